What follows belongs to an exercise in optimizing a design on an open flow for small area, a short achievable clock period and few clock cycles; a production flow would make more cautious choices.
At most, simulation tests tie the RTL to the original design; equivalence was not proved.
Runs are listed by start time; runs that overlapped did not see each other's results, and the first one shown may already differ from the original design.
Not every run is shown, and edits may drop behaviour that the tests do not exercise.
Function not checked in runs 2, 8, 11, 12 and 16: the RTL went through the layout flow alone.

`flow/design.v`:
```
`default_nettype none
package ftdfr_pkg;
  localparam int unsigned PACKET_BYTES = 25;
  localparam int unsigned POS_W        = 5;
  localparam int unsigned HEADER_BYTES = 2;
  localparam int unsigned FIELD_FIRST  = 4;
  localparam int unsigned FIELD_COUNT  = 6;
  localparam int unsigned FIELD_BYTES  = 3;
  localparam int unsigned FIELD_END    = FIELD_FIRST + FIELD_BYTES * FIELD_COUNT;
  localparam int unsigned FORCE_FIELDS = 3;
  localparam int unsigned FIELD_IDX_W  = 3;
  localparam logic [7:0] SYNC_FIRST  = 8'h00;
  localparam logic [7:0] SYNC_SECOND = 8'h17;
  localparam int unsigned BYTE_W = 8;
  localparam int unsigned RAW_W  = 24;
  localparam int unsigned GAIN_W = 32;
  localparam int unsigned PROD_W = 56;
  localparam int unsigned SKIP_W = 16;
  localparam int unsigned QUEUE_DEPTH = 2;
  localparam int unsigned CFG_IDX_W = 2;
  localparam logic [CFG_IDX_W-1:0] CFG_FORCE_GAIN  = 2'd0;
  localparam logic [CFG_IDX_W-1:0] CFG_TORQUE_GAIN = 2'd1;
  localparam logic [GAIN_W-1:0] FORCE_GAIN_RST  = 32'd4294967;
  localparam logic [GAIN_W-1:0] TORQUE_GAIN_RST = 32'd42950;
  typedef enum logic [1:0] {
    PH_HUNT   = 2'd0,
    PH_ZERO   = 2'd1,
    PH_PACKET = 2'd2
  } frame_phase_e;
  typedef enum logic [1:0] {
    BK_IDLE  = 2'd0,
    BK_MUL   = 2'd1,
    BK_DRAIN = 2'd2,
    BK_DONE  = 2'd3
  } back_state_e;
  localparam int unsigned PKT_W = FIELD_COUNT * RAW_W + SKIP_W;
endpackage
`default_nettype wire
`default_nettype none
import ftdfr_pkg::*;
module ftdfr_queue (
  input  logic    clk_i,
  input  logic    rst_ni,
  input  logic    push_i,
  input  logic [PKT_W-1:0] data_i,
  output logic    full_o,
  input  logic    pop_i,
  output logic    empty_o,
  output logic [PKT_W-1:0] data_o
);
  localparam int unsigned PTR_W = $clog2(QUEUE_DEPTH);
  localparam int unsigned CNT_W = $clog2(QUEUE_DEPTH + 1);
  logic [PKT_W-1:0] mem_q [QUEUE_DEPTH];
  logic [PTR_W-1:0]  wr_ptr_q, rd_ptr_q;
  logic [CNT_W-1:0]  count_q;
  assign full_o  = (count_q == CNT_W'(QUEUE_DEPTH));
  assign empty_o = (count_q == '0);
  assign data_o  = mem_q[rd_ptr_q];
  always_ff @(posedge clk_i or negedge rst_ni) begin
    if (!rst_ni) begin
      wr_ptr_q <= '0;
      rd_ptr_q <= '0;
      count_q  <= '0;
    end else begin
      if (push_i) begin
        wr_ptr_q <= (wr_ptr_q == PTR_W'(QUEUE_DEPTH - 1)) ? '0 : wr_ptr_q + 1'b1;
      end
      if (pop_i) begin
        rd_ptr_q <= (rd_ptr_q == PTR_W'(QUEUE_DEPTH - 1)) ? '0 : rd_ptr_q + 1'b1;
      end
      if (push_i && !pop_i) begin
        count_q <= count_q + 1'b1;
      end else if (pop_i && !push_i) begin
        count_q <= count_q - 1'b1;
      end
    end
  end
  always_ff @(posedge clk_i) begin
    if (push_i) begin
      mem_q[wr_ptr_q] <= data_i;
    end
  end
endmodule
`default_nettype wire
`default_nettype none
import ftdfr_pkg::*;
module ftdfr_front (
  input  logic              clk_i,
  input  logic              rst_ni,
  input  logic              in_valid_i,
  output logic              in_stall_o,
  input  logic [BYTE_W-1:0] rx_byte_i,
  input  logic              q_full_i,
  output logic              q_push_o,
  output logic [PKT_W-1:0] q_data_o
);
  localparam logic [POS_W-1:0] POS_LAST  = POS_W'(PACKET_BYTES - 1);
  localparam logic [POS_W-1:0] POS_HDR   = POS_W'(HEADER_BYTES);
  localparam logic [POS_W-1:0] POS_FIRST = POS_W'(FIELD_FIRST);
  localparam logic [POS_W-1:0] POS_END   = POS_W'(FIELD_END);
  localparam logic [1:0]       DIGIT_LAST = 2'(FIELD_BYTES - 1);
  ftdfr_pkg::frame_phase_e           phase_q, phase_d;
  logic [POS_W-1:0]       pos_q, pos_d;
  logic [1:0]             digit_q, digit_d;
  logic [FIELD_IDX_W-1:0] field_q, field_d;
  logic [SKIP_W-1:0]      skip_q, skip_d;
  logic [15:0]            asm_q, asm_d;
  logic [RAW_W-1:0]       cap_q [FIELD_COUNT];
  logic              accept;
  logic              at_last;
  logic              cap_we;
  logic              skip_clr;
  logic [1:0]        skip_inc;
  logic [SKIP_W:0]   skip_sum;
  logic [RAW_W-1:0]  word;
  assign at_last    = (phase_q == PH_PACKET) && (pos_q == POS_LAST);
  assign in_stall_o = at_last && q_full_i;
  assign accept     = in_valid_i && !in_stall_o;
  assign word       = {asm_q, rx_byte_i};
  assign q_push_o   = accept && at_last;
  always_comb begin
    phase_d  = phase_q;
    pos_d    = pos_q;
    digit_d  = digit_q;
    field_d  = field_q;
    asm_d    = asm_q;
    cap_we   = 1'b0;
    skip_clr = 1'b0;
    skip_inc = 2'd0;
    if (accept) begin
      unique case (phase_q)
        PH_PACKET: begin
          if (pos_q >= POS_FIRST && pos_q < POS_END) begin
            asm_d = word[15:0];
            if (digit_q == DIGIT_LAST) begin
              cap_we  = 1'b1;
              digit_d = 2'd0;
              field_d = field_q + 1'b1;
            end else begin
              digit_d = digit_q + 1'b1;
            end
          end
          if (at_last) begin
            skip_clr = 1'b1;
            phase_d  = PH_HUNT;
            pos_d    = '0;
          end else begin
            pos_d = pos_q + 1'b1;
          end
        end
        PH_ZERO: begin
          if (rx_byte_i == SYNC_SECOND) begin
            phase_d = PH_PACKET;
            pos_d   = POS_HDR;
            digit_d = 2'd0;
            field_d = '0;
          end else if (rx_byte_i == SYNC_FIRST) begin
            skip_inc = 2'd1;
          end else begin
            skip_inc = 2'd2;
            phase_d  = PH_HUNT;
          end
        end
        default: begin
          if (rx_byte_i == SYNC_FIRST) begin
            phase_d = PH_ZERO;
          end else begin
            skip_inc = 2'd1;
            phase_d  = PH_HUNT;
          end
        end
      endcase
    end
    skip_sum = {1'b0, skip_q} + (SKIP_W + 1)'(skip_inc);
    skip_d   = skip_sum[SKIP_W] ? '1 : skip_sum[SKIP_W-1:0];
    if (skip_clr) begin
      skip_d = '0;
    end
  end
  always_comb begin
    for (int i = 0; i < FIELD_COUNT; i++) begin
      q_data_o[SKIP_W + RAW_W * i +: RAW_W] = (cap_we && (field_q == FIELD_IDX_W'(i))) ? word : cap_q[i];
    end
    q_data_o[SKIP_W-1:0] = skip_q;
  end
  always_ff @(posedge clk_i or negedge rst_ni) begin
    if (!rst_ni) begin
      phase_q <= PH_HUNT;
      pos_q   <= '0;
      digit_q <= '0;
      field_q <= '0;
      skip_q  <= '0;
    end else begin
      phase_q <= phase_d;
      pos_q   <= pos_d;
      digit_q <= digit_d;
      field_q <= field_d;
      skip_q  <= skip_d;
    end
  end
  always_ff @(posedge clk_i) begin
    asm_q <= asm_d;
    if (cap_we) begin
      cap_q[field_q] <= word;
    end
  end
endmodule
`default_nettype wire
`default_nettype none
import ftdfr_pkg::*;
module ftdfr_back (
  input  logic                     clk_i,
  input  logic                     rst_ni,
  input  logic                     q_empty_i,
  input  logic [PKT_W-1:0] q_data_i,
  output logic                     q_pop_o,
  input  logic [GAIN_W-1:0]        force_gain_i,
  input  logic [GAIN_W-1:0]        torque_gain_i,
  output logic                     out_valid_o,
  input  logic                     out_stall_i,
  output logic signed [PROD_W-1:0] force_x_o,
  output logic signed [PROD_W-1:0] force_y_o,
  output logic signed [PROD_W-1:0] force_z_o,
  output logic signed [PROD_W-1:0] torque_x_o,
  output logic signed [PROD_W-1:0] torque_y_o,
  output logic signed [PROD_W-1:0] torque_z_o,
  output logic [SKIP_W-1:0]        skipped_bytes_o
);
  localparam int unsigned MUL_W = PROD_W + 1;
  localparam logic [FIELD_IDX_W-1:0] IDX_LAST = FIELD_IDX_W'(FIELD_COUNT - 1);
  ftdfr_pkg::back_state_e            state_q, state_d;
  logic [FIELD_IDX_W-1:0] idx_q, idx_d;
  logic [PKT_W-1:0] work_q;
  logic [PROD_W-1:0]      prod_q;
  logic [FIELD_IDX_W-1:0] prod_idx_q;
  logic                   prod_vld_q;
  logic [PROD_W-1:0]      stage_q [FIELD_COUNT];
  logic signed [PROD_W-1:0] out_q [FIELD_COUNT];
  logic [SKIP_W-1:0]      out_skip_q;
  logic                   out_valid_q;
  logic                    issue;
  logic                    out_load;
  logic [RAW_W-1:0]        mul_raw;
  logic [GAIN_W-1:0]       mul_gain;
  logic signed [RAW_W-1:0] mul_a;
  logic signed [GAIN_W:0]  mul_b;
  logic signed [MUL_W-1:0] mul_p;
  assign mul_raw  = work_q[SKIP_W + RAW_W * idx_q +: RAW_W];
  assign mul_gain = (idx_q < FIELD_IDX_W'(FORCE_FIELDS)) ? force_gain_i : torque_gain_i;
  assign mul_a    = $signed(mul_raw);
  assign mul_b    = $signed({1'b0, mul_gain});
  assign mul_p    = mul_a * mul_b;
  assign out_load = (state_q == BK_DONE) && (!out_valid_q || !out_stall_i);
  always_comb begin
    state_d = state_q;
    idx_d   = idx_q;
    q_pop_o = 1'b0;
    issue   = 1'b0;
    unique case (state_q)
      BK_IDLE: begin
        if (!q_empty_i) begin
          q_pop_o = 1'b1;
          idx_d   = '0;
          state_d = BK_MUL;
        end
      end
      BK_MUL: begin
        issue = 1'b1;
        if (idx_q == IDX_LAST) begin
          state_d = BK_DRAIN;
        end else begin
          idx_d = idx_q + 1'b1;
        end
      end
      BK_DRAIN: begin
        state_d = BK_DONE;
      end
      BK_DONE: begin
        if (out_load) begin
          state_d = BK_IDLE;
        end
      end
      default: begin
        state_d = BK_IDLE;
      end
    endcase
  end
  always_ff @(posedge clk_i or negedge rst_ni) begin
    if (!rst_ni) begin
      state_q     <= BK_IDLE;
      idx_q       <= '0;
      prod_vld_q  <= 1'b0;
      out_valid_q <= 1'b0;
    end else begin
      state_q    <= state_d;
      idx_q      <= idx_d;
      prod_vld_q <= issue;
      if (out_load) begin
        out_valid_q <= 1'b1;
      end else if (!out_stall_i) begin
        out_valid_q <= 1'b0;
      end
    end
  end
  always_ff @(posedge clk_i) begin
    if (q_pop_o) begin
      work_q <= q_data_i;
    end
    if (issue) begin
      prod_q     <= mul_p[PROD_W-1:0];
      prod_idx_q <= idx_q;
    end
    if (prod_vld_q) begin
      stage_q[prod_idx_q] <= prod_q;
    end
    if (out_load) begin
      for (int i = 0; i < FIELD_COUNT; i++) begin
        out_q[i] <= $signed(stage_q[i]);
      end
      out_skip_q <= work_q[SKIP_W-1:0];
    end
  end
  assign out_valid_o     = out_valid_q;
  assign force_x_o       = out_q[0];
  assign force_y_o       = out_q[1];
  assign force_z_o       = out_q[2];
  assign torque_x_o      = out_q[3];
  assign torque_y_o      = out_q[4];
  assign torque_z_o      = out_q[5];
  assign skipped_bytes_o = out_skip_q;
endmodule
`default_nettype wire
`default_nettype none
import ftdfr_pkg::*;
module force_torque_packet_deframer_core (
  input  logic                     clk_i,
  input  logic                     rst_ni,
  input  logic                     in_valid_i,
  output logic                     in_stall_o,
  input  logic [BYTE_W-1:0]        rx_byte_i,
  output logic                     out_valid_o,
  input  logic                     out_stall_i,
  output logic signed [PROD_W-1:0] force_x_o,
  output logic signed [PROD_W-1:0] force_y_o,
  output logic signed [PROD_W-1:0] force_z_o,
  output logic signed [PROD_W-1:0] torque_x_o,
  output logic signed [PROD_W-1:0] torque_y_o,
  output logic signed [PROD_W-1:0] torque_z_o,
  output logic [SKIP_W-1:0]        skipped_bytes_o,
  input  logic                     cfg_valid_i,
  output logic                     cfg_ready_o,
  input  logic [CFG_IDX_W-1:0]     cfg_index_i,
  input  logic [GAIN_W-1:0]        cfg_data_i
);
  logic [GAIN_W-1:0] force_gain_q, force_gain_d;
  logic [GAIN_W-1:0] torque_gain_q, torque_gain_d;
  logic              cfg_we;
  logic    q_push;
  logic    q_pop;
  logic    q_full;
  logic    q_empty;
  logic [PKT_W-1:0] q_wdata;
  logic [PKT_W-1:0] q_rdata;
  assign cfg_ready_o = 1'b1;
  assign cfg_we      = cfg_valid_i && cfg_ready_o;
  always_comb begin
    force_gain_d  = force_gain_q;
    torque_gain_d = torque_gain_q;
    if (cfg_we) begin
      unique case (cfg_index_i)
        CFG_FORCE_GAIN:  force_gain_d  = cfg_data_i;
        CFG_TORQUE_GAIN: torque_gain_d = cfg_data_i;
        default: ;   
      endcase
    end
  end
  always_ff @(posedge clk_i or negedge rst_ni) begin
    if (!rst_ni) begin
      force_gain_q  <= FORCE_GAIN_RST;
      torque_gain_q <= TORQUE_GAIN_RST;
    end else begin
      force_gain_q  <= force_gain_d;
      torque_gain_q <= torque_gain_d;
    end
  end
  ftdfr_front u_front (
    .clk_i      (clk_i),
    .rst_ni     (rst_ni),
    .in_valid_i (in_valid_i),
    .in_stall_o (in_stall_o),
    .rx_byte_i  (rx_byte_i),
    .q_full_i   (q_full),
    .q_push_o   (q_push),
    .q_data_o   (q_wdata)
  );
  ftdfr_queue u_queue (
    .clk_i   (clk_i),
    .rst_ni  (rst_ni),
    .push_i  (q_push),
    .data_i  (q_wdata),
    .full_o  (q_full),
    .pop_i   (q_pop),
    .empty_o (q_empty),
    .data_o  (q_rdata)
  );
  ftdfr_back u_back (
    .clk_i           (clk_i),
    .rst_ni          (rst_ni),
    .q_empty_i       (q_empty),
    .q_data_i        (q_rdata),
    .q_pop_o         (q_pop),
    .force_gain_i    (force_gain_q),
    .torque_gain_i   (torque_gain_q),
    .out_valid_o     (out_valid_o),
    .out_stall_i     (out_stall_i),
    .force_x_o       (force_x_o),
    .force_y_o       (force_y_o),
    .force_z_o       (force_z_o),
    .torque_x_o      (torque_x_o),
    .torque_y_o      (torque_y_o),
    .torque_z_o      (torque_z_o),
    .skipped_bytes_o (skipped_bytes_o)
  );
endmodule
`default_nettype wire
```
`flow/run.sh`:
```
#!/bin/bash
# synth_recipe.tcl (not shown) runs the flow's synth.tcl, then flattens the netlist and writes it again
# the make line also repeats each setting of config.mk as NAME=value (left out here)
make -C /OpenROAD-flow-scripts/flow DESIGN_CONFIG=/design/flow/config.mk WORK_HOME=/design/flow/orfs CLKGATE_MAP_FILE= SYNTH_SCRIPT=/design/flow/synth_recipe.tcl finish
```
`flow/config.mk`:
```
export PLATFORM = sky130hd
export DESIGN_NAME = force_torque_packet_deframer_core
export DESIGN_NICKNAME = force_torque_packet_deframer_core
export VERILOG_FILES = /design/flow/design.v
export SDC_FILE = /design/flow/constraint.sdc
export NUM_CORES = 4
export LEC_CHECK = 0
export CAP_MARGIN = 20
export CORE_MARGIN = 2
export CORE_UTILIZATION = 40
export SLEW_MARGIN = 20
```
`flow/constraint.sdc`:
```
create_clock -name core_clock -period 11.0 [get_ports {clk_i}]
set_input_delay 2.2000 -clock core_clock [delete_from_list [all_inputs] [get_ports {clk_i}]]
set_output_delay 2.2000 -clock core_clock [all_outputs]
set_load 0.01 [all_outputs]
```
==> results of run 1 <==
critical path: cells and delay by family, from the launching register on:
kind,cells,cell delay (ns)
XOR/XNOR,1,0.32
AND/OR/NAND/NOR,4,0.54
flip-flops,1,0.44
adder cells (fa/ha/maj),11,5.07
buffers and inverters,8,1.29
AO/OA/AOI/OAI,8,2.17
multiplexers,1,0.54
kinds of logic after synthesis:
group | after synthesis | synth area share (%)
flops | 1490 | 56.1
simple gates | 1097 | 5.90
buf+inv | 1029 | 5.13
fa+ha+maj | 895 | 20.5
mux | 580 | 9.39
compound gates | 282 | 2.25
xor+xnor | 73 | 0.810
other cells | 1 | 0.00475
layer usage:
layer | up-vias | track usage, % | routed length (um)
li1 | 19466 | - | -
met1 | 23197 | 29.7 | 92400
met2 | 1764 | 33.2 | 97100
met3 | 353 | 4.18 | 15700
met4 | 6 | 6.94 | 7000
met5 | - | 0 | 41
cell type report:
cell class                      count  area (um2)  area share, %
Antenna cell                        2        5.00        0.00546
Tap cell                         2640        3300           3.60
Sequential cell                  1490       44300           48.2
Multi-Input combinational cell   2928       30900           33.7
Clock inverter                     94        1040           1.13
Inverter                          804        3020           3.29
Clock buffer                      188        4020           4.38
Timing Repair Buffer              550        5200           5.67
repair_timing:
| item | CTS | global route |
|---|---|---|
| endpoints found under the setup margin | 0 | 6 |
| gates resized for setup | 0 | 4 |
| setup buffers | 0 | 3 |
worst paths after layout:
| kind | start | end | depth (start not counted) |
|---|---|---|---|
| max | u_back.idx_q[1] | u_back.prod_q[55] | 33 |
| min | u_back.stage_q[5][50] | torque_z_o[50] | 0 |
| max reg2reg | u_back.idx_q[1] | u_back.prod_q[55] | 33 |
| min reg2reg | u_back.stage_q[5][50] | torque_z_o[50] | 0 |
| max in group asynchronous | rst_ni | torque_gain_q[17] | 2 |
| min in group asynchronous | rst_ni | u_front.skip_q[15] | 1 |
Yosys cell counts (5+ instances only):
cell      instances  area (um2)
a211o_1           5        43.8
a211oi_1         18         135
a21o_1           27         203
a21oi_1          84         420
a31oi_1          15        93.8
and2_1           23         144
and3_1           14        87.6
buf_2            76         380
buf_4            25         188
clkbuf_1        121         454
dfrtp_1          84        2100
dfstp_2          19         499
edfxtp_1       1387       41600
fa_1            660       13200
ha_1            235        2940
inv_1           803        3010
mux2_2          406        4570
mux2i_1          84         841
mux4_2           88        1980
nand2_1         479        1800
nand2b_1         21         131
nand3_1          72         360
nand4_1          10        62.6
nor2_1          386        1450
nor2b_1           9        56.3
nor3_1           39         195
nor3b_1           5        37.5
o21a_1           10        75.1
o21ai_0          58         290
o21bai_1          9        67.6
o22ai_1           8        50.1
o31ai_1           8        60.1
xnor2_1          42         368
xor2_1           31         272
flip-flops by register name, indices dropped and copies added, names as in the netlist, 32 cells and up:
signal / cells
force_x_o: 56
torque_gain_q: 32
u_back.prod_q: 56
force_y_o: 56
torque_y_o: 56
force_z_o: 56
u_queue.mem_q: 320
force_gain_q: 32
u_front.cap_q: 144
u_back.work_q: 160
torque_x_o: 56
u_back.stage_q: 336
torque_z_o: 56
stage by stage:
stage | hold WS [ns] | instance area, um2 | util, % | std cells
floorplan | 0.400 | 79000 | - | 5447
global placement | 0.401 | 86600 | 44.0 | 8409
detailed placement | 0.405 | 86600 | 44.0 | 8409
global route | 0.389 | 91700 | 46.6 | 8694
finish | 0.373 | 91700 | 46.6 | 8696
CTS | 0.387 | 91700 | 46.6 | 8691
==> results by group, run 1 <==
Synthesis
  – Synth Net Count: approximately 6400
  – Warnings, synthesis: 5
  – Number of flops mapped to enable cells by yosys: 1387
  – Main synth FF type: edfxtp_1
  – Synthesis-stage register bit count: about 1500
  – Synth Instances: 5447
  – Synthesized area: 78900 um2
  – Syn_area_per_cell: 14.5 um2
  – Netlist cell types: 82
  – Asr flop ratio synth: 6.91%
  – Sequential cell area fraction in the yosys report: between 50% and 60%

Clock tree
  – H-Tree Depth: 4
  – Clock slew seen by the registers of the worst setup and hold paths: 0.08 ns
  – CTS tree: built
  – # clock sinks: around 1500
  – Clock latency on the worst-skew pair: around 0.84 ns
  – Max clock buf depth: 3
  – CTS Root Cell: clkbuf_16
  – CTS Hold Buffers Added: 0
  – Number of CTS-inserted buffers: between 150 and 200

Hold path
  – Hold crit path type: reg -> reg

Global routing
  – Vias in the first global route: 46382
  – First-pass GRT wire length: between 300000 and 400000 um
  – Largest net degree at the start of global routing: 150
  – GRT overflow: 0
  – Initial antenna violation count: 7
  – Total track usage: 21.2%

Setup path
  – Worst-path fanout max: 21
  – R2r setup slk: 0.36 ns
  – CP startpoint kind: register
  – CP max stage delay: 0.56 ns
  – Required @ worst endpoint: ~12 ns
  – WP data arrival: approximately 11 ns
  – Max stage delay cell, worst path: fa_1
  – Most frequent CP cell: fa_1
  – CP endpoint kind: register
  – CP Class: reg -> reg

Route
  – Vias per cell: about 5.2
  – Router iterations before antenna repair: 6
  – WL per Instance: 24.4 um
  – Post-route DRC: 0
  – Final wirelength: 212000 um
  – Total number of vias: 44786
  – Routed Antenna Nets: 0
  – DRT iter0 DRCs: around 3800

Final layout
  – Share of cells above drive strength 1: roughly 16%
  – Most common cell after layout, fill and taps aside: edfxtp_1
  – Fill cells: ~17000
  – Most frequent cells in the layout: 1387 x edfxtp_1, 802 x inv_1, 660 x fa_1
  – Synth-to-Final Area Change: 16.2%
  – Final #Nets: 6870

STA
  – Final setup margin: 0.364 ns
  – Final clock skew: 0.0675 ns
  – Fmax: 94.0 MHz
  – Final count of hold timing violations: 0
  – Max_slew headroom: 29.5%
  – Crit path time final: ~11 ns
  – Tcrit/Tclk final: 96.7%
  – Pins Over Slew Limit: 0
  – Unrepaired setup endpoints after global routing: false
  – Worst-margin pin slew: 1.06 ns
  – Final Setup Violations: 0
  – Setup TNS Final: 0 ns

Floorplanning
  – Initial core utilization: 40.1%
  – Die Span Y: 448 um
  – Core Region: between 150000 and 200000 um2
  – Row count: 163
  – Die W: approximately 450 um
  – Die area: around 200000 um2
  – IO Count: 402

Run
  – Max cap viols: 0

Placed design
  – HPWL Detailed: 152000 um
  – Gpl congestion: 0.946
  – Port Buf Inserts: 400
  – Pre-CTS WS: between 0.15 and 0.2 ns

Status
  – Status: finished clean
Testbench counts, summed over its fixed seeds: cycles 30,633.
Power of run 1 is left out: the tool's default activity adds up to more than one toggle a clock period on the data nets, which glitch-free logic cannot reach.
==> run 2: changes to the inputs <==
==> flow/design.v (replaced) <==
`default_nettype none
package ftdfr_pkg;
  localparam int unsigned PACKET_BYTES = 25;
  localparam int unsigned FIELD_FIRST  = 4;
  localparam int unsigned FIELD_COUNT  = 6;
  localparam int unsigned FIELD_BYTES  = 3;
  localparam int unsigned FORCE_FIELDS = 3;
  localparam logic [7:0] SYNC_FIRST  = 8'h00;
  localparam logic [7:0] SYNC_SECOND = 8'h17;
  localparam int unsigned BYTE_W = 8;
  localparam int unsigned RAW_W  = 24;
  localparam int unsigned GAIN_W = 32;
  localparam int unsigned PROD_W = 56;
  localparam int unsigned SKIP_W = 16;
  localparam int unsigned CFG_IDX_W = 2;
  localparam logic [CFG_IDX_W-1:0] CFG_FORCE_GAIN  = 2'd0;
  localparam logic [CFG_IDX_W-1:0] CFG_TORQUE_GAIN = 2'd1;
  localparam logic [GAIN_W-1:0] FORCE_GAIN_RST  = 32'd4294967;
  localparam logic [GAIN_W-1:0] TORQUE_GAIN_RST = 32'd42950;
endpackage
`default_nettype wire
`default_nettype none
module ftdfr_mac (
  input  logic [55:0] bs_i,
  input  logic [55:0] bc_i,
  input  logic [3:0]  one_i,
  input  logic [3:0]  two_i,
  input  logic [3:0]  neg_i,
  input  logic        b7_i,
  input  logic        stp_i,
  input  logic [31:0] g_i,
  output logic [55:0] s_o,
  output logic [55:0] c_o
);
  wire [33:0] g1 = {2'b00, g_i};
  wire [33:0] g2 = {1'b0, g_i, 1'b0};
  wire [3:0]  nn = {4{stp_i}} & ~neg_i;
  wire [31:0] r7 = {32{b7_i}} & g_i;
  wire [33:0] x0 = (({34{one_i[0]}} & g1) | ({34{two_i[0]}} & g2)) ^ {34{neg_i[0]}};
  wire [33:0] x1 = (({34{one_i[1]}} & g1) | ({34{two_i[1]}} & g2)) ^ {34{neg_i[1]}};
  wire [33:0] x2 = (({34{one_i[2]}} & g1) | ({34{two_i[2]}} & g2)) ^ {34{neg_i[2]}};
  wire [33:0] x3 = (({34{one_i[3]}} & g1) | ({34{two_i[3]}} & g2)) ^ {34{neg_i[3]}};
  logic fs0, fc0;
  logic fs1, fc1;
  logic fs2, fc2;
  logic fs3, fc3;
  logic fs4, fc4;
  logic fs5, fc5;
  logic fs6, fc6;
  logic fs7, fc7;
  logic fs8, fc8;
  logic fs9, fc9;
  logic fs10, fc10;
  logic fs11, fc11;
  logic fs12, fc12;
  logic fs13, fc13;
  logic fs14, fc14;
  logic fs15, fc15;
  logic fs16, fc16;
  logic fs17, fc17;
  logic fs18, fc18;
  logic fs19, fc19;
  logic fs20, fc20;
  logic fs21, fc21;
  logic fs22, fc22;
  logic fs23, fc23;
  logic fs24, fc24;
  logic fs25, fc25;
  logic fs26, fc26;
  logic fs27, fc27;
  logic fs28, fc28;
  logic fs29, fc29;
  logic fs30, fc30;
  logic fs31, fc31;
  logic fs32, fc32;
  logic fs33, fc33;
  logic fs34, fc34;
  logic fs35, fc35;
  logic fs36, fc36;
  logic fs37, fc37;
  logic fs38, fc38;
  logic fs39, fc39;
  logic fs40, fc40;
  logic fs41, fc41;
  logic fs42, fc42;
  logic fs43, fc43;
  logic fs44, fc44;
  logic fs45, fc45;
  logic fs46, fc46;
  logic fs47, fc47;
  logic fs48, fc48;
  logic fs49, fc49;
  logic fs50, fc50;
  logic fs51, fc51;
  logic fs52, fc52;
  logic fs53, fc53;
  logic fs54, fc54;
  logic fs55, fc55;
  logic fs56, fc56;
  logic fs57, fc57;
  logic fs58, fc58;
  logic fs59, fc59;
  logic fs60, fc60;
  logic fs61, fc61;
  logic fs62, fc62;
  logic fs63, fc63;
  logic fs64, fc64;
  logic fs65, fc65;
  logic fs66, fc66;
  logic fs67, fc67;
  logic fs68, fc68;
  logic fs69, fc69;
  logic fs70, fc70;
  logic fs71, fc71;
  logic fs72, fc72;
  logic fs73, fc73;
  logic fs74, fc74;
  logic fs75, fc75;
  logic fs76, fc76;
  logic fs77, fc77;
  logic fs78, fc78;
  logic fs79, fc79;
  logic fs80, fc80;
  logic fs81, fc81;
  logic fs82, fc82;
  logic fs83, fc83;
  logic fs84, fc84;
  logic fs85, fc85;
  logic fs86, fc86;
  logic fs87, fc87;
  logic fs88, fc88;
  logic fs89, fc89;
  logic fs90, fc90;
  logic fs91, fc91;
  logic fs92, fc92;
  logic fs93, fc93;
  logic fs94, fc94;
  logic fs95, fc95;
  logic fs96, fc96;
  logic fs97, fc97;
  logic fs98, fc98;
  logic fs99, fc99;
  logic fs100, fc100;
  logic fs101, fc101;
  logic fs102, fc102;
  logic fs103, fc103;
  logic fs104, fc104;
  logic fs105, fc105;
  logic fs106, fc106;
  logic fs107, fc107;
  logic fs108, fc108;
  logic fs109, fc109;
  logic fs110, fc110;
  logic fs111, fc111;
  logic fs112, fc112;
  logic fs113, fc113;
  logic fs114, fc114;
  logic fs115, fc115;
  logic fs116, fc116;
  logic fs117, fc117;
  logic fs118, fc118;
  logic fs119, fc119;
  logic fs120, fc120;
  logic fs121, fc121;
  logic fs122, fc122;
  logic fs123, fc123;
  logic fs124, fc124;
  logic fs125, fc125;
  logic fs126, fc126;
  logic fs127, fc127;
  logic fs128, fc128;
  logic fs129, fc129;
  logic fs130, fc130;
  logic fs131, fc131;
  logic fs132, fc132;
  logic fs133, fc133;
  logic fs134, fc134;
  logic fs135, fc135;
  logic fs136, fc136;
  logic fs137, fc137;
  logic fs138, fc138;
  logic fs139, fc139;
  logic fs140, fc140;
  logic fs141, fc141;
  logic fs142, fc142;
  logic fs143, fc143;
  logic fs144, fc144;
  logic fs145, fc145;
  logic fs146, fc146;
  logic fs147, fc147;
  logic fs148, fc148;
  logic fs149, fc149;
  logic fs150, fc150;
  logic fs151, fc151;
  logic fs152, fc152;
  logic fs153, fc153;
  logic fs154, fc154;
  logic fs155, fc155;
  logic fs156, fc156;
  logic fs157, fc157;
  logic fs158, fc158;
  logic fs159, fc159;
  logic fs160, fc160;
  logic fs161, fc161;
  logic fs162, fc162;
  logic fs163, fc163;
  logic fs164, fc164;
  logic fs165, fc165;
  logic fs166, fc166;
  logic fs167, fc167;
  logic fs168, fc168;
  logic fs169, fc169;
  logic fs170, fc170;
  logic fs171, fc171;
  logic fs172, fc172;
  logic fs173, fc173;
  logic fs174, fc174;
  logic fs175, fc175;
  logic fs176, fc176;
  logic fs177, fc177;
  logic fs178, fc178;
  logic fs179, fc179;
  logic fs180, fc180;
  logic fs181, fc181;
  logic fs182, fc182;
  logic fs183, fc183;
  logic fs184, fc184;
  logic fs185, fc185;
  logic fs186, fc186;
  logic fs187, fc187;
  logic fs188, fc188;
  logic fs189, fc189;
  logic fs190, fc190;
  logic fs191, fc191;
  logic fs192, fc192;
  assign fs0 = neg_i[0] ^ x0[0] ^ bs_i[0];
  assign fc0 = (neg_i[0] & x0[0]) | (neg_i[0] & bs_i[0]) | (x0[0] & bs_i[0]);
  assign fs1 = x0[1] ^ bs_i[1] ^ bc_i[1];
  assign fc1 = (x0[1] & bs_i[1]) | (x0[1] & bc_i[1]) | (bs_i[1] & bc_i[1]);
  assign fs2 = neg_i[1] ^ x0[2] ^ x1[0];
  assign fc2 = (neg_i[1] & x0[2]) | (neg_i[1] & x1[0]) | (x0[2] & x1[0]);
  assign fs3 = bs_i[2] ^ bc_i[2] ^ fc1;
  assign fc3 = (bs_i[2] & bc_i[2]) | (bs_i[2] & fc1) | (bc_i[2] & fc1);
  assign fs4 = x0[3] ^ x1[1] ^ bs_i[3];
  assign fc4 = (x0[3] & x1[1]) | (x0[3] & bs_i[3]) | (x1[1] & bs_i[3]);
  assign fs5 = bc_i[3] ^ fc2 ^ fs4;
  assign fc5 = (bc_i[3] & fc2) | (bc_i[3] & fs4) | (fc2 & fs4);
  assign fs6 = neg_i[2] ^ x0[4] ^ x1[2];
  assign fc6 = (neg_i[2] & x0[4]) | (neg_i[2] & x1[2]) | (x0[4] & x1[2]);
  assign fs7 = x2[0] ^ bs_i[4] ^ bc_i[4];
  assign fc7 = (x2[0] & bs_i[4]) | (x2[0] & bc_i[4]) | (bs_i[4] & bc_i[4]);
  assign fs8 = fc4 ^ fs6 ^ fs7;
  assign fc8 = (fc4 & fs6) | (fc4 & fs7) | (fs6 & fs7);
  assign fs9 = x0[5] ^ x1[3] ^ x2[1];
  assign fc9 = (x0[5] & x1[3]) | (x0[5] & x2[1]) | (x1[3] & x2[1]);
  assign fs10 = bs_i[5] ^ bc_i[5] ^ fc6;
  assign fc10 = (bs_i[5] & bc_i[5]) | (bs_i[5] & fc6) | (bc_i[5] & fc6);
  assign fs11 = fc7 ^ fs9 ^ fs10;
  assign fc11 = (fc7 & fs9) | (fc7 & fs10) | (fs9 & fs10);
  assign fs12 = neg_i[3] ^ x0[6] ^ x1[4];
  assign fc12 = (neg_i[3] & x0[6]) | (neg_i[3] & x1[4]) | (x0[6] & x1[4]);
  assign fs13 = x2[2] ^ x3[0] ^ bs_i[6];
  assign fc13 = (x2[2] & x3[0]) | (x2[2] & bs_i[6]) | (x3[0] & bs_i[6]);
  assign fs14 = bc_i[6] ^ fc9 ^ fs12;
  assign fc14 = (bc_i[6] & fc9) | (bc_i[6] & fs12) | (fc9 & fs12);
  assign fs15 = fs13 ^ fc10 ^ fs14;
  assign fc15 = (fs13 & fc10) | (fs13 & fs14) | (fc10 & fs14);
  assign fs16 = x0[7] ^ x1[5] ^ x2[3];
  assign fc16 = (x0[7] & x1[5]) | (x0[7] & x2[3]) | (x1[5] & x2[3]);
  assign fs17 = x3[1] ^ bs_i[7] ^ bc_i[7];
  assign fc17 = (x3[1] & bs_i[7]) | (x3[1] & bc_i[7]) | (bs_i[7] & bc_i[7]);
  assign fs18 = fc12 ^ fc13 ^ fs16;
  assign fc18 = (fc12 & fc13) | (fc12 & fs16) | (fc13 & fs16);
  assign fs19 = fs17 ^ fc14 ^ fs18;
  assign fc19 = (fs17 & fc14) | (fs17 & fs18) | (fc14 & fs18);
  assign fs20 = r7[0] ^ x0[8] ^ x1[6];
  assign fc20 = (r7[0] & x0[8]) | (r7[0] & x1[6]) | (x0[8] & x1[6]);
  assign fs21 = x2[4] ^ x3[2] ^ bs_i[8];
  assign fc21 = (x2[4] & x3[2]) | (x2[4] & bs_i[8]) | (x3[2] & bs_i[8]);
  assign fs22 = bc_i[8] ^ fc16 ^ fc17;
  assign fc22 = (bc_i[8] & fc16) | (bc_i[8] & fc17) | (fc16 & fc17);
  assign fs23 = fs20 ^ fs21 ^ fc18;
  assign fc23 = (fs20 & fs21) | (fs20 & fc18) | (fs21 & fc18);
  assign fs24 = fs22 ^ fc19;
  assign fc24 = fs22 & fc19;
  assign fs25 = r7[1] ^ x0[9] ^ x1[7];
  assign fc25 = (r7[1] & x0[9]) | (r7[1] & x1[7]) | (x0[9] & x1[7]);
  assign fs26 = x2[5] ^ x3[3] ^ bs_i[9];
  assign fc26 = (x2[5] & x3[3]) | (x2[5] & bs_i[9]) | (x3[3] & bs_i[9]);
  assign fs27 = bc_i[9] ^ fc20 ^ fc21;
  assign fc27 = (bc_i[9] & fc20) | (bc_i[9] & fc21) | (fc20 & fc21);
  assign fs28 = fs25 ^ fs26 ^ fc22;
  assign fc28 = (fs25 & fs26) | (fs25 & fc22) | (fs26 & fc22);
  assign fs29 = fs27 ^ fc23 ^ fs28;
  assign fc29 = (fs27 & fc23) | (fs27 & fs28) | (fc23 & fs28);
  assign fs30 = r7[2] ^ x0[10] ^ x1[8];
  assign fc30 = (r7[2] & x0[10]) | (r7[2] & x1[8]) | (x0[10] & x1[8]);
  assign fs31 = x2[6] ^ x3[4] ^ bs_i[10];
  assign fc31 = (x2[6] & x3[4]) | (x2[6] & bs_i[10]) | (x3[4] & bs_i[10]);
  assign fs32 = bc_i[10] ^ fc25 ^ fc26;
  assign fc32 = (bc_i[10] & fc25) | (bc_i[10] & fc26) | (fc25 & fc26);
  assign fs33 = fs30 ^ fs31 ^ fc27;
  assign fc33 = (fs30 & fs31) | (fs30 & fc27) | (fs31 & fc27);
  assign fs34 = fs32 ^ fc28 ^ fs33;
  assign fc34 = (fs32 & fc28) | (fs32 & fs33) | (fc28 & fs33);
  assign fs35 = r7[3] ^ x0[11] ^ x1[9];
  assign fc35 = (r7[3] & x0[11]) | (r7[3] & x1[9]) | (x0[11] & x1[9]);
  assign fs36 = x2[7] ^ x3[5] ^ bs_i[11];
  assign fc36 = (x2[7] & x3[5]) | (x2[7] & bs_i[11]) | (x3[5] & bs_i[11]);
  assign fs37 = bc_i[11] ^ fc30 ^ fc31;
  assign fc37 = (bc_i[11] & fc30) | (bc_i[11] & fc31) | (fc30 & fc31);
  assign fs38 = fs35 ^ fs36 ^ fc32;
  assign fc38 = (fs35 & fs36) | (fs35 & fc32) | (fs36 & fc32);
  assign fs39 = fs37 ^ fc33 ^ fs38;
  assign fc39 = (fs37 & fc33) | (fs37 & fs38) | (fc33 & fs38);
  assign fs40 = r7[4] ^ x0[12] ^ x1[10];
  assign fc40 = (r7[4] & x0[12]) | (r7[4] & x1[10]) | (x0[12] & x1[10]);
  assign fs41 = x2[8] ^ x3[6] ^ bs_i[12];
  assign fc41 = (x2[8] & x3[6]) | (x2[8] & bs_i[12]) | (x3[6] & bs_i[12]);
  assign fs42 = bc_i[12] ^ fc35 ^ fc36;
  assign fc42 = (bc_i[12] & fc35) | (bc_i[12] & fc36) | (fc35 & fc36);
  assign fs43 = fs40 ^ fs41 ^ fc37;
  assign fc43 = (fs40 & fs41) | (fs40 & fc37) | (fs41 & fc37);
  assign fs44 = fs42 ^ fc38 ^ fs43;
  assign fc44 = (fs42 & fc38) | (fs42 & fs43) | (fc38 & fs43);
  assign fs45 = r7[5] ^ x0[13] ^ x1[11];
  assign fc45 = (r7[5] & x0[13]) | (r7[5] & x1[11]) | (x0[13] & x1[11]);
  assign fs46 = x2[9] ^ x3[7] ^ bs_i[13];
  assign fc46 = (x2[9] & x3[7]) | (x2[9] & bs_i[13]) | (x3[7] & bs_i[13]);
  assign fs47 = bc_i[13] ^ fc40 ^ fc41;
  assign fc47 = (bc_i[13] & fc40) | (bc_i[13] & fc41) | (fc40 & fc41);
  assign fs48 = fs45 ^ fs46 ^ fc42;
  assign fc48 = (fs45 & fs46) | (fs45 & fc42) | (fs46 & fc42);
  assign fs49 = fs47 ^ fc43 ^ fs48;
  assign fc49 = (fs47 & fc43) | (fs47 & fs48) | (fc43 & fs48);
  assign fs50 = r7[6] ^ x0[14] ^ x1[12];
  assign fc50 = (r7[6] & x0[14]) | (r7[6] & x1[12]) | (x0[14] & x1[12]);
  assign fs51 = x2[10] ^ x3[8] ^ bs_i[14];
  assign fc51 = (x2[10] & x3[8]) | (x2[10] & bs_i[14]) | (x3[8] & bs_i[14]);
  assign fs52 = bc_i[14] ^ fc45 ^ fc46;
  assign fc52 = (bc_i[14] & fc45) | (bc_i[14] & fc46) | (fc45 & fc46);
  assign fs53 = fs50 ^ fs51 ^ fc47;
  assign fc53 = (fs50 & fs51) | (fs50 & fc47) | (fs51 & fc47);
  assign fs54 = fs52 ^ fc48 ^ fs53;
  assign fc54 = (fs52 & fc48) | (fs52 & fs53) | (fc48 & fs53);
  assign fs55 = r7[7] ^ x0[15] ^ x1[13];
  assign fc55 = (r7[7] & x0[15]) | (r7[7] & x1[13]) | (x0[15] & x1[13]);
  assign fs56 = x2[11] ^ x3[9] ^ bs_i[15];
  assign fc56 = (x2[11] & x3[9]) | (x2[11] & bs_i[15]) | (x3[9] & bs_i[15]);
  assign fs57 = bc_i[15] ^ fc50 ^ fc51;
  assign fc57 = (bc_i[15] & fc50) | (bc_i[15] & fc51) | (fc50 & fc51);
  assign fs58 = fs55 ^ fs56 ^ fc52;
  assign fc58 = (fs55 & fs56) | (fs55 & fc52) | (fs56 & fc52);
  assign fs59 = fs57 ^ fc53 ^ fs58;
  assign fc59 = (fs57 & fc53) | (fs57 & fs58) | (fc53 & fs58);
  assign fs60 = r7[8] ^ x0[16] ^ x1[14];
  assign fc60 = (r7[8] & x0[16]) | (r7[8] & x1[14]) | (x0[16] & x1[14]);
  assign fs61 = x2[12] ^ x3[10] ^ bs_i[16];
  assign fc61 = (x2[12] & x3[10]) | (x2[12] & bs_i[16]) | (x3[10] & bs_i[16]);
  assign fs62 = bc_i[16] ^ fc55 ^ fc56;
  assign fc62 = (bc_i[16] & fc55) | (bc_i[16] & fc56) | (fc55 & fc56);
  assign fs63 = fs60 ^ fs61 ^ fc57;
  assign fc63 = (fs60 & fs61) | (fs60 & fc57) | (fs61 & fc57);
  assign fs64 = fs62 ^ fc58 ^ fs63;
  assign fc64 = (fs62 & fc58) | (fs62 & fs63) | (fc58 & fs63);
  assign fs65 = r7[9] ^ x0[17] ^ x1[15];
  assign fc65 = (r7[9] & x0[17]) | (r7[9] & x1[15]) | (x0[17] & x1[15]);
  assign fs66 = x2[13] ^ x3[11] ^ bs_i[17];
  assign fc66 = (x2[13] & x3[11]) | (x2[13] & bs_i[17]) | (x3[11] & bs_i[17]);
  assign fs67 = bc_i[17] ^ fc60 ^ fc61;
  assign fc67 = (bc_i[17] & fc60) | (bc_i[17] & fc61) | (fc60 & fc61);
  assign fs68 = fs65 ^ fs66 ^ fc62;
  assign fc68 = (fs65 & fs66) | (fs65 & fc62) | (fs66 & fc62);
  assign fs69 = fs67 ^ fc63 ^ fs68;
  assign fc69 = (fs67 & fc63) | (fs67 & fs68) | (fc63 & fs68);
  assign fs70 = r7[10] ^ x0[18] ^ x1[16];
  assign fc70 = (r7[10] & x0[18]) | (r7[10] & x1[16]) | (x0[18] & x1[16]);
  assign fs71 = x2[14] ^ x3[12] ^ bs_i[18];
  assign fc71 = (x2[14] & x3[12]) | (x2[14] & bs_i[18]) | (x3[12] & bs_i[18]);
  assign fs72 = bc_i[18] ^ fc65 ^ fc66;
  assign fc72 = (bc_i[18] & fc65) | (bc_i[18] & fc66) | (fc65 & fc66);
  assign fs73 = fs70 ^ fs71 ^ fc67;
  assign fc73 = (fs70 & fs71) | (fs70 & fc67) | (fs71 & fc67);
  assign fs74 = fs72 ^ fc68 ^ fs73;
  assign fc74 = (fs72 & fc68) | (fs72 & fs73) | (fc68 & fs73);
  assign fs75 = r7[11] ^ x0[19] ^ x1[17];
  assign fc75 = (r7[11] & x0[19]) | (r7[11] & x1[17]) | (x0[19] & x1[17]);
  assign fs76 = x2[15] ^ x3[13] ^ bs_i[19];
  assign fc76 = (x2[15] & x3[13]) | (x2[15] & bs_i[19]) | (x3[13] & bs_i[19]);
  assign fs77 = bc_i[19] ^ fc70 ^ fc71;
  assign fc77 = (bc_i[19] & fc70) | (bc_i[19] & fc71) | (fc70 & fc71);
  assign fs78 = fs75 ^ fs76 ^ fc72;
  assign fc78 = (fs75 & fs76) | (fs75 & fc72) | (fs76 & fc72);
  assign fs79 = fs77 ^ fc73 ^ fs78;
  assign fc79 = (fs77 & fc73) | (fs77 & fs78) | (fc73 & fs78);
  assign fs80 = r7[12] ^ x0[20] ^ x1[18];
  assign fc80 = (r7[12] & x0[20]) | (r7[12] & x1[18]) | (x0[20] & x1[18]);
  assign fs81 = x2[16] ^ x3[14] ^ bs_i[20];
  assign fc81 = (x2[16] & x3[14]) | (x2[16] & bs_i[20]) | (x3[14] & bs_i[20]);
  assign fs82 = bc_i[20] ^ fc75 ^ fc76;
  assign fc82 = (bc_i[20] & fc75) | (bc_i[20] & fc76) | (fc75 & fc76);
  assign fs83 = fs80 ^ fs81 ^ fc77;
  assign fc83 = (fs80 & fs81) | (fs80 & fc77) | (fs81 & fc77);
  assign fs84 = fs82 ^ fc78 ^ fs83;
  assign fc84 = (fs82 & fc78) | (fs82 & fs83) | (fc78 & fs83);
  assign fs85 = r7[13] ^ x0[21] ^ x1[19];
  assign fc85 = (r7[13] & x0[21]) | (r7[13] & x1[19]) | (x0[21] & x1[19]);
  assign fs86 = x2[17] ^ x3[15] ^ bs_i[21];
  assign fc86 = (x2[17] & x3[15]) | (x2[17] & bs_i[21]) | (x3[15] & bs_i[21]);
  assign fs87 = bc_i[21] ^ fc80 ^ fc81;
  assign fc87 = (bc_i[21] & fc80) | (bc_i[21] & fc81) | (fc80 & fc81);
  assign fs88 = fs85 ^ fs86 ^ fc82;
  assign fc88 = (fs85 & fs86) | (fs85 & fc82) | (fs86 & fc82);
  assign fs89 = fs87 ^ fc83 ^ fs88;
  assign fc89 = (fs87 & fc83) | (fs87 & fs88) | (fc83 & fs88);
  assign fs90 = r7[14] ^ x0[22] ^ x1[20];
  assign fc90 = (r7[14] & x0[22]) | (r7[14] & x1[20]) | (x0[22] & x1[20]);
  assign fs91 = x2[18] ^ x3[16] ^ bs_i[22];
  assign fc91 = (x2[18] & x3[16]) | (x2[18] & bs_i[22]) | (x3[16] & bs_i[22]);
  assign fs92 = bc_i[22] ^ fc85 ^ fc86;
  assign fc92 = (bc_i[22] & fc85) | (bc_i[22] & fc86) | (fc85 & fc86);
  assign fs93 = fs90 ^ fs91 ^ fc87;
  assign fc93 = (fs90 & fs91) | (fs90 & fc87) | (fs91 & fc87);
  assign fs94 = fs92 ^ fc88 ^ fs93;
  assign fc94 = (fs92 & fc88) | (fs92 & fs93) | (fc88 & fs93);
  assign fs95 = r7[15] ^ x0[23] ^ x1[21];
  assign fc95 = (r7[15] & x0[23]) | (r7[15] & x1[21]) | (x0[23] & x1[21]);
  assign fs96 = x2[19] ^ x3[17] ^ bs_i[23];
  assign fc96 = (x2[19] & x3[17]) | (x2[19] & bs_i[23]) | (x3[17] & bs_i[23]);
  assign fs97 = bc_i[23] ^ fc90 ^ fc91;
  assign fc97 = (bc_i[23] & fc90) | (bc_i[23] & fc91) | (fc90 & fc91);
  assign fs98 = fs95 ^ fs96 ^ fc92;
  assign fc98 = (fs95 & fs96) | (fs95 & fc92) | (fs96 & fc92);
  assign fs99 = fs97 ^ fc93 ^ fs98;
  assign fc99 = (fs97 & fc93) | (fs97 & fs98) | (fc93 & fs98);
  assign fs100 = r7[16] ^ x0[24] ^ x1[22];
  assign fc100 = (r7[16] & x0[24]) | (r7[16] & x1[22]) | (x0[24] & x1[22]);
  assign fs101 = x2[20] ^ x3[18] ^ bs_i[24];
  assign fc101 = (x2[20] & x3[18]) | (x2[20] & bs_i[24]) | (x3[18] & bs_i[24]);
  assign fs102 = bc_i[24] ^ fc95 ^ fc96;
  assign fc102 = (bc_i[24] & fc95) | (bc_i[24] & fc96) | (fc95 & fc96);
  assign fs103 = fs100 ^ fs101 ^ fc97;
  assign fc103 = (fs100 & fs101) | (fs100 & fc97) | (fs101 & fc97);
  assign fs104 = fs102 ^ fc98 ^ fs103;
  assign fc104 = (fs102 & fc98) | (fs102 & fs103) | (fc98 & fs103);
  assign fs105 = r7[17] ^ x0[25] ^ x1[23];
  assign fc105 = (r7[17] & x0[25]) | (r7[17] & x1[23]) | (x0[25] & x1[23]);
  assign fs106 = x2[21] ^ x3[19] ^ bs_i[25];
  assign fc106 = (x2[21] & x3[19]) | (x2[21] & bs_i[25]) | (x3[19] & bs_i[25]);
  assign fs107 = bc_i[25] ^ fc100 ^ fc101;
  assign fc107 = (bc_i[25] & fc100) | (bc_i[25] & fc101) | (fc100 & fc101);
  assign fs108 = fs105 ^ fs106 ^ fc102;
  assign fc108 = (fs105 & fs106) | (fs105 & fc102) | (fs106 & fc102);
  assign fs109 = fs107 ^ fc103 ^ fs108;
  assign fc109 = (fs107 & fc103) | (fs107 & fs108) | (fc103 & fs108);
  assign fs110 = r7[18] ^ x0[26] ^ x1[24];
  assign fc110 = (r7[18] & x0[26]) | (r7[18] & x1[24]) | (x0[26] & x1[24]);
  assign fs111 = x2[22] ^ x3[20] ^ bs_i[26];
  assign fc111 = (x2[22] & x3[20]) | (x2[22] & bs_i[26]) | (x3[20] & bs_i[26]);
  assign fs112 = bc_i[26] ^ fc105 ^ fc106;
  assign fc112 = (bc_i[26] & fc105) | (bc_i[26] & fc106) | (fc105 & fc106);
  assign fs113 = fs110 ^ fs111 ^ fc107;
  assign fc113 = (fs110 & fs111) | (fs110 & fc107) | (fs111 & fc107);
  assign fs114 = fs112 ^ fc108 ^ fs113;
  assign fc114 = (fs112 & fc108) | (fs112 & fs113) | (fc108 & fs113);
  assign fs115 = r7[19] ^ x0[27] ^ x1[25];
  assign fc115 = (r7[19] & x0[27]) | (r7[19] & x1[25]) | (x0[27] & x1[25]);
  assign fs116 = x2[23] ^ x3[21] ^ bs_i[27];
  assign fc116 = (x2[23] & x3[21]) | (x2[23] & bs_i[27]) | (x3[21] & bs_i[27]);
  assign fs117 = bc_i[27] ^ fc110 ^ fc111;
  assign fc117 = (bc_i[27] & fc110) | (bc_i[27] & fc111) | (fc110 & fc111);
  assign fs118 = fs115 ^ fs116 ^ fc112;
  assign fc118 = (fs115 & fs116) | (fs115 & fc112) | (fs116 & fc112);
  assign fs119 = fs117 ^ fc113 ^ fs118;
  assign fc119 = (fs117 & fc113) | (fs117 & fs118) | (fc113 & fs118);
  assign fs120 = r7[20] ^ x0[28] ^ x1[26];
  assign fc120 = (r7[20] & x0[28]) | (r7[20] & x1[26]) | (x0[28] & x1[26]);
  assign fs121 = x2[24] ^ x3[22] ^ bs_i[28];
  assign fc121 = (x2[24] & x3[22]) | (x2[24] & bs_i[28]) | (x3[22] & bs_i[28]);
  assign fs122 = bc_i[28] ^ fc115 ^ fc116;
  assign fc122 = (bc_i[28] & fc115) | (bc_i[28] & fc116) | (fc115 & fc116);
  assign fs123 = fs120 ^ fs121 ^ fc117;
  assign fc123 = (fs120 & fs121) | (fs120 & fc117) | (fs121 & fc117);
  assign fs124 = fs122 ^ fc118 ^ fs123;
  assign fc124 = (fs122 & fc118) | (fs122 & fs123) | (fc118 & fs123);
  assign fs125 = r7[21] ^ x0[29] ^ x1[27];
  assign fc125 = (r7[21] & x0[29]) | (r7[21] & x1[27]) | (x0[29] & x1[27]);
  assign fs126 = x2[25] ^ x3[23] ^ bs_i[29];
  assign fc126 = (x2[25] & x3[23]) | (x2[25] & bs_i[29]) | (x3[23] & bs_i[29]);
  assign fs127 = bc_i[29] ^ fc120 ^ fc121;
  assign fc127 = (bc_i[29] & fc120) | (bc_i[29] & fc121) | (fc120 & fc121);
  assign fs128 = fs125 ^ fs126 ^ fc122;
  assign fc128 = (fs125 & fs126) | (fs125 & fc122) | (fs126 & fc122);
  assign fs129 = fs127 ^ fc123 ^ fs128;
  assign fc129 = (fs127 & fc123) | (fs127 & fs128) | (fc123 & fs128);
  assign fs130 = r7[22] ^ x0[30] ^ x1[28];
  assign fc130 = (r7[22] & x0[30]) | (r7[22] & x1[28]) | (x0[30] & x1[28]);
  assign fs131 = x2[26] ^ x3[24] ^ bs_i[30];
  assign fc131 = (x2[26] & x3[24]) | (x2[26] & bs_i[30]) | (x3[24] & bs_i[30]);
  assign fs132 = bc_i[30] ^ fc125 ^ fc126;
  assign fc132 = (bc_i[30] & fc125) | (bc_i[30] & fc126) | (fc125 & fc126);
  assign fs133 = fs130 ^ fs131 ^ fc127;
  assign fc133 = (fs130 & fs131) | (fs130 & fc127) | (fs131 & fc127);
  assign fs134 = fs132 ^ fc128 ^ fs133;
  assign fc134 = (fs132 & fc128) | (fs132 & fs133) | (fc128 & fs133);
  assign fs135 = r7[23] ^ x0[31] ^ x1[29];
  assign fc135 = (r7[23] & x0[31]) | (r7[23] & x1[29]) | (x0[31] & x1[29]);
  assign fs136 = x2[27] ^ x3[25] ^ bs_i[31];
  assign fc136 = (x2[27] & x3[25]) | (x2[27] & bs_i[31]) | (x3[25] & bs_i[31]);
  assign fs137 = bc_i[31] ^ fc130 ^ fc131;
  assign fc137 = (bc_i[31] & fc130) | (bc_i[31] & fc131) | (fc130 & fc131);
  assign fs138 = fs135 ^ fs136 ^ fc132;
  assign fc138 = (fs135 & fs136) | (fs135 & fc132) | (fs136 & fc132);
  assign fs139 = fs137 ^ fc133 ^ fs138;
  assign fc139 = (fs137 & fc133) | (fs137 & fs138) | (fc133 & fs138);
  assign fs140 = r7[24] ^ x0[32] ^ x1[30];
  assign fc140 = (r7[24] & x0[32]) | (r7[24] & x1[30]) | (x0[32] & x1[30]);
  assign fs141 = x2[28] ^ x3[26] ^ bs_i[32];
  assign fc141 = (x2[28] & x3[26]) | (x2[28] & bs_i[32]) | (x3[26] & bs_i[32]);
  assign fs142 = bc_i[32] ^ fc135 ^ fc136;
  assign fc142 = (bc_i[32] & fc135) | (bc_i[32] & fc136) | (fc135 & fc136);
  assign fs143 = fs140 ^ fs141 ^ fc137;
  assign fc143 = (fs140 & fs141) | (fs140 & fc137) | (fs141 & fc137);
  assign fs144 = fs142 ^ fc138 ^ fs143;
  assign fc144 = (fs142 & fc138) | (fs142 & fs143) | (fc138 & fs143);
  assign fs145 = r7[25] ^ x0[33] ^ x1[31];
  assign fc145 = (r7[25] & x0[33]) | (r7[25] & x1[31]) | (x0[33] & x1[31]);
  assign fs146 = x2[29] ^ x3[27] ^ bs_i[33];
  assign fc146 = (x2[29] & x3[27]) | (x2[29] & bs_i[33]) | (x3[27] & bs_i[33]);
  assign fs147 = bc_i[33] ^ fc140 ^ fc141;
  assign fc147 = (bc_i[33] & fc140) | (bc_i[33] & fc141) | (fc140 & fc141);
  assign fs148 = fs145 ^ fs146 ^ fc142;
  assign fc148 = (fs145 & fs146) | (fs145 & fc142) | (fs146 & fc142);
  assign fs149 = fs147 ^ fc143 ^ fs148;
  assign fc149 = (fs147 & fc143) | (fs147 & fs148) | (fc143 & fs148);
  assign fs150 = nn[0] ^ r7[26] ^ x1[32];
  assign fc150 = (nn[0] & r7[26]) | (nn[0] & x1[32]) | (r7[26] & x1[32]);
  assign fs151 = x2[30] ^ x3[28] ^ bs_i[34];
  assign fc151 = (x2[30] & x3[28]) | (x2[30] & bs_i[34]) | (x3[28] & bs_i[34]);
  assign fs152 = bc_i[34] ^ fc145 ^ fc146;
  assign fc152 = (bc_i[34] & fc145) | (bc_i[34] & fc146) | (fc145 & fc146);
  assign fs153 = fs150 ^ fs151 ^ fc147;
  assign fc153 = (fs150 & fs151) | (fs150 & fc147) | (fs151 & fc147);
  assign fs154 = fs152 ^ fc148 ^ fs153;
  assign fc154 = (fs152 & fc148) | (fs152 & fs153) | (fc148 & fs153);
  assign fs155 = r7[27] ^ x1[33] ^ x2[31];
  assign fc155 = (r7[27] & x1[33]) | (r7[27] & x2[31]) | (x1[33] & x2[31]);
  assign fs156 = x3[29] ^ bs_i[35] ^ bc_i[35];
  assign fc156 = (x3[29] & bs_i[35]) | (x3[29] & bc_i[35]) | (bs_i[35] & bc_i[35]);
  assign fs157 = fc150 ^ fc151 ^ fs155;
  assign fc157 = (fc150 & fc151) | (fc150 & fs155) | (fc151 & fs155);
  assign fs158 = fs156 ^ fc152 ^ fs157;
  assign fc158 = (fs156 & fc152) | (fs156 & fs157) | (fc152 & fs157);
  assign fs159 = fc153 ^ fs158;
  assign fc159 = fc153 & fs158;
  assign fs160 = nn[1] ^ r7[28] ^ x2[32];
  assign fc160 = (nn[1] & r7[28]) | (nn[1] & x2[32]) | (r7[28] & x2[32]);
  assign fs161 = x3[30] ^ bs_i[36] ^ bc_i[36];
  assign fc161 = (x3[30] & bs_i[36]) | (x3[30] & bc_i[36]) | (bs_i[36] & bc_i[36]);
  assign fs162 = fc155 ^ fc156 ^ fs160;
  assign fc162 = (fc155 & fc156) | (fc155 & fs160) | (fc156 & fs160);
  assign fs163 = fs161 ^ fc157 ^ fs162;
  assign fc163 = (fs161 & fc157) | (fs161 & fs162) | (fc157 & fs162);
  assign fs164 = fc158 ^ fs163;
  assign fc164 = fc158 & fs163;
  assign fs165 = r7[29] ^ x2[33] ^ x3[31];
  assign fc165 = (r7[29] & x2[33]) | (r7[29] & x3[31]) | (x2[33] & x3[31]);
  assign fs166 = bs_i[37] ^ bc_i[37] ^ fc160;
  assign fc166 = (bs_i[37] & bc_i[37]) | (bs_i[37] & fc160) | (bc_i[37] & fc160);
  assign fs167 = fc161 ^ fs165 ^ fc162;
  assign fc167 = (fc161 & fs165) | (fc161 & fc162) | (fs165 & fc162);
  assign fs168 = fs166 ^ fc163 ^ fs167;
  assign fc168 = (fs166 & fc163) | (fs166 & fs167) | (fc163 & fs167);
  assign fs169 = nn[2] ^ r7[30] ^ x3[32];
  assign fc169 = (nn[2] & r7[30]) | (nn[2] & x3[32]) | (r7[30] & x3[32]);
  assign fs170 = bs_i[38] ^ bc_i[38] ^ fc165;
  assign fc170 = (bs_i[38] & bc_i[38]) | (bs_i[38] & fc165) | (bc_i[38] & fc165);
  assign fs171 = fs169 ^ fc166 ^ fs170;
  assign fc171 = (fs169 & fc166) | (fs169 & fs170) | (fc166 & fs170);
  assign fs172 = fc167 ^ fs171;
  assign fc172 = fc167 & fs171;
  assign fs173 = r7[31] ^ x3[33] ^ bs_i[39];
  assign fc173 = (r7[31] & x3[33]) | (r7[31] & bs_i[39]) | (x3[33] & bs_i[39]);
  assign fs174 = bc_i[39] ^ fc169 ^ fs173;
  assign fc174 = (bc_i[39] & fc169) | (bc_i[39] & fs173) | (fc169 & fs173);
  assign fs175 = fc170 ^ fs174 ^ fc171;
  assign fc175 = (fc170 & fs174) | (fc170 & fc171) | (fs174 & fc171);
  assign fs176 = nn[3] ^ bs_i[40] ^ bc_i[40];
  assign fc176 = (nn[3] & bs_i[40]) | (nn[3] & bc_i[40]) | (bs_i[40] & bc_i[40]);
  assign fs177 = fc173 ^ fs176 ^ fc174;
  assign fc177 = (fc173 & fs176) | (fc173 & fc174) | (fs176 & fc174);
  assign fs178 = bs_i[41] ^ bc_i[41] ^ fc176;
  assign fc178 = (bs_i[41] & bc_i[41]) | (bs_i[41] & fc176) | (bc_i[41] & fc176);
  assign fs179 = bs_i[42] ^ bc_i[42];
  assign fc179 = bs_i[42] & bc_i[42];
  assign fs180 = bs_i[43] ^ bc_i[43];
  assign fc180 = bs_i[43] & bc_i[43];
  assign fs181 = bs_i[44] ^ bc_i[44];
  assign fc181 = bs_i[44] & bc_i[44];
  assign fs182 = bs_i[45] ^ bc_i[45];
  assign fc182 = bs_i[45] & bc_i[45];
  assign fs183 = bs_i[46] ^ bc_i[46];
  assign fc183 = bs_i[46] & bc_i[46];
  assign fs184 = bs_i[47] ^ bc_i[47];
  assign fc184 = bs_i[47] & bc_i[47];
  assign fs185 = bs_i[48] ^ bc_i[48];
  assign fc185 = bs_i[48] & bc_i[48];
  assign fs186 = bs_i[49] ^ bc_i[49];
  assign fc186 = bs_i[49] & bc_i[49];
  assign fs187 = bs_i[50] ^ bc_i[50];
  assign fc187 = bs_i[50] & bc_i[50];
  assign fs188 = bs_i[51] ^ bc_i[51];
  assign fc188 = bs_i[51] & bc_i[51];
  assign fs189 = bs_i[52] ^ bc_i[52];
  assign fc189 = bs_i[52] & bc_i[52];
  assign fs190 = bs_i[53] ^ bc_i[53];
  assign fc190 = bs_i[53] & bc_i[53];
  assign fs191 = bs_i[54] ^ bc_i[54];
  assign fc191 = bs_i[54] & bc_i[54];
  assign fs192 = bs_i[55] ^ bc_i[55];
  assign fc192 = bs_i[55] & bc_i[55];
  assign s_o[0] = bc_i[0];
  assign c_o[0] = fs0;
  assign s_o[1] = fc0;
  assign c_o[1] = fs1;
  assign s_o[2] = fs2;
  assign c_o[2] = fs3;
  assign s_o[3] = fc3;
  assign c_o[3] = fs5;
  assign s_o[4] = fc5;
  assign c_o[4] = fs8;
  assign s_o[5] = fc8;
  assign c_o[5] = fs11;
  assign s_o[6] = fc11;
  assign c_o[6] = fs15;
  assign s_o[7] = fc15;
  assign c_o[7] = fs19;
  assign s_o[8] = fs23;
  assign c_o[8] = fs24;
  assign s_o[9] = fc24;
  assign c_o[9] = fs29;
  assign s_o[10] = fc29;
  assign c_o[10] = fs34;
  assign s_o[11] = fc34;
  assign c_o[11] = fs39;
  assign s_o[12] = fc39;
  assign c_o[12] = fs44;
  assign s_o[13] = fc44;
  assign c_o[13] = fs49;
  assign s_o[14] = fc49;
  assign c_o[14] = fs54;
  assign s_o[15] = fc54;
  assign c_o[15] = fs59;
  assign s_o[16] = fc59;
  assign c_o[16] = fs64;
  assign s_o[17] = fc64;
  assign c_o[17] = fs69;
  assign s_o[18] = fc69;
  assign c_o[18] = fs74;
  assign s_o[19] = fc74;
  assign c_o[19] = fs79;
  assign s_o[20] = fc79;
  assign c_o[20] = fs84;
  assign s_o[21] = fc84;
  assign c_o[21] = fs89;
  assign s_o[22] = fc89;
  assign c_o[22] = fs94;
  assign s_o[23] = fc94;
  assign c_o[23] = fs99;
  assign s_o[24] = fc99;
  assign c_o[24] = fs104;
  assign s_o[25] = fc104;
  assign c_o[25] = fs109;
  assign s_o[26] = fc109;
  assign c_o[26] = fs114;
  assign s_o[27] = fc114;
  assign c_o[27] = fs119;
  assign s_o[28] = fc119;
  assign c_o[28] = fs124;
  assign s_o[29] = fc124;
  assign c_o[29] = fs129;
  assign s_o[30] = fc129;
  assign c_o[30] = fs134;
  assign s_o[31] = fc134;
  assign c_o[31] = fs139;
  assign s_o[32] = fc139;
  assign c_o[32] = fs144;
  assign s_o[33] = fc144;
  assign c_o[33] = fs149;
  assign s_o[34] = fc149;
  assign c_o[34] = fs154;
  assign s_o[35] = fc154;
  assign c_o[35] = fs159;
  assign s_o[36] = fc159;
  assign c_o[36] = fs164;
  assign s_o[37] = fc164;
  assign c_o[37] = fs168;
  assign s_o[38] = fc168;
  assign c_o[38] = fs172;
  assign s_o[39] = fc172;
  assign c_o[39] = fs175;
  assign s_o[40] = fc175;
  assign c_o[40] = fs177;
  assign s_o[41] = fc177;
  assign c_o[41] = fs178;
  assign s_o[42] = fc178;
  assign c_o[42] = fs179;
  assign s_o[43] = fc179;
  assign c_o[43] = fs180;
  assign s_o[44] = fc180;
  assign c_o[44] = fs181;
  assign s_o[45] = fc181;
  assign c_o[45] = fs182;
  assign s_o[46] = fc182;
  assign c_o[46] = fs183;
  assign s_o[47] = fc183;
  assign c_o[47] = fs184;
  assign s_o[48] = fc184;
  assign c_o[48] = fs185;
  assign s_o[49] = fc185;
  assign c_o[49] = fs186;
  assign s_o[50] = fc186;
  assign c_o[50] = fs187;
  assign s_o[51] = fc187;
  assign c_o[51] = fs188;
  assign s_o[52] = fc188;
  assign c_o[52] = fs189;
  assign s_o[53] = fc189;
  assign c_o[53] = fs190;
  assign s_o[54] = fc190;
  assign c_o[54] = fs191;
  assign s_o[55] = fc191;
  assign c_o[55] = fs192;
endmodule
`default_nettype wire
`default_nettype none
import ftdfr_pkg::*;
module force_torque_packet_deframer_core (
  input  logic                     clk_i,
  input  logic                     rst_ni,
  input  logic                     in_valid_i,
  output logic                     in_stall_o,
  input  logic [BYTE_W-1:0]        rx_byte_i,
  output logic                     out_valid_o,
  input  logic                     out_stall_i,
  output logic signed [PROD_W-1:0] force_x_o,
  output logic signed [PROD_W-1:0] force_y_o,
  output logic signed [PROD_W-1:0] force_z_o,
  output logic signed [PROD_W-1:0] torque_x_o,
  output logic signed [PROD_W-1:0] torque_y_o,
  output logic signed [PROD_W-1:0] torque_z_o,
  output logic [SKIP_W-1:0]        skipped_bytes_o,
  input  logic                     cfg_valid_i,
  output logic                     cfg_ready_o,
  input  logic [CFG_IDX_W-1:0]     cfg_index_i,
  input  logic [GAIN_W-1:0]        cfg_data_i
);
  localparam logic [1:0] PH_HUNT = 2'd0, PH_ZERO = 2'd1, PH_PACKET = 2'd2;
  logic [GAIN_W-1:0] force_gain_q, torque_gain_q;
  assign cfg_ready_o = 1'b1;
  always_ff @(posedge clk_i or negedge rst_ni) begin
    if (!rst_ni) begin
      force_gain_q  <= FORCE_GAIN_RST;
      torque_gain_q <= TORQUE_GAIN_RST;
    end else if (cfg_valid_i) begin
      if (cfg_index_i == CFG_FORCE_GAIN)  force_gain_q  <= cfg_data_i;
      if (cfg_index_i == CFG_TORQUE_GAIN) torque_gain_q <= cfg_data_i;
    end
  end
  logic              tk_q;
  logic              stall_q;
  logic              accept;
  logic              is00_q, is17_q;
  logic [3:0]        one_q, two_q, neg_q;
  logic              b7_q;
  logic [3:0]        one_d, two_d, neg_d;
  logic [8:0]        bx;
  assign in_stall_o = stall_q;
  assign accept     = in_valid_i && !stall_q;
  assign bx = {rx_byte_i, 1'b0};
  always_comb begin
    for (int i = 0; i < 4; i++) begin
      one_d[i] = bx[2*i+1] ^ bx[2*i];
      two_d[i] = (bx[2*i+2] && !bx[2*i+1] && !bx[2*i]) || (!bx[2*i+2] && bx[2*i+1] && bx[2*i]);
      neg_d[i] = bx[2*i+2];
    end
  end
  always_ff @(posedge clk_i) begin
    is00_q <= (rx_byte_i == SYNC_FIRST);
    is17_q <= (rx_byte_i == SYNC_SECOND);
  end
  logic [1:0]  phase_q, phase_d;
  logic [4:0]  pos_q, pos_d;           
  logic [SKIP_W-1:0] skip_q, skip_d;
  logic [1:0]  skip_inc;
  logic [SKIP_W:0] skip_sum;
  logic        pkt_end;
  logic        out_valid_q, out_valid_d;
  logic        stall_d;
  logic        step_q, first_q, torque_q;
  logic        infield_d, first_d;
  logic        is00, is17;
  assign is00 = is00_q;
  assign is17 = is17_q;
  always_comb begin
    phase_d  = phase_q;
    pos_d    = pos_q;
    skip_inc = 2'd0;
    pkt_end  = 1'b0;
    if (tk_q) begin
      case (phase_q)
        PH_PACKET: begin
          if (pos_q == 5'(PACKET_BYTES - 1)) begin
            pkt_end = 1'b1;
            phase_d = PH_HUNT;
          end
          pos_d = pos_q + 5'd1;
        end
        PH_ZERO: begin
          if (is17) begin
            phase_d = PH_PACKET;
            pos_d   = 5'd2;
          end else if (is00) begin
            skip_inc = 2'd1;
          end else begin
            skip_inc = 2'd2;
            phase_d  = PH_HUNT;
          end
        end
        default: begin
          if (is00) begin
            phase_d = PH_ZERO;
          end else begin
            skip_inc = 2'd1;
          end
        end
      endcase
    end
    skip_sum = {1'b0, skip_q} + (SKIP_W + 1)'(skip_inc);
    skip_d   = skip_sum[SKIP_W] ? '1 : skip_sum[SKIP_W-1:0];
    if (pkt_end) skip_d = '0;
    out_valid_d = pkt_end || (out_valid_q && out_stall_i);
    stall_d = out_valid_d && (phase_d == PH_PACKET) && (pos_d >= 5'(FIELD_FIRST + 1));
    infield_d = (phase_d == PH_PACKET) && (pos_d >= 5'd4) && (pos_d <= 5'd21);
    first_d   = (phase_d == PH_PACKET) &&
                (pos_d == 5'd4 || pos_d == 5'd7 || pos_d == 5'd10 ||
                 pos_d == 5'd13 || pos_d == 5'd16 || pos_d == 5'd19);
  end
  always_ff @(posedge clk_i or negedge rst_ni) begin
    if (!rst_ni) begin
      tk_q        <= 1'b0;
      stall_q     <= 1'b0;
      phase_q     <= PH_HUNT;
      pos_q       <= '0;
      skip_q      <= '0;
      out_valid_q <= 1'b0;
      step_q      <= 1'b0;
      first_q     <= 1'b0;
      torque_q    <= 1'b0;
    end else begin
      tk_q        <= accept;
      stall_q     <= stall_d;
      phase_q     <= phase_d;
      pos_q       <= pos_d;
      skip_q      <= skip_d;
      out_valid_q <= out_valid_d;
      step_q      <= accept && infield_d;
      first_q     <= accept && first_d;
      torque_q    <= (pos_d >= 5'd13);
    end
  end
  always_ff @(posedge clk_i) begin
    one_q <= (accept && infield_d) ? one_d : 4'd0;
    two_q <= (accept && infield_d) ? two_d : 4'd0;
    neg_q <= (accept && infield_d) ? neg_d : 4'd0;
    b7_q  <= accept && infield_d && !first_d && rx_byte_i[7];
  end
  localparam logic [PROD_W-1:0] ACC_INIT = 56'hFFFEAAAAAC0000;
  logic [PROD_W-1:0] acc_s_q, acc_c_q;
  logic [PROD_W-1:0] base_s, base_c;
  logic [PROD_W-1:0] mac_s, mac_c;
  logic [GAIN_W-1:0] gain;
  assign gain = torque_q ? torque_gain_q : force_gain_q;
  always_comb begin
    if (first_q) begin
      base_s = '0;
      base_c = ACC_INIT;
    end else if (step_q) begin
      base_s = {acc_s_q[PROD_W-9:0], 8'd0};
      base_c = {acc_c_q[PROD_W-9:0], 8'd0};
    end else begin
      base_s = acc_s_q;
      base_c = acc_c_q;
    end
  end
  ftdfr_mac u_mac (
    .bs_i  (base_s),
    .bc_i  (base_c),
    .one_i (one_q),
    .two_i (two_q),
    .neg_i (neg_q),
    .b7_i  (b7_q),
    .stp_i (step_q),
    .g_i   (gain),
    .s_o   (mac_s),
    .c_o   (mac_c)
  );
  always_ff @(posedge clk_i) begin
    acc_s_q <= mac_s;
    acc_c_q <= mac_c;
  end
  logic [PROD_W-1:0] prod;
  logic [PROD_W-1:0] res_q [FIELD_COUNT];
  logic [SKIP_W-1:0] res_skip_q;
  assign prod = acc_s_q + acc_c_q;
  always_ff @(posedge clk_i) begin
    for (int i = 0; i < FIELD_COUNT; i++) begin
      if (phase_q == PH_PACKET && pos_q == 5'(FIELD_FIRST + FIELD_BYTES * (i + 1))) begin
        res_q[i] <= prod;
      end
    end
    if (pkt_end) begin
      res_skip_q <= skip_q;
    end
  end
  assign out_valid_o     = out_valid_q;
  assign force_x_o       = res_q[0];
  assign force_y_o       = res_q[1];
  assign force_z_o       = res_q[2];
  assign torque_x_o      = res_q[3];
  assign torque_y_o      = res_q[4];
  assign torque_z_o      = res_q[5];
  assign skipped_bytes_o = res_skip_q;
endmodule
`default_nettype wire
==> run 2 against run 1 <==
Die area is 62% lower; largest cell class unchanged; setup slack better by 6.3 ns; count of clock-buffer cells in the layout fell by 117; clock skew fell by 0.032 ns; still clean on timing, DRC and antenna; core utilization increased by 3.4 points.
==> results by group, run 2 <==
Status
  – Status: finished clean

Final layout
  – Most common cell after layout, fill and taps aside: clkdlybuf4s50_1
  – Top flop regs: res_q (336), acc_c_q (56), acc_s_q (56)
  – Max reg flops: 336
  – Biggest register: res_q
  – Final Non-Filler Cells: 3691
  – Final instance area: 36500 um2
  – Most frequent cells in the layout: 399 x clkdlybuf4s50_1, 352 x edfxtp_1, 234 x inv_1
  – Ant. Diodes: 0
  – Util after Layout: 50.0%
  – Final #Nets: 2982
  – Fill cells: roughly 6300
  – Share of cells above drive strength 1: 10.7%
  – Sequential standard cell area: roughly 15000 um2
  – Synth-to-Final Area Change: 24.0%
  – Multi-input logic area: about 13000 um2

Global routing
  – Met1 usage: 28.6%
  – Busiest grt layer: met2
  – Largest net degree at the start of global routing: 97
  – First-pass GRT wire length: 115000 um
  – Initial antenna violation count: 0
  – M2 GR Usage: between 30% and 40%
  – Met3 Usage GRT: under 10%
  – Vias in the first global route: 18804
  – Total track usage: 19.7%
  – GRT overflow: 0

Synthesis
  – Sequential cell area fraction in the yosys report: ~53%
  – Leading post-synthesis cells by cell area: edfxtp_1 36%, fa_1 12%, dfxtp_1 8.6%
  – Most frequent cell after synthesis: edfxtp_1
  – Synthesized area: 29400 um2
  – Commonest cells post-synth: 352 x edfxtp_1, 234 x inv_1, 177 x xnor2_1, 175 x fa_1, 127 x dfxtp_1
  – Synthesis-stage register bit count: roughly 570
  – Number of flops mapped to enable cells by yosys: 352
  – Synth Instances: 2293
  – Syn_area_per_cell: 12.8 um2
  – Asr flop ratio synth: 16.3%
  – Synth top area share: 35.9%
  – Netlist cell types: 77
  – Synth Net Count: 2595
  – Warnings, synthesis: 2
  – Main synth FF type: edfxtp_1
  – Yosys top cell by area: edfxtp_1

Route
  – Post-route DRC: 0
  – Routed Antenna Nets: 0
  – Router iterations before antenna repair: 7
  – WL per Instance: ~20 um
  – Total number of vias: 18759
  – Vias per cell: 5.08
  – Final wirelength: 75000 um
  – DRT iter0 DRCs: 1264

Clock tree
  – CTS tree: built
  – # resized after CTS: 0
  – Post-CTS Setup Bufs: 0
  – # clock sinks: around 570
  – CTS Hold Buffers Added: 0
  – H-Tree Depth: 2
  – Clock slew seen by the registers of the worst setup and hold paths: 0.07 ns
  – Number of CTS-inserted buffers: 60
  – CTS Root Cell: clkbuf_16
  – Clock latency on the worst-skew pair: between 0.6 and 0.7 ns
  – Max clock buf depth: 3

Floorplanning
  – Die W: ~280 um
  – Initial core utilization: between 40 and 50%
  – IO Count: 402
  – Die area: roughly 76000 um2
  – Core Region: 73000 um2
  – Die Span Y: 275 um
  – Row count: 99

Placed design
  – Dpl cells: 3577
  – Port Buf Inserts: 400
  – Gpl congestion: 0.889
  – HPWL Detailed: 56000 um
  – Placed Area: 34500 um2

STA
  – Pins Over Slew Limit: 0
  – Setup TNS Final: 0 ns
  – Tcrit/Tclk final: 39.5%
  – Max_slew headroom: 31.4%
  – Final Setup Violations: 0
  – Crit path time final: 4.35 ns
  – Fmax: 230 MHz
  – Final clock skew: roughly 0.035 ns
  – Worst-margin pin slew: 1.03 ns
  – Unrepaired setup endpoints after global routing: false
  – Final count of hold timing violations: 0

Setup path
  – Worst-path fanout max: 70
  – WP data arrival: roughly 4.8 ns
  – CP endpoint kind: register
  – Required @ worst endpoint: 11.49 ns
  – CP Class: reg -> reg
  – CP startpoint kind: register

Run
  – Max cap viols: 0

Hold path
  – Hold crit path type: reg -> reg
[run 2: final timing paths]
| path | start | to | slack (ns) | cells past startpoint |
|---|---|---|---|---|
| max in group asynchronous | rst_ni | step_q | 8.28 | 2 |
| min in group asynchronous | rst_ni | force_gain_q[31] | 1.60 | 1 |
| setup reg to reg | step_q | acc_c_q[9] | 6.65 | 9 |
| hold / removal | stall_q | tk_q | 0.44 | 1 |
| setup / recovery | step_q | acc_c_q[9] | 6.65 | 9 |
| hold reg to reg | stall_q | tk_q | 0.44 | 1 |
[run 2: through the flow]
stage / hold slack, ns / worst slack, ns
after floorplan: 0.431 / 3.71
after global placement: 0.449 / 6.77
after detailed placement: 0.443 / 6.73
after CTS: 0.458 / 6.68
after global routing: 0.483 / 6.43
final: 0.444 / 6.65
[run 2: cells by family after synthesis]
family | Yosys count | share of synthesized area, %
other | 1 | 0.0127
AOI/OAI and AO/OA | 383 | 9.18
muxes | 168 | 6.12
buffers and inverters | 335 | 4.31
xor gates and xnor gates | 204 | 6.07
DFF | 572 | 52.5
and+or+nand+nor | 375 | 6.50
adders and majority gates | 255 | 15.3
[run 2: layout make-up]
type	instances	area share [%]
clock buffer	71	4.28
clock inverter	43	1.22
inverter	236	2.43
multi-input combinational	1386	34.9
sequential	572	42.4
tap	959	3.29
timing repair buffer	424	11.5
[run 2: layer usage]
layer / vias to the layer above / routed length (um)
li1: 8737 / -
met1: 9385 / 34800
met2: 560 / 34800
met3: 77 / 4140
met4: 0 / 1150
met5: - / 0
[run 2: worst max-delay path, stage by stage (launching register included)]
cell and delay (ns):
dfrtp_4 0.95, buf_4 0.81, nor2_1 0.42, and2_1 0.31, fa_1 0.41, inv_1 0.08
fa_1 0.18, inv_1 0.06, fa_1 0.39, fa_1 0.46
Power of run 2 is not shown: the default activity estimate is doubtful for this run.
==> run 3: changes to the inputs <==
--- a/flow/design.v
+++ b/flow/design.v
@@ -20,6 +20,384 @@
 endpackage
 `default_nettype wire
 `default_nettype none
+module ftdfr_cpa (
+  input  logic [55:0] a_i,
+  input  logic [55:0] b_i,
+  output logic [55:0] sum_o
+);
+  wire [55:0] g0 = a_i & b_i;
+  wire [55:0] p0 = a_i ^ b_i;
+  wire gg0 = g0[1] | (p0[1] & g0[0]);
+  wire pp0 = p0[1] & p0[0];
+  wire gg1 = g0[3] | (p0[3] & g0[2]);
+  wire pp1 = p0[3] & p0[2];
+  wire gg2 = g0[5] | (p0[5] & g0[4]);
+  wire pp2 = p0[5] & p0[4];
+  wire gg3 = g0[7] | (p0[7] & g0[6]);
+  wire pp3 = p0[7] & p0[6];
+  wire gg4 = g0[9] | (p0[9] & g0[8]);
+  wire pp4 = p0[9] & p0[8];
+  wire gg5 = g0[11] | (p0[11] & g0[10]);
+  wire pp5 = p0[11] & p0[10];
+  wire gg6 = g0[13] | (p0[13] & g0[12]);
+  wire pp6 = p0[13] & p0[12];
+  wire gg7 = g0[15] | (p0[15] & g0[14]);
+  wire pp7 = p0[15] & p0[14];
+  wire gg8 = g0[17] | (p0[17] & g0[16]);
+  wire pp8 = p0[17] & p0[16];
+  wire gg9 = g0[19] | (p0[19] & g0[18]);
+  wire pp9 = p0[19] & p0[18];
+  wire gg10 = g0[21] | (p0[21] & g0[20]);
+  wire pp10 = p0[21] & p0[20];
+  wire gg11 = g0[23] | (p0[23] & g0[22]);
+  wire pp11 = p0[23] & p0[22];
+  wire gg12 = g0[25] | (p0[25] & g0[24]);
+  wire pp12 = p0[25] & p0[24];
+  wire gg13 = g0[27] | (p0[27] & g0[26]);
+  wire pp13 = p0[27] & p0[26];
+  wire gg14 = g0[29] | (p0[29] & g0[28]);
+  wire pp14 = p0[29] & p0[28];
+  wire gg15 = g0[31] | (p0[31] & g0[30]);
+  wire pp15 = p0[31] & p0[30];
+  wire gg16 = g0[33] | (p0[33] & g0[32]);
+  wire pp16 = p0[33] & p0[32];
+  wire gg17 = g0[35] | (p0[35] & g0[34]);
+  wire pp17 = p0[35] & p0[34];
+  wire gg18 = g0[37] | (p0[37] & g0[36]);
+  wire pp18 = p0[37] & p0[36];
+  wire gg19 = g0[39] | (p0[39] & g0[38]);
+  wire pp19 = p0[39] & p0[38];
+  wire gg20 = g0[41] | (p0[41] & g0[40]);
+  wire pp20 = p0[41] & p0[40];
+  wire gg21 = g0[43] | (p0[43] & g0[42]);
+  wire pp21 = p0[43] & p0[42];
+  wire gg22 = g0[45] | (p0[45] & g0[44]);
+  wire pp22 = p0[45] & p0[44];
+  wire gg23 = g0[47] | (p0[47] & g0[46]);
+  wire pp23 = p0[47] & p0[46];
+  wire gg24 = g0[49] | (p0[49] & g0[48]);
+  wire pp24 = p0[49] & p0[48];
+  wire gg25 = g0[51] | (p0[51] & g0[50]);
+  wire pp25 = p0[51] & p0[50];
+  wire gg26 = g0[53] | (p0[53] & g0[52]);
+  wire pp26 = p0[53] & p0[52];
+  wire gg27 = g0[55] | (p0[55] & g0[54]);
+  wire pp27 = p0[55] & p0[54];
+  wire gg28 = g0[2] | (p0[2] & gg0);
+  wire pp28 = p0[2] & pp0;
+  wire gg29 = gg1 | (pp1 & gg0);
+  wire pp29 = pp1 & pp0;
+  wire gg30 = g0[6] | (p0[6] & gg2);
+  wire pp30 = p0[6] & pp2;
+  wire gg31 = gg3 | (pp3 & gg2);
+  wire pp31 = pp3 & pp2;
+  wire gg32 = g0[10] | (p0[10] & gg4);
+  wire pp32 = p0[10] & pp4;
+  wire gg33 = gg5 | (pp5 & gg4);
+  wire pp33 = pp5 & pp4;
+  wire gg34 = g0[14] | (p0[14] & gg6);
+  wire pp34 = p0[14] & pp6;
+  wire gg35 = gg7 | (pp7 & gg6);
+  wire pp35 = pp7 & pp6;
+  wire gg36 = g0[18] | (p0[18] & gg8);
+  wire pp36 = p0[18] & pp8;
+  wire gg37 = gg9 | (pp9 & gg8);
+  wire pp37 = pp9 & pp8;
+  wire gg38 = g0[22] | (p0[22] & gg10);
+  wire pp38 = p0[22] & pp10;
+  wire gg39 = gg11 | (pp11 & gg10);
+  wire pp39 = pp11 & pp10;
+  wire gg40 = g0[26] | (p0[26] & gg12);
+  wire pp40 = p0[26] & pp12;
+  wire gg41 = gg13 | (pp13 & gg12);
+  wire pp41 = pp13 & pp12;
+  wire gg42 = g0[30] | (p0[30] & gg14);
+  wire pp42 = p0[30] & pp14;
+  wire gg43 = gg15 | (pp15 & gg14);
+  wire pp43 = pp15 & pp14;
+  wire gg44 = g0[34] | (p0[34] & gg16);
+  wire pp44 = p0[34] & pp16;
+  wire gg45 = gg17 | (pp17 & gg16);
+  wire pp45 = pp17 & pp16;
+  wire gg46 = g0[38] | (p0[38] & gg18);
+  wire pp46 = p0[38] & pp18;
+  wire gg47 = gg19 | (pp19 & gg18);
+  wire pp47 = pp19 & pp18;
+  wire gg48 = g0[42] | (p0[42] & gg20);
+  wire pp48 = p0[42] & pp20;
+  wire gg49 = gg21 | (pp21 & gg20);
+  wire pp49 = pp21 & pp20;
+  wire gg50 = g0[46] | (p0[46] & gg22);
+  wire pp50 = p0[46] & pp22;
+  wire gg51 = gg23 | (pp23 & gg22);
+  wire pp51 = pp23 & pp22;
+  wire gg52 = g0[50] | (p0[50] & gg24);
+  wire pp52 = p0[50] & pp24;
+  wire gg53 = gg25 | (pp25 & gg24);
+  wire pp53 = pp25 & pp24;
+  wire gg54 = g0[54] | (p0[54] & gg26);
+  wire pp54 = p0[54] & pp26;
+  wire gg55 = gg27 | (pp27 & gg26);
+  wire pp55 = pp27 & pp26;
+  wire gg56 = g0[4] | (p0[4] & gg29);
+  wire pp56 = p0[4] & pp29;
+  wire gg57 = gg2 | (pp2 & gg29);
+  wire pp57 = pp2 & pp29;
+  wire gg58 = gg30 | (pp30 & gg29);
+  wire pp58 = pp30 & pp29;
+  wire gg59 = gg31 | (pp31 & gg29);
+  wire pp59 = pp31 & pp29;
+  wire gg60 = g0[12] | (p0[12] & gg33);
+  wire pp60 = p0[12] & pp33;
+  wire gg61 = gg6 | (pp6 & gg33);
+  wire pp61 = pp6 & pp33;
+  wire gg62 = gg34 | (pp34 & gg33);
+  wire pp62 = pp34 & pp33;
+  wire gg63 = gg35 | (pp35 & gg33);
+  wire pp63 = pp35 & pp33;
+  wire gg64 = g0[20] | (p0[20] & gg37);
+  wire pp64 = p0[20] & pp37;
+  wire gg65 = gg10 | (pp10 & gg37);
+  wire pp65 = pp10 & pp37;
+  wire gg66 = gg38 | (pp38 & gg37);
+  wire pp66 = pp38 & pp37;
+  wire gg67 = gg39 | (pp39 & gg37);
+  wire pp67 = pp39 & pp37;
+  wire gg68 = g0[28] | (p0[28] & gg41);
+  wire pp68 = p0[28] & pp41;
+  wire gg69 = gg14 | (pp14 & gg41);
+  wire pp69 = pp14 & pp41;
+  wire gg70 = gg42 | (pp42 & gg41);
+  wire pp70 = pp42 & pp41;
+  wire gg71 = gg43 | (pp43 & gg41);
+  wire pp71 = pp43 & pp41;
+  wire gg72 = g0[36] | (p0[36] & gg45);
+  wire pp72 = p0[36] & pp45;
+  wire gg73 = gg18 | (pp18 & gg45);
+  wire pp73 = pp18 & pp45;
+  wire gg74 = gg46 | (pp46 & gg45);
+  wire pp74 = pp46 & pp45;
+  wire gg75 = gg47 | (pp47 & gg45);
+  wire pp75 = pp47 & pp45;
+  wire gg76 = g0[44] | (p0[44] & gg49);
+  wire pp76 = p0[44] & pp49;
+  wire gg77 = gg22 | (pp22 & gg49);
+  wire pp77 = pp22 & pp49;
+  wire gg78 = gg50 | (pp50 & gg49);
+  wire pp78 = pp50 & pp49;
+  wire gg79 = gg51 | (pp51 & gg49);
+  wire pp79 = pp51 & pp49;
+  wire gg80 = g0[52] | (p0[52] & gg53);
+  wire pp80 = p0[52] & pp53;
+  wire gg81 = gg26 | (pp26 & gg53);
+  wire pp81 = pp26 & pp53;
+  wire gg82 = gg54 | (pp54 & gg53);
+  wire pp82 = pp54 & pp53;
+  wire gg83 = gg55 | (pp55 & gg53);
+  wire pp83 = pp55 & pp53;
+  wire gg84 = g0[8] | (p0[8] & gg59);
+  wire pp84 = p0[8] & pp59;
+  wire gg85 = gg4 | (pp4 & gg59);
+  wire pp85 = pp4 & pp59;
+  wire gg86 = gg32 | (pp32 & gg59);
+  wire pp86 = pp32 & pp59;
+  wire gg87 = gg33 | (pp33 & gg59);
+  wire pp87 = pp33 & pp59;
+  wire gg88 = gg60 | (pp60 & gg59);
+  wire pp88 = pp60 & pp59;
+  wire gg89 = gg61 | (pp61 & gg59);
+  wire pp89 = pp61 & pp59;
+  wire gg90 = gg62 | (pp62 & gg59);
+  wire pp90 = pp62 & pp59;
+  wire gg91 = gg63 | (pp63 & gg59);
+  wire pp91 = pp63 & pp59;
+  wire gg92 = g0[24] | (p0[24] & gg67);
+  wire pp92 = p0[24] & pp67;
+  wire gg93 = gg12 | (pp12 & gg67);
+  wire pp93 = pp12 & pp67;
+  wire gg94 = gg40 | (pp40 & gg67);
+  wire pp94 = pp40 & pp67;
+  wire gg95 = gg41 | (pp41 & gg67);
+  wire pp95 = pp41 & pp67;
+  wire gg96 = gg68 | (pp68 & gg67);
+  wire pp96 = pp68 & pp67;
+  wire gg97 = gg69 | (pp69 & gg67);
+  wire pp97 = pp69 & pp67;
+  wire gg98 = gg70 | (pp70 & gg67);
+  wire pp98 = pp70 & pp67;
+  wire gg99 = gg71 | (pp71 & gg67);
+  wire pp99 = pp71 & pp67;
+  wire gg100 = g0[40] | (p0[40] & gg75);
+  wire pp100 = p0[40] & pp75;
+  wire gg101 = gg20 | (pp20 & gg75);
+  wire pp101 = pp20 & pp75;
+  wire gg102 = gg48 | (pp48 & gg75);
+  wire pp102 = pp48 & pp75;
+  wire gg103 = gg49 | (pp49 & gg75);
+  wire pp103 = pp49 & pp75;
+  wire gg104 = gg76 | (pp76 & gg75);
+  wire pp104 = pp76 & pp75;
+  wire gg105 = gg77 | (pp77 & gg75);
+  wire pp105 = pp77 & pp75;
+  wire gg106 = gg78 | (pp78 & gg75);
+  wire pp106 = pp78 & pp75;
+  wire gg107 = gg79 | (pp79 & gg75);
+  wire pp107 = pp79 & pp75;
+  wire gg108 = g0[16] | (p0[16] & gg91);
+  wire pp108 = p0[16] & pp91;
+  wire gg109 = gg8 | (pp8 & gg91);
+  wire pp109 = pp8 & pp91;
+  wire gg110 = gg36 | (pp36 & gg91);
+  wire pp110 = pp36 & pp91;
+  wire gg111 = gg37 | (pp37 & gg91);
+  wire pp111 = pp37 & pp91;
+  wire gg112 = gg64 | (pp64 & gg91);
+  wire pp112 = pp64 & pp91;
+  wire gg113 = gg65 | (pp65 & gg91);
+  wire pp113 = pp65 & pp91;
+  wire gg114 = gg66 | (pp66 & gg91);
+  wire pp114 = pp66 & pp91;
+  wire gg115 = gg67 | (pp67 & gg91);
+  wire pp115 = pp67 & pp91;
+  wire gg116 = gg92 | (pp92 & gg91);
+  wire pp116 = pp92 & pp91;
+  wire gg117 = gg93 | (pp93 & gg91);
+  wire pp117 = pp93 & pp91;
+  wire gg118 = gg94 | (pp94 & gg91);
+  wire pp118 = pp94 & pp91;
+  wire gg119 = gg95 | (pp95 & gg91);
+  wire pp119 = pp95 & pp91;
+  wire gg120 = gg96 | (pp96 & gg91);
+  wire pp120 = pp96 & pp91;
+  wire gg121 = gg97 | (pp97 & gg91);
+  wire pp121 = pp97 & pp91;
+  wire gg122 = gg98 | (pp98 & gg91);
+  wire pp122 = pp98 & pp91;
+  wire gg123 = gg99 | (pp99 & gg91);
+  wire pp123 = pp99 & pp91;
+  wire gg124 = g0[48] | (p0[48] & gg107);
+  wire pp124 = p0[48] & pp107;
+  wire gg125 = gg24 | (pp24 & gg107);
+  wire pp125 = pp24 & pp107;
+  wire gg126 = gg52 | (pp52 & gg107);
+  wire pp126 = pp52 & pp107;
+  wire gg127 = gg53 | (pp53 & gg107);
+  wire pp127 = pp53 & pp107;
+  wire gg128 = gg80 | (pp80 & gg107);
+  wire pp128 = pp80 & pp107;
+  wire gg129 = gg81 | (pp81 & gg107);
+  wire pp129 = pp81 & pp107;
+  wire gg130 = gg82 | (pp82 & gg107);
+  wire pp130 = pp82 & pp107;
+  wire gg131 = gg83 | (pp83 & gg107);
+  wire pp131 = pp83 & pp107;
+  wire gg132 = g0[32] | (p0[32] & gg123);
+  wire pp132 = p0[32] & pp123;
+  wire gg133 = gg16 | (pp16 & gg123);
+  wire pp133 = pp16 & pp123;
+  wire gg134 = gg44 | (pp44 & gg123);
+  wire pp134 = pp44 & pp123;
+  wire gg135 = gg45 | (pp45 & gg123);
+  wire pp135 = pp45 & pp123;
+  wire gg136 = gg72 | (pp72 & gg123);
+  wire pp136 = pp72 & pp123;
+  wire gg137 = gg73 | (pp73 & gg123);
+  wire pp137 = pp73 & pp123;
+  wire gg138 = gg74 | (pp74 & gg123);
+  wire pp138 = pp74 & pp123;
+  wire gg139 = gg75 | (pp75 & gg123);
+  wire pp139 = pp75 & pp123;
+  wire gg140 = gg100 | (pp100 & gg123);
+  wire pp140 = pp100 & pp123;
+  wire gg141 = gg101 | (pp101 & gg123);
+  wire pp141 = pp101 & pp123;
+  wire gg142 = gg102 | (pp102 & gg123);
+  wire pp142 = pp102 & pp123;
+  wire gg143 = gg103 | (pp103 & gg123);
+  wire pp143 = pp103 & pp123;
+  wire gg144 = gg104 | (pp104 & gg123);
+  wire pp144 = pp104 & pp123;
+  wire gg145 = gg105 | (pp105 & gg123);
+  wire pp145 = pp105 & pp123;
+  wire gg146 = gg106 | (pp106 & gg123);
+  wire pp146 = pp106 & pp123;
+  wire gg147 = gg107 | (pp107 & gg123);
+  wire pp147 = pp107 & pp123;
+  wire gg148 = gg124 | (pp124 & gg123);
+  wire pp148 = pp124 & pp123;
+  wire gg149 = gg125 | (pp125 & gg123);
+  wire pp149 = pp125 & pp123;
+  wire gg150 = gg126 | (pp126 & gg123);
+  wire pp150 = pp126 & pp123;
+  wire gg151 = gg127 | (pp127 & gg123);
+  wire pp151 = pp127 & pp123;
+  wire gg152 = gg128 | (pp128 & gg123);
+  wire pp152 = pp128 & pp123;
+  wire gg153 = gg129 | (pp129 & gg123);
+  wire pp153 = pp129 & pp123;
+  wire gg154 = gg130 | (pp130 & gg123);
+  wire pp154 = pp130 & pp123;
+  wire gg155 = gg131 | (pp131 & gg123);
+  wire pp155 = pp131 & pp123;
+  assign sum_o[0] = p0[0];
+  assign sum_o[1] = p0[1] ^ g0[0];
+  assign sum_o[2] = p0[2] ^ gg0;
+  assign sum_o[3] = p0[3] ^ gg28;
+  assign sum_o[4] = p0[4] ^ gg29;
+  assign sum_o[5] = p0[5] ^ gg56;
+  assign sum_o[6] = p0[6] ^ gg57;
+  assign sum_o[7] = p0[7] ^ gg58;
+  assign sum_o[8] = p0[8] ^ gg59;
+  assign sum_o[9] = p0[9] ^ gg84;
+  assign sum_o[10] = p0[10] ^ gg85;
+  assign sum_o[11] = p0[11] ^ gg86;
+  assign sum_o[12] = p0[12] ^ gg87;
+  assign sum_o[13] = p0[13] ^ gg88;
+  assign sum_o[14] = p0[14] ^ gg89;
+  assign sum_o[15] = p0[15] ^ gg90;
+  assign sum_o[16] = p0[16] ^ gg91;
+  assign sum_o[17] = p0[17] ^ gg108;
+  assign sum_o[18] = p0[18] ^ gg109;
+  assign sum_o[19] = p0[19] ^ gg110;
+  assign sum_o[20] = p0[20] ^ gg111;
+  assign sum_o[21] = p0[21] ^ gg112;
+  assign sum_o[22] = p0[22] ^ gg113;
+  assign sum_o[23] = p0[23] ^ gg114;
+  assign sum_o[24] = p0[24] ^ gg115;
+  assign sum_o[25] = p0[25] ^ gg116;
+  assign sum_o[26] = p0[26] ^ gg117;
+  assign sum_o[27] = p0[27] ^ gg118;
+  assign sum_o[28] = p0[28] ^ gg119;
+  assign sum_o[29] = p0[29] ^ gg120;
+  assign sum_o[30] = p0[30] ^ gg121;
+  assign sum_o[31] = p0[31] ^ gg122;
+  assign sum_o[32] = p0[32] ^ gg123;
+  assign sum_o[33] = p0[33] ^ gg132;
+  assign sum_o[34] = p0[34] ^ gg133;
+  assign sum_o[35] = p0[35] ^ gg134;
+  assign sum_o[36] = p0[36] ^ gg135;
+  assign sum_o[37] = p0[37] ^ gg136;
+  assign sum_o[38] = p0[38] ^ gg137;
+  assign sum_o[39] = p0[39] ^ gg138;
+  assign sum_o[40] = p0[40] ^ gg139;
+  assign sum_o[41] = p0[41] ^ gg140;
+  assign sum_o[42] = p0[42] ^ gg141;
+  assign sum_o[43] = p0[43] ^ gg142;
+  assign sum_o[44] = p0[44] ^ gg143;
+  assign sum_o[45] = p0[45] ^ gg144;
+  assign sum_o[46] = p0[46] ^ gg145;
+  assign sum_o[47] = p0[47] ^ gg146;
+  assign sum_o[48] = p0[48] ^ gg147;
+  assign sum_o[49] = p0[49] ^ gg148;
+  assign sum_o[50] = p0[50] ^ gg149;
+  assign sum_o[51] = p0[51] ^ gg150;
+  assign sum_o[52] = p0[52] ^ gg151;
+  assign sum_o[53] = p0[53] ^ gg152;
+  assign sum_o[54] = p0[54] ^ gg153;
+  assign sum_o[55] = p0[55] ^ gg154;
+endmodule
+`default_nettype wire
+`default_nettype none
 module ftdfr_mac (
   input  logic [55:0] bs_i,
   input  logic [55:0] bc_i,
@@ -912,7 +1290,11 @@
   logic [PROD_W-1:0] prod;
   logic [PROD_W-1:0] res_q [FIELD_COUNT];
   logic [SKIP_W-1:0] res_skip_q;
-  assign prod = acc_s_q + acc_c_q;
+  ftdfr_cpa u_cpa (
+    .a_i   (acc_s_q),
+    .b_i   (acc_c_q),
+    .sum_o (prod)
+  );
   always_ff @(posedge clk_i) begin
     for (int i = 0; i < FIELD_COUNT; i++) begin
       if (phase_q == PH_PACKET && pos_q == 5'(FIELD_FIRST + FIELD_BYTES * (i + 1))) begin
==> run 3 against run 2 <==
Still clean on timing, DRC and antenna; die area down 2.8%; global-route usage down 0.063 points; cell area down 2.0%; non-clock buffer count up 3; sequential share of layout area up 0.87 points; setup slack better by 0.51 ns; clock skew up 0.027 ns; critical path type unchanged.
==> results by group, run 3 <==
Status
  – Status: finished clean

Placed design
  – Port Buf Inserts: 400
  – Pre-CTS WS: a little over 7 ns
  – Gpl congestion: 0.858
  – HPWL Detailed: 54300 um

Clock tree
  – CTS tree: built
  – H-Tree Depth: 2
  – Clock latency on the worst-skew pair: 0.65 ns
  – CTS Hold Buffers Added: 0
  – Number of CTS-inserted buffers: 60
  – # resized after CTS: 0
  – Max clock buf depth: 3
  – CTS Root Cell: clkbuf_16
  – Clock slew seen by the registers of the worst setup and hold paths: 0.06 ns
  – # clock sinks: 572
  – Post-CTS Setup Bufs: 0

Global routing
  – First-pass GRT wire length: 111000 um
  – GRT overflow: 0
  – Total track usage: 19.6%
  – Vias in the first global route: 17948
  – Initial antenna violation count: 0
  – Largest net degree at the start of global routing: 75

Floorplanning
  – Die Span Y: between 200 and 300 um
  – Initial core utilization: about 40%
  – Die area: around 74000 um2
  – Core Region: 71100 um2
  – Die W: approximately 270 um
  – Row count: just under 100
  – IO Count: approximately 400

Setup path
  – Reg-to-reg endpoint: acc_c_q[9]
  – Required @ worst endpoint: about 11 ns
  – Worst-path fanout max: 49
  – R2r setup slk: 7.16 ns
  – Crit. Startpoint: step_q
  – Crit path capture: acc_c_q[9]
  – WP data arrival: 4.31 ns
  – Worst r2r path cells: 10
  – CP endpoint kind: register
  – CP Class: reg -> reg
  – CP startpoint kind: register
  – R2r startpoint: step_q

Hold path
  – Hold Crit Depth: 0
  – Hold crit path type: reg -> reg

Route
  – DRT iter0 DRCs: 1482
  – Routed Antenna Nets: 0
  – Router iterations before antenna repair: 5
  – Total number of vias: between 15000 and 20000
  – Vias per cell: 5.01
  – Post-route DRC: 0
  – Final wirelength: 73200 um
  – WL per Instance: 20.6 um

Final layout
  – Synth-to-Final Area Change: 24.9%
  – Multi-input logic area: around 12000 um2
  – Biggest register: res_q
  – Fill cells: 6184
  – Max reg flops: between 300 and 400
  – Most common cell after layout, fill and taps aside: clkdlybuf4s50_1
  – Most frequent cells in the layout: 399 x clkdlybuf4s50_1, 352 x edfxtp_1, 245 x inv_1
  – Top flop regs: res_q (336), acc_c_q (56), acc_s_q (56)
  – Share of cells above drive strength 1: 11.1%
  – Final #Nets: 2866
  – Ant. Diodes: 0
  – Sequential standard cell area: 15500 um2

Synthesis
  – Synth Instances: 2158
  – Synth Net Count: 2464
  – Synthesized area: approximately 29000 um2
  – Syn_area_per_cell: 13.3 um2
  – Synth top area share: 36.9%
  – Sequential cell area fraction in the yosys report: 54.0%
  – Yosys top cell by area: edfxtp_1
  – Warnings, synthesis: 2
  – Netlist cell types: 71
  – Leading post-synthesis cells by cell area: edfxtp_1 37%, fa_1 13%, dfxtp_1 8.9%
  – Commonest cells post-synth: 352 x edfxtp_1, 245 x inv_1, 180 x fa_1, 168 x xnor2_1, 127 x dfxtp_1
  – Main synth FF type: edfxtp_1
  – Synthesis-stage register bit count: ~570
  – Number of flops mapped to enable cells by yosys: 352
  – Asr flop ratio synth: 16.3%
  – Most frequent cell after synthesis: edfxtp_1

STA
  – Final count of hold timing violations: 0
  – Worst-margin pin slew: 1.00 ns
  – Unrepaired setup endpoints after global routing: false
  – Final setup margin: between 7 and 8 ns
  – Fmax: approximately 260 MHz
  – Tcrit/Tclk final: 34.9%
  – Crit path time final: 3.84 ns
  – Setup TNS Final: 0 ns
  – Final Setup Violations: 0
  – Final clock skew: 0.0616 ns
  – Max_slew headroom: 33.2%
  – Pins Over Slew Limit: 0

Run
  – Max cap viols: 0
[run 3: changes by cell type in the layout (fill, tap and decap cells not counted), sizes merged, moves of 5 or more]
cell,previous run,this run
xor2,27,20
a21o,38,10
a21oi,93,59
xnor2,177,168
inv,238,246
clkinvlp,3,8
o21ai,44,25
nor3,9,19
nand2,84,60
fa,175,180
and3,10,4
and2,47,38
nor2b,44,37
[run 3: critical path, cell delays in order (launching register included)]
cell and delay [ns]:
dfrtp_4 0.72, buf_4 0.38, nor2_1 0.65, nand2_1 0.18
fa_1 0.43, inv_1 0.08, fa_1 0.16, inv_1 0.05
fa_1 0.48, inv_1 0.05, fa_1 0.44
[run 3: worst min-delay path by stage]
stage                     slack (ns)              to  startpoint
after floorplan                 0.42  res_skip_q[13]  skip_q[13]
after global placement          0.45   res_skip_q[0]   skip_q[0]
after detailed placement        0.46   res_skip_q[0]   skip_q[0]
after CTS                       0.46      acc_s_q[0]  acc_c_q[0]
after global routing            0.48   res_skip_q[0]   skip_q[0]
final                           0.47   res_skip_q[0]   skip_q[0]
[run 3: area by class of cell]
cell class / count / share of cell area [%]
well taps: 950 / 3.32
inverters: 247 / 2.59
repair buffers: 427 / 11.8
clock buffers: 70 / 4.33
multi-input cells: 1252 / 33.4
clock inverters: 44 / 1.34
flip-flops and latches: 572 / 43.3
[run 3: metal layers]
layer	vias up	GRT usage, %	routed length (um)
li1	8237	-	-
met1	8963	28.5	33700
met2	569	30.4	33500
met3	94	3.52	4530
met4	0	5.15	1580
met5	-	0	0
[run 3: stage by stage]
step	utilization (%)	hold slack, ns	area [um2]	instances
global placement	47.4	0.447	33700	3448
detailed placement	47.4	0.458	33700	3448
floorplan	-	0.423	28600	2158
finish	50.3	0.471	35800	3562
CTS	50.3	0.464	35800	3562
global route	50.3	0.481	35800	3562
[run 3: cells by family (layout without fill, tap and decap cells)]
| kind of cell | Yosys count | count (layout) | synth area share [%] |
|---|---|---|---|
| and+or+nand+nor | 344 | 344 | 6.22 |
| AOI/OAI and AO/OA | 293 | 293 | 7.28 |
| xor gates and xnor gates | 188 | 188 | 5.75 |
| buffers and inverters | 334 | 788 | 4.41 |
| other | 1 | 1 | 0.0131 |
| DFF | 572 | 572 | 54.0 |
| muxes | 167 | 167 | 6.26 |
| adders and majority gates | 259 | 259 | 16.0 |
Testbench counts for the RTL of run 3, summed over its fixed seeds: cycles 31,381.
Power of run 3 is not shown: the default activity estimate is doubtful for this run.
==> run 4: changes to the inputs <==
==> flow/flow/run.sh (new file) <==
#!/bin/bash
# The standard layout (standard.sh: ORFS synthesis to finish), with two
# changes to how the layout is made, none to the constraints:
#  - the port buffers are buf_2 cells instead of the delay buffer buffer_ports
#    picks on its own (every port still gets its own buffer);
set -euo pipefail
export BUFFER_PORTS_ARGS="-buffer_cell sky130_fd_sc_hd__buf_2"
export SETUP_SLACK_MARGIN=7.4
bash standard.sh > flow_run.log 2>&1
test -s out/final.def
==> flow/standard.sh (new file) <==
#!/bin/bash
# synth_recipe.tcl (not shown) runs the flow's synth.tcl, then flattens the netlist and writes it again
# the make line also repeats each setting of config.mk as NAME=value (left out here)
make -C /OpenROAD-flow-scripts/flow DESIGN_CONFIG=/design/flow/config.mk WORK_HOME=/design/flow/orfs CLKGATE_MAP_FILE= SYNTH_SCRIPT=/design/flow/synth_recipe.tcl "${@:-finish}"
removed: flow/run.sh
==> run 4 against run 3 <==
Still clean; non-clock buffer count increased by 3; die area unchanged; hold slack improved by 0.0062 ns; register-to-register slack improved by 0.37 ns; synthesized cell count unchanged; wire length decreased by 2.0%; largest cell class unchanged.
==> results by group, run 4 <==
Status
  – Status: finished clean

Global routing
  – First-pass GRT wire length: 109000 um
  – Vias in the first global route: about 18000
  – Total track usage: 19.1%
  – GRT overflow: 0
  – Largest net degree at the start of global routing: 74
  – Initial antenna violation count: 6

Route
  – Total number of vias: 17856
  – Routed Antenna Nets: 0
  – Vias per cell: 5.01
  – Post-route DRC: 0
  – WL per Instance: a little over 20 um
  – Final wirelength: 71800 um
  – Router iterations before antenna repair: 6
  – DRT iter0 DRCs: 1373

Floorplanning
  – Die Span Y: 272 um
  – Row count: slightly below 100
  – Core Region: about 71000 um2
  – IO Count: around 400
  – Initial core utilization: 40.3%
  – Die area: about 74000 um2
  – Die W: 272 um

Final layout
  – Ant. Diodes: 0
  – Top flop regs: res_q (336), acc_c_q (56), acc_s_q (56)
  – Biggest register: res_q
  – Synth-to-Final Area Change: 18.8%
  – Fill cells: between 6000 and 7000
  – Most frequent cells in the layout: 399 x buf_2, 352 x edfxtp_1, 245 x inv_1
  – Most common cell after layout, fill and taps aside: buf_2
  – Final #Nets: 2869
  – Max reg flops: about 340
  – Share of cells above drive strength 1: between 20% and 30%

STA
  – Worst-margin pin slew: 1.07 ns
  – Final clock skew: 0.0641 ns
  – Max_slew headroom: 28.8%
  – Crit path time final: roughly 3.5 ns
  – Fmax: 288 MHz
  – Setup TNS Final: 0 ns
  – Final Setup Violations: 0
  – Final count of hold timing violations: 0
  – Tcrit/Tclk final: 31.6%
  – Pins Over Slew Limit: 0
  – Unrepaired setup endpoints after global routing: false

Synthesis
  – Main synth FF type: edfxtp_1
  – Netlist cell types: 71
  – Synth top area share: a little under two fifths
  – Most frequent cell after synthesis: edfxtp_1
  – Warnings, synthesis: 2
  – Asr flop ratio synth: 16.3%
  – Synthesized area: 28600 um2
  – Yosys top cell by area: edfxtp_1
  – Number of flops mapped to enable cells by yosys: ~350
  – Syn_area_per_cell: around 13 um2
  – Leading post-synthesis cells by cell area: edfxtp_1 37%, fa_1 13%, dfxtp_1 8.9%
  – Sequential cell area fraction in the yosys report: 54.0%
  – Synthesis-stage register bit count: 572
  – Synth Net Count: 2464
  – Commonest cells post-synth: 352 x edfxtp_1, 245 x inv_1, 180 x fa_1, 168 x xnor2_1, 127 x dfxtp_1
  – Synth Instances: 2158

Clock tree
  – H-Tree Depth: 2
  – # clock sinks: 572
  – Clock slew seen by the registers of the worst setup and hold paths: 0.06 ns
  – CTS Hold Buffers Added: 0
  – CTS tree: built
  – Clock latency on the worst-skew pair: 0.66 ns
  – CTS Root Cell: clkbuf_16
  – Max clock buf depth: 3
  – Number of CTS-inserted buffers: 60

Setup path
  – CP Class: reg -> reg
  – Required @ worst endpoint: 11.48 ns
  – R2r startpoint: torque_q
  – CP endpoint kind: register
  – Worst-path fanout max: 32
  – CP startpoint kind: register
  – WP data arrival: between 3 and 4 ns
  – Crit. Startpoint: torque_q

Hold path
  – Beginning of the worst hold path: skip_q[0]
  – Hold crit path type: reg -> reg

Run
  – Max cap viols: 0

Placed design
  – Gpl congestion: 0.846
  – Port Buf Inserts: 400
  – HPWL Detailed: 51900 um
[run 4: through the flow]
stage | std cells | setup slack [ns] | area, um2 | hold WS, ns | utilization [%]
after floorplan | 2158 | 6.57 | 28600 | 0.423 | -
after global placement | 3446 | 6.79 | 31800 | 0.454 | 44.6
after detailed placement | 3446 | 6.75 | 31800 | 0.463 | 44.7
after CTS | 3564 | 7.44 | 33900 | 0.478 | 47.7
after global routing | 3565 | 7.40 | 34000 | 0.493 | 47.8
final | 3565 | 7.53 | 34000 | 0.478 | 47.8
[run 4: path summary, 6_finish.rpt]
kind / end / slack (ns) / depth (start not counted)
worst max-delay path: acc_c_q[10] / 7.53 / 9
worst min-delay path: res_skip_q[0] / 0.48 / 0
worst max register to register: acc_c_q[10] / 7.53 / 9
worst min register to register: res_skip_q[0] / 0.48 / 0
max in group asynchronous: step_q / 8.24 / 2
min in group asynchronous: torque_gain_q[0] / 1.47 / 1
[run 4: worst max-delay path, cell delays in order, from the launching register on]
cell	delay (ns)
dfrtp_1	0.37
buf_12	0.22
mux2_2	0.47
a22oi_1	0.24
xnor2_1	0.12
fa_1	0.44
fa_1	0.42
fa_1	0.50
inv_1	0.06
fa_1	0.44
[run 4: cells by family (layout without fill, tap and decap cells)]
logic type	after synthesis	after routing	synth area share, %
AO/OA/AOI/OAI	293	293	7.28
XOR/XNOR	188	188	5.75
adder cells (fa/ha/maj)	259	259	16.0
buffers and inverters	334	791	4.41
flip-flops	572	572	54.0
multiplexers	167	167	6.26
other	1	1	0.0131
AND/OR/NAND/NOR	344	344	6.22
[run 4: area by class of cell]
class	count	area, um2	share of cell area [%]
Clock buffer	70	1540	4.53
Sequential cell	572	15500	45.5
Timing Repair Buffer	430	2290	6.72
Clock inverter	44	537	1.58
Multi-Input combinational cell	1252	12100	35.4
Inverter	247	930	2.73
Tap cell	950	1190	3.49
[run 4: layer usage]
metal	up-vias	track usage [%]	share of wire (%)
met1	8947	27.4	45
met2	554	30.0	46
met4	12	4.63	2.1
li1	8245	-	-
met3	98	3.83	6.3
met5	-	0	0.10
[run 4: what timing repair did]
action / in CTS / in global routing
pin swaps: 1 / 1
setup buffers: 4 / 1
gates cloned: 0 / 0
setup endpoints to repair: 82 / 60
gates resized for setup: 9 / 17
Power of run 4 is not shown: the default activity estimate is doubtful for this run.
==> run 5: changes to the inputs <==
==> flow/flow/run.sh (replaced) <==
#!/bin/bash
# The standard layout (standard.sh: ORFS synthesis to finish), with two
# changes to how the layout is made, none to the constraints:
#  - the port buffers are buf_1 cells instead of the delay buffer buffer_ports
#    picks on its own (every port still gets its own buffer);
set -euo pipefail
export BUFFER_PORTS_ARGS="-buffer_cell sky130_fd_sc_hd__buf_1"
export SETUP_SLACK_MARGIN=7.7
bash standard.sh > flow_run.log 2>&1
test -s out/final.def
==> run 5 against run 4 <==
Still clean on timing, DRC and antenna; register-to-register slack gained 0.04 ns; non-clock buffer count grew 68; global-route usage grew 1.3 points; setup slack gained 0.036 ns; cell count grew 2.1%; fmax grew 1.1%; first-iteration DRC count grew 13%; wire length grew 7.6%; hold slack lost 0.013 ns; critical path depth grew 4; flip-flop and latch count is the same.
==> results by group, run 5 <==
Status
  – Status: finished clean

Global routing
  – Largest net degree at the start of global routing: 71
  – Initial antenna violation count: 4
  – GRT overflow: 0
  – First-pass GRT wire length: between 100000 and 150000 um
  – Vias in the first global route: 18899
  – Total track usage: 20.4%

Final layout
  – Max reg flops: 336
  – Final #Nets: 2945
  – Most common cell after layout, fill and taps aside: edfxtp_1
  – Final Non-Filler Cells: between 3000 and 4000
  – Share of cells above drive strength 1: about two fifths
  – Most frequent cells in the layout: 352 x edfxtp_1, 237 x clkbuf_2, 194 x inv_1
  – Ant. Diodes: 0
  – Synth-to-Final Area Change: 26.7%
  – Top flop regs: res_q (336), acc_c_q (56), acc_s_q (56)
  – Fill cells: 6083
  – Biggest register: res_q

Run
  – Max cap viols: 0

Setup path
  – Worst-path fanout max: 6
  – CP Class: reg -> reg
  – Required @ worst endpoint: 11.59 ns
  – R2r setup slk: around 7.6 ns
  – WP data arrival: 4.02 ns
  – CP endpoint kind: register
  – CP startpoint kind: register

Floorplanning
  – IO Count: around 400
  – Die Span Y: 272 um
  – Core Region: around 71000 um2
  – Die area: ~74000 um2
  – Row count: 98
  – Initial core utilization: between 40% and 50%
  – Die W: 272 um

STA
  – Final clock skew: 0.0414 ns
  – Fmax: approximately 290 MHz
  – Pins Over Slew Limit: 0
  – Final Setup Violations: 0
  – Setup TNS Final: 0 ns
  – Tcrit/Tclk final: about 31%
  – Unrepaired setup endpoints after global routing: true
  – Crit path time final: 3.43 ns
  – Max_slew headroom: approximately 30%
  – Worst-margin pin slew: ~1.1 ns
  – Final count of hold timing violations: 0

Clock tree
  – # clock sinks: about 570
  – CTS Hold Buffers Added: 0
  – Max clock buf depth: 3
  – CTS Root Cell: clkbuf_16
  – Number of CTS-inserted buffers: 58
  – Clock slew seen by the registers of the worst setup and hold paths: 0.06 ns
  – CTS tree: built
  – Clock latency on the worst-skew pair: 0.64 ns
  – H-Tree Depth: 2

Route
  – Total number of vias: 18496
  – Routed Antenna Nets: 0
  – Router iterations before antenna repair: 5
  – DRT iter0 DRCs: 1551
  – WL per Instance: roughly 21 um
  – Final wirelength: 77200 um
  – Vias per cell: 5.08
  – Post-route DRC: 0

Synthesis
  – Netlist cell types: 71
  – Main synth FF type: edfxtp_1
  – Commonest cells post-synth: 352 x edfxtp_1, 245 x inv_1, 180 x fa_1, 168 x xnor2_1, 127 x dfxtp_1
  – Sequential cell area fraction in the yosys report: 54.0%
  – Synthesized area: 28600 um2
  – Warnings, synthesis: 2
  – Syn_area_per_cell: 13.3 um2
  – Synth top area share: 36.9%
  – Synth Net Count: 2464
  – Number of flops mapped to enable cells by yosys: 352
  – Yosys top cell by area: edfxtp_1
  – Asr flop ratio synth: 16.3%
  – Leading post-synthesis cells by cell area: edfxtp_1 37%, fa_1 13%, dfxtp_1 8.9%
  – Synthesis-stage register bit count: 572
  – Most frequent cell after synthesis: edfxtp_1
  – Synth Instances: 2158

Placed design
  – Dpl cells: approximately 3400
  – Port Buf Inserts: 400
  – Gpl congestion: between 0.8 and 0.9
  – HPWL Detailed: 52400 um

Hold path
  – Hold crit path type: reg -> reg
run 5: area by class of cell:
class	instances	area (um2)	share of cell area, %
inverter	247	930	2.56
sequential	572	15500	42.7
clock buffer	74	1600	4.40
timing repair buffer	498	2960	8.15
clock inverter	36	387	1.07
multi-input combinational	1262	13700	37.9
tap	950	1190	3.28
run 5: metal layers:
layer	GRT usage, %	up-vias	routed length (um)
met4	5.05	8	2050
li1	-	8428	-
met3	4.16	118	4800
met1	28.5	9333	34300
met5	0	-	49
met2	32.8	609	35900
run 5: kinds of logic after synthesis:
kind of cell	Yosys count	synth area share (%)
simple gates	344	6.22
xor+xnor	188	5.75
fa+ha+maj	259	16.0
compound gates	293	7.28
mux	167	6.26
buf+inv	334	4.41
other cells	1	0.0131
flops	572	54.0
run 5: critical path, stage by stage, from the launching register on:
cell     delay, ns
dfrtp_2       0.44
buf_8         0.16
buf_16        0.15
mux2_4        0.35
buf_6         0.13
buf_6         0.11
a22oi_2       0.22
xnor2_2       0.14
fa_2          0.22
inv_2         0.05
fa_2          0.35
fa_1          0.50
inv_2         0.04
fa_2          0.51
run 5: worst paths after layout:
kind | cells after the start | startpoint | endpoint
worst max-delay path | 13 | torque_q | acc_c_q[34]
worst min-delay path | 0 | skip_q[0] | res_skip_q[0]
worst max register to register | 13 | torque_q | acc_c_q[34]
worst min register to register | 0 | skip_q[0] | res_skip_q[0]
max in group asynchronous | 2 | rst_ni | step_q
min in group asynchronous | 1 | rst_ni | torque_gain_q[21]
run 5: what timing repair did:
item | in CTS | in global routing
gates resized for setup | 363 | 393
pin swaps | 134 | 116
setup buffers | 56 | 13
endpoints found under the setup margin | 590 | 600
gates cloned | 14 | 2
run 5: metrics by stage:
stage / utilization, % / cell area, um2 / hold WS (ns) / setup slack (ns)
global route: 51.0 / 36300 / 0.473 / 7.49
finish: 51.0 / 36300 / 0.465 / 7.57
floorplan: - / 28700 / 0.423 / 7.54
detailed placement: 43.9 / 31300 / 0.451 / 6.79
global placement: 43.9 / 31200 / 0.446 / 6.78
CTS: 49.5 / 35200 / 0.466 / 7.56
Power of run 5 is not shown: the default activity estimate is doubtful for this run.
==> run 6: changes to the inputs <==
--- a/flow/config.mk
+++ b/flow/config.mk
@@ -8,4 +8,5 @@
 export CAP_MARGIN = 20
 export CORE_MARGIN = 2
 export CORE_UTILIZATION = 40
+export CTS_BUF_LIST = sky130_fd_sc_hd__clkbuf_8
 export SLEW_MARGIN = 20
==> run 6 against run 5 <==
Still clean on timing, DRC and antenna; via count up 1.1%; wire length up 1.1%; global-route usage up 0.095 points.
==> results by group, run 6 <==
Status
  – Status: finished clean

STA
  – Pins Over Slew Limit: 0
  – Crit path time final: 3.46 ns
  – Worst-margin pin slew: 1.07 ns
  – Final clock skew: ~0.04 ns
  – Unrepaired setup endpoints after global routing: true
  – Max_slew headroom: ~29%
  – Tcrit/Tclk final: 31.5%
  – Final Setup Violations: 0
  – Fmax: 289 MHz
  – Final count of hold timing violations: 0
  – Setup TNS Final: 0 ns

Synthesis
  – Warnings, synthesis: 2
  – Leading post-synthesis cells by cell area: edfxtp_1 37%, fa_1 13%, dfxtp_1 8.9%
  – Number of flops mapped to enable cells by yosys: around 350
  – Sequential cell area fraction in the yosys report: between 50% and 60%
  – Netlist cell types: 71
  – Asr flop ratio synth: 16.3%
  – Most frequent cell after synthesis: edfxtp_1
  – Synthesized area: 28600 um2
  – Commonest cells post-synth: 352 x edfxtp_1, 245 x inv_1, 180 x fa_1, 168 x xnor2_1, 127 x dfxtp_1
  – Synth Instances: roughly 2200
  – Synth top area share: 36.9%
  – Main synth FF type: edfxtp_1
  – Synthesis-stage register bit count: 572
  – Syn_area_per_cell: 13.3 um2
  – Synth Net Count: 2464
  – Yosys top cell by area: edfxtp_1

Global routing
  – GRT overflow: 0
  – Largest net degree at the start of global routing: 71
  – Vias in the first global route: ~19000
  – Total track usage: 20.5%
  – First-pass GRT wire length: roughly 120000 um
  – Initial antenna violation count: 5

Clock tree
  – Clock slew seen by the registers of the worst setup and hold paths: 0.06 ns
  – CTS tree: built
  – Max clock buf depth: 3
  – # clock sinks: 572
  – CTS Root Cell: clkbuf_8
  – H-Tree Depth: 3
  – CTS Hold Buffers Added: 0
  – Number of CTS-inserted buffers: 94
  – Clock latency on the worst-skew pair: a little over 0.7 ns

Floorplanning
  – Core Region: 71100 um2
  – Initial core utilization: 40.3%
  – Die area: 73700 um2
  – Die W: 272 um
  – IO Count: 402
  – Die Span Y: 272 um
  – Row count: approximately 100

Route
  – DRT iter0 DRCs: approximately 1600
  – WL per Instance: around 21 um
  – Routed Antenna Nets: 0
  – Final wirelength: 78100 um
  – Post-route DRC: 0
  – Total number of vias: about 19000
  – Vias per cell: 5.06
  – Router iterations before antenna repair: 6

Final layout
  – Most common cell after layout, fill and taps aside: edfxtp_1
  – Sequential standard cell area: 15500 um2
  – Synth-to-Final Area Change: 26.9%
  – Most frequent cells in the layout: 352 x edfxtp_1, 234 x clkbuf_2, 222 x inv_1
  – Multi-input logic area: approximately 14000 um2
  – Final #Nets: 2975
  – Fill cells: ~6000
  – Share of cells above drive strength 1: 38.9%
  – Top flop regs: res_q (336), acc_c_q (56), acc_s_q (56)
  – Max reg flops: around 340
  – Biggest register: res_q

Setup path
  – Number of cells on the critical path: 1
  – Max stage delay cell, worst path: edfxtp_1
  – CP Class: reg -> out
  – CP max stage delay: 0.40 ns
  – CP startpoint kind: register
  – WP data arrival: 1.26 ns
  – R2r startpoint: torque_q
  – Worst-path fanout max: 1
  – Required @ worst endpoint: 8.80 ns
  – Worst r2r path cells: 12
  – Reg-to-reg endpoint: acc_c_q[30]
  – CP endpoint kind: output port
  – Crit path capture: torque_z_o[37]
  – Number of buffers and inverters on the critical path: 1
  – Crit. Startpoint: res_q[5][37]
  – R2r setup slk: 7.59 ns
  – Critical-path cell list: clkbuf_2
  – Critical path's top delay family: flip-flops

Placed design
  – Port Buf Inserts: 400
  – Gpl congestion: 0.857
  – HPWL Detailed: 52400 um

Hold path
  – Hold crit path type: reg -> reg

Run
  – Max cap viols: 0
run 6: logic make-up after synthesis:
logic type               synth area share (%)
other                                  0.0131
AO/OA/AOI/OAI                            7.28
XOR/XNOR                                 5.75
multiplexers                             6.26
AND/OR/NAND/NOR                          6.22
flip-flops                               54.0
buffers and inverters                    4.41
adder cells (fa/ha/maj)                  16.0
run 6: metal layers:
layer	track usage, %	part of all wire (%)	vias to the layer above
met5	0	0.063	-
met4	7.45	3.0	8
met3	4.71	6.8	132
met2	32.0	46	680
met1	28.1	44	9368
li1	-	-	8507
run 6: timing repair:
action | in CTS | in global routing
setup buffers | 33 | 26
endpoints found under the setup margin | 602 | 578
pin swaps | 100 | 136
gates resized for setup | 310 | 449
cloned | 15 | 5
run 6: worst min-delay path by stage:
| stage | startpoint | to | slack, ns | cells after the start |
|---|---|---|---|---|
| 3_3_place_gp | skip_q[0] | res_skip_q[0] | 0.45 | 0 |
| 6_report | skip_q[0] | res_skip_q[0] | 0.46 | 0 |
| 5_1_grt | skip_q[0] | res_skip_q[0] | 0.47 | 0 |
| 4_1_cts | skip_q[0] | res_skip_q[0] | 0.47 | 0 |
| 3_5_place_dp | skip_q[0] | res_skip_q[0] | 0.45 | 0 |
| 2_1_floorplan | skip_q[13] | res_skip_q[13] | 0.42 | 0 |
run 6: stage by stage:
| stage | setup WS [ns] | utilization [%] | hold slack, ns | std cells | cell area [um2] |
|---|---|---|---|---|---|
| floorplan | 7.54 | - | 0.423 | 2158 | 28700 |
| global placement | 6.78 | 43.9 | 0.446 | 3444 | 31200 |
| detailed placement | 6.79 | 43.9 | 0.451 | 3444 | 31300 |
| CTS | 7.46 | 49.1 | 0.466 | 3665 | 34900 |
| global route | 7.46 | 51.1 | 0.474 | 3697 | 36300 |
| finish | 7.54 | 51.1 | 0.464 | 3697 | 36300 |
run 6: area by class of cell:
cell class | instances | area share, %
Sequential cell | 572 | 42.6
Tap cell | 950 | 3.27
Multi-Input combinational cell | 1265 | 38.0
Clock inverter | 72 | 1.77
Inverter | 247 | 2.57
Antenna cell | 1 | 0.00689
Timing Repair Buffer | 489 | 7.95
Clock buffer | 101 | 3.83
Power of run 6 is not shown: the default activity estimate is doubtful for this run.
==> run 7: changes to the inputs <==
==> flow/flow/run.sh (replaced) <==
#!/bin/bash
# The standard layout (standard.sh), with these changes to how the
# layout is made, none to the design's registers or the constraints:
#  - after the standard synthesis, polarity.py re-polarises the full adders
#    (a full adder is self-dual) to drop most inverters between them; the
#    registers and all other cells stay as synthesis made them;
#  - the port buffers are buf_1 cells instead of the delay buffer that
#    buffer_ports picks on its own (every port still gets its own buffer);
set -euo pipefail
export BUFFER_PORTS_ARGS="-buffer_cell sky130_fd_sc_hd__buf_1"
export SETUP_SLACK_MARGIN=7.45
RES=orfs/results/${FLOW_PLATFORM}/force_torque_packet_deframer_core/base
bash standard.sh synth > flow_synth.log 2>&1
cp $RES/1_2_yosys.v flow_synth_netlist.v
python3 flow/polarity.py flow_synth_netlist.v $RES/1_2_yosys.v > flow_polarity.log 2>&1
rm -f $RES/1_synth.odb $RES/1_synth.sdc
bash standard.sh > flow_layout.log 2>&1
test -s out/final.def
==> flow/flow/polarity.py (new file) <==
#!/usr/bin/env python3
"""Re-polarise full adders in a Yosys gate netlist to remove inverters.

A full adder is self-dual: fa(~a, ~b, ~c) = (~sum, ~cout). For each fa cell we
may choose to feed it the complements of its inputs, in which case its outputs
carry the complements of what they carried. Inverters (inv_N) between cells are
dissolved into (signal, phase) pairs; after choosing each adder's polarity to
need as few complemented signals as possible, one inverter is rebuilt for each
signal that some pin needs in the phase its driver does not give. Registers and
every other cell are left exactly as they are.

usage: polarity.py IN.v OUT.v
"""
import re, sys, random, collections

src = open(sys.argv[1]).read()
OUTPINS = {"X", "Y", "Q", "Q_N", "COUT", "SUM", "HI", "LO", "GCLK"}
inst_re = re.compile(r"^  (sky130_fd_sc_hd__\w+) (\S+) +\((.*?)\n  \);\n", re.S | re.M)
pin_re = re.compile(r"\.(\w+)\((.*?)\)(?:,|\s*$)", re.M)

insts = []
for m in inst_re.finditer(src):
    typ, name, body = m.group(1), m.group(2), m.group(3)
    pins = [(p, n.strip()) for p, n in pin_re.findall(body)]
    insts.append([typ, name, pins, m.start(), m.end()])

ports = set()
for m in re.finditer(r"^\s*(input|output|inout)\s+(?:\[(\d+):(\d+)\]\s+)?(\S+);", src, re.M):
    _, hi, lo, nm = m.groups()
    if hi is None:
        ports.add(nm)
    else:
        for i in range(min(int(hi), int(lo)), max(int(hi), int(lo)) + 1):
            ports.add(f"{nm}[{i}]")

def is_inv(t):
    return re.fullmatch(r"sky130_fd_sc_hd__inv_\d+", t) is not None
def is_fa(t):
    return re.fullmatch(r"sky130_fd_sc_hd__fa_\d+", t) is not None

driver = {}
for idx, (typ, name, pins, _, _) in enumerate(insts):
    for p, n in pins:
        if p in OUTPINS:
            driver[n] = (idx, p)

# removable inverters: output is not a port
removable = set()
for idx, (typ, name, pins, _, _) in enumerate(insts):
    if is_inv(typ):
        d = dict(pins)
        if d["Y"] not in ports and not d["A"].startswith("1'"):
            removable.add(idx)

memo = {}
def root(n):
    if n in memo:
        return memo[n]
    d = driver.get(n)
    if d is not None and d[0] in removable:
        a = dict(insts[d[0]][2])["A"]
        r, ph = root(a)
        res = (r, ph ^ 1)
    else:
        res = (n, 0)
    memo[n] = res
    return res

fas = [i for i, it in enumerate(insts) if is_fa(it[0])]
frozen = set()
for i in fas:
    for p, n in insts[i][2]:
        if p in OUTPINS and n in ports:
            frozen.add(i)
pol = {i: 0 for i in fas}
root_drv_fa = {}
for i in fas:
    for p, n in insts[i][2]:
        if p in OUTPINS:
            root_drv_fa[n] = i

# consumer pins: (inst idx, pin, root, phase)
cons = []
for idx, (typ, name, pins, _, _) in enumerate(insts):
    if idx in removable:
        continue
    for p, n in pins:
        if p in OUTPINS or n.startswith("1'"):
            continue
        r, ph = root(n)
        cons.append((idx, p, r, ph))
# output ports are consumers too (phase 0 of their own net's root)
port_need = []
for n in ports:
    if n in driver and driver[n][0] in removable:
        pass  # kept inverter drives it (not removable), can't happen
need = collections.defaultdict(lambda: [0, 0])
by_fa_in = collections.defaultdict(list)
def need_phase(c):
    idx, p, r, ph = c
    return ph ^ pol[idx] if idx in pol else ph
for c in cons:
    need[c[2]][need_phase(c)] += 1
    if c[0] in pol:
        by_fa_in[c[0]].append(c)
def dpol(r):
    i = root_drv_fa.get(r)
    return pol[i] if i is not None else 0
def cost_r(r):
    return 1 if need[r][1 - dpol(r)] > 0 else 0
fa_out_roots = {i: [n for p, n in insts[i][2] if p in OUTPINS] for i in fas}
def flip(i):
    for c in by_fa_in[i]:
        need[c[2]][need_phase(c)] -= 1
    pol[i] ^= 1
    for c in by_fa_in[i]:
        need[c[2]][need_phase(c)] += 1
def local_roots(i):
    return set(c[2] for c in by_fa_in[i]) | set(fa_out_roots[i])
total = sum(cost_r(r) for r in list(need.keys()))
print("inverters before", len(removable), "needed at start", total, file=sys.stderr)
random.seed(1)
improved = True
rounds = 0
while improved and rounds < 100:
    improved = False
    rounds += 1
    order = [i for i in fas if i not in frozen]
    random.shuffle(order)
    for i in order:
        rs = local_roots(i)
        before = sum(cost_r(r) for r in rs)
        flip(i)
        after = sum(cost_r(r) for r in rs)
        if after < before:
            improved = True
        else:
            flip(i)
total = sum(cost_r(r) for r in list(need.keys()))
print("needed after", total, "flipped", sum(pol.values()), file=sys.stderr)

# rebuild
def esc(n):
    return n + " " if n.startswith("\\") else n
newinv = {}
new_wires = []
new_cells = []
cnt = 0
def phys(r, ph):
    global cnt
    if ph == dpol(r):
        return r
    if r not in newinv:
        w = f"_pol{cnt}_"
        cnt += 1
        newinv[r] = w
        new_wires.append(w)
        new_cells.append(f"  sky130_fd_sc_hd__inv_1 _polinv{cnt}_ (\n    .A({esc(r)}),\n    .Y({w})\n  );\n")
    return newinv[r]
repl = {}
for c in cons:
    idx, p, r, ph = c
    repl[(idx, p)] = phys(r, need_phase(c))
out = []
pos = 0
for idx, (typ, name, pins, s, e) in enumerate(insts):
    out.append(src[pos:s])
    pos = e
    if idx in removable:
        continue
    body = ",\n".join(f"    .{p}({esc(repl.get((idx, p), n))})" for p, n in pins)
    out.append(f"  {typ} {name} (\n{body}\n  );\n")
out.append(src[pos:])
res = "".join(out)
k = res.rindex("endmodule")
res = res[:k] + "".join(new_cells) + res[k:]
# declare new wires after the module header
k = res.index(";\n", res.index("module ")) + 2
res = res[:k] + "".join(f"  wire {w};\n" for w in new_wires) + res[k:]
open(sys.argv[2], "w").write(res)
print("inverters after", len(new_cells) + 0, file=sys.stderr)
--- a/flow/config.mk
+++ b/flow/config.mk
@@ -8,5 +8,4 @@
 export CAP_MARGIN = 20
 export CORE_MARGIN = 2
 export CORE_UTILIZATION = 40
-export CTS_BUF_LIST = sky130_fd_sc_hd__clkbuf_8
 export SLEW_MARGIN = 20
==> run 7 against run 6 <==
Global-route usage shrank 1.1 points; critical path depth is 9 higher; sequential share of layout area is 4.2 points higher; fmax decreased by 1.2%; count of clock-buffer cells in the layout decreased by 34; non-clock buffer count shrank 59; die area is 2.1% lower; wire length down 7.8%; clock skew up 0.013 ns; highest routed layer unchanged.
==> results by group, run 7 <==
Status
  – Status: finished clean

STA
  – Pins Over Slew Limit: 0
  – Max_slew headroom: 38.9%
  – Fmax: 285 MHz
  – Setup TNS Final: 0 ns
  – Crit path time final: 3.50 ns
  – Final Setup Violations: 0
  – Final clock skew: 0.0516 ns
  – Unrepaired setup endpoints after global routing: true
  – Worst-margin pin slew: a little over 0.9 ns
  – Final count of hold timing violations: 0
  – Tcrit/Tclk final: 31.9%

Route
  – Vias per cell: between 5 and 6
  – Post-route DRC: 0
  – Routed Antenna Nets: 0
  – WL per Instance: 21.2 um
  – Final wirelength: 72000 um
  – Total number of vias: between 15000 and 20000
  – DRT iter0 DRCs: 1469
  – Router iterations before antenna repair: 6

Final layout
  – Sequential standard cell area: around 15000 um2
  – Biggest register: res_q
  – Share of cells above drive strength 1: a little over an eighth
  – Multi-input logic area: 12200 um2
  – Top flop regs: res_q (336), acc_c_q (56), acc_s_q (56)
  – Ant. Diodes: 0
  – Final #Nets: 2704
  – Most frequent cells in the layout: 399 x buf_1, 352 x edfxtp_1, 173 x fa_1
  – Most common cell after layout, fill and taps aside: buf_1
  – Max reg flops: 336
  – Fill cells: between 6000 and 7000
  – Synth-to-Final Area Change: 18.1%

Global routing
  – Total track usage: 19.5%
  – Vias in the first global route: 17424
  – Initial antenna violation count: 4
  – GRT overflow: 0
  – Largest net degree at the start of global routing: a little over 60
  – First-pass GRT wire length: 107000 um

Floorplanning
  – Core Region: 69700 um2
  – Die W: 269 um
  – Die area: 72100 um2
  – IO Count: 402
  – Die Span Y: roughly 270 um
  – Initial core utilization: between 40% and 50%
  – Row count: just under 100

Synthesis
  – Synth Instances: 1993
  – Syn_area_per_cell: between 10 and 15 um2
  – Warnings, synthesis: 2
  – Synthesized area: 28000 um2
  – Synth Net Count: ~2300

Clock tree
  – CTS Hold Buffers Added: 0
  – Max clock buf depth: 3
  – Clock slew seen by the registers of the worst setup and hold paths: 0.06 ns
  – Clock latency on the worst-skew pair: 0.66 ns
  – CTS Root Cell: clkbuf_16
  – H-Tree Depth: 2
  – # clock sinks: ~570
  – CTS tree: built
  – Number of CTS-inserted buffers: 60

Placed design
  – Gpl congestion: 0.876
  – HPWL Detailed: 52100 um
  – Port Buf Inserts: 400

Setup path
  – Reg-to-reg endpoint: acc_c_q[9]
  – CP startpoint kind: register
  – Required @ worst endpoint: 11.49 ns
  – WP data arrival: 3.99 ns
  – R2r setup slk: about 7.5 ns
  – Crit path capture: acc_c_q[9]
  – Worst r2r path cells: 10
  – CP endpoint kind: register
  – Worst-path fanout max: 9
  – Crit. Startpoint: torque_q
  – CP Class: reg -> reg
  – R2r startpoint: torque_q

Run
  – Max cap viols: 0

Hold path
  – Hold crit path type: reg -> reg
-- run 7: per-layer routing --
layer  vias up  wire length [um]  GRT usage, %
li1       7924                 -             -
met1      8893             32400          27.8
met2       552             33300          30.3
met3        79              4910          4.38
met4         8              1280          4.52
met5         -                51             0
-- run 7: final cells by class --
| type | instances | area share (%) |
|---|---|---|
| Multi-Input combinational cell | 1252 | 36.9 |
| Sequential cell | 572 | 46.8 |
| Clock inverter | 46 | 1.53 |
| Timing Repair Buffer | 430 | 5.59 |
| Clock buffer | 67 | 4.65 |
| Tap cell | 940 | 3.56 |
| Inverter | 82 | 0.946 |
-- run 7: worst min-delay path by stage --
stage | from | to | slack [ns] | depth (start not counted)
final | skip_q[0] | res_skip_q[0] | 0.47 | 0
after global routing | skip_q[0] | res_skip_q[0] | 0.50 | 0
after CTS | skip_q[0] | res_skip_q[0] | 0.48 | 0
after detailed placement | skip_q[0] | res_skip_q[0] | 0.46 | 0
after global placement | skip_q[0] | res_skip_q[0] | 0.45 | 0
after floorplan | skip_q[13] | res_skip_q[13] | 0.42 | 0
-- run 7: through the flow --
step           setup slack [ns]  hold slack (ns)  util [%]  std cells  instance area, um2
2_1_floorplan              6.57            0.423         -       1993               28000
3_3_place_gp               6.70            0.447      43.9       3268               30600
3_5_place_dp               6.62            0.464      43.9       3268               30600
4_1_cts                    7.39            0.479      47.0       3385               32800
5_1_grt                    7.41            0.502      47.5       3389               33100
6_report                   7.50            0.473      47.5       3389               33100
-- run 7: repair_timing --
action                     in CTS  in global routing
cloned                          0                  2
resized for setup              17                 46
setup endpoints to repair     155                116
setup buffers                   4                  2
pin swaps                       1                  0
-- run 7: critical path, cell delays in order (launching register included) --
cell       delay, ns
dfrtp_2         0.44
buf_12          0.14
clkbuf_16       0.16
mux2_4          0.38
a22oi_2         0.22
xnor2_1         0.12
fa_1            0.56
inv_1           0.06
fa_1            0.37
fa_1            0.41
fa_1            0.48
Power of run 7 is not shown: the default activity estimate is doubtful for this run.
==> run 8: changes to the inputs <==
--- a/flow/design.v
+++ b/flow/design.v
@@ -1175,7 +1175,7 @@
   logic        pkt_end;
   logic        out_valid_q, out_valid_d;
   logic        stall_d;
-  logic        step_q, first_q, torque_q;
+  logic        step_q, first_q, shift_q, hold_q, torque_q;
   logic        infield_d, first_d;
   logic        is00, is17;
   assign is00 = is00_q;
@@ -1234,6 +1234,8 @@
       out_valid_q <= 1'b0;
       step_q      <= 1'b0;
       first_q     <= 1'b0;
+      shift_q     <= 1'b0;
+      hold_q      <= 1'b1;
       torque_q    <= 1'b0;
     end else begin
       tk_q        <= accept;
@@ -1244,6 +1246,8 @@
       out_valid_q <= out_valid_d;
       step_q      <= accept && infield_d;
       first_q     <= accept && first_d;
+      shift_q     <= accept && infield_d && !first_d;
+      hold_q      <= !(accept && infield_d);
       torque_q    <= (pos_d >= 5'd13);
     end
   end
@@ -1260,15 +1264,10 @@
   logic [GAIN_W-1:0] gain;
   assign gain = torque_q ? torque_gain_q : force_gain_q;
   always_comb begin
-    if (first_q) begin
-      base_s = '0;
-      base_c = ACC_INIT;
-    end else if (step_q) begin
-      base_s = {acc_s_q[PROD_W-9:0], 8'd0};
-      base_c = {acc_c_q[PROD_W-9:0], 8'd0};
-    end else begin
-      base_s = acc_s_q;
-      base_c = acc_c_q;
+    for (int k = 0; k < PROD_W; k++) begin
+      base_s[k] = (hold_q && acc_s_q[k]) || (k >= 8 && shift_q && acc_s_q[k >= 8 ? k - 8 : 0]);
+      base_c[k] = (hold_q && acc_c_q[k]) || (k >= 8 && shift_q && acc_c_q[k >= 8 ? k - 8 : 0]) ||
+                  (first_q && ACC_INIT[k]);
     end
   end
   ftdfr_mac u_mac (
==> run 8 against run 7 <==
Count of clock-buffer cells in the layout grew 7; critical path type unchanged; sequential share of layout area grew 1.1 points; global-route usage grew 0.54 points; setup slack lost 0.044 ns; clock skew grew 0.012 ns; flip-flop and latch count grew 2.
==> results by group, run 8 <==
Status
  – Status: finished clean

Route
  – DRT iter0 DRCs: ~1600
  – Total number of vias: between 15000 and 20000
  – Final wirelength: ~73000 um
  – Vias per cell: 5.37
  – Post-route DRC: 0
  – WL per Instance: 22.7 um
  – Router iterations before antenna repair: 5
  – Routed Antenna Nets: 0

Floorplanning
  – Die area: between 70000 and 80000 um2
  – Die Span Y: 266 um
  – Row count: 96
  – IO Count: 402
  – Core Region: 68300 um2
  – Initial core utilization: 40.2%
  – Die W: 266 um

Final layout
  – Final instance area: about 32000 um2
  – Most frequent cells in the layout: 399 x buf_1, 352 x edfxtp_1, 170 x fa_1
  – Final #Nets: about 2600
  – Max reg flops: ~340
  – Synth-to-Final Area Change: 17.9%
  – Biggest register: res_q
  – Ant. Diodes: 0
  – Final Non-Filler Cells: 3226
  – Top flop regs: res_q (336), acc_c_q (56), acc_s_q (56)
  – Most common cell after layout, fill and taps aside: buf_1
  – Share of cells above drive strength 1: 13.2%

Setup path
  – WP data arrival: 4.03 ns
  – R2r setup slk: between 7 and 8 ns
  – CP startpoint kind: register
  – Required @ worst endpoint: about 11 ns
  – CP endpoint kind: register
  – Worst-path fanout max: 9
  – CP Class: reg -> reg
  – Worst r2r path cells: 10

Global routing
  – First-pass GRT wire length: 108000 um
  – Vias in the first global route: around 17000
  – GRT overflow: 0
  – Largest net degree at the start of global routing: ~100
  – Total track usage: 20.0%
  – Initial antenna violation count: 0

Clock tree
  – Clock latency on the worst-skew pair: 0.66 ns
  – Clock slew seen by the registers of the worst setup and hold paths: 0.06 ns
  – Number of CTS-inserted buffers: 60
  – CTS Root Cell: clkbuf_16
  – CTS tree: built
  – Max clock buf depth: 3
  – CTS Hold Buffers Added: 0
  – H-Tree Depth: 2
  – # clock sinks: about 570

STA
  – Setup TNS Final: 0 ns
  – Final count of hold timing violations: 0
  – Final clock skew: roughly 0.064 ns
  – Worst-margin pin slew: ~1.0 ns
  – Max_slew headroom: slightly above 30%
  – Fmax: 282 MHz
  – Unrepaired setup endpoints after global routing: true
  – Final Setup Violations: 0
  – Tcrit/Tclk final: 32.3%
  – Crit path time final: 3.55 ns
  – Fin Hold WS: 0.446 ns
  – Pins Over Slew Limit: 0

Hold path
  – Hold Crit Depth: 1
  – Hold crit path type: reg -> reg

Synthesis
  – Synth Instances: 1888
  – Synth Net Count: 2194
  – Synthesized area: between 20000 and 30000 um2
  – Warnings, synthesis: 2
  – Syn_area_per_cell: between 10 and 15 um2

Placed design
  – Port Buf Inserts: 400
  – Gpl congestion: 0.894
  – Placed Area: 30000 um2
  – HPWL Detailed: 51800 um
  – Dpl cells: 3108

Run
  – Max cap viols: 0
run 8: timing repair:
action / CTS / global route
gates cloned: 0 / 4
setup endpoints to repair: 89 / 163
setup buffers: 0 / 3
gates resized for setup: 13 / 51
pin swaps: 0 / 4
run 8: layout make-up:
class | count | area, um2
fill | 6006 | 35900
clock buffer | 74 | 1620
multi-input combinational | 1158 | 11800
tap | 882 | 1100
sequential | 574 | 15500
timing repair buffer | 429 | 1780
clock inverter | 37 | 363
inverter | 72 | 272
run 8: per-stage QoR:
step	setup WS [ns]	utilization [%]
global placement	7.21	43.9
detailed placement	7.20	43.9
global route	7.39	47.4
CTS	7.39	47.0
floorplan	6.57	-
finish	7.45	47.4
run 8: final timing paths:
kind                              endpoint      from
setup reg to reg                acc_c_q[9]  torque_q
setup / recovery                acc_c_q[9]  torque_q
hold / removal                        tk_q   stall_q
min in group asynchronous  force_gain_q[3]    rst_ni
max in group asynchronous         torque_q    rst_ni
hold reg to reg                       tk_q   stall_q
run 8: routing by layer:
| metal | track usage (%) | share of wire (%) | up-vias |
|---|---|---|---|
| li1 | - | - | 7712 |
| met1 | 27.2 | 43 | 8888 |
| met2 | 32.7 | 48 | 620 |
| met3 | 3.97 | 6.5 | 119 |
| met4 | 5.51 | 2.5 | 0 |
| met5 | 0 | 0 | - |
run 8: critical path: stages, from the launching register on:
cell and delay, ns:
dfrtp_2 0.44, buf_12 0.14, buf_6 0.16, mux2_4 0.38
a22oi_1 0.30, xor2_1 0.15, fa_1 0.47, fa_1 0.36
inv_1 0.09, fa_1 0.44, fa_1 0.43
Power of run 8 is not shown: the default activity estimate is doubtful for this run.
==> run 9: changes to the inputs <==
--- a/flow/design.v
+++ b/flow/design.v
@@ -1175,7 +1175,7 @@
   logic        pkt_end;
   logic        out_valid_q, out_valid_d;
   logic        stall_d;
-  logic        step_q, first_q, shift_q, hold_q, torque_q;
+  logic        step_q, first_q, torque_q;
   logic        infield_d, first_d;
   logic        is00, is17;
   assign is00 = is00_q;
@@ -1234,8 +1234,6 @@
       out_valid_q <= 1'b0;
       step_q      <= 1'b0;
       first_q     <= 1'b0;
-      shift_q     <= 1'b0;
-      hold_q      <= 1'b1;
       torque_q    <= 1'b0;
     end else begin
       tk_q        <= accept;
@@ -1246,8 +1244,6 @@
       out_valid_q <= out_valid_d;
       step_q      <= accept && infield_d;
       first_q     <= accept && first_d;
-      shift_q     <= accept && infield_d && !first_d;
-      hold_q      <= !(accept && infield_d);
       torque_q    <= (pos_d >= 5'd13);
     end
   end
@@ -1264,10 +1260,15 @@
   logic [GAIN_W-1:0] gain;
   assign gain = torque_q ? torque_gain_q : force_gain_q;
   always_comb begin
-    for (int k = 0; k < PROD_W; k++) begin
-      base_s[k] = (hold_q && acc_s_q[k]) || (k >= 8 && shift_q && acc_s_q[k >= 8 ? k - 8 : 0]);
-      base_c[k] = (hold_q && acc_c_q[k]) || (k >= 8 && shift_q && acc_c_q[k >= 8 ? k - 8 : 0]) ||
-                  (first_q && ACC_INIT[k]);
+    if (first_q) begin
+      base_s = '0;
+      base_c = ACC_INIT;
+    end else if (step_q) begin
+      base_s = {acc_s_q[PROD_W-9:0], 8'd0};
+      base_c = {acc_c_q[PROD_W-9:0], 8'd0};
+    end else begin
+      base_s = acc_s_q;
+      base_c = acc_c_q;
     end
   end
   ftdfr_mac u_mac (
--- a/flow/config.mk
+++ b/flow/config.mk
@@ -8,4 +8,6 @@
 export CAP_MARGIN = 20
 export CORE_MARGIN = 2
 export CORE_UTILIZATION = 40
+export CTS_CLUSTER_DIAMETER = 100
+export CTS_CLUSTER_SIZE = 25
 export SLEW_MARGIN = 20
==> run 9 against run 8 <==
Synthesized cell count grew 5.6%; cell count increased by 3.1%; flip-flop and latch count down 2; cell area decreased by 2.0%; critical path type unchanged; largest cell class unchanged.
==> results by group, run 9 <==
Global routing
  – Largest net degree at the start of global routing: 61
  – Initial antenna violation count: 4
  – Vias in the first global route: 17030
  – First-pass GRT wire length: 105000 um
  – GRT overflow: 0
  – Total track usage: 19.0%

Final layout
  – Most frequent cells in the layout: 399 x buf_1, 352 x edfxtp_1, 177 x fa_1
  – Most common cell after layout, fill and taps aside: buf_1
  – Fill cells: roughly 6300
  – Ant. Diodes: 0
  – Top flop regs: res_q (336), acc_c_q (56), acc_s_q (56)
  – Multi-input logic area: 12100 um2
  – Max reg flops: between 300 and 400
  – Share of cells above drive strength 1: 10.7%
  – Final #Nets: 2669
  – Synth-to-Final Area Change: 13.4%
  – Biggest register: res_q
  – Sequential standard cell area: ~15000 um2

Placed design
  – Gpl congestion: 0.876
  – Pre-CTS WS: 6.62 ns
  – HPWL Detailed: 52100 um
  – Port Buf Inserts: 400

Setup path
  – CP endpoint kind: register
  – Worst-path fanout max: 32
  – CP startpoint kind: register
  – R2r startpoint: torque_q
  – CP Class: reg -> reg
  – Crit. Startpoint: torque_q
  – WP data arrival: around 4 ns
  – Required @ worst endpoint: about 12 ns

Route
  – Post-route DRC: 0
  – Final wirelength: 70500 um
  – Router iterations before antenna repair: 6
  – Total number of vias: 17214
  – WL per Instance: 21.2 um
  – DRT iter0 DRCs: 1467
  – Vias per cell: 5.18
  – Routed Antenna Nets: 0

Status
  – Status: finished clean

STA
  – Final clock skew: 0.0358 ns
  – Final setup margin: approximately 7.5 ns
  – Fmax: between 200 and 300 MHz
  – Setup TNS Final: 0 ns
  – Max_slew headroom: 39.9%
  – Final count of hold timing violations: 0
  – Tcrit/Tclk final: 31.6%
  – Crit path time final: 3.47 ns
  – Worst-margin pin slew: 0.899 ns
  – Unrepaired setup endpoints after global routing: true
  – Fin Hold WS: 0.487 ns
  – Pins Over Slew Limit: 0
  – Final Setup Violations: 0

Clock tree
  – H-Tree Depth: 1
  – CTS Hold Buffers Added: 0
  – Clock latency on the worst-skew pair: 0.64 ns
  – # clock sinks: 572
  – CTS tree: built
  – Number of CTS-inserted buffers: 29
  – CTS Root Cell: clkbuf_16
  – Clock slew seen by the registers of the worst setup and hold paths: approximately 0.1 ns
  – Max clock buf depth: 3

Floorplanning
  – Core Region: 69700 um2
  – Initial core utilization: 40.2%
  – Die area: about 70000 um2
  – Die Span Y: 269 um
  – Die W: between 200 and 300 um
  – IO Count: 402
  – Row count: 97

Synthesis
  – Warnings, synthesis: 2
  – Synth Instances: 1993
  – Syn_area_per_cell: 14.1 um2
  – Synth Net Count: approximately 2300
  – Synthesized area: 28000 um2

Hold path
  – Hold crit path type: reg -> reg
  – Beginning of the worst hold path: skip_q[0]

Run
  – Max cap viols: 0
==> run 9: cell count changes in the layout (fill, tap and decap cells not counted), sizes merged, moves of 6 or more <==
cell / change
inv: +7
a211o: +25
a21o: -9
nand2b: +7
nor2: +49
clkbuf: -32
clkinv: -19
mux2i: +67
nor2b: +24
a221o: -23
a21oi: +6
or2: +18
a22o: -61
==> run 9: what timing repair did <==
item,CTS,global route
setup buffers,4,0
pin swaps,1,0
hold endpoints to repair,0,0
gates resized for setup,13,29
endpoints found under the setup margin,159,105
==> run 9: per-layer routing <==
layer  track usage (%)  wire length (um)
met1              27.7             32400
met2              30.0             32400
met3              3.49              4460
met4              3.66              1190
met5                 0                51
==> run 9: critical path, cell delays in order, from the launching register on <==
cell and delay [ns]:
dfrtp_1 0.38, buf_12 0.23, mux2_2 0.48, a22oi_1 0.28
xnor2_1 0.17, fa_1 0.46, fa_1 0.42, fa_1 0.51
fa_1 0.41
==> run 9: path summary, 6_finish.rpt <==
check	end	slack, ns	depth (start not counted)
setup reg to reg	acc_c_q[19]	7.53	8
setup / recovery	acc_c_q[19]	7.53	8
hold / removal	res_skip_q[0]	0.49	0
max in group asynchronous	first_q	8.15	2
min in group asynchronous	torque_gain_q[11]	1.55	1
hold reg to reg	res_skip_q[0]	0.49	0
==> run 9: through the flow <==
stage                     utilization, %  instance area, um2  std cells
after floorplan                        -               28000       1993
after global placement              43.9               30600       3268
after detailed placement            43.9               30600       3268
after CTS                           45.4               31600       3326
after global routing                45.6               31800       3326
final                               45.6               31800       3326
==> run 9: area by class of cell <==
cell class,instances,share of cell area [%]
Timing Repair Buffer,426,5.55
Inverter,82,0.985
Clock inverter,11,0.429
Tap cell,940,3.70
Clock buffer,43,2.45
Sequential cell,572,48.7
Multi-Input combinational cell,1252,38.2
Testbench counts for the RTL of run 9, summed over its fixed seeds: cycles 31,381.
Power of run 9 is not shown: the default activity estimate is doubtful for this run.
==> run 10: changes to the inputs <==
--- a/flow/design.v
+++ b/flow/design.v
@@ -1175,7 +1175,7 @@
   logic        pkt_end;
   logic        out_valid_q, out_valid_d;
   logic        stall_d;
-  logic        step_q, first_q, torque_q;
+  logic        step_q, first_q, shift_q, hold_q;
   logic        infield_d, first_d;
   logic        is00, is17;
   assign is00 = is00_q;
@@ -1234,7 +1234,8 @@
       out_valid_q <= 1'b0;
       step_q      <= 1'b0;
       first_q     <= 1'b0;
-      torque_q    <= 1'b0;
+      shift_q     <= 1'b0;
+      hold_q      <= 1'b1;
     end else begin
       tk_q        <= accept;
       stall_q     <= stall_d;
@@ -1244,10 +1245,14 @@
       out_valid_q <= out_valid_d;
       step_q      <= accept && infield_d;
       first_q     <= accept && first_d;
-      torque_q    <= (pos_d >= 5'd13);
+      shift_q     <= accept && infield_d && !first_d;
+      hold_q      <= !(accept && infield_d);
     end
   end
   always_ff @(posedge clk_i) begin
+    gain_q <= (pos_d >= 5'd13) ? torque_gain_q : force_gain_q;
+  end
+  always_ff @(posedge clk_i) begin
     one_q <= (accept && infield_d) ? one_d : 4'd0;
     two_q <= (accept && infield_d) ? two_d : 4'd0;
     neg_q <= (accept && infield_d) ? neg_d : 4'd0;
@@ -1257,18 +1262,12 @@
   logic [PROD_W-1:0] acc_s_q, acc_c_q;
   logic [PROD_W-1:0] base_s, base_c;
   logic [PROD_W-1:0] mac_s, mac_c;
-  logic [GAIN_W-1:0] gain;
-  assign gain = torque_q ? torque_gain_q : force_gain_q;
+  logic [GAIN_W-1:0] gain_q;
   always_comb begin
-    if (first_q) begin
-      base_s = '0;
-      base_c = ACC_INIT;
-    end else if (step_q) begin
-      base_s = {acc_s_q[PROD_W-9:0], 8'd0};
-      base_c = {acc_c_q[PROD_W-9:0], 8'd0};
-    end else begin
-      base_s = acc_s_q;
-      base_c = acc_c_q;
+    for (int k = 0; k < PROD_W; k++) begin
+      base_s[k] = (hold_q && acc_s_q[k]) || (k >= 8 && shift_q && acc_s_q[k >= 8 ? k - 8 : 0]);
+      base_c[k] = (hold_q && acc_c_q[k]) || (k >= 8 && shift_q && acc_c_q[k >= 8 ? k - 8 : 0]) ||
+                  (first_q && ACC_INIT[k]);
     end
   end
   ftdfr_mac u_mac (
@@ -1279,7 +1278,7 @@
     .neg_i (neg_q),
     .b7_i  (b7_q),
     .stp_i (step_q),
-    .g_i   (gain),
+    .g_i   (gain_q),
     .s_o   (mac_s),
     .c_o   (mac_c)
   );
==> run 10 against run 9 <==
Still clean; setup slack improved by 0.034 ns; sequential share of layout area increased by 1.9 points; synthesized cell count decreased by 2.0%; clock skew decreased by 0.0049 ns; critical path depth decreased by 7; cell area increased by 0.22%; via count increased by 0.70%; first-iteration DRC count decreased by 15%; global-route usage increased by 0.60 points; synthesized area increased by 0.71%; flip-flop and latch count increased by 33; register-to-register slack improved by 0.06 ns; critical endpoint is now torque_z_o[18]; largest cell class unchanged; highest routed layer unchanged.
==> results by group, run 10 <==
Global routing
  – Largest net degree at the start of global routing: approximately 100
  – Initial antenna violation count: 4
  – Met1 usage: 25.9%
  – First-pass GRT wire length: 111000 um
  – GRT overflow: 0
  – Total track usage: approximately 20%
  – Vias in the first global route: 17750
  – Busiest grt layer: met2
  – Met3 Usage GRT: under 10%
  – M2 GR Usage: 33.7%

Route
  – Router iterations before antenna repair: 8
  – Post-route DRC: 0
  – Total number of vias: 17335
  – DRT iter0 DRCs: roughly 1200
  – Vias per cell: 5.30
  – Routed Antenna Nets: 0
  – Final wirelength: 73000 um
  – WL per Instance: 22.3 um

STA
  – Final clock skew: 0.0310 ns
  – Pins Over Slew Limit: 0
  – Final setup margin: 7.56 ns
  – Worst-margin pin slew: approximately 1.1 ns
  – Crit path time final: 3.44 ns
  – Final count of hold timing violations: 0
  – Fin Hold WS: ~0.5 ns
  – Tcrit/Tclk final: 31.3%
  – Final Setup Violations: 0
  – Fmax: 291 MHz
  – Unrepaired setup endpoints after global routing: true
  – Setup TNS Final: 0 ns
  – Max_slew headroom: between 20% and 30%

Clock tree
  – CTS tree: built
  – Clock latency on the worst-skew pair: 0.64 ns
  – CTS Root Cell: clkbuf_16
  – # clock sinks: 605
  – Max clock buf depth: 3
  – Clock slew seen by the registers of the worst setup and hold paths: 0.10 ns
  – Number of CTS-inserted buffers: 31
  – H-Tree Depth: 1

Placed design
  – Port Buf Inserts: 400
  – Pre-CTS WS: around 7.4 ns
  – HPWL Detailed: 52500 um
  – Gpl congestion: 0.863

Setup path
  – R2r setup slk: 7.59 ns
  – Critical-path cell list: buf_1
  – Worst r2r path cells: 10
  – Max stage delay cell, worst path: edfxtp_1
  – Number of buffers and inverters on the critical path: 1
  – CP Class: reg -> out
  – R2r startpoint: acc_s_q[5]
  – WP data arrival: between 1 and 1.5 ns
  – CP endpoint kind: output port
  – Required @ worst endpoint: 8.80 ns
  – Critical path's top delay family: flip-flops
  – Reg-to-reg endpoint: res_q[5][53]
  – CP startpoint kind: register
  – CP max stage delay: 0.44 ns
  – Worst-path fanout max: 1

Synthesis
  – Synthesized area: 28200 um2
  – Synth Net Count: 2259
  – Syn_area_per_cell: 14.4 um2
  – Synth Instances: 1953
  – Warnings, synthesis: 2

Final layout
  – Max reg flops: ~340
  – Most common cell after layout, fill and taps aside: buf_1
  – Biggest register: res_q
  – Top flop regs: res_q (336), acc_c_q (56), acc_s_q (56)
  – Share of cells above drive strength 1: between 10 and 15%
  – Ant. Diodes: 0
  – Most frequent cells in the layout: 399 x buf_1, 352 x edfxtp_1, 180 x fa_1
  – Synth-to-Final Area Change: 12.9%
  – Final #Nets: 2612

Floorplanning
  – Die Span Y: ~270 um
  – Row count: 97
  – IO Count: roughly 400
  – Die W: 270 um
  – Initial core utilization: between 40% and 50%
  – Core Region: roughly 70000 um2
  – Die area: 72700 um2

Run
  – Max cap viols: 0

Hold path
  – Beginning of the worst hold path: skip_q[5]
  – Hold crit path type: reg -> reg
  – Hold Crit Depth: 0
  – Hold Crit Endpoint: res_skip_q[5]

Status
  – Status: finished clean
==> run 10: worst max path at each step <==
| stage | from | to | slack, ns | depth (start not counted) |
|---|---|---|---|---|
| floorplan | phase_q[0] | res_q[5][0] | 7.21 | 5 |
| global route | acc_s_q[0] | res_q[5][53] | 7.42 | 12 |
| detailed placement | in_valid_i | b7_q | 7.38 | 7 |
| finish | res_q[5][18] | torque_z_o[18] | 7.56 | 1 |
| CTS | neg_q[2] | acc_c_q[37] | 7.47 | 8 |
| global placement | in_valid_i | b7_q | 7.43 | 7 |
==> run 10: final cells by class <==
type | count | area (um2)
Tap cell | 940 | 1180
Clock inverter | 8 | 114
Sequential cell | 605 | 16100
Inverter | 71 | 274
Timing Repair Buffer | 435 | 1780
Fill cell | 6300 | 38100
Clock buffer | 49 | 843
Multi-Input combinational cell | 1162 | 11500
==> run 10: timing repair <==
item / in CTS / in global routing
hold buffers: 0 / 0
resized for setup: 4 / 14
setup buffers: 0 / 5
pin swaps: 0 / 3
setup endpoints to repair: 29 / 77
==> run 10: through the flow <==
| stage | util (%) | area [um2] | instances |
|---|---|---|---|
| floorplan | - | 28200 | 1953 |
| CTS | 45.4 | 31700 | 3265 |
| global route | 45.5 | 31800 | 3270 |
| finish | 45.5 | 31800 | 3270 |
| global placement | 44.0 | 30700 | 3208 |
| detailed placement | 44.0 | 30700 | 3208 |
==> run 10: layer usage <==
layer	vias up	share of wire (%)
met4	2	3.2
met2	580	50
met5	-	0.018
met1	8931	42
met3	93	5.5
li1	7729	-
Testbench counts for the RTL of run 10, summed over its fixed seeds: cycles 31,381.
Power of run 10 is not shown: the default activity estimate is doubtful for this run.
==> run 11: changes to the inputs <==
--- a/flow/design.v
+++ b/flow/design.v
@@ -1176,7 +1176,8 @@
   logic        out_valid_q, out_valid_d;
   logic        stall_d;
   logic        step_q, first_q, shift_q, hold_q;
-  logic        infield_d, first_d;
+  logic        last_q, fdone_q;
+  logic        infield_d, first_d, last_d;
   logic        is00, is17;
   assign is00 = is00_q;
   assign is17 = is17_q;
@@ -1223,6 +1224,9 @@
     first_d   = (phase_d == PH_PACKET) &&
                 (pos_d == 5'd4 || pos_d == 5'd7 || pos_d == 5'd10 ||
                  pos_d == 5'd13 || pos_d == 5'd16 || pos_d == 5'd19);
+    last_d    = (phase_d == PH_PACKET) &&
+                (pos_d == 5'd6 || pos_d == 5'd9 || pos_d == 5'd12 ||
+                 pos_d == 5'd15 || pos_d == 5'd18 || pos_d == 5'd21);
   end
   always_ff @(posedge clk_i or negedge rst_ni) begin
     if (!rst_ni) begin
@@ -1236,6 +1240,8 @@
       first_q     <= 1'b0;
       shift_q     <= 1'b0;
       hold_q      <= 1'b1;
+      last_q      <= 1'b0;
+      fdone_q     <= 1'b0;
     end else begin
       tk_q        <= accept;
       stall_q     <= stall_d;
@@ -1247,6 +1253,8 @@
       first_q     <= accept && first_d;
       shift_q     <= accept && infield_d && !first_d;
       hold_q      <= !(accept && infield_d);
+      last_q      <= accept && last_d;
+      fdone_q     <= last_q;
     end
   end
   always_ff @(posedge clk_i) begin
@@ -1295,10 +1303,11 @@
     .sum_o (prod)
   );
   always_ff @(posedge clk_i) begin
-    for (int i = 0; i < FIELD_COUNT; i++) begin
-      if (phase_q == PH_PACKET && pos_q == 5'(FIELD_FIRST + FIELD_BYTES * (i + 1))) begin
-        res_q[i] <= prod;
+    if (fdone_q) begin
+      for (int i = 0; i < FIELD_COUNT - 1; i++) begin
+        res_q[i] <= res_q[i + 1];
       end
+      res_q[FIELD_COUNT - 1] <= prod;
     end
     if (pkt_end) begin
       res_skip_q <= skip_q;
==> run 11 against run 10 <==
Hold slack worse by 0.13 ns; still clean on timing, DRC and antenna; largest cell class unchanged; die area is 0.18% lower; setup slack worse by 0.022 ns; synthesized area is 0.19% lower; flip-flop and latch count is 2 higher.
==> results by group, run 11 <==
Status
  – Status: finished clean

Route
  – Final wirelength: 65800 um
  – Router iterations before antenna repair: 5
  – DRT iter0 DRCs: approximately 1500
  – WL per Instance: roughly 20 um
  – Vias per cell: about 5.2
  – Total number of vias: 16806
  – Routed Antenna Nets: 0
  – Post-route DRC: 0

Floorplanning
  – IO Count: 402
  – Core Region: 69900 um2
  – Row count: 97
  – Die W: between 200 and 300 um
  – Die area: 72500 um2
  – Die Span Y: 269 um
  – Initial core utilization: approximately 40%

Setup path
  – CP endpoint kind: output port
  – Required @ worst endpoint: just under 9 ns
  – CP Class: reg -> out
  – Number of buffers and inverters on the critical path: 1
  – R2r startpoint: shift_q
  – Worst-path fanout max: 2
  – Critical path's top delay family: flip-flops
  – WP data arrival: between 1 and 1.5 ns
  – Critical-path cell list: buf_1
  – CP startpoint kind: register
  – R2r setup slk: 7.58 ns
  – CP max stage delay: about 0.5 ns
  – Reg-to-reg endpoint: acc_c_q[37]
  – Max stage delay cell, worst path: edfxtp_1
  – Worst r2r path cells: 8

Clock tree
  – Clock latency on the worst-skew pair: 0.59 ns
  – Max clock buf depth: 3
  – CTS tree: built
  – Clock slew seen by the registers of the worst setup and hold paths: 0.10 ns
  – # clock sinks: 607
  – Number of CTS-inserted buffers: 34
  – CTS Hold Buffers Added: 0
  – H-Tree Depth: 2
  – CTS Root Cell: clkbuf_16

Placed design
  – Dpl cells: 3183
  – HPWL Detailed: a little under 50000 um
  – Gpl congestion: 0.862
  – Port Buf Inserts: 400

Final layout
  – Most frequent cells in the layout: 398 x buf_1, 352 x edfxtp_1, 180 x fa_1
  – Final #Nets: 2589
  – Max reg flops: 336
  – Top flop regs: res_q (336), acc_c_q (56), acc_s_q (56)
  – Share of cells above drive strength 1: 9.78%
  – Synth-to-Final Area Change: 12.9%
  – Most common cell after layout, fill and taps aside: buf_1
  – Final Non-Filler Cells: 3252
  – Biggest register: res_q
  – Util after Layout: 45.5%

STA
  – Setup TNS Final: 0 ns
  – Final count of hold timing violations: 0
  – Unrepaired setup endpoints after global routing: false
  – Max_slew headroom: 30.6%
  – Final clock skew: 0.0278 ns
  – Fmax: 289 MHz
  – Worst-margin pin slew: 1.04 ns
  – Final Setup Violations: 0
  – Tcrit/Tclk final: between 30% and 40%
  – Pins Over Slew Limit: 0
  – Fin Hold WS: 0.360 ns
  – Crit path time final: 3.46 ns

Synthesis
  – Synthesized area: about 28000 um2
  – Syn_area_per_cell: about 15 um2
  – Warnings, synthesis: 2
  – Synth Net Count: 2238
  – Synth Instances: 1934

Hold path
  – Hold Crit Endpoint: fdone_q
  – Beginning of the worst hold path: last_q
  – Hold Crit Depth: 0
  – Hold crit path type: reg -> reg

Global routing
  – First-pass GRT wire length: 102000 um
  – Initial antenna violation count: 1
  – Total track usage: 17.8%
  – Vias in the first global route: ~17000
  – Largest net degree at the start of global routing: ~80
  – GRT overflow: 0

Run
  – Max cap viols: 0
run 11: how the worst max path moves through the flow:
stage	start	end	slack, ns	depth (start not counted)
after floorplan	cfg_index_i[0]	force_gain_q[10]	7.53	3
after CTS	neg_q[2]	acc_c_q[37]	7.45	8
after global placement	hold_q	acc_c_q[37]	7.27	6
final	res_q[5][19]	torque_z_o[19]	7.54	1
after detailed placement	hold_q	acc_c_q[37]	7.27	6
after global routing	neg_q[0]	acc_c_q[9]	7.47	8
run 11: stage by stage:
| stage | area [um2] | setup slack [ns] |
|---|---|---|
| after global routing | 31800 | 7.47 |
| after CTS | 31700 | 7.45 |
| after detailed placement | 30600 | 7.27 |
| after global placement | 30600 | 7.27 |
| final | 31800 | 7.54 |
| after floorplan | 28200 | 7.53 |
run 11: layout make-up:
| class | count | area [um2] |
|---|---|---|
| fill | 6290 | 38100 |
| sequential | 607 | 16200 |
| multi-input combinational | 1144 | 11300 |
| timing repair buffer | 425 | 1710 |
| tap | 940 | 1180 |
| clock buffer | 47 | 910 |
| inverter | 73 | 285 |
| clock inverter | 15 | 200 |
| antenna | 1 | 2.50 |
run 11: repair_timing:
| action | CTS | global route |
|---|---|---|
| setup endpoints to repair | 26 | 32 |
| resized for setup | 6 | 7 |
| setup buffers | 0 | 6 |
run 11: per-layer routing:
layer	routed length (um)	part of all wire [%]	global-route usage, %
met1	29500	45	25.0
met2	30500	46	28.1
met3	4190	6.4	3.95
met4	1660	2.5	4.81
met5	0	0	0
run 11: worst register-to-register path, cell delays in order (launching register included):
cell and delay (ns):
dfrtp_4 0.65, buf_6 0.34, a221o_1 0.45, fa_1 0.37
inv_1 0.09, fa_1 0.46, fa_1 0.42, fa_1 0.52
inv_1 0.04
Power of run 11 is not shown: the default activity estimate is doubtful for this run.
==> run 12: changes to the inputs <==
--- a/flow/flow/run.sh
+++ b/flow/flow/run.sh
@@ -9,6 +9,7 @@
 set -euo pipefail
 export BUFFER_PORTS_ARGS="-buffer_cell sky130_fd_sc_hd__buf_1"
 export SETUP_SLACK_MARGIN=7.45
+export CTS_ARGS="-sink_clustering_enable -repair_clock_nets -sink_clustering_size 25 -sink_clustering_max_diameter 100 -branching_point_buffers_distance 1000 -distance_between_buffers 1000"
 RES=orfs/results/${FLOW_PLATFORM}/force_torque_packet_deframer_core/base
 bash standard.sh synth > flow_synth.log 2>&1
 cp $RES/1_2_yosys.v flow_synth_netlist.v
==> run 12 against run 11 <==
Still clean on timing, DRC and antenna; flip-flop and latch count did not move; first-iteration DRC count did not move; register-to-register slack barely moved; core utilization did not move; global-route usage did not move; via count did not move; count of clock-buffer cells in the layout did not move; synthesized area did not move; wire length did not move; setup slack did not move; die area did not move; hold slack did not move; largest cell class unchanged.
==> results by group, run 12 <==
Final layout
  – Biggest register: res_q
  – Max reg flops: 336
  – Most common cell after layout, fill and taps aside: buf_1
  – Top flop regs: res_q (336), acc_c_q (56), acc_s_q (56)
  – Final #Nets: 2589
  – Synth-to-Final Area Change: 12.9%
  – Fill cells: 6290
  – Final Non-Filler Cells: 3252
  – Most frequent cells in the layout: 398 x buf_1, 352 x edfxtp_1, 180 x fa_1
  – Share of cells above drive strength 1: 9.78%

Floorplanning
  – Die area: 72500 um2
  – Initial core utilization: 40.3%
  – Die Span Y: 269 um
  – IO Count: roughly 400
  – Core Region: 69900 um2
  – Row count: 97
  – Die W: around 270 um

STA
  – Tcrit/Tclk final: 31.5%
  – Fmax: 289 MHz
  – Final Setup Violations: 0
  – Final clock skew: 0.0278 ns
  – Crit path time final: between 3 and 4 ns
  – Pins Over Slew Limit: 0
  – Setup TNS Final: 0 ns
  – Worst-margin pin slew: 1.04 ns
  – Unrepaired setup endpoints after global routing: false
  – Final count of hold timing violations: 0
  – Max_slew headroom: a little under a third

Route
  – Total number of vias: 16806
  – Vias per cell: 5.17
  – DRT iter0 DRCs: 1461
  – Final wirelength: 65800 um
  – Router iterations before antenna repair: 5
  – WL per Instance: 20.2 um
  – Post-route DRC: 0
  – Routed Antenna Nets: 0

Setup path
  – CP startpoint kind: register
  – Max stage delay cell, worst path: edfxtp_1
  – Required @ worst endpoint: 8.80 ns
  – Crit. Startpoint: res_q[5][19]
  – CP Class: reg -> out
  – CP max stage delay: 0.50 ns
  – Critical path's top delay family: flip-flops
  – Critical-path cell list: buf_1
  – Number of buffers and inverters on the critical path: 1
  – WP data arrival: 1.26 ns
  – R2r startpoint: shift_q
  – CP endpoint kind: output port
  – Worst-path fanout max: 2

Global routing
  – Largest net degree at the start of global routing: 82
  – Total track usage: 17.8%
  – Initial antenna violation count: 1
  – GRT overflow: 0
  – First-pass GRT wire length: around 100000 um
  – Vias in the first global route: 17037

Clock tree
  – CTS tree: built
  – # clock sinks: 607
  – Clock slew seen by the registers of the worst setup and hold paths: 0.10 ns
  – H-Tree Depth: 2
  – Clock latency on the worst-skew pair: 0.59 ns
  – Number of CTS-inserted buffers: 34
  – Max clock buf depth: 3
  – CTS Root Cell: clkbuf_16

Placed design
  – Dpl cells: 3183
  – Gpl congestion: 0.862
  – Port Buf Inserts: 400
  – HPWL Detailed: 48600 um

Synthesis
  – Warnings, synthesis: 2
  – Syn_area_per_cell: 14.6 um2
  – Synthesized area: 28200 um2
  – Synth Instances: between 1500 and 2000
  – Synth Net Count: between 2000 and 2500

Hold path
  – Beginning of the worst hold path: last_q
  – Hold crit path type: reg -> reg

Status
  – Status: finished clean

Run
  – Max cap viols: 0
==> run 12: metal layers <==
layer | GRT usage, % | wire length [um]
met4 | 4.81 | 1660
met5 | 0 | 0
met3 | 3.95 | 4190
met1 | 25.0 | 29500
met2 | 28.1 | 30500
==> run 12: path summary, 6_finish.rpt <==
kind                                      to  slack, ns  cells after the start
max                           torque_z_o[19]       7.54                      1
min                                  fdone_q       0.36                      0
max reg2reg                      acc_c_q[37]       7.58                      8
min reg2reg                          fdone_q       0.36                      0
max in group asynchronous            fdone_q       8.19                      2
min in group asynchronous  torque_gain_q[27]       1.55                      1
==> run 12: metrics by stage <==
step	hold WS [ns]	instance area, um2	utilization, %	worst slack [ns]
6_report	0.360	31800	45.5	7.54
5_1_grt	0.369	31800	45.5	7.47
4_1_cts	0.363	31700	45.3	7.45
3_5_place_dp	0.340	30600	43.7	7.27
3_3_place_gp	0.335	30600	43.7	7.27
2_1_floorplan	0.331	28200	-	7.53
==> run 12: timing repair <==
| item | 4_1_cts | 5_1_grt |
|---|---|---|
| gates resized for setup | 6 | 7 |
| pin swaps | 0 | 0 |
| setup endpoints to repair | 26 | 32 |
| setup buffers | 0 | 6 |
| hold endpoints to repair | 0 | 0 |
| hold buffers | 0 | 0 |
==> run 12: cell type report <==
type / instances / area (um2) / share of cell area (%)
tap: 940 / 1180 / 3.70
inverter: 73 / 285 / 0.897
sequential: 607 / 16200 / 51.0
timing repair buffer: 425 / 1710 / 5.39
multi-input combinational: 1144 / 11300 / 35.5
clock buffer: 47 / 910 / 2.86
antenna: 1 / 2.50 / 0.00787
clock inverter: 15 / 200 / 0.630
Power of run 12 is not shown: the default activity estimate is doubtful for this run.
==> run 13: changes to the inputs <==
--- a/flow/design.v
+++ b/flow/design.v
@@ -1176,8 +1176,7 @@
   logic        out_valid_q, out_valid_d;
   logic        stall_d;
   logic        step_q, first_q, shift_q, hold_q;
-  logic        last_q, fdone_q;
-  logic        infield_d, first_d, last_d;
+  logic        infield_d, first_d;
   logic        is00, is17;
   assign is00 = is00_q;
   assign is17 = is17_q;
@@ -1224,9 +1223,6 @@
     first_d   = (phase_d == PH_PACKET) &&
                 (pos_d == 5'd4 || pos_d == 5'd7 || pos_d == 5'd10 ||
                  pos_d == 5'd13 || pos_d == 5'd16 || pos_d == 5'd19);
-    last_d    = (phase_d == PH_PACKET) &&
-                (pos_d == 5'd6 || pos_d == 5'd9 || pos_d == 5'd12 ||
-                 pos_d == 5'd15 || pos_d == 5'd18 || pos_d == 5'd21);
   end
   always_ff @(posedge clk_i or negedge rst_ni) begin
     if (!rst_ni) begin
@@ -1240,8 +1236,6 @@
       first_q     <= 1'b0;
       shift_q     <= 1'b0;
       hold_q      <= 1'b1;
-      last_q      <= 1'b0;
-      fdone_q     <= 1'b0;
     end else begin
       tk_q        <= accept;
       stall_q     <= stall_d;
@@ -1253,8 +1247,6 @@
       first_q     <= accept && first_d;
       shift_q     <= accept && infield_d && !first_d;
       hold_q      <= !(accept && infield_d);
-      last_q      <= accept && last_d;
-      fdone_q     <= last_q;
     end
   end
   always_ff @(posedge clk_i) begin
@@ -1303,11 +1295,10 @@
     .sum_o (prod)
   );
   always_ff @(posedge clk_i) begin
-    if (fdone_q) begin
-      for (int i = 0; i < FIELD_COUNT - 1; i++) begin
-        res_q[i] <= res_q[i + 1];
+    for (int i = 0; i < FIELD_COUNT; i++) begin
+      if (phase_q == PH_PACKET && pos_q == 5'(FIELD_FIRST + FIELD_BYTES * (i + 1))) begin
+        res_q[i] <= prod;
       end
-      res_q[FIELD_COUNT - 1] <= prod;
     end
     if (pkt_end) begin
       res_skip_q <= skip_q;
--- a/flow/flow/run.sh
+++ b/flow/flow/run.sh
@@ -8,8 +8,7 @@
 #    buffer_ports picks on its own (every port still gets its own buffer);
 set -euo pipefail
 export BUFFER_PORTS_ARGS="-buffer_cell sky130_fd_sc_hd__buf_1"
-export SETUP_SLACK_MARGIN=7.45
-export CTS_ARGS="-sink_clustering_enable -repair_clock_nets -sink_clustering_size 25 -sink_clustering_max_diameter 100 -branching_point_buffers_distance 1000 -distance_between_buffers 1000"
+export SETUP_SLACK_MARGIN=7.55
 RES=orfs/results/${FLOW_PLATFORM}/force_torque_packet_deframer_core/base
 bash standard.sh synth > flow_synth.log 2>&1
 cp $RES/1_2_yosys.v flow_synth_netlist.v
--- a/flow/config.mk
+++ b/flow/config.mk
@@ -7,7 +7,7 @@
 export LEC_CHECK = 0
 export CAP_MARGIN = 20
 export CORE_MARGIN = 2
-export CORE_UTILIZATION = 40
+export CORE_UTILIZATION = 60
 export CTS_CLUSTER_DIAMETER = 100
 export CTS_CLUSTER_SIZE = 25
 export SLEW_MARGIN = 20
==> run 13 against run 12 <==
Flip-flop and latch count down 2; cell area down 1.5%; count of clock-buffer cells in the layout up 4; synthesized area up 0.19%; clock skew up 0.017 ns; first-iteration DRC count unchanged; core utilization up 22 points; via count up 3.8%; sequential share of layout area up 0.55 points; synthesized cell count up 0.98%; die area down 33%; critical endpoint is now res_q[2][46]; largest cell class unchanged.
==> results by group, run 13 <==
STA
  – Final clock skew: 0.0446 ns
  – Setup TNS Final: 0 ns
  – Worst-margin pin slew: 1.01 ns
  – Fmax: 296 MHz
  – Unrepaired setup endpoints after global routing: true
  – Max_slew headroom: 32.8%
  – Final Setup Violations: 0
  – Tcrit/Tclk final: a little under a third
  – Crit path time final: 3.38 ns
  – Final setup margin: 7.62 ns
  – Pins Over Slew Limit: 0
  – Final count of hold timing violations: 0

Global routing
  – GRT overflow: 0
  – Largest net degree at the start of global routing: 98
  – Vias in the first global route: between 15000 and 20000
  – Total track usage: 28.0%
  – First-pass GRT wire length: 106000 um
  – Initial antenna violation count: 0

Route
  – Total number of vias: 17448
  – DRT iter0 DRCs: 1461
  – Router iterations before antenna repair: 7
  – Final wirelength: 69200 um
  – Vias per cell: 5.96
  – WL per Instance: between 20 and 25 um
  – Routed Antenna Nets: 0
  – Post-route DRC: 0

Clock tree
  – Clock latency on the worst-skew pair: slightly above 0.6 ns
  – CTS tree: built
  – # clock sinks: 605
  – Clock slew seen by the registers of the worst setup and hold paths: 0.11 ns
  – Number of CTS-inserted buffers: 28
  – Max clock buf depth: 3
  – H-Tree Depth: 1
  – CTS Root Cell: clkbuf_16

Synthesis
  – Synth Instances: 1953
  – Syn_area_per_cell: 14.4 um2
  – Synthesized area: ~28000 um2
  – Synth Net Count: 2259
  – Warnings, synthesis: 2

Hold path
  – Hold crit path type: reg -> reg

Final layout
  – Max reg flops: 336
  – Biggest register: res_q
  – Final #Nets: around 2600
  – Share of cells above drive strength 1: roughly 9.9%
  – Ant. Diodes: 0
  – Synth-to-Final Area Change: 11.0%
  – Fill cells: around 3400
  – Most common cell after layout, fill and taps aside: buf_1
  – Top flop regs: res_q (336), acc_c_q (56), acc_s_q (56)
  – Most frequent cells in the layout: 399 x buf_1, 352 x edfxtp_1, 180 x fa_1

Setup path
  – CP endpoint kind: register
  – Worst-path fanout max: 6
  – Number of buffers and inverters on the critical path: 0
  – CP Class: reg -> reg
  – CP startpoint kind: register
  – Required @ worst endpoint: between 10 and 15 ns
  – Critical-path cell list: ha_1, a21oi_1, o21ai_1, a221oi_1, o21ai_2, o31ai_4, o21ai_2, a221o_1, a21oi_1, xnor2_2
  – Max stage delay cell, worst path: dfxtp_1
  – CP max stage delay: roughly 0.55 ns
  – Critical path's top delay family: compound AO/OA/AOI/OAI gates
  – WP data arrival: 3.71 ns

Floorplanning
  – Initial core utilization: 60.7%
  – Die W: 221 um
  – Die Span Y: roughly 220 um
  – Die area: ~49000 um2
  – Row count: 79
  – IO Count: approximately 400
  – Core Region: 46500 um2

Placed design
  – Gpl congestion: 0.913
  – Pre-CTS WS: 7.36 ns
  – Port Buf Inserts: 400
  – HPWL Detailed: a little under 50000 um

Run
  – Max cap viols: 0

Status
  – Status: finished clean
## run 13: changes by cell type in the layout (fill, tap and decap cells not counted), sizes merged, moves of 4 or more
cell / delta
inv: -9
buf: +7
nor2: +5
o21ai: +5
a21oi: +4
clkbuf: +4
clkinv: -4
nand3: -4
nand4: +4
## run 13: final cells by class
| cell class | instances | area, um2 | area share [%] |
|---|---|---|---|
| clock buffer | 51 | 808 | 2.58 |
| clock inverter | 1 | 20.0 | 0.0639 |
| inverter | 71 | 272 | 0.867 |
| multi-input combinational | 1162 | 11600 | 36.9 |
| sequential | 605 | 16100 | 51.5 |
| tap | 607 | 759 | 2.42 |
| timing repair buffer | 432 | 1770 | 5.64 |
## run 13: repair_timing
action                                  CTS  global route
setup buffers                             0             5
pin swaps                                 0             3
gates resized for setup                   6            25
hold buffers                              0             0
endpoints found under the setup margin   72           138
## run 13: metrics by stage
step / cell area (um2) / hold slack [ns] / util (%) / cells
2_1_floorplan: 28200 / 0.431 / - / 1953
4_1_cts: 31200 / 0.467 / 67.1 / 2924
3_3_place_gp: 30300 / 0.456 / 65.2 / 2872
6_report: 31300 / 0.470 / 67.4 / 2929
5_1_grt: 31300 / 0.480 / 67.4 / 2929
3_5_place_dp: 30300 / 0.450 / 65.2 / 2872
## run 13: worst paths after layout
path / startpoint / end / slack, ns / cells past startpoint
worst min-delay path: skip_q[0] / res_skip_q[0] / 0.47 / 0
worst max register to register: acc_s_q[17] / res_q[2][46] / 7.62 / 10
worst max-delay path: acc_s_q[17] / res_q[2][46] / 7.62 / 10
min in group asynchronous: rst_ni / torque_gain_q[4] / 1.48 / 1
max in group asynchronous: rst_ni / shift_q / 8.23 / 2
worst min register to register: skip_q[0] / res_skip_q[0] / 0.47 / 0
## run 13: per-layer routing
| layer | GRT usage, % | wire length, um | up-vias |
|---|---|---|---|
| met2 | 46.4 | 34000 | 756 |
| li1 | - | - | 7720 |
| met4 | 5.95 | 1420 | 0 |
| met1 | 40.4 | 29100 | 8879 |
| met5 | 0 | 0 | - |
| met3 | 3.51 | 4610 | 93 |
## run 13: worst register-to-register path: stages, from the launching register on
cell and delay (ns):
dfxtp_1 0.55, ha_1 0.35, a21oi_1 0.14, o21ai_1 0.13, a221oi_1 0.34, o21ai_2 0.20
o31ai_4 0.41, o21ai_2 0.18, a221o_1 0.41, a21oi_1 0.24, xnor2_2 0.14
Testbench counts for the RTL of run 13, summed over its fixed seeds: cycles 31,381.
Power of run 13 is not shown: the default activity estimate is doubtful for this run.
==> run 14: changes to the inputs <==
--- a/flow/flow/run.sh
+++ b/flow/flow/run.sh
@@ -8,7 +8,7 @@
 #    buffer_ports picks on its own (every port still gets its own buffer);
 set -euo pipefail
 export BUFFER_PORTS_ARGS="-buffer_cell sky130_fd_sc_hd__buf_1"
-export SETUP_SLACK_MARGIN=7.55
+export SETUP_SLACK_MARGIN=7.62
 RES=orfs/results/${FLOW_PLATFORM}/force_torque_packet_deframer_core/base
 bash standard.sh synth > flow_synth.log 2>&1
 cp $RES/1_2_yosys.v flow_synth_netlist.v
--- a/flow/config.mk
+++ b/flow/config.mk
@@ -7,7 +7,7 @@
 export LEC_CHECK = 0
 export CAP_MARGIN = 20
 export CORE_MARGIN = 2
-export CORE_UTILIZATION = 60
+export CORE_UTILIZATION = 65
 export CTS_CLUSTER_DIAMETER = 100
 export CTS_CLUSTER_SIZE = 25
 export SLEW_MARGIN = 20
==> run 14 against run 13 <==
Sequential share of layout area decreased by 0.21 points; setup slack got worse by 0.0070 ns; hold slack improved by 0.010 ns; via count decreased by 0.73%; flip-flop and latch count unchanged; die area decreased by 7.6%; first-iteration DRC count increased by 21%; core utilization increased by 5.8 points; clock skew decreased by 0.014 ns; critical endpoint is now in_stall_o; cell count decreased by 0.51%; critical path type is now reg -> out; critical path depth decreased by 9.
==> results by group, run 14 <==
Placed design
  – Port Buf Inserts: 400
  – HPWL Detailed: 46900 um
  – Dpl cells: 2849
  – Gpl congestion: a little over 0.9

STA
  – Final clock skew: between 0.03 and 0.04 ns
  – Max_slew headroom: roughly a third
  – Tcrit/Tclk final: 30.8%
  – Unrepaired setup endpoints after global routing: true
  – Setup TNS Final: 0 ns
  – Final count of hold timing violations: 0
  – Pins Over Slew Limit: 0
  – Worst-margin pin slew: 0.997 ns
  – Final Setup Violations: 0
  – Crit path time final: 3.39 ns
  – Fmax: 295 MHz

Synthesis
  – Synthesized area: 28200 um2
  – Syn_area_per_cell: 14.4 um2
  – Synth Instances: 1953
  – Synth Net Count: around 2300
  – Warnings, synthesis: 2

Global routing
  – GRT overflow: 0
  – Initial antenna violation count: 0
  – Vias in the first global route: 16657
  – Largest net degree at the start of global routing: 97
  – First-pass GRT wire length: between 90000 and 100000 um
  – Total track usage: 29.1%

Floorplanning
  – IO Count: 402
  – Die W: 212 um
  – Core Region: 43000 um2
  – Die area: ~45000 um2
  – Die Span Y: 212 um
  – Row count: 76
  – Initial core utilization: between 60 and 70%

Final layout
  – Final #Nets: 2613
  – Top flop regs: res_q (336), acc_c_q (56), acc_s_q (56)
  – Share of cells above drive strength 1: 11.5%
  – Ant. Diodes: 0
  – Multi-input logic area: 11600 um2
  – Sequential standard cell area: 16100 um2
  – Biggest register: res_q
  – Most frequent cells in the layout: 380 x buf_1, 352 x edfxtp_1, 179 x fa_1
  – Fill cells: 2877
  – Synth-to-Final Area Change: 11.5%
  – Final Non-Filler Cells: around 2900
  – Most common cell after layout, fill and taps aside: buf_1
  – Max reg flops: between 300 and 400

Hold path
  – Hold Crit Depth: 1
  – Hold Crit Endpoint: gain_q[31]
  – Beginning of the worst hold path: torque_gain_q[31]
  – Hold crit path type: reg -> reg

Setup path
  – Critical path's top delay family: flip-flops
  – R2r startpoint: acc_s_q[14]
  – Worst r2r path cells: 10
  – CP max stage delay: 0.43 ns
  – WP data arrival: between 1 and 1.5 ns
  – Required @ worst endpoint: 8.80 ns
  – Critical-path cell list: buf_2
  – CP Class: reg -> out
  – R2r setup slk: 7.69 ns
  – Worst-path fanout max: 2
  – Max stage delay cell, worst path: dfrtp_1
  – Reg-to-reg endpoint: res_q[4][42]
  – CP endpoint kind: output port
  – Number of buffers and inverters on the critical path: 1
  – CP startpoint kind: register

Route
  – Max layer used: met4
  – DRT iter0 DRCs: 1771
  – Post-route DRC: 0
  – WL per Instance: 22.8 um
  – Metal3 WL: 4930 um
  – Total number of vias: 17320
  – Router iterations before antenna repair: 6
  – DR WL met2: 32400 um
  – Final wirelength: between 60000 and 70000 um
  – Routed Antenna Nets: 0
  – Vias per cell: 5.94
  – Met1 WL: 27800 um

Clock tree
  – CTS tree: built
  – # clock sinks: ~610
  – H-Tree Depth: 1
  – CTS Root Cell: clkbuf_16
  – Max clock buf depth: 3
  – Number of CTS-inserted buffers: 28
  – Clock slew seen by the registers of the worst setup and hold paths: 0.10 ns
  – Clock latency on the worst-skew pair: 0.61 ns

Status
  – Status: finished clean

Run
  – Max cap viols: 0
[run 14: cell count changes in the layout (fill, tap and decap cells not counted), moves of 4 or more]
cell and change:
buf_2 +6, clkbuf_2 +10, buf_1 -19, buf_6 +6, dfxtp_2 +4, dfxtp_1 -4
[run 14: layout make-up]
type / count / share of cell area [%]
Multi-Input combinational cell: 1163 / 36.9
Tap cell: 585 / 2.33
Inverter: 71 / 0.875
Clock inverter: 1 / 0.0636
Clock buffer: 51 / 2.57
Sequential cell: 605 / 51.3
Timing Repair Buffer: 438 / 5.95
[run 14: what timing repair did]
action / CTS / global route
hold buffers: 0 / 0
pin swaps: 3 / 4
gates resized for setup: 25 / 45
setup buffers: 8 / 4
setup endpoints to repair: 179 / 164
gates cloned: 0 / 1
[run 14: worst max-delay path by stage]
stage | startpoint | to | slack (ns) | cells past startpoint
floorplan | phase_q[0] | res_q[5][0] | 7.21 | 5
global placement | hold_q | acc_c_q[9] | 7.32 | 7
detailed placement | hold_q | acc_c_q[9] | 7.25 | 7
CTS | stall_q | in_stall_o | 7.58 | 1
global route | acc_s_q[0] | res_q[2][28] | 7.54 | 12
finish | stall_q | in_stall_o | 7.61 | 1
[run 14: routing by layer]
metal / track usage (%) / vias up
met2: 48.3 / 738
met4: 7.33 / 0
met5: 0 / -
li1: - / 7736
met1: 41.3 / 8757
met3: 4.11 / 89
[run 14: metrics by stage]
stage | worst slack (ns) | utilization (%) | instance area, um2 | hold WS (ns)
after floorplan | 7.21 | - | 28200 | 0.431
after global placement | 7.32 | 70.4 | 30300 | 0.461
after detailed placement | 7.25 | 70.4 | 30300 | 0.464
after CTS | 7.58 | 72.7 | 31200 | 0.484
after global routing | 7.54 | 73.2 | 31500 | 0.509
final | 7.61 | 73.2 | 31500 | 0.480
Power of run 14 is not shown: the default activity estimate is doubtful for this run.
==> run 15: changes to the inputs <==
--- a/flow/flow/run.sh
+++ b/flow/flow/run.sh
@@ -8,7 +8,7 @@
 #    buffer_ports picks on its own (every port still gets its own buffer);
 set -euo pipefail
 export BUFFER_PORTS_ARGS="-buffer_cell sky130_fd_sc_hd__buf_1"
-export SETUP_SLACK_MARGIN=7.62
+export SETUP_SLACK_MARGIN=7.72
 RES=orfs/results/${FLOW_PLATFORM}/force_torque_packet_deframer_core/base
 bash standard.sh synth > flow_synth.log 2>&1
 cp $RES/1_2_yosys.v flow_synth_netlist.v
==> run 15 against run 14 <==
Cell area grew 1.9%; flip-flop and latch count unchanged; register-to-register slack improved by 0.10 ns; synthesized cell count stayed put.
==> results by group, run 15 <==
Floorplanning
  – Die Span Y: around 210 um
  – Die W: 212 um
  – Row count: 76
  – Core Region: 43000 um2
  – Initial core utilization: between 60% and 70%
  – Die area: 45100 um2
  – IO Count: around 400

STA
  – Final Setup Violations: 0
  – Final count of hold timing violations: 0
  – Unrepaired setup endpoints after global routing: true
  – Fmax: 296 MHz
  – Tcrit/Tclk final: 30.7%
  – Setup TNS Final: 0 ns
  – Crit path time final: about 3.4 ns
  – Final clock skew: roughly 0.032 ns
  – Worst-margin pin slew: 0.915 ns
  – Max_slew headroom: 39.0%
  – Pins Over Slew Limit: 0

Setup path
  – Critical path's top delay family: flip-flops
  – Critical-path cell list: clkbuf_2
  – WP data arrival: ~1.2 ns
  – CP Class: reg -> out
  – R2r startpoint: acc_c_q[27]
  – CP startpoint kind: register
  – Number of buffers and inverters on the critical path: 1
  – Reg-to-reg endpoint: res_q[5][55]
  – Max stage delay cell, worst path: edfxtp_1
  – CP endpoint kind: output port
  – R2r setup slk: 7.79 ns
  – CP max stage delay: approximately 0.42 ns
  – Worst r2r path cells: 11
  – Worst-path fanout max: 1
  – Required @ worst endpoint: 8.80 ns

Clock tree
  – Max clock buf depth: 3
  – H-Tree Depth: 1
  – Clock slew seen by the registers of the worst setup and hold paths: about 0.10 ns
  – # clock sinks: 605
  – CTS tree: built
  – CTS Root Cell: clkbuf_16
  – Clock latency on the worst-skew pair: 0.62 ns
  – Number of CTS-inserted buffers: 28

Route
  – Routed Antenna Nets: 0
  – WL per Instance: 23.5 um
  – Final wirelength: 68500 um
  – Vias per cell: 6.05
  – DRT iter0 DRCs: approximately 1500
  – Router iterations before antenna repair: 6
  – Post-route DRC: 0
  – Total number of vias: 17636

Final layout
  – Final #Nets: 2615
  – Fill cells: 2832
  – Ant. Diodes: 0
  – Multi-input logic area: 11800 um2
  – Final instance area: roughly 32000 um2
  – Top flop regs: res_q (336), acc_c_q (56), acc_s_q (56)
  – Most frequent cells in the layout: 352 x edfxtp_1, 248 x clkbuf_2, 179 x fa_1
  – Sequential standard cell area: approximately 16000 um2
  – Max reg flops: approximately 340
  – Share of cells above drive strength 1: 26.0%
  – Synth-to-Final Area Change: 13.7%
  – Most common cell after layout, fill and taps aside: edfxtp_1
  – Biggest register: res_q

Global routing
  – Total track usage: 30.0%
  – Initial antenna violation count: 0
  – Vias in the first global route: 17343
  – Largest net degree at the start of global routing: 104
  – GRT overflow: 0
  – First-pass GRT wire length: 102000 um

Synthesis
  – Syn_area_per_cell: 14.4 um2
  – Synth Instances: 1953
  – Warnings, synthesis: 2
  – Synth Net Count: 2259
  – Synthesized area: 28200 um2

Run
  – Max cap viols: 0

Placed design
  – Port Buf Inserts: 400
  – Placed Area: 30300 um2
  – HPWL Detailed: 47800 um
  – Gpl congestion: approximately 0.95

Status
  – Status: finished clean

Hold path
  – Hold Crit Endpoint: tk_q
  – Hold crit path type: reg -> reg
  – Hold Crit Depth: 1
  – Beginning of the worst hold path: stall_q
-- run 15: cell type report --
cell class | count | share of cell area, %
sequential | 605 | 50.4
multi-input combinational | 1163 | 36.8
timing repair buffer | 440 | 7.15
clock buffer | 51 | 2.52
tap | 585 | 2.28
inverter | 71 | 0.859
clock inverter | 1 | 0.0624
-- run 15: how the worst max path moves through the flow --
stage	start	to	slack, ns	cells after the start
floorplan	phase_q[0]	res_q[5][0]	7.21	5
global placement	two_q[0]	acc_c_q[12]	7.42	6
detailed placement	acc_s_q[0]	res_q[4][28]	7.39	12
CTS	res_q[0][32]	force_x_o[32]	7.60	1
global route	res_q[0][32]	force_x_o[32]	7.56	1
finish	res_q[0][14]	force_x_o[14]	7.62	1
-- run 15: per-layer routing --
metal / share of wire, % / GRT usage [%] / up-vias
met2: 48 / 49.0 / 831
met5: 0 / 0 / -
met3: 8.5 / 6.22 / 126
met4: 3.3 / 10.2 / 0
met1: 40 / 40.8 / 8936
li1: - / - / 7743
-- run 15: repair_timing --
item,in CTS,in global routing
hold buffers,0,0
resized for setup,120,304
cloned,1,0
pin swaps,7,10
setup buffers,5,9
endpoints found under the setup margin,541,513
-- run 15: stage by stage --
| step | setup WS (ns) | util [%] | std cells | hold slack, ns |
|---|---|---|---|---|
| 3_3_place_gp | 7.42 | 70.4 | 2849 | 0.450 |
| 5_1_grt | 7.56 | 74.6 | 2916 | 0.472 |
| 2_1_floorplan | 7.21 | - | 1953 | 0.431 |
| 6_report | 7.62 | 74.6 | 2916 | 0.448 |
| 3_5_place_dp | 7.39 | 70.4 | 2849 | 0.444 |
| 4_1_cts | 7.60 | 73.1 | 2907 | 0.457 |
Power of run 15 is not shown: the default activity estimate is doubtful for this run.
==> run 16: changes to the inputs <==
--- a/flow/design.v
+++ b/flow/design.v
@@ -1134,15 +1134,27 @@
   input  logic [GAIN_W-1:0]        cfg_data_i
 );
   localparam logic [1:0] PH_HUNT = 2'd0, PH_ZERO = 2'd1, PH_PACKET = 2'd2;
-  logic [GAIN_W-1:0] force_gain_q, torque_gain_q;
+  logic [GAIN_W-1:0] gain_a_q, gain_b_q;
+  logic              gsel_q, gsel_d, gswap;
   assign cfg_ready_o = 1'b1;
+  assign gswap       = gsel_d != gsel_q;
   always_ff @(posedge clk_i or negedge rst_ni) begin
     if (!rst_ni) begin
-      force_gain_q  <= FORCE_GAIN_RST;
-      torque_gain_q <= TORQUE_GAIN_RST;
-    end else if (cfg_valid_i) begin
-      if (cfg_index_i == CFG_FORCE_GAIN)  force_gain_q  <= cfg_data_i;
-      if (cfg_index_i == CFG_TORQUE_GAIN) torque_gain_q <= cfg_data_i;
+      gain_a_q <= FORCE_GAIN_RST;
+      gain_b_q <= TORQUE_GAIN_RST;
+      gsel_q   <= 1'b0;
+    end else begin
+      gsel_q <= gsel_d;
+      if (cfg_valid_i && cfg_index_i == CFG_FORCE_GAIN) begin
+        gain_a_q <= cfg_data_i;
+      end else if (gswap) begin
+        gain_a_q <= gain_b_q;
+      end
+      if (cfg_valid_i && cfg_index_i == CFG_TORQUE_GAIN) begin
+        gain_b_q <= cfg_data_i;
+      end else if (gswap) begin
+        gain_b_q <= gain_a_q;
+      end
     end
   end
   logic              tk_q;
@@ -1220,6 +1232,7 @@
     out_valid_d = pkt_end || (out_valid_q && out_stall_i);
     stall_d = out_valid_d && (phase_d == PH_PACKET) && (pos_d >= 5'(FIELD_FIRST + 1));
     infield_d = (phase_d == PH_PACKET) && (pos_d >= 5'd4) && (pos_d <= 5'd21);
+    gsel_d    = (phase_d == PH_PACKET) && (pos_d >= 5'd13);
     first_d   = (phase_d == PH_PACKET) &&
                 (pos_d == 5'd4 || pos_d == 5'd7 || pos_d == 5'd10 ||
                  pos_d == 5'd13 || pos_d == 5'd16 || pos_d == 5'd19);
@@ -1250,9 +1263,6 @@
     end
   end
   always_ff @(posedge clk_i) begin
-    gain_q <= (pos_d >= 5'd13) ? torque_gain_q : force_gain_q;
-  end
-  always_ff @(posedge clk_i) begin
     one_q <= (accept && infield_d) ? one_d : 4'd0;
     two_q <= (accept && infield_d) ? two_d : 4'd0;
     neg_q <= (accept && infield_d) ? neg_d : 4'd0;
@@ -1262,7 +1272,6 @@
   logic [PROD_W-1:0] acc_s_q, acc_c_q;
   logic [PROD_W-1:0] base_s, base_c;
   logic [PROD_W-1:0] mac_s, mac_c;
-  logic [GAIN_W-1:0] gain_q;
   always_comb begin
     for (int k = 0; k < PROD_W; k++) begin
       base_s[k] = (hold_q && acc_s_q[k]) || (k >= 8 && shift_q && acc_s_q[k >= 8 ? k - 8 : 0]);
@@ -1278,7 +1287,7 @@
     .neg_i (neg_q),
     .b7_i  (b7_q),
     .stp_i (step_q),
-    .g_i   (gain_q),
+    .g_i   (gain_a_q),
     .s_o   (mac_s),
     .c_o   (mac_c)
   );
--- a/flow/flow/run.sh
+++ b/flow/flow/run.sh
@@ -8,7 +8,7 @@
 #    buffer_ports picks on its own (every port still gets its own buffer);
 set -euo pipefail
 export BUFFER_PORTS_ARGS="-buffer_cell sky130_fd_sc_hd__buf_1"
-export SETUP_SLACK_MARGIN=7.72
+export SETUP_SLACK_MARGIN=7.62
 RES=orfs/results/${FLOW_PLATFORM}/force_torque_packet_deframer_core/base
 bash standard.sh synth > flow_synth.log 2>&1
 cp $RES/1_2_yosys.v flow_synth_netlist.v
==> run 16 against run 15 <==
Still clean; clock skew grew 0.0068 ns; count of clock-buffer cells in the layout fell by 4; highest routed layer unchanged; critical endpoint is now torque_x_o[30]; cell count increased by 0.99%; critical path depth stayed put; fmax decreased by 1.3%; register-to-register slack lost 0.07 ns.
==> results by group, run 16 <==
STA
  – Crit path time final: about 3.4 ns
  – Final Setup Violations: 0
  – Worst-margin pin slew: between 0.9 and 1 ns
  – Final count of hold timing violations: 0
  – Pins Over Slew Limit: 0
  – Unrepaired setup endpoints after global routing: true
  – Setup TNS Final: 0 ns
  – Final clock skew: 0.0383 ns
  – Fmax: 293 MHz
  – Fin Hold WS: 0.464 ns
  – Max_slew headroom: between 30% and 40%
  – Tcrit/Tclk final: 31.1%

Final layout
  – Util after Layout: approximately 73%
  – Fill cells: 2830
  – Most frequent cells in the layout: 363 x buf_1, 352 x edfxtp_1, 179 x fa_1
  – Biggest register: res_q
  – Synth-to-Final Area Change: 10.9%
  – Max reg flops: 336
  – Top flop regs: res_q (336), acc_c_q (56), acc_s_q (56)
  – Final #Nets: around 2700
  – Ant. Diodes: 0
  – Most common cell after layout, fill and taps aside: buf_1
  – Share of cells above drive strength 1: 7.94%

Floorplanning
  – Row count: 75
  – Die W: 211 um
  – Die area: around 45000 um2
  – Initial core utilization: 66.2%
  – IO Count: 402
  – Die Span Y: 211 um
  – Core Region: 42100 um2

Synthesis
  – Syn_area_per_cell: 13.6 um2
  – Synth Net Count: 2351
  – Warnings, synthesis: 2
  – Synthesized area: 27900 um2
  – Synth Instances: 2045

Global routing
  – Vias in the first global route: between 15000 and 20000
  – Initial antenna violation count: 0
  – Largest net degree at the start of global routing: 98
  – First-pass GRT wire length: 102000 um
  – GRT overflow: 0
  – Total track usage: 30.0%

Placed design
  – Gpl congestion: 0.908
  – HPWL Detailed: 48200 um
  – Port Buf Inserts: 400

Run
  – Max cap viols: 0

Clock tree
  – Clock slew seen by the registers of the worst setup and hold paths: 0.11 ns
  – CTS Root Cell: clkbuf_16
  – Clock latency on the worst-skew pair: 0.62 ns
  – H-Tree Depth: 1
  – Max clock buf depth: 3
  – CTS Hold Buffers Added: 0
  – # clock sinks: 574
  – Number of CTS-inserted buffers: 26
  – CTS tree: built

Setup path
  – CP Class: reg -> out
  – CP startpoint kind: register
  – WP data arrival: 1.22 ns
  – Number of buffers and inverters on the critical path: 1
  – Critical path's top delay family: flip-flops
  – Worst r2r path cells: 10
  – Worst-path fanout max: 1
  – Required @ worst endpoint: 8.80 ns
  – Number of cells on the critical path: 1
  – CP endpoint kind: output port
  – CP max stage delay: around 0.45 ns
  – Max stage delay cell, worst path: edfxtp_1
  – Critical-path cell list: clkbuf_2

Hold path
  – Hold crit path type: reg -> reg
  – Hold Crit Depth: 0

Route
  – Vias per cell: 6.02
  – Final wirelength: 67100 um
  – WL per Instance: 22.8 um
  – Routed Antenna Nets: 0
  – DRT iter0 DRCs: roughly 1500
  – Total number of vias: 17735
  – Post-route DRC: 0
  – Router iterations before antenna repair: 6

Status
  – Status: finished clean
-- run 16: cell count changes in the layout (fill, tap and decap cells not counted), moves of 28 or more --
cell / delta
dfxtp_1: -29
a21oi_1: +28
mux2i_1: +64
buf_1: +297
nand2_1: +33
nor2_1: +37
mux2_2: -96
clkbuf_2: -221
buf_2: -71
-- run 16: area by class of cell --
type	instances	area (um2)	area share, %
tap	539	674	2.18
sequential	574	15500	50.2
timing repair buffer	436	1870	6.06
inverter	77	294	0.951
clock buffer	47	731	2.36
clock inverter	1	16.3	0.0526
multi-input combinational	1271	11800	38.2
-- run 16: metrics by stage --
step / cells / worst slack, ns / instance area, um2
2_1_floorplan: 2045 / 7.35 / 27900
3_3_place_gp: 2889 / 7.45 / 29800
3_5_place_dp: 2889 / 7.35 / 29800
4_1_cts: 2939 / 7.57 / 30700
5_1_grt: 2945 / 7.56 / 30900
6_report: 2945 / 7.58 / 30900
-- run 16: path summary, 6_finish.rpt --
kind / startpoint / end / slack, ns
min reg2reg: skip_q[0] / res_skip_q[0] / 0.46
min in group asynchronous: rst_ni / gain_b_q[3] / 1.54
max reg2reg: acc_s_q[15] / res_q[4][49] / 7.72
max in group asynchronous: rst_ni / shift_q / 8.24
min: skip_q[0] / res_skip_q[0] / 0.46
max: res_q[3][30] / torque_x_o[30] / 7.58
-- run 16: repair_timing --
item	4_1_cts	5_1_grt
hold endpoints to repair	0	0
setup endpoints to repair	235	250
setup buffers	2	6
resized for setup	37	59
pin swaps	0	7
-- run 16: metal layers --
metal	part of all wire, %	global-route usage [%]
met1	41	41.3
met2	50	50.6
met3	6.4	3.79
met4	3.3	9.20
met5	0	0
Power of run 16 is not shown: the default activity estimate is doubtful for this run.
==> run 17: changes to the inputs <==
--- a/flow/design.v
+++ b/flow/design.v
@@ -1230,7 +1230,7 @@
     skip_d   = skip_sum[SKIP_W] ? '1 : skip_sum[SKIP_W-1:0];
     if (pkt_end) skip_d = '0;
     out_valid_d = pkt_end || (out_valid_q && out_stall_i);
-    stall_d = out_valid_d && (phase_d == PH_PACKET) && (pos_d >= 5'(FIELD_FIRST + 1));
+    stall_d = out_valid_d && (phase_d == PH_PACKET) && (pos_d >= 5'(FIELD_FIRST + 2));
     infield_d = (phase_d == PH_PACKET) && (pos_d >= 5'd4) && (pos_d <= 5'd21);
     gsel_d    = (phase_d == PH_PACKET) && (pos_d >= 5'd13);
     first_d   = (phase_d == PH_PACKET) &&
@@ -1305,7 +1305,8 @@
   );
   always_ff @(posedge clk_i) begin
     for (int i = 0; i < FIELD_COUNT; i++) begin
-      if (phase_q == PH_PACKET && pos_q == 5'(FIELD_FIRST + FIELD_BYTES * (i + 1))) begin
+      if (phase_q == PH_PACKET && pos_q == 5'(FIELD_FIRST + FIELD_BYTES * (i + 1)) &&
+          !out_valid_q) begin
         res_q[i] <= prod;
       end
     end
==> run 17 against run 16 <==
Synthesized cell count about the same; cell area increased by 0.20%; global-route usage increased by 0.43 points; register-to-register slack got worse by 0.07 ns; setup slack improved by 0.026 ns; die area about the same; critical path depth unchanged; first-iteration DRC count increased by 9.3%; flip-flop and latch count unchanged; synthesized area about the same; hold slack improved by 0.0073 ns; clock skew decreased by 0.012 ns.
==> results by group, run 17 <==
Final layout
  – Synth-to-Final Area Change: 11.0%
  – Most frequent cells in the layout: 361 x buf_1, 352 x edfxtp_1, 179 x fa_1
  – Fill cells: roughly 2900
  – Sequential standard cell area: around 16000 um2
  – Most common cell after layout, fill and taps aside: buf_1
  – Top flop regs: res_q (336), acc_c_q (56), acc_s_q (56)
  – Ant. Diodes: 0
  – Max reg flops: between 300 and 400
  – Final #Nets: 2690
  – Share of cells above drive strength 1: ~7.2%
  – Biggest register: res_q
  – Multi-input logic area: between 10000 and 15000 um2

Setup path
  – Crit path capture: force_z_o[42]
  – R2r setup slk: approximately 7.7 ns
  – Reg-to-reg endpoint: res_q[0][50]
  – Required @ worst endpoint: 8.80 ns
  – Worst r2r path cells: 9
  – WP data arrival: around 1.2 ns
  – Number of cells on the critical path: 1
  – CP endpoint kind: output port
  – CP startpoint kind: register
  – Worst-path fanout max: 1
  – Critical path's top delay family: flip-flops
  – Crit. Startpoint: res_q[2][42]
  – Number of buffers and inverters on the critical path: 1
  – CP max stage delay: 0.44 ns
  – Critical-path cell list: buf_6
  – CP Class: reg -> out
  – R2r startpoint: acc_s_q[9]
  – Max stage delay cell, worst path: edfxtp_1

STA
  – Tcrit/Tclk final: 30.8%
  – Final clock skew: 0.0266 ns
  – Final setup margin: approximately 7.6 ns
  – Fmax: 295 MHz
  – Worst-margin pin slew: 1.07 ns
  – Final Setup Violations: 0
  – Max_slew headroom: between 20% and 30%
  – Crit path time final: ~3.4 ns
  – Pins Over Slew Limit: 0
  – Setup TNS Final: 0 ns
  – Unrepaired setup endpoints after global routing: true
  – Final count of hold timing violations: 0

Floorplanning
  – Row count: 75
  – Initial core utilization: 66.2%
  – Core Region: 42100 um2
  – Die Span Y: roughly 210 um
  – IO Count: 402
  – Die area: ~45000 um2
  – Die W: approximately 210 um

Route
  – Vias per cell: 6.09
  – DRT iter0 DRCs: 1649
  – Router iterations before antenna repair: 5
  – Total number of vias: 17937
  – Post-route DRC: 0
  – Final wirelength: 68500 um
  – WL per Instance: 23.3 um
  – Routed Antenna Nets: 0

Clock tree
  – # clock sinks: around 570
  – Number of CTS-inserted buffers: 26
  – Clock latency on the worst-skew pair: approximately 0.6 ns
  – CTS tree: built
  – Clock slew seen by the registers of the worst setup and hold paths: 0.10 ns
  – CTS Root Cell: clkbuf_16
  – CTS Hold Buffers Added: 0
  – H-Tree Depth: 1
  – Max clock buf depth: 3

Placed design
  – HPWL Detailed: 49200 um
  – Pre-CTS WS: 7.29 ns
  – Port Buf Inserts: 400
  – Gpl congestion: between 0.9 and 1

Global routing
  – Total track usage: 30.5%
  – First-pass GRT wire length: 103000 um
  – GRT overflow: 0
  – Vias in the first global route: 17461
  – Largest net degree at the start of global routing: 98
  – Initial antenna violation count: 0

Run
  – Max cap viols: 0

Hold path
  – Hold crit path type: reg -> reg

Synthesis
  – Syn_area_per_cell: between 10 and 15 um2
  – Warnings, synthesis: 2
  – Synthesized area: 27900 um2
  – Synth Instances: 2044
  – Synth Net Count: 2350

Status
  – Status: finished clean
-- run 17: changes by cell type in the layout (fill, tap and decap cells not counted), moves of 7 or more --
cell / before / now
nand2_1: 101 / 91
a21o_1: 18 / 10
o21ai_1: 31 / 38
nor2b_1: 6 / 15
o21ai_0: 25 / 14
nor2_1: 74 / 67
nand2b_1: 5 / 13
-- run 17: how the worst min path moves through the flow --
stage | from | cells past startpoint | end | slack (ns)
final | stall_q | 1 | tk_q | 0.47
after global routing | stall_q | 1 | tk_q | 0.50
after CTS | stall_q | 1 | tk_q | 0.48
after detailed placement | stall_q | 1 | tk_q | 0.45
after global placement | skip_q[0] | 0 | res_skip_q[0] | 0.46
after floorplan | skip_q[13] | 0 | res_skip_q[13] | 0.42
-- run 17: worst reg2reg max path: cells and delay by family, from the launching register on --
family	cells	cell delay (ns)
compound gates	5	1.30
xor+xnor	1	0.16
fa+ha+maj	1	0.38
flops	1	0.36
simple gates	2	0.89
-- run 17: per-stage QoR --
step | instances | cell area (um2) | util [%] | hold slack (ns)
2_1_floorplan | 2044 | 28000 | - | 0.423
3_3_place_gp | 2885 | 29900 | 71.0 | 0.457
3_5_place_dp | 2885 | 29900 | 71.0 | 0.454
4_1_cts | 2938 | 30800 | 73.1 | 0.478
5_1_grt | 2943 | 31000 | 73.5 | 0.497
6_report | 2943 | 31000 | 73.5 | 0.471
-- run 17: what timing repair did --
action                     4_1_cts  5_1_grt
setup buffers                    5        4
gates resized for setup         28       63
setup endpoints to repair      211      250
cloned                           0        1
hold endpoints to repair         0        0
pin swaps                        1        6
-- run 17: cell type report --
class                      instances  area share (%)
sequential                       574            50.1
multi-input combinational       1267            38.2
timing repair buffer             438            6.14
clock buffer                      47            2.37
tap                              539            2.18
inverter                          77           0.949
clock inverter                     1          0.0525
-- run 17: routing by layer --
layer | vias up | routed length [um] | global-route usage, %
met5 | - | 0 | 0
met4 | 0 | 1790 | 7.92
met3 | 98 | 4760 | 4.62
met2 | 739 | 34900 | 52.6
met1 | 9053 | 27000 | 40.8
li1 | 8047 | - | -
Testbench counts for the RTL of run 17, summed over its fixed seeds: cycles 31,328.
Power of run 17 is not shown: the default activity estimate is doubtful for this run.
==> run 18: changes to the inputs <==
--- a/flow/config.mk
+++ b/flow/config.mk
@@ -7,7 +7,7 @@
 export LEC_CHECK = 0
 export CAP_MARGIN = 20
 export CORE_MARGIN = 2
-export CORE_UTILIZATION = 65
+export CORE_UTILIZATION = 72
 export CTS_CLUSTER_DIAMETER = 100
 export CTS_CLUSTER_SIZE = 25
 export SLEW_MARGIN = 20
==> run 18 against run 17 <==
First-iteration DRC count increased by 10%; setup slack better by 0.0011 ns; critical path type unchanged; count of clock-buffer cells in the layout is the same; synthesized area unchanged; register-to-register slack gained 0.05 ns; flip-flop and latch count did not move; die area decreased by 9.5%; core utilization up 7.1 points; clock skew grew 0.021 ns; highest routed layer unchanged; sequential share of layout area decreased by 0.058 points; non-clock buffer count unchanged; critical path depth stayed put.
==> results by group, run 18 <==
Status
  – Status: finished clean

Setup path
  – Critical path's top delay family: flip-flops
  – Required @ worst endpoint: roughly 8.8 ns
  – Max stage delay cell, worst path: edfxtp_1
  – Number of buffers and inverters on the critical path: 1
  – Worst r2r path cells: 7
  – Critical-path cell list: clkbuf_2
  – R2r startpoint: acc_s_q[5]
  – Number of cells on the critical path: 1
  – WP data arrival: 1.19 ns
  – CP startpoint kind: register
  – CP Class: reg -> out
  – CP endpoint kind: output port
  – Worst-path fanout max: 1
  – CP max stage delay: 0.43 ns
  – Crit. Startpoint: res_q[0][36]

Final layout
  – Fill cells: approximately 2200
  – Final #Nets: 2690
  – Top flop regs: res_q (336), acc_c_q (56), acc_s_q (56)
  – Synth-to-Final Area Change: 11.2%
  – Max reg flops: ~340
  – Ant. Diodes: 0
  – Share of cells above drive strength 1: between 7 and 8%
  – Multi-input logic area: about 12000 um2
  – Most common cell after layout, fill and taps aside: buf_1
  – Biggest register: res_q
  – Most frequent cells in the layout: 364 x buf_1, 352 x edfxtp_1, 179 x fa_1
  – Sequential standard cell area: 15500 um2

Clock tree
  – Max clock buf depth: 3
  – H-Tree Depth: 1
  – # clock sinks: 574
  – CTS Hold Buffers Added: 0
  – CTS Root Cell: clkbuf_16
  – Clock slew seen by the registers of the worst setup and hold paths: 0.10 ns
  – Number of CTS-inserted buffers: 26
  – CTS tree: built
  – Clock latency on the worst-skew pair: 0.61 ns

STA
  – Fmax: 295 MHz
  – Final clock skew: approximately 0.047 ns
  – Crit path time final: 3.39 ns
  – Final count of hold timing violations: 0
  – Setup TNS Final: 0 ns
  – Pins Over Slew Limit: 0
  – Max_slew headroom: about a quarter
  – Final Setup Violations: 0
  – Unrepaired setup endpoints after global routing: true
  – Tcrit/Tclk final: a little under a third
  – Worst-margin pin slew: 1.11 ns

Run
  – Max cap viols: 0

Global routing
  – GRT overflow: 0
  – Vias in the first global route: 17867
  – First-pass GRT wire length: approximately 100000 um
  – Initial antenna violation count: 0
  – Total track usage: 33.4%
  – Largest net degree at the start of global routing: 98

Floorplanning
  – Initial core utilization: 72.5%
  – Row count: approximately 70
  – Die area: 40300 um2
  – Die W: 201 um
  – Die Span Y: 201 um
  – IO Count: 402
  – Core Region: 38500 um2

Route
  – Routed Antenna Nets: 0
  – Total number of vias: roughly 18000
  – WL per Instance: 23.4 um
  – Router iterations before antenna repair: 6
  – Post-route DRC: 0
  – DRT iter0 DRCs: 1820
  – Vias per cell: 6.28
  – Final wirelength: between 60000 and 70000 um

Synthesis
  – Synthesized area: ~28000 um2
  – Warnings, synthesis: 2
  – Synth Instances: 2044
  – Syn_area_per_cell: 13.7 um2
  – Synth Net Count: 2350

Placed design
  – Port Buf Inserts: 400
  – Gpl congestion: 0.942
  – HPWL Detailed: around 48000 um

Hold path
  – Beginning of the worst hold path: skip_q[0]
  – Hold crit path type: reg -> reg
  – Hold Crit Depth: 0
-- run 18: area by class of cell --
class / instances / area share, %
clock buffers: 47 / 2.36
flip-flops and latches: 574 / 50.1
repair buffers: 438 / 6.15
well taps: 518 / 2.09
multi-input cells: 1267 / 38.4
inverters: 77 / 0.948
clock inverters: 1 / 0.0524
-- run 18: final timing paths --
kind | endpoint | slack, ns
min in group asynchronous | gain_b_q[5] | 1.49
max reg2reg | res_q[0][49] | 7.70
max in group asynchronous | hold_q | 8.58
max | force_x_o[36] | 7.61
min | res_skip_q[0] | 0.47
min reg2reg | res_skip_q[0] | 0.47
-- run 18: metal layers --
metal / vias to the layer above / track usage, % / routed length (um)
met5: - / 0 / 0
met4: 0 / 11.2 / 2540
met3: 156 / 3.60 / 5080
met2: 1009 / 57.5 / 34600
met1: 9127 / 45.3 / 26000
li1: 8050 / - / -
-- run 18: metrics by stage --
step | utilization (%) | instance area (um2) | cells | hold WS, ns | setup WS (ns)
floorplan | - | 28000 | 2044 | 0.423 | 6.46
global placement | 77.6 | 29900 | 2864 | 0.447 | 7.48
detailed placement | 77.6 | 29900 | 2864 | 0.446 | 7.25
CTS | 79.9 | 30800 | 2915 | 0.469 | 7.58
global route | 80.6 | 31000 | 2922 | 0.484 | 7.59
finish | 80.6 | 31000 | 2922 | 0.466 | 7.61
-- run 18: timing repair --
action	CTS	global route
setup buffers	3	5
pin swaps	1	8
setup endpoints to repair	221	236
gates cloned	0	1
resized for setup	36	60
Power of run 18 is not shown: the default activity estimate is doubtful for this run.
==> run 19: changes to the inputs <==
--- a/flow/config.mk
+++ b/flow/config.mk
@@ -7,7 +7,7 @@
 export LEC_CHECK = 0
 export CAP_MARGIN = 20
 export CORE_MARGIN = 2
-export CORE_UTILIZATION = 72
-export CTS_CLUSTER_DIAMETER = 100
-export CTS_CLUSTER_SIZE = 25
+export CORE_UTILIZATION = 65
+export CTS_CLUSTER_DIAMETER = 60
+export CTS_CLUSTER_SIZE = 16
 export SLEW_MARGIN = 20
==> run 19 against run 18 <==
Still clean on timing, DRC and antenna; count of clock-buffer cells in the layout rose by 16; first-iteration DRC count shrank 3.6%; sequential share of layout area shrank 1.1 points; non-clock buffer count is the same; clock skew decreased by 0.033 ns; global-route usage fell by 2.5 points; hold slack got worse by 0.00083 ns; fmax up 0.16%; wire length increased by 1.4%; flip-flop and latch count unchanged; register-to-register slack lost 0.02 ns; critical path type unchanged.
==> results by group, run 19 <==
Clock tree
  – # clock sinks: 574
  – Clock slew seen by the registers of the worst setup and hold paths: 0.06 ns
  – Number of CTS-inserted buffers: 47
  – CTS tree: built
  – Clock latency on the worst-skew pair: 0.60 ns
  – CTS Root Cell: clkbuf_16
  – Max clock buf depth: 3
  – H-Tree Depth: 2

Floorplanning
  – IO Count: ~400
  – Die W: 211 um
  – Initial core utilization: about two thirds
  – Row count: 75
  – Core Region: 42100 um2
  – Die area: 44600 um2
  – Die Span Y: 211 um

Global routing
  – Total track usage: 31.0%
  – Largest net degree at the start of global routing: 98
  – GRT overflow: 0
  – First-pass GRT wire length: around 100000 um
  – Vias in the first global route: 17729
  – Initial antenna violation count: 0

Final layout
  – Sequential standard cell area: 15500 um2
  – Biggest register: res_q
  – Fill cells: 2777
  – Share of cells above drive strength 1: between 7 and 8%
  – Most common cell after layout, fill and taps aside: buf_1
  – Top flop regs: res_q (336), acc_c_q (56), acc_s_q (56)
  – Final Non-Filler Cells: a little under 3000
  – Multi-input logic area: 11800 um2
  – Max reg flops: 336
  – Synth-to-Final Area Change: 13.5%
  – Final #Nets: ~2700
  – Most frequent cells in the layout: 377 x buf_1, 352 x edfxtp_1, 179 x fa_1
  – Ant. Diodes: 0

STA
  – Crit path time final: 3.39 ns
  – Fmax: 295 MHz
  – Worst-margin pin slew: 1.04 ns
  – Fin Hold WS: 0.465 ns
  – Final count of hold timing violations: 0
  – Final Setup Violations: 0
  – Pins Over Slew Limit: 0
  – Max_slew headroom: 30.4%
  – Final clock skew: 0.0138 ns
  – Tcrit/Tclk final: 30.8%
  – Setup TNS Final: 0 ns
  – Unrepaired setup endpoints after global routing: true

Route
  – DRT iter0 DRCs: 1755
  – WL per Instance: 23.3 um
  – Total number of vias: approximately 18000
  – Final wirelength: 69200 um
  – Routed Antenna Nets: 0
  – Router iterations before antenna repair: 6
  – Vias per cell: roughly 6.1
  – Post-route DRC: 0

Hold path
  – Hold Crit Depth: 1
  – Hold crit path type: reg -> reg

Placed design
  – Dpl cells: 2885
  – Port Buf Inserts: 400
  – HPWL Detailed: 49200 um
  – Gpl congestion: 0.964

Setup path
  – CP max stage delay: 0.43 ns
  – Worst-path fanout max: 1
  – Critical-path cell list: buf_6
  – Required @ worst endpoint: 8.80 ns
  – CP endpoint kind: output port
  – Critical path's top delay family: flip-flops
  – WP data arrival: about 1.2 ns
  – Number of buffers and inverters on the critical path: 1
  – Max stage delay cell, worst path: edfxtp_1
  – CP Class: reg -> out
  – Worst r2r path cells: 10
  – Number of cells on the critical path: 1
  – CP startpoint kind: register

Synthesis
  – Synth Net Count: 2350
  – Synthesized area: approximately 28000 um2
  – Syn_area_per_cell: about 14 um2
  – Synth Instances: 2044
  – Warnings, synthesis: 2

Run
  – Max cap viols: 0

Status
  – Status: finished clean
## run 19: cell types whose count changed in the layout (fill, tap and decap cells not counted), moves of 3 or more
cell       previous run  this run
clkbuf_16            26        49
buf_1               364       377
clkbuf_2             23        13
buf_2                12         6
clkbuf_1             20        14
xnor2_1             147       152
xnor2_2               9         4
a21oi_1              84        87
buf_4                30        33
clkinv_8              1         4
## run 19: worst paths after layout
check                              from            end  slack, ns
max                        res_q[2][42]  force_z_o[42]       7.61
min                             stall_q           tk_q       0.47
max reg2reg                  phase_q[0]     skip_q[12]       7.68
min reg2reg                     stall_q           tk_q       0.47
max in group asynchronous        rst_ni    out_valid_q       8.20
min in group asynchronous        rst_ni   gain_a_q[13]       1.56
## run 19: through the flow
| stage | utilization, % | setup WS (ns) | area, um2 |
|---|---|---|---|
| floorplan | - | 6.46 | 28000 |
| global placement | 71.0 | 7.46 | 29900 |
| detailed placement | 71.0 | 7.29 | 29900 |
| CTS | 74.8 | 7.59 | 31500 |
| global route | 75.2 | 7.47 | 31700 |
| finish | 75.2 | 7.61 | 31700 |
## run 19: layout make-up
class / count / share of cell area (%)
clock buffers: 63 / 4.00
clock inverters: 17 / 0.719
inverters: 77 / 0.928
multi-input cells: 1267 / 37.3
flip-flops and latches: 574 / 49.0
well taps: 539 / 2.13
repair buffers: 438 / 5.92
## run 19: per-layer routing
layer | vias to the layer above | track usage [%] | part of all wire [%]
li1 | 8106 | - | -
met1 | 9016 | 40.7 | 39
met2 | 797 | 52.5 | 50
met3 | 157 | 5.78 | 7.5
met4 | 0 | 10.2 | 3.5
met5 | - | 0 | 0
## run 19: timing repair
action / 4_1_cts / 5_1_grt
endpoints found under the hold margin: 0 / 0
endpoints found under the setup margin: 204 / 229
hold buffers: 0 / 0
gates resized for setup: 26 / 44
pin swaps: 2 / 5
setup buffers: 6 / 3
gates cloned: 0 / 1
Power of run 19 is not shown: the default activity estimate is doubtful for this run.
==> run 20: changes to the inputs <==
--- a/flow/config.mk
+++ b/flow/config.mk
@@ -8,6 +8,6 @@
 export CAP_MARGIN = 20
 export CORE_MARGIN = 2
 export CORE_UTILIZATION = 65
-export CTS_CLUSTER_DIAMETER = 60
-export CTS_CLUSTER_SIZE = 16
+export CTS_CLUSTER_DIAMETER = 90
+export CTS_CLUSTER_SIZE = 30
 export SLEW_MARGIN = 20
==> run 20 against run 19 <==
Still clean; largest cell class unchanged; critical path depth did not move; first-iteration DRC count fell by 2.8%; cell area fell by 2.2%; synthesized cell count did not move.
==> results by group, run 20 <==
Global routing
  – Total track usage: 30.4%
  – First-pass GRT wire length: 103000 um
  – GRT overflow: 0
  – Initial antenna violation count: 0
  – Vias in the first global route: 17524
  – Largest net degree at the start of global routing: 98

Final layout
  – Share of cells above drive strength 1: 6.66%
  – Synth-to-Final Area Change: 11.0%
  – Max reg flops: approximately 340
  – Fill cells: 2866
  – Top flop regs: res_q (336), acc_c_q (56), acc_s_q (56)
  – Biggest register: res_q
  – Most common cell after layout, fill and taps aside: buf_1
  – Final #Nets: 2689
  – Most frequent cells in the layout: 385 x buf_1, 352 x edfxtp_1, 179 x fa_1
  – Ant. Diodes: 0

Clock tree
  – Clock latency on the worst-skew pair: 0.59 ns
  – CTS tree: built
  – Number of CTS-inserted buffers: 24
  – Max clock buf depth: 3
  – Clock slew seen by the registers of the worst setup and hold paths: between 0.1 and 0.15 ns
  – H-Tree Depth: 1
  – CTS Root Cell: clkbuf_16
  – # clock sinks: roughly 570
  – CTS Hold Buffers Added: 0

Floorplanning
  – Initial core utilization: 66.2%
  – Die area: 44600 um2
  – Die W: 211 um
  – Row count: 75
  – Die Span Y: 211 um
  – Core Region: 42100 um2
  – IO Count: 402

Setup path
  – Worst-path fanout max: 1
  – CP Class: reg -> out
  – WP data arrival: 1.18 ns
  – Max stage delay cell, worst path: edfxtp_1
  – CP max stage delay: 0.44 ns
  – Number of buffers and inverters on the critical path: 1
  – Required @ worst endpoint: between 8 and 9 ns
  – CP endpoint kind: output port
  – Critical path's top delay family: flip-flops
  – CP startpoint kind: register
  – Critical-path cell list: buf_6

STA
  – Crit path time final: about 3.4 ns
  – Tcrit/Tclk final: a little under a third
  – Max_slew headroom: 27.9%
  – Final clock skew: about 0.023 ns
  – Final Setup Violations: 0
  – Final count of hold timing violations: 0
  – Unrepaired setup endpoints after global routing: true
  – Pins Over Slew Limit: 0
  – Fmax: 296 MHz
  – Setup TNS Final: 0 ns
  – Worst-margin pin slew: 1.08 ns

Run
  – Max cap viols: 0

Status
  – Status: finished clean

Route
  – Vias per cell: 6.11
  – Routed Antenna Nets: 0
  – DRT iter0 DRCs: 1706
  – Router iterations before antenna repair: 6
  – Final wirelength: just under 70000 um
  – Post-route DRC: 0
  – Total number of vias: 17953
  – WL per Instance: 23.3 um

Synthesis
  – Syn_area_per_cell: ~14 um2
  – Synth Instances: a little over 2000
  – Synth Net Count: 2350
  – Synthesized area: 27900 um2
  – Warnings, synthesis: 2

Placed design
  – Port Buf Inserts: 400
  – HPWL Detailed: 49200 um
  – Gpl congestion: about 0.96

Hold path
  – Hold crit path type: reg -> reg
==> run 20: worst register-to-register path, delay by kind of cell (launching register included) <==
kind                     cells  cell delay [ns]
adder cells (fa/ha/maj)      1             0.38
flip-flops                   1             0.37
AND/OR/NAND/NOR              3             1.05
AO/OA/AOI/OAI                5             1.39
==> run 20: cell type report <==
cell class	count	area, um2	share of cell area [%]
inverter	77	294	0.949
timing repair buffer	440	1880	6.08
clock buffer	37	671	2.16
clock inverter	7	65.1	0.210
tap	539	674	2.18
multi-input combinational	1266	11900	38.3
sequential	574	15500	50.1
==> run 20: final timing paths <==
kind / start / endpoint / slack (ns) / cells past startpoint
max in group asynchronous: rst_ni / shift_q / 8.22 / 2
max: res_q[2][42] / force_z_o[42] / 7.62 / 1
min: stall_q / tk_q / 0.47 / 1
min reg2reg: stall_q / tk_q / 0.47 / 1
min in group asynchronous: rst_ni / gain_b_q[3] / 1.56 / 1
max reg2reg: acc_s_q[9] / res_q[1][42] / 7.64 / 9
==> run 20: metal layers <==
metal,routed length [um],vias up,share of wire [%],global-route usage (%)
met5,0,-,0,0
met4,2000,0,2.9,8.81
met3,4560,127,6.7,4.48
met2,34800,761,51,52.2
met1,27100,9030,40,40.8
li1,-,8035,-,-
==> run 20: per-stage QoR <==
step	util, %	cell area (um2)	hold slack, ns	setup WS, ns	cells
after global routing	73.5	31000	0.496	7.53	2940
after CTS	73.0	30800	0.480	7.61	2936
final	73.5	31000	0.472	7.62	2940
after global placement	71.0	29900	0.457	7.46	2885
after floorplan	-	28000	0.423	6.46	2044
after detailed placement	71.0	29900	0.454	7.29	2885
==> run 20: timing repair <==
action,in CTS,in global routing
hold endpoints to repair,0,0
pin swaps,2,5
gates resized for setup,23,49
setup endpoints to repair,211,256
setup buffers,7,4
Power of run 20 is not shown: the default activity estimate is doubtful for this run.

==> port drivers added, routing unchanged <==
The flow's constraints put no driver on any port. The routed layouts listed below were extracted and timed again, unchanged, in two steps. Step 1 sets driving cells, clkbuf_16 on the clock port and buf_2 on the other inputs (assumed; they add their load-dependent delay and slew). Step 2 adds t to the input delays and takes it off the output delays; t is the mean of the earliest and latest rising clock arrival at the registers after step 1. Input paths then give back, and output paths get back, about the clock's delay inside the block. Three values: ideal ports, drivers, drivers and shift; two values: the first two.
| run | t (ns) | setup slack, ns | clock arrival spread, ns |
|---|---|---|---|
| run 1 | 0.889 | 0.364 / 0.364 / 0.364 | 0.073 / 0.073 |
| run 2 | 0.680 | 6.652 / 6.652 / 6.652 | 0.039 / 0.038 |
| run 3 | 0.684 | 7.164 / 7.161 / 7.164 | 0.062 / 0.061 |
| run 4 | 0.692 | 7.529 / 7.517 / 7.527 | 0.065 / 0.065 |
| run 5 | 0.680 | 7.566 / 7.556 / 7.486 | 0.045 / 0.044 |
| run 6 | 0.764 | 7.539 / 7.476 / 7.497 | 0.039 / 0.039 |
| run 7 | 0.694 | 7.496 / 7.496 / 7.496 | 0.053 / 0.052 |
| run 8 | 0.694 | 7.452 / 7.452 / 7.452 | 0.064 / 0.064 |
| run 9 | 0.680 | 7.526 / 7.526 / 7.492 | 0.036 / 0.036 |
| run 10 | 0.685 | 7.559 / 7.497 / 7.399 | 0.031 / 0.031 |
| run 11 | 0.645 | 7.537 / 7.473 / 7.379 | 0.031 / 0.031 |
| run 12 | 0.645 | 7.537 / 7.473 / 7.379 | 0.031 / 0.031 |
| run 13 | 0.653 | 7.618 / 7.566 / 7.382 | 0.046 / 0.045 |
| run 14 | 0.652 | 7.611 / 7.553 / 7.408 | 0.035 / 0.036 |
| run 15 | 0.653 | 7.625 / 7.566 / 7.518 | 0.043 / 0.043 |
| run 16 | 0.655 | 7.581 / 7.523 / 7.436 | 0.038 / 0.038 |
| run 17 | 0.649 | 7.607 / 7.545 / 7.510 | 0.027 / 0.027 |
| run 18 | 0.646 | 7.608 / 7.549 / 7.414 | 0.048 / 0.048 |
| run 19 | 0.651 | 7.614 / 7.557 / 7.518 | 0.016 / 0.015 |
| run 20 | 0.637 | 7.620 / 7.561 / 7.515 | 0.023 / 0.023 |
After both steps every run listed still meets setup and hold. For run 13, which loses most, drivers alone change the setup slack by -0.052 ns; drivers and shift together by -0.236 ns.
